Context: an optimization exercise on an open-source flow, tuned for small area. The choices shown serve that exercise and are no tape-out recipe.
Only simulation tests tie the RTL to the original design; equivalence was not proved.
Order is by start time. A run may have started before the one above it ended, and the first run may already hold edits.
The series may have gaps, and a smaller design here may also do less where the tests do not look.
Power figures rest on the tool's default switching activity, not on a simulated workload.

<file path="flow/run.sh">
#!/bin/bash
# synth_recipe.tcl (not shown) runs the flow's synth.tcl, then flattens the netlist and writes it again
# the make line also repeats each setting of config.mk as NAME=value (left out here)
make -C /OpenROAD-flow-scripts/flow DESIGN_CONFIG=/design/flow/config.mk WORK_HOME=/design/flow/orfs CLKGATE_MAP_FILE= SYNTH_SCRIPT=/design/flow/synth_recipe.tcl finish
</file>
<file path="flow/config.mk">
export PLATFORM = sky130hd
export DESIGN_NAME = ws_systolic_top
export DESIGN_NICKNAME = ws_systolic_top
export VERILOG_FILES = /design/flow/design.v
export SDC_FILE = /design/flow/constraint.sdc
export NUM_CORES = 4
export LEC_CHECK = 0
export CAP_MARGIN = 20
export CORE_MARGIN = 2
export CORE_UTILIZATION = 40
export SLEW_MARGIN = 20
</file>
<file path="flow/constraint.sdc">
create_clock -name core_clock -period 7.2 [get_ports {clk}]
set_input_delay 1.4400 -clock core_clock [delete_from_list [all_inputs] [get_ports {clk}]]
set_output_delay 1.4400 -clock core_clock [all_outputs]
set_load 0.01 [all_outputs]
</file>
<file path="flow/design.v">
`default_nettype none
package sa_pkg;
    typedef logic [16-1:0] word_t;
    typedef word_t [4-1:0] row_bus_t;   
    typedef word_t [4-1:0] col_bus_t;   
    typedef logic [$clog2(4)-1:0] row_idx_t;
    typedef row_idx_t [4-1:0] proxy_idx_bus_t;
    typedef struct packed {
        logic stat_bit;
        logic out_select;
        logic op2_select;
    } ctl_t;
    typedef enum logic [1:0] {
        MODE_IDLE,
        MODE_LOAD,
        MODE_MATMUL
    } pe_mode_e;
    typedef enum logic {
        PROXY_TBD,   
        PROXY_SET
    } proxy_state_e;
endpackage
`default_nettype wire
`default_nettype none
module ws_pe (
    input  logic             clk,
    input  logic             rst,
    input  sa_pkg::pe_mode_e mode,
    input  sa_pkg::word_t    top,
    input  sa_pkg::word_t    left,
    output sa_pkg::word_t    bottom,
    output sa_pkg::word_t    right
);
    sa_pkg::word_t weight_q;   
    sa_pkg::word_t sum_q;
    sa_pkg::word_t pass_q;     
    always_ff @(posedge clk) begin
        if (rst) begin
            weight_q <= '0;
            sum_q    <= '0;
            pass_q   <= '0;
        end else begin
            case (mode)
                sa_pkg::MODE_LOAD: begin
                    weight_q <= top;
                    sum_q    <= top;
                end
                sa_pkg::MODE_MATMUL: begin
                    sum_q  <= top + left * weight_q;   
                    pass_q <= left;
                end
                default: begin
                end
            endcase
        end
    end
    assign bottom = sum_q;
    assign right  = pass_q;
endmodule
`default_nettype wire
`default_nettype none
module ws_array (
    input  logic                              clk,
    input  logic                              rst,
    input  sa_pkg::pe_mode_e                  mode,
    input  logic [4*16-1:0]      left_in,     
    input  logic [4*16-1:0]      top_in,      
    input  logic [4*$clog2(4)-1:0] proxy_idx,
    output logic [4*16-1:0]      bottom_out,
    output logic [4*16-1:0]      right_out,
    output logic [4*16-1:0]      proxy_out
);
    localparam int W  = 16;
    localparam int IW = $clog2(4);
    logic [4*4*W-1:0] ver;
    logic [4*4*W-1:0] hor;
    genvar r, c;
    generate
        for (r = 0; r < 4; r = r + 1) begin : row_genblk
            for (c = 0; c < 4; c = c + 1) begin : col_genblk
                logic [W-1:0] pe_top;
                logic [W-1:0] pe_left;
                if (r == 0) begin : top_edge
                    assign pe_top = top_in[c*W +: W];
                end else begin : top_peer
                    assign pe_top = ver[((r-1)*4 + c)*W +: W];
                end
                if (c == 0) begin : left_edge
                    assign pe_left = left_in[r*W +: W];
                end else begin : left_peer
                    assign pe_left = hor[(r*4 + c - 1)*W +: W];
                end
                ws_pe u_pe (
                    .clk    (clk),
                    .rst    (rst),
                    .mode   (mode),
                    .top    (pe_top),
                    .left   (pe_left),
                    .bottom (ver[(r*4 + c)*W +: W]),
                    .right  (hor[(r*4 + c)*W +: W])
                );
            end
        end
        for (c = 0; c < 4; c = c + 1) begin : bottom_genblk
            assign bottom_out[c*W +: W] = ver[((4-1)*4 + c)*W +: W];
        end
        for (r = 0; r < 4; r = r + 1) begin : right_genblk
            assign right_out[r*W +: W] = hor[(r*4 + 4-1)*W +: W];
        end
        for (c = 0; c < 4; c = c + 1) begin : proxy_genblk
            logic [IW-1:0] sel;
            logic [W-1:0]  tap;
            assign sel = proxy_idx[c*IW +: IW];
            always_comb begin
                tap = '0;
                for (int k = 0; k < 4; k++) begin
                    if (sel == IW'(k)) tap = ver[(k*4 + c)*W +: W];
                end
            end
            assign proxy_out[c*W +: W] = tap;
        end
    endgenerate
endmodule
`default_nettype wire
`default_nettype none
module array_control (
    input  logic                                 clk,
    input  logic                                 rst,
    input  sa_pkg::ctl_t                         ctl,
    input  logic [4*16-1:0]         top_in,
    output sa_pkg::pe_mode_e                     mode,
    output logic [4*$clog2(4)-1:0] proxy_idx,
    output logic [4-1:0]                  proxy_valid
);
    localparam int W  = 16;
    localparam int IW = $clog2(4);
    sa_pkg::proxy_state_e         state_q;
    logic [IW-1:0]                row_cnt_q;   
    logic [4*W-1:0]        min_w_q;
    logic [4*IW-1:0]       idx_q;
    logic [4-1:0]          found_q;     
    logic [4-1:0]          take_min;
    logic                         tracking;
    always_comb begin
        if (ctl.op2_select && !ctl.out_select) begin
            mode = sa_pkg::MODE_LOAD;
        end else if (ctl.out_select && !ctl.op2_select && ctl.stat_bit) begin
            mode = sa_pkg::MODE_MATMUL;
        end else begin
            mode = sa_pkg::MODE_IDLE;
        end
    end
    assign tracking = (state_q == sa_pkg::PROXY_TBD) && (mode == sa_pkg::MODE_LOAD);
    always_ff @(posedge clk) begin
        if (rst) begin
            state_q   <= sa_pkg::PROXY_TBD;
            row_cnt_q <= IW'(4 - 1);
        end else begin
            case (state_q)
                sa_pkg::PROXY_TBD: begin
                    if (mode == sa_pkg::MODE_LOAD) begin
                        row_cnt_q <= row_cnt_q - IW'(1);
                        if (row_cnt_q == '0) begin   
                            state_q <= sa_pkg::PROXY_SET;
                        end
                    end else if (mode == sa_pkg::MODE_MATMUL) begin
                        state_q <= sa_pkg::PROXY_SET;   
                    end
                end
                default: begin
                    state_q <= sa_pkg::PROXY_SET;   
                end
            endcase
        end
    end
    always_comb begin
        for (int c = 0; c < 4; c++) begin
            take_min[c] = tracking && (!found_q[c] || (top_in[c*W +: W] < min_w_q[c*W +: W]));
        end
    end
    always_ff @(posedge clk) begin
        if (rst) begin
            found_q <= '0;
            idx_q   <= '0;
        end else begin
            for (int c = 0; c < 4; c++) begin
                if (take_min[c]) begin
                    found_q[c]         <= 1'b1;
                    idx_q[c*IW +: IW]  <= row_cnt_q;
                end
            end
        end
    end
    always_ff @(posedge clk) begin
        for (int c = 0; c < 4; c++) begin
            if (take_min[c]) begin
                min_w_q[c*W +: W] <= top_in[c*W +: W];
            end
        end
    end
    assign proxy_idx = idx_q;
    always_comb begin
        for (int c = 0; c < 4; c++) begin
            proxy_valid[c] = (state_q == sa_pkg::PROXY_SET) && found_q[c];
        end
    end
endmodule
`default_nettype wire
`default_nettype none
module ws_systolic_top (
    input  logic                clk,
    input  logic                rst,
    input  sa_pkg::ctl_t        ctl,
    input  logic [4*16-1:0] left_in,      
    input  logic [4*16-1:0] top_in,       
    output logic [4*16-1:0] bottom_out,
    output logic [4*16-1:0] right_out,
    output logic [4*16-1:0] proxy_out,
    output logic [4-1:0] proxy_valid
);
    sa_pkg::pe_mode_e       mode;        
    logic [4*$clog2(4)-1:0] proxy_idx;
    array_control u_ctrl (
        .clk         (clk),
        .rst         (rst),
        .ctl         (ctl),
        .top_in      (top_in),
        .mode        (mode),
        .proxy_idx   (proxy_idx),
        .proxy_valid (proxy_valid)
    );
    ws_array u_array (
        .clk        (clk),
        .rst        (rst),
        .mode       (mode),
        .left_in    (left_in),
        .top_in     (top_in),
        .proxy_idx  (proxy_idx),
        .bottom_out (bottom_out),
        .right_out  (right_out),
        .proxy_out  (proxy_out)
    );
endmodule
`default_nettype wire
</file>
==> results.json, run 1 <==
{
  "overflow": 0,
  "critPathBufInv": 5,
  "grt_max_degree": 168,
  "final.setup.tns_ps": 0,
  "clkLatencyLatePin_ps": 790,
  "hold_viol_final": 0,
  "num_rows": 187,
  "period_minus_slack_ps": 6500,
  "synth_area_leaders": "fa_1 29%, dfxtp_1 15%, ha_1 11%, inv_1 9.3%, nand2_1 9.1%",
  "tightest_slew_ps": 1070,
  "synth_flop_cell": "dfxtp_1",
  "synth_top_cell_area_share": 0.289,
  "drive_gt1_frac": 0.0461,
  "crit_cells": 19,
  "cpMostUsedCell": "fa_1",
  "cp-end-kind": "flop",
  "cts.clk_slew.worst_paths_ps": 60,
  "critPathSlowestCell": "clkdlybuf4s50_1",
  "crit_fanout": 5,
  "powerDensity_nw_per_um2": 125,
  "timing.final.max_slew_violations": 0,
  "fp.dieArea_sq_um": 265000,
  "crit_path_start": "left_in[24]",
  "max_slew_margin": 0.287,
  "leakage_uw": 0.0526,
  "syn_area_sq_um": 104000,
  "viasPerCell": 5.07,
  "path_cells": "clkdlybuf4s50_1, and2_1, fa_1, inv_1, fa_1, fa_1, fa_1, inv_1, fa_1, inv_1, fa_1, inv_1, ha_1, a21oi_1, nor3b_1, nand2_1, a31oi_4, xnor2_1, a2111oi_2",
  "period_share": 0.902,
  "reg2reg_depth": 18,
  "area_delta_synth_final_pct": 10.3,
  "avgSynthCellArea_sq_um": 8.40,
  "grt_pass1_vias": 83500,
  "synth_cell_types": 54,
  "ys_async_sr_fraction": 0,
  "boundaryPins": 329,
  "cts_resized": 0,
  "setup_viol_count_final": 0,
  "die_w_um": 514,
  "postLayoutCoreUtil": 0.443,
  "wirelength_um": 320000,
  "antenna_found_initial": 19,
  "mostFrequentLayoutCells": "2582 x inv_1, 2528 x nand2_1, 1504 x fa_1, 893 x ha_1, 868 x and2_1",
  "dr.pass1.iters": 6,
  "start_util": 0.402,
  "pre_cts_slack_ps": -137,
  "drv_cap": 0,
  "cts.htree.levels": 3,
  "cts_inserted_buffers": 108,
  "worst_ep_required_time_ps": 7870,
  "synth_edf_count": 64,
  "hold_class": "reg2reg",
  "wl_per_cell_um": 20.1,
  "grt_usage": 0.246,
  "status": "no timing/DRC/antenna violations",
  "remaining_drc_errors": 0,
  "cts_tree": "done",
  "gp_congestion": 0.931,
  "skew_ps": 35.3,
  "start_kind": "input port",
  "first_iter_violations": 5601,
  "clk_path_buf_depth": 3,
  "cts.sinks": 847,
  "arrival_ps": 7160,
  "fin_ws_ps": 705,
  "clockRootBuffer": "clkbuf_16",
  "layout.nets": 14900,
  "yosys_warnings": 3,
  "reg2reg_slack_ps": 1000,
  "mostFrequentLayoutCell": "inv_1",
  "die_h_um": 514,
  "path_class": "in2reg",
  "grt_pass1_wl_um": 504000,
  "dpl.hpwl_um": 250000,
  "ir_drop_mv": 0.204,
  "critPathTopFamily": "adder cells",
  "rsz0062_at_grt": "false",
  "timing.fmax_ghz": 0.154,
  "postCtsSetupRepairBufs": 0,
  "synth.largest_area_cell": "fa_1",
  "final_antenna_net_count": 0,
  "ys_ff_latch": 847,
  "fillers": 25800,
  "core_area_sq_um": 259000,
  "crit_path_max_incr_delay_ps": 660,
  "dr_total_vias": 80800,
  "netlist_instances": 12400,
  "hold_buffers": 0,
  "synth_seq_area_share": 0.169,
  "io_buffers": 328
}
[worst min-delay path: stages, from the launching register on]
cell	delay, ps
dfxtp_1	300
nand2_1	50
a21oi_1	50
[cells by family (layout without fill, tap and decap cells)]
| kind of cell | after synthesis | after routing | synth area share |
|---|---|---|---|
| AND/OR/NAND/NOR | 3861 | 3861 | 0.164 |
| adder cells (fa/ha/maj) | 2397 | 2397 | 0.396 |
| XOR/XNOR | 606 | 606 | 0.0539 |
| buffers and inverters | 3231 | 3326 | 0.117 |
| other | 0 | 9 | 0 |
| flip-flops | 847 | 847 | 0.169 |
| multiplexers | 88 | 88 | 0.0164 |
| AO/OA/AOI/OAI | 1380 | 1380 | 0.0836 |
[cell usage after synthesis, types with 59 or more instances]
master / instances
inv_1: 2582
nand2_1: 2529
fa_1: 1504
ha_1: 893
and2_1: 868
a21oi_1: 794
dfxtp_1: 783
clkbuf_1: 565
xnor2_1: 460
nor2_1: 257
xor2_1: 118
o21ai_0: 94
a311oi_1: 79
o21a_1: 79
nand2b_1: 72
edfxtp_1: 64
o221a_2: 61
mux4_2: 60
a21o_1: 59
[worst min path at each step]
stage,from,endpoint,slack (ps),cells past startpoint
3_5_place_dp,flop,flop,450,2
6_report,flop,flop,450,2
2_1_floorplan,flop,flop,440,2
5_1_grt,flop,flop,470,2
3_3_place_gp,flop,flop,440,2
4_1_cts,flop,flop,450,2
[report_power, final]
part / total (uW) / internal, uW / switching, uW
Sequential: 5380 / 4940 / 446
Clock: 6090 / 3600 / 2490
Combinational: 2920 / 1210 / 1710
[sequential cells by signal, indices dropped and copies added (netlist names)]
name,cells
u_ctrl.idx_q,8
u_array.row_genblk.col_genblk.u_pe.sum_q,256
u_array.row_genblk.col_genblk.u_pe.pass_q,256
u_array.row_genblk.col_genblk.u_pe.weight_q,256
u_ctrl.state_q,1
u_ctrl.row_cnt_q,2
u_ctrl.found_q,4
u_ctrl.min_w_q,64
[stage by stage]
stage	hold slack, ps	instances	area [sq um]	total power, uW
2_1_floorplan	436	12400	104000	7160
3_3_place_gp	442	15700	111000	8390
3_5_place_dp	446	15700	111000	8410
4_1_cts	454	15900	115000	14500
5_1_grt	472	15900	115000	15100
6_report	450	15900	115000	14400
[area by class of cell]
type                            count  area (sq um)  area share
Antenna cell                        9          22.5    0.000196
Clock buffer                      142          3110      0.0270
Clock inverter                     64           815     0.00708
Inverter                         2582          9690      0.0843
Multi-Input combinational cell   8332         74500       0.648
Sequential cell                   847         17600       0.153
Tap cell                         3402          4260      0.0370
Timing Repair Buffer              538          5040      0.0438
[routing by layer]
| layer | global-route usage | routed length [um] |
|---|---|---|
| met5 | 0 | 133 |
| met3 | 0.0372 | 20400 |
| met1 | 0.328 | 137000 |
| met2 | 0.413 | 151000 |
| met4 | 0.0736 | 10500 |
==> run 2, diff against run 1 <==
--- a/flow/design.v
+++ b/flow/design.v
@@ -23,38 +23,620 @@
 `default_nettype wire
 `default_nettype none
-module ws_pe (
-    input  logic             clk,
-    input  logic             rst,
-    input  sa_pkg::pe_mode_e mode,
-    input  sa_pkg::word_t    top,
-    input  sa_pkg::word_t    left,
-    output sa_pkg::word_t    bottom,
-    output sa_pkg::word_t    right
+module ws_pe #(
+    parameter bit LAST_COL = 1'b0   
+) (
+    input  logic        clk,
+    input  logic        rst,
+    input  logic        ld,        
+    input  logic        mm,        
+    input  logic        g,         
+    input  logic        left_ok,   
+    input  logic [15:0] top_n,     
+    input  logic [15:0] left,
+    output logic [15:0] sum_n,     
+    output logic [15:0] pass
 );
-    sa_pkg::word_t weight_q;   
-    sa_pkg::word_t sum_q;
-    sa_pkg::word_t pass_q;     
+    logic [15:0] w_n;   
+    logic [15:0] y_n;
+    always_ff @(posedge clk) begin
+        if (ld) w_n <= top_n;
+    end
+    ws_mac u_mac (
+        .a  (left),
+        .w  (~w_n & {16{g}}),
+        .tn (top_n),
+        .yn (y_n)
+    );
     always_ff @(posedge clk) begin
         if (rst) begin
-            weight_q <= '0;
-            sum_q    <= '0;
-            pass_q   <= '0;
-        end else begin
-            case (mode)
-                sa_pkg::MODE_LOAD: begin
-                    weight_q <= top;
-                    sum_q    <= top;
-                end
-                sa_pkg::MODE_MATMUL: begin
-                    sum_q  <= top + left * weight_q;   
-                    pass_q <= left;
-                end
-                default: begin
-                end
-            endcase
+            sum_n <= '1;
+        end else if (ld || mm) begin
+            sum_n <= y_n;
+        end
+    end
+    if (LAST_COL) begin : pass_out
+        always_ff @(posedge clk) begin
+            if (rst) begin
+                pass <= '0;
+            end else if (mm) begin
+                pass <= left & {16{left_ok}};
+            end
+        end
+    end else begin : pass_inner
+        always_ff @(posedge clk) begin
+            if (mm) pass <= left;
         end
     end
-    assign bottom = sum_q;
-    assign right  = pass_q;
+endmodule
+`default_nettype wire
+`default_nettype none
+module ws_mac (
+    input  logic [15:0] a,
+    input  logic [15:0] w,
+    input  logic [15:0] tn,
+    output logic [15:0] yn
+);
+    logic [255:0] pn;   
+    for (genvar i = 0; i < 16; i++) begin : pp_genblk
+        assign pn[16*i +: 16] = ~({16{w[i]}} & a);
+    end
+    logic s1;
+    logic c2;
+    logic s3;
+    logic c4;
+    logic s5;
+    logic c6;
+    logic s7;
+    logic c8;
+    logic s9;
+    logic c10;
+    logic s11;
+    logic c12;
+    logic s13;
+    logic c14;
+    logic s15;
+    logic c16;
+    logic s17;
+    logic c18;
+    logic s19;
+    logic c20;
+    logic s21;
+    logic c22;
+    logic s23;
+    logic c24;
+    logic s25;
+    logic c26;
+    logic s27;
+    logic c28;
+    logic s29;
+    logic c30;
+    logic s31;
+    logic c32;
+    logic s33;
+    logic c34;
+    logic s35;
+    logic c36;
+    logic s37;
+    logic c38;
+    logic s39;
+    logic c40;
+    logic s41;
+    logic c42;
+    logic s43;
+    logic c44;
+    logic s45;
+    logic c46;
+    logic s47;
+    logic c48;
+    logic s49;
+    logic c50;
+    logic s51;
+    logic c52;
+    logic s53;
+    logic c54;
+    logic s55;
+    logic c56;
+    logic s57;
+    logic c58;
+    logic s59;
+    logic c60;
+    logic s61;
+    logic c62;
+    logic s63;
+    logic c64;
+    logic s65;
+    logic c66;
+    logic s67;
+    logic c68;
+    logic s69;
+    logic c70;
+    logic s71;
+    logic c72;
+    logic s73;
+    logic c74;
+    logic s75;
+    logic c76;
+    logic s77;
+    logic c78;
+    logic s79;
+    logic c80;
+    logic s81;
+    logic c82;
+    logic s83;
+    logic c84;
+    logic s85;
+    logic c86;
+    logic s87;
+    logic c88;
+    logic s89;
+    logic c90;
+    logic s91;
+    logic c92;
+    logic s93;
+    logic c94;
+    logic s95;
+    logic c96;
+    logic s97;
+    logic c98;
+    logic s99;
+    logic c100;
+    logic s101;
+    logic c102;
+    logic s103;
+    logic c104;
+    logic s105;
+    logic c106;
+    logic s107;
+    logic c108;
+    logic s109;
+    logic c110;
+    logic s111;
+    logic c112;
+    logic s113;
+    logic c114;
+    logic s115;
+    logic c116;
+    logic s117;
+    logic c118;
+    logic s119;
+    logic c120;
+    logic s121;
+    logic c122;
+    logic s123;
+    logic c124;
+    logic s125;
+    logic c126;
+    logic s127;
+    logic c128;
+    logic s129;
+    logic c130;
+    logic s131;
+    logic c132;
+    logic s133;
+    logic c134;
+    logic s135;
+    logic c136;
+    logic s137;
+    logic c138;
+    logic s139;
+    logic c140;
+    logic s141;
+    logic c142;
+    logic s143;
+    logic c144;
+    logic s145;
+    logic c146;
+    logic s147;
+    logic c148;
+    logic s149;
+    logic c150;
+    logic s151;
+    logic c152;
+    logic s153;
+    logic c154;
+    logic s155;
+    logic c156;
+    logic s157;
+    logic c158;
+    logic s159;
+    logic c160;
+    logic s161;
+    logic c162;
+    logic s163;
+    logic c164;
+    logic s165;
+    logic c166;
+    logic s167;
+    logic c168;
+    logic s169;
+    logic c170;
+    logic s171;
+    logic c172;
+    logic s173;
+    logic c174;
+    logic s175;
+    logic c176;
+    logic s177;
+    logic c178;
+    logic s179;
+    logic c180;
+    logic s181;
+    logic c182;
+    logic s183;
+    logic c184;
+    logic s185;
+    logic c186;
+    logic s187;
+    logic c188;
+    logic s189;
+    logic c190;
+    logic s191;
+    logic c192;
+    logic s193;
+    logic c194;
+    logic s195;
+    logic c196;
+    logic s197;
+    logic c198;
+    logic s199;
+    logic c200;
+    logic s201;
+    logic c202;
+    logic s203;
+    logic c204;
+    logic s205;
+    logic c206;
+    logic s207;
+    logic c208;
+    logic s209;
+    logic c210;
+    logic s211;
+    logic c212;
+    logic s213;
+    logic c214;
+    logic s215;
+    logic c216;
+    logic s217;
+    logic c218;
+    logic s219;
+    logic c220;
+    logic s221;
+    logic c222;
+    logic s223;
+    logic c224;
+    logic s225;
+    logic c226;
+    logic s227;
+    logic c228;
+    logic s229;
+    logic c230;
+    logic s231;
+    logic c232;
+    logic s233;
+    logic c234;
+    logic s235;
+    logic c236;
+    logic s237;
+    logic c238;
+    logic s239;
+    logic c240;
+    logic x241;
+    logic x242;
+    logic x243;
+    logic x244;
+    logic x245;
+    logic x246;
+    logic x247;
+    logic x248;
+    logic x249;
+    logic x250;
+    logic x251;
+    logic x252;
+    logic x253;
+    logic x254;
+    logic x255;
+    logic x256;
+    logic x257;
+    logic x258;
+    logic x259;
+    logic x260;
+    logic x261;
+    logic x262;
+    logic x263;
+    logic x264;
+    logic x265;
+    logic x266;
+    logic x267;
+    logic x268;
+    logic x269;
+    logic x270;
+    logic x271;
+    assign s1 = ~(pn[0] ^ tn[0]);
+    assign c2 = pn[0] | tn[0];
+    assign s3 = ~(pn[16] ^ pn[1]);
+    assign c4 = pn[16] | pn[1];
+    assign s5 = s3 ^ tn[1] ^ c2;
+    assign c6 = (s3 & tn[1]) | (c2 & (s3 ^ tn[1]));
+    assign s7 = ~(pn[17] ^ pn[2]);
+    assign c8 = pn[17] | pn[2];
+    assign s9 = pn[32] ^ c4 ^ s7;
+    assign c10 = (pn[32] & c4) | (s7 & (pn[32] ^ c4));
+    assign s11 = tn[2] ^ s9 ^ c6;
+    assign c12 = (tn[2] & s9) | (c6 & (tn[2] ^ s9));
+    assign s13 = ~(pn[18] ^ pn[33]);
+    assign c14 = pn[18] | pn[33];
+    assign s15 = pn[3] ^ pn[48] ^ c8;
+    assign c16 = (pn[3] & pn[48]) | (c8 & (pn[3] ^ pn[48]));
+    assign s17 = s13 ^ tn[3] ^ c10;
+    assign c18 = (s13 & tn[3]) | (c10 & (s13 ^ tn[3]));
+    assign s19 = s15 ^ s17 ^ c12;
+    assign c20 = (s15 & s17) | (c12 & (s15 ^ s17));
+    assign s21 = ~(pn[19] ^ pn[34]);
+    assign c22 = pn[19] | pn[34];
+    assign s23 = pn[49] ^ pn[4] ^ pn[64];
+    assign c24 = (pn[49] & pn[4]) | (pn[64] & (pn[49] ^ pn[4]));
+    assign s25 = c14 ^ s21 ^ s23;
+    assign c26 = (c14 & s21) | (s23 & (c14 ^ s21));
+    assign s27 = tn[4] ^ c16 ^ s25;
+    assign c28 = (tn[4] & c16) | (s25 & (tn[4] ^ c16));
+    assign s29 = c18 ^ s27 ^ c20;
+    assign c30 = (c18 & s27) | (c20 & (c18 ^ s27));
+    assign s31 = ~(pn[20] ^ pn[35]);
+    assign c32 = pn[20] | pn[35];
+    assign s33 = pn[50] ^ pn[5] ^ pn[65];
+    assign c34 = (pn[50] & pn[5]) | (pn[65] & (pn[50] ^ pn[5]));
+    assign s35 = pn[80] ^ c22 ^ s31;
+    assign c36 = (pn[80] & c22) | (s31 & (pn[80] ^ c22));
+    assign s37 = c24 ^ s33 ^ tn[5];
+    assign c38 = (c24 & s33) | (tn[5] & (c24 ^ s33));
+    assign s39 = s35 ^ c26 ^ s37;
+    assign c40 = (s35 & c26) | (s37 & (s35 ^ c26));
+    assign s41 = c28 ^ s39 ^ c30;
+    assign c42 = (c28 & s39) | (c30 & (c28 ^ s39));
+    assign s43 = ~(pn[21] ^ pn[36]);
+    assign c44 = pn[21] | pn[36];
+    assign s45 = pn[51] ^ pn[66] ^ pn[6];
+    assign c46 = (pn[51] & pn[66]) | (pn[6] & (pn[51] ^ pn[66]));
+    assign s47 = pn[81] ^ pn[96] ^ c32;
+    assign c48 = (pn[81] & pn[96]) | (c32 & (pn[81] ^ pn[96]));
+    assign s49 = s43 ^ c34 ^ s45;
+    assign c50 = (s43 & c34) | (s45 & (s43 ^ c34));
+    assign s51 = tn[6] ^ c36 ^ s47;
+    assign c52 = (tn[6] & c36) | (s47 & (tn[6] ^ c36));
+    assign s53 = c38 ^ s49 ^ s51;
+    assign c54 = (c38 & s49) | (s51 & (c38 ^ s49));
+    assign s55 = c40 ^ s53 ^ c42;
+    assign c56 = (c40 & s53) | (c42 & (c40 ^ s53));
+    assign s57 = ~(pn[112] ^ pn[22]);
+    assign c58 = pn[112] | pn[22];
+    assign s59 = pn[37] ^ pn[52] ^ pn[67];
+    assign c60 = (pn[37] & pn[52]) | (pn[67] & (pn[37] ^ pn[52]));
+    assign s61 = pn[7] ^ pn[82] ^ pn[97];
+    assign c62 = (pn[7] & pn[82]) | (pn[97] & (pn[7] ^ pn[82]));
+    assign s63 = c44 ^ s57 ^ c46;
+    assign c64 = (c44 & s57) | (c46 & (c44 ^ s57));
+    assign s65 = s59 ^ s61 ^ tn[7];
+    assign c66 = (s59 & s61) | (tn[7] & (s59 ^ s61));
+    assign s67 = c48 ^ c50 ^ s63;
+    assign c68 = (c48 & c50) | (s63 & (c48 ^ c50));
+    assign s69 = s65 ^ c52 ^ s67;
+    assign c70 = (s65 & c52) | (s67 & (s65 ^ c52));
+    assign s71 = c54 ^ s69 ^ c56;
+    assign c72 = (c54 & s69) | (c56 & (c54 ^ s69));
+    assign s73 = ~(pn[113] ^ pn[128]);
+    assign c74 = pn[113] | pn[128];
+    assign s75 = pn[23] ^ pn[38] ^ pn[53];
+    assign c76 = (pn[23] & pn[38]) | (pn[53] & (pn[23] ^ pn[38]));
+    assign s77 = pn[68] ^ pn[83] ^ pn[8];
+    assign c78 = (pn[68] & pn[83]) | (pn[8] & (pn[68] ^ pn[83]));
+    assign s79 = pn[98] ^ c58 ^ s73;
+    assign c80 = (pn[98] & c58) | (s73 & (pn[98] ^ c58));
+    assign s81 = c60 ^ c62 ^ s75;
+    assign c82 = (c60 & c62) | (s75 & (c60 ^ c62));
+    assign s83 = s77 ^ tn[8] ^ s79;
+    assign c84 = (s77 & tn[8]) | (s79 & (s77 ^ tn[8]));
+    assign s85 = c64 ^ c66 ^ s81;
+    assign c86 = (c64 & c66) | (s81 & (c64 ^ c66));
+    assign s87 = s83 ^ c68 ^ s85;
+    assign c88 = (s83 & c68) | (s85 & (s83 ^ c68));
+    assign s89 = c70 ^ s87 ^ c72;
+    assign c90 = (c70 & s87) | (c72 & (c70 ^ s87));
+    assign s91 = ~(pn[114] ^ pn[129]);
+    assign c92 = pn[114] | pn[129];
+    assign s93 = pn[144] ^ pn[24] ^ pn[39];
+    assign c94 = (pn[144] & pn[24]) | (pn[39] & (pn[144] ^ pn[24]));
+    assign s95 = pn[54] ^ pn[69] ^ pn[84];
+    assign c96 = (pn[54] & pn[69]) | (pn[84] & (pn[54] ^ pn[69]));
+    assign s97 = pn[99] ^ pn[9] ^ c74;
+    assign c98 = (pn[99] & pn[9]) | (c74 & (pn[99] ^ pn[9]));
+    assign s99 = s91 ^ c76 ^ c78;
+    assign c100 = (s91 & c76) | (c78 & (s91 ^ c76));
+    assign s101 = s93 ^ s95 ^ tn[9];
+    assign c102 = (s93 & s95) | (tn[9] & (s93 ^ s95));
+    assign s103 = c80 ^ s97 ^ c82;
+    assign c104 = (c80 & s97) | (c82 & (c80 ^ s97));
+    assign s105 = s99 ^ s101 ^ c84;
+    assign c106 = (s99 & s101) | (c84 & (s99 ^ s101));
+    assign s107 = c86 ^ s103 ^ s105;
+    assign c108 = (c86 & s103) | (s105 & (c86 ^ s103));
+    assign s109 = c88 ^ s107 ^ c90;
+    assign c110 = (c88 & s107) | (c90 & (c88 ^ s107));
+    assign s111 = ~(pn[100] ^ pn[10]);
+    assign c112 = pn[100] | pn[10];
+    assign s113 = pn[115] ^ pn[130] ^ pn[145];
+    assign c114 = (pn[115] & pn[130]) | (pn[145] & (pn[115] ^ pn[130]));
+    assign s115 = pn[160] ^ pn[25] ^ pn[40];
+    assign c116 = (pn[160] & pn[25]) | (pn[40] & (pn[160] ^ pn[25]));
+    assign s117 = pn[55] ^ pn[70] ^ pn[85];
+    assign c118 = (pn[55] & pn[70]) | (pn[85] & (pn[55] ^ pn[70]));
+    assign s119 = c92 ^ s111 ^ c94;
+    assign c120 = (c92 & s111) | (c94 & (c92 ^ s111));
+    assign s121 = c96 ^ s113 ^ s115;
+    assign c122 = (c96 & s113) | (s115 & (c96 ^ s113));
+    assign s123 = s117 ^ tn[10] ^ c98;
+    assign c124 = (s117 & tn[10]) | (c98 & (s117 ^ tn[10]));
+    assign s125 = c100 ^ s119 ^ c102;
+    assign c126 = (c100 & s119) | (c102 & (c100 ^ s119));
+    assign s127 = s121 ^ s123 ^ c104;
+    assign c128 = (s121 & s123) | (c104 & (s121 ^ s123));
+    assign s129 = s125 ^ c106 ^ s127;
+    assign c130 = (s125 & c106) | (s127 & (s125 ^ c106));
+    assign s131 = c108 ^ s129 ^ c110;
+    assign c132 = (c108 & s129) | (c110 & (c108 ^ s129));
+    assign s133 = ~(pn[101] ^ pn[116]);
+    assign c134 = pn[101] | pn[116];
+    assign s135 = pn[11] ^ pn[131] ^ pn[146];
+    assign c136 = (pn[11] & pn[131]) | (pn[146] & (pn[11] ^ pn[131]));
+    assign s137 = pn[161] ^ pn[176] ^ pn[26];
+    assign c138 = (pn[161] & pn[176]) | (pn[26] & (pn[161] ^ pn[176]));
+    assign s139 = pn[41] ^ pn[56] ^ pn[71];
+    assign c140 = (pn[41] & pn[56]) | (pn[71] & (pn[41] ^ pn[56]));
+    assign s141 = pn[86] ^ c112 ^ s133;
+    assign c142 = (pn[86] & c112) | (s133 & (pn[86] ^ c112));
+    assign s143 = c114 ^ c116 ^ c118;
+    assign c144 = (c114 & c116) | (c118 & (c114 ^ c116));
+    assign s145 = s135 ^ s137 ^ s139;
+    assign c146 = (s135 & s137) | (s139 & (s135 ^ s137));
+    assign s147 = tn[11] ^ s141 ^ c120;
+    assign c148 = (tn[11] & s141) | (c120 & (tn[11] ^ s141));
+    assign s149 = c122 ^ s143 ^ s145;
+    assign c150 = (c122 & s143) | (s145 & (c122 ^ s143));
+    assign s151 = c124 ^ s147 ^ c126;
+    assign c152 = (c124 & s147) | (c126 & (c124 ^ s147));
+    assign s153 = s149 ^ c128 ^ s151;
+    assign c154 = (s149 & c128) | (s151 & (s149 ^ c128));
+    assign s155 = c130 ^ s153 ^ c132;
+    assign c156 = (c130 & s153) | (c132 & (c130 ^ s153));
+    assign s157 = ~(pn[102] ^ pn[117]);
+    assign c158 = pn[102] | pn[117];
+    assign s159 = pn[12] ^ pn[132] ^ pn[147];
+    assign c160 = (pn[12] & pn[132]) | (pn[147] & (pn[12] ^ pn[132]));
+    assign s161 = pn[162] ^ pn[177] ^ pn[192];
+    assign c162 = (pn[162] & pn[177]) | (pn[192] & (pn[162] ^ pn[177]));
+    assign s163 = pn[27] ^ pn[42] ^ pn[57];
+    assign c164 = (pn[27] & pn[42]) | (pn[57] & (pn[27] ^ pn[42]));
+    assign s165 = pn[72] ^ pn[87] ^ c134;
+    assign c166 = (pn[72] & pn[87]) | (c134 & (pn[72] ^ pn[87]));
+    assign s167 = s157 ^ c136 ^ c138;
+    assign c168 = (s157 & c136) | (c138 & (s157 ^ c136));
+    assign s169 = c140 ^ s159 ^ s161;
+    assign c170 = (c140 & s159) | (s161 & (c140 ^ s159));
+    assign s171 = s163 ^ tn[12] ^ c142;
+    assign c172 = (s163 & tn[12]) | (c142 & (s163 ^ tn[12]));
+    assign s173 = s165 ^ c144 ^ c146;
+    assign c174 = (s165 & c144) | (c146 & (s165 ^ c144));
+    assign s175 = s167 ^ s169 ^ c148;
+    assign c176 = (s167 & s169) | (c148 & (s167 ^ s169));
+    assign s177 = s171 ^ c150 ^ s173;
+    assign c178 = (s171 & c150) | (s173 & (s171 ^ c150));
+    assign s179 = s175 ^ c152 ^ s177;
+    assign c180 = (s175 & c152) | (s177 & (s175 ^ c152));
+    assign s181 = c154 ^ s179 ^ c156;
+    assign c182 = (c154 & s179) | (c156 & (c154 ^ s179));
+    assign s183 = ~(pn[103] ^ pn[118]);
+    assign c184 = pn[103] | pn[118];
+    assign s185 = pn[133] ^ pn[13] ^ pn[148];
+    assign c186 = (pn[133] & pn[13]) | (pn[148] & (pn[133] ^ pn[13]));
+    assign s187 = pn[163] ^ pn[178] ^ pn[193];
+    assign c188 = (pn[163] & pn[178]) | (pn[193] & (pn[163] ^ pn[178]));
+    assign s189 = pn[208] ^ pn[28] ^ pn[43];
+    assign c190 = (pn[208] & pn[28]) | (pn[43] & (pn[208] ^ pn[28]));
+    assign s191 = pn[58] ^ pn[73] ^ pn[88];
+    assign c192 = (pn[58] & pn[73]) | (pn[88] & (pn[58] ^ pn[73]));
+    assign s193 = c158 ^ s183 ^ c160;
+    assign c194 = (c158 & s183) | (c160 & (c158 ^ s183));
+    assign s195 = c162 ^ c164 ^ s185;
+    assign c196 = (c162 & c164) | (s185 & (c162 ^ c164));
+    assign s197 = s187 ^ s189 ^ s191;
+    assign c198 = (s187 & s189) | (s191 & (s187 ^ s189));
+    assign s199 = tn[13] ^ c166 ^ c168;
+    assign c200 = (tn[13] & c166) | (c168 & (tn[13] ^ c166));
+    assign s201 = c170 ^ s193 ^ s195;
+    assign c202 = (c170 & s193) | (s195 & (c170 ^ s193));
+    assign s203 = s197 ^ c172 ^ c174;
+    assign c204 = (s197 & c172) | (c174 & (s197 ^ c172));
+    assign s205 = s199 ^ s201 ^ c176;
+    assign c206 = (s199 & s201) | (c176 & (s199 ^ s201));
+    assign s207 = c178 ^ s203 ^ s205;
+    assign c208 = (c178 & s203) | (s205 & (c178 ^ s203));
+    assign s209 = c180 ^ s207 ^ c182;
+    assign c210 = (c180 & s207) | (c182 & (c180 ^ s207));
+    assign s211 = ~(pn[104] ^ pn[119]);
+    assign c212 = pn[104] | pn[119];
+    assign s213 = pn[134] ^ pn[149] ^ pn[14];
+    assign c214 = (pn[134] & pn[149]) | (pn[14] & (pn[134] ^ pn[149]));
+    assign s215 = pn[164] ^ pn[179] ^ pn[194];
+    assign c216 = (pn[164] & pn[179]) | (pn[194] & (pn[164] ^ pn[179]));
+    assign s217 = pn[209] ^ pn[224] ^ pn[29];
+    assign c218 = (pn[209] & pn[224]) | (pn[29] & (pn[209] ^ pn[224]));
+    assign s219 = pn[44] ^ pn[59] ^ pn[74];
+    assign c220 = (pn[44] & pn[59]) | (pn[74] & (pn[44] ^ pn[59]));
+    assign s221 = pn[89] ^ c184 ^ s211;
+    assign c222 = (pn[89] & c184) | (s211 & (pn[89] ^ c184));
+    assign s223 = c186 ^ c188 ^ c190;
+    assign c224 = (c186 & c188) | (c190 & (c186 ^ c188));
+    assign s225 = c192 ^ s213 ^ s215;
+    assign c226 = (c192 & s213) | (s215 & (c192 ^ s213));
+    assign s227 = s217 ^ s219 ^ tn[14];
+    assign c228 = (s217 & s219) | (tn[14] & (s217 ^ s219));
+    assign s229 = s221 ^ c194 ^ c196;
+    assign c230 = (s221 & c194) | (c196 & (s221 ^ c194));
+    assign s231 = c198 ^ s223 ^ s225;
+    assign c232 = (c198 & s223) | (s225 & (c198 ^ s223));
+    assign s233 = s227 ^ c200 ^ c202;
+    assign c234 = (s227 & c200) | (c202 & (s227 ^ c200));
+    assign s235 = s229 ^ s231 ^ c204;
+    assign c236 = (s229 & s231) | (c204 & (s229 ^ s231));
+    assign s237 = s233 ^ c206 ^ s235;
+    assign c238 = (s233 & c206) | (s235 & (s233 ^ c206));
+    assign s239 = c208 ^ s237 ^ c210;
+    assign c240 = (c208 & s237) | (c210 & (c208 ^ s237));
+    assign x241 = pn[105] ^ pn[120];
+    assign x242 = pn[135] ^ pn[150];
+    assign x243 = pn[15] ^ pn[165];
+    assign x244 = pn[180] ^ pn[195];
+    assign x245 = pn[210] ^ pn[225];
+    assign x246 = pn[240] ^ pn[30];
+    assign x247 = pn[45] ^ pn[60];
+    assign x248 = pn[75] ^ pn[90];
+    assign x249 = c212 ^ x241;
+    assign x250 = x242 ^ x243;
+    assign x251 = x244 ^ x245;
+    assign x252 = x246 ^ x247;
+    assign x253 = x248 ^ c214;
+    assign x254 = c216 ^ c218;
+    assign x255 = c220 ^ tn[15];
+    assign x256 = x249 ^ x250;
+    assign x257 = x251 ^ x252;
+    assign x258 = c222 ^ x253;
+    assign x259 = x254 ^ c224;
+    assign x260 = c226 ^ x255;
+    assign x261 = x256 ^ x257;
+    assign x262 = c228 ^ x258;
+    assign x263 = x259 ^ x260;
+    assign x264 = x261 ^ c230;
+    assign x265 = x262 ^ c232;
+    assign x266 = x263 ^ x264;
+    assign x267 = x265 ^ c234;
+    assign x268 = x266 ^ x267;
+    assign x269 = c236 ^ x268;
+    assign x270 = c238 ^ x269;
+    assign x271 = x270 ^ c240;
+    assign yn[0] = s1;
+    assign yn[1] = s5;
+    assign yn[2] = s11;
+    assign yn[3] = s19;
+    assign yn[4] = s29;
+    assign yn[5] = s41;
+    assign yn[6] = s55;
+    assign yn[7] = s71;
+    assign yn[8] = s89;
+    assign yn[9] = s109;
+    assign yn[10] = s131;
+    assign yn[11] = s155;
+    assign yn[12] = s181;
+    assign yn[13] = s209;
+    assign yn[14] = s239;
+    assign yn[15] = ~x271;
 endmodule
 `default_nettype wire
@@ -63,5 +645,8 @@
     input  logic                              clk,
     input  logic                              rst,
-    input  sa_pkg::pe_mode_e                  mode,
+    input  logic                              ld,
+    input  logic                              mm,
+    input  logic [4-1:0]               g,           
+    input  logic                              pass_ok,     
     input  logic [4*16-1:0]      left_in,     
     input  logic [4*16-1:0]      top_in,      
@@ -73,5 +658,5 @@
     localparam int W  = 16;
     localparam int IW = $clog2(4);
-    logic [4*4*W-1:0] ver;
+    logic [4*4*W-1:0] ver_n;
     logic [4*4*W-1:0] hor;
     genvar r, c;
@@ -79,10 +664,10 @@
         for (r = 0; r < 4; r = r + 1) begin : row_genblk
             for (c = 0; c < 4; c = c + 1) begin : col_genblk
-                logic [W-1:0] pe_top;
+                logic [W-1:0] pe_top_n;
                 logic [W-1:0] pe_left;
                 if (r == 0) begin : top_edge
-                    assign pe_top = top_in[c*W +: W];
+                    assign pe_top_n = ~top_in[c*W +: W];
                 end else begin : top_peer
-                    assign pe_top = ver[((r-1)*4 + c)*W +: W];
+                    assign pe_top_n = ver_n[((r-1)*4 + c)*W +: W];
                 end
                 if (c == 0) begin : left_edge
@@ -91,17 +676,22 @@
                     assign pe_left = hor[(r*4 + c - 1)*W +: W];
                 end
-                ws_pe u_pe (
-                    .clk    (clk),
-                    .rst    (rst),
-                    .mode   (mode),
-                    .top    (pe_top),
-                    .left   (pe_left),
-                    .bottom (ver[(r*4 + c)*W +: W]),
-                    .right  (hor[(r*4 + c)*W +: W])
+                ws_pe #(
+                    .LAST_COL (c == 4-1)
+                ) u_pe (
+                    .clk     (clk),
+                    .rst     (rst),
+                    .ld      (ld),
+                    .mm      (mm),
+                    .g       (g[c]),
+                    .left_ok (pass_ok),
+                    .top_n   (pe_top_n),
+                    .left    (pe_left),
+                    .sum_n   (ver_n[(r*4 + c)*W +: W]),
+                    .pass    (hor[(r*4 + c)*W +: W])
                 );
             end
         end
         for (c = 0; c < 4; c = c + 1) begin : bottom_genblk
-            assign bottom_out[c*W +: W] = ver[((4-1)*4 + c)*W +: W];
+            assign bottom_out[c*W +: W] = ~ver_n[((4-1)*4 + c)*W +: W];
         end
         for (r = 0; r < 4; r = r + 1) begin : right_genblk
@@ -110,13 +700,13 @@
         for (c = 0; c < 4; c = c + 1) begin : proxy_genblk
             logic [IW-1:0] sel;
-            logic [W-1:0]  tap;
+            logic [W-1:0]  tap_n;
             assign sel = proxy_idx[c*IW +: IW];
             always_comb begin
-                tap = '0;
+                tap_n = '1;
                 for (int k = 0; k < 4; k++) begin
-                    if (sel == IW'(k)) tap = ver[(k*4 + c)*W +: W];
+                    if (sel == IW'(k)) tap_n = ver_n[(k*4 + c)*W +: W];
                 end
             end
-            assign proxy_out[c*W +: W] = tap;
+            assign proxy_out[c*W +: W] = ~tap_n;
         end
     endgenerate
@@ -129,5 +719,8 @@
     input  sa_pkg::ctl_t                         ctl,
     input  logic [4*16-1:0]         top_in,
-    output sa_pkg::pe_mode_e                     mode,
+    output logic                                 ld,
+    output logic                                 mm,
+    output logic [4-1:0]                  g,         
+    output logic                                 pass_ok,   
     output logic [4*$clog2(4)-1:0] proxy_idx,
     output logic [4-1:0]                  proxy_valid
@@ -142,4 +735,7 @@
     logic [4-1:0]          take_min;
     logic                         tracking;
+    sa_pkg::pe_mode_e             mode;
+    logic                         wz_q;        
+    logic [4-2:0]          pv_q;        
     always_comb begin
         if (ctl.op2_select && !ctl.out_select) begin
@@ -151,4 +747,22 @@
         end
     end
+    assign ld = (mode == sa_pkg::MODE_LOAD);
+    assign mm = (mode == sa_pkg::MODE_MATMUL);
+    always_ff @(posedge clk) begin
+        if (rst) begin
+            wz_q <= 1'b1;
+            pv_q <= '0;
+        end else begin
+            if (ld) wz_q <= 1'b0;
+            if (mm) pv_q <= {pv_q[4-3:0], 1'b1};
+        end
+    end
+    always_comb begin
+        g[0] = mm && !wz_q;
+        for (int c = 1; c < 4; c++) begin
+            g[c] = mm && !wz_q && pv_q[c-1];
+        end
+    end
+    assign pass_ok = pv_q[4-2];
     assign tracking = (state_q == sa_pkg::PROXY_TBD) && (mode == sa_pkg::MODE_LOAD);
     always_ff @(posedge clk) begin
@@ -219,5 +833,7 @@
     output logic [4-1:0] proxy_valid
 );
-    sa_pkg::pe_mode_e       mode;        
+    logic                   ld, mm;      
+    logic [4-1:0]    g;
+    logic                   pass_ok;
     logic [4*$clog2(4)-1:0] proxy_idx;
     array_control u_ctrl (
@@ -226,5 +842,8 @@
         .ctl         (ctl),
         .top_in      (top_in),
-        .mode        (mode),
+        .ld          (ld),
+        .mm          (mm),
+        .g           (g),
+        .pass_ok     (pass_ok),
         .proxy_idx   (proxy_idx),
         .proxy_valid (proxy_valid)
@@ -233,5 +852,8 @@
         .clk        (clk),
         .rst        (rst),
-        .mode       (mode),
+        .ld         (ld),
+        .mm         (mm),
+        .g          (g),
+        .pass_ok    (pass_ok),
         .left_in    (left_in),
         .top_in     (top_in),
==> run 2 against run 1 <==
  * The layout now fails its checks (negative setup slack)
  * Global-route usage is 0.74 points higher
  * Fmax down 22%
  * Worst hold slack improved by 2.2 ps
  * Setup slack got worse by 1800 ps
  * First-iteration DRC count fell by 17%
  * Sequential power rose by 5.9%
  * Critical path depth grew 21
  * Combinational power decreased by 43%
  * Sequential share of layout area up 5.5 points
==> results.json, run 2 <==
{
  "boundaryPins": 329,
  "overflow": 0,
  "die_w_um": 482,
  "remaining_drc_errors": 0,
  "critPathTopFamily": "adder cells",
  "cts.sinks": 851,
  "avgSynthCellArea_sq_um": 9.94,
  "tightest_slew_ps": 1110,
  "synth_seq_area_share": 0.242,
  "dpl.hpwl_um": 232000,
  "mostFrequentLayoutCells": "1875 x inv_1, 1479 x fa_1, 1295 x nand2_1, 628 x and2_1, 558 x buf_4",
  "cts_tree": "done",
  "io_buffers": 328,
  "critPathBufInv": 14,
  "worst_ep_required_time_ps": 7830,
  "grt_pass1_vias": 71200,
  "core_area_sq_um": 227000,
  "fillers": 21300,
  "syn_area_sq_um": 91500,
  "final_cell_count_no_fill": 12900,
  "gp_congestion": 0.948,
  "leakage_uw": 0.0433,
  "dp.cells": 12700,
  "fin_ws_ps": -1110,
  "dr_total_vias": 64600,
  "cts.clk_slew.worst_paths_ps": 70,
  "arrival_ps": 8930,
  "grt_usage": 0.254,
  "layout.nets": 12000,
  "drv_cap": 0,
  "period_share": 1.15,
  "clockRootBuffer": "clkbuf_16",
  "so_faults": "negative setup slack",
  "synth_cell_types": 50,
  "timing.final.max_slew_violations": 0,
  "ff_latch_area_sq_um": 22200,
  "synth.most_common_cell": "inv_1",
  "wl_per_cell_um": 22.2,
  "rsz0062_at_grt": "true",
  "netlist_instances": 9206,
  "first_iter_violations": 4624,
  "final_antenna_net_count": 0,
  "hold_class": "reg2reg",
  "setup_viol_count_final": 55,
  "cpMostUsedCell": "fa_2",
  "cts_inserted_buffers": 104,
  "dr.pass1.iters": 5,
  "hold_buffers": 0,
  "start_kind": "input port",
  "powerDensity_nw_per_um2": 122,
  "synth.largest_area_cell": "fa_1",
  "multi_input_area_sq_um": 61400,
  "synth_edf_count": 512,
  "max_slew_margin": 0.257,
  "drive_gt1_frac": 0.155,
  "hold_viol_final": 0,
  "fp.dieArea_sq_um": 233000,
  "critPathSlowestCell": "fa_1",
  "mostFrequentLayoutCell": "inv_1",
  "period_minus_slack_ps": 8310,
  "num_rows": 175,
  "pre_cts_slack_ps": -2370,
  "status": "failed layout checks",
  "antenna_found_initial": 8,
  "wirelength_um": 287000,
  "synth_top_cell_area_share": 0.367,
  "viasPerCell": 4.99,
  "ir_drop_mv": 0.196,
  "clk_path_buf_depth": 3,
  "crit_fanout": 4,
  "synth_area_leaders": "fa_1 37%, edfxtp_1 17%, inv_1 8.0%, dfxtp_1 7.4%, nand2_1 5.5%",
  "ys_async_sr_fraction": 0,
  "whs_ps": 452,
  "synth_flop_cell": "edfxtp_1",
  "path_class": "in2reg",
  "cts.htree.levels": 3,
  "grt_max_degree": 147,
  "largestRegisters": "u_array.row_genblk.col_genblk.u_pe.pass (256), u_array.row_genblk.col_genblk.u_pe.sum_n (256), u_array.row_genblk.col_genblk.u_pe.w_n (256)",
  "crit_path_max_incr_delay_ps": 540,
  "start_util": 0.402,
  "ys_ff_latch": 851,
  "ys_top_cells_by_count": "1960 x inv_1, 1680 x fa_1, 1346 x nand2_1",
  "skew_ps": 27.0,
  "area_delta_synth_final_pct": 16.7,
  "power.total_uw": 13000,
  "timing.fmax_ghz": 0.120,
  "cp-end-kind": "flop",
  "postLayoutCoreUtil": 0.469,
  "clkLatencyLatePin_ps": 760,
  "yosys_warnings": 4,
  "die_h_um": 482,
  "grt_pass1_wl_um": 442000
}
-- run 2: cell types whose count changed in the layout (fill, tap and decap cells not counted), moves of 445 or more --
| cell | previous run | this run |
|---|---|---|
| nand2_1 | 2528 | 1295 |
| dfxtp_1 | 783 | 338 |
| a21oi_1 | 794 | 81 |
| edfxtp_1 | 64 | 512 |
| inv_1 | 2582 | 1875 |
| ha_1 | 893 | 300 |
-- run 2: final cells by class --
type / count / area share
inverter: 1961 / 0.0691
sequential: 851 / 0.208
multi-input combinational: 5984 / 0.575
antenna: 2 / 0.0000469
tap: 3009 / 0.0353
clock inverter: 65 / 0.00644
timing repair buffer: 947 / 0.0792
clock buffer: 130 / 0.0272
-- run 2: repair_timing --
item / CTS / global route
cloned: 2 / 0
setup endpoints to repair: 79 / 72
resized for setup: 127 / 145
setup buffers: 31 / 28
pin swaps: 77 / 130
-- run 2: worst paths after layout --
check / start / to / slack [ps] / depth (start not counted)
setup reg to reg: u_ctrl.wz_q / flop / -470 / 37
hold reg to reg: flop / flop / 450 / 2
hold / removal: flop / flop / 450 / 2
setup / recovery: ctl[0] / flop / -1110 / 40
-- run 2: kinds of logic (layout without fill, tap and decap cells) --
| kind of cell | count (synthesis) | after routing | share of synthesized area |
|---|---|---|---|
| simple gates | 3089 | 3089 | 0.161 |
| buf+inv | 2371 | 3103 | 0.101 |
| fa+ha+maj | 1981 | 1981 | 0.409 |
| flops | 851 | 851 | 0.242 |
| xor+xnor | 484 | 484 | 0.0480 |
| compound gates | 358 | 358 | 0.0230 |
| mux | 72 | 72 | 0.0166 |
| other cells | 0 | 2 | 0 |
-- run 2: worst reg2reg max path, delay by kind of cell (launching register included) --
family	cells	cell delay, ps
and+or+nand+nor	4	560
AOI/OAI and AO/OA	1	60
adders and majority gates	14	4720
DFF	1	380
buffers and inverters	12	970
xor gates and xnor gates	6	830
-- run 2: power by group --
part           internal (uW)  switching [uW]  total, uW
sequential              5380             325       5700
clock                   3200            2450       5650
combinational            699             950       1650
total                   9270            3720      13000
-- run 2: metrics by stage --
stage / instance area [sq um] / TNS [ps]
3_5_place_dp: 102000 / -138380
3_3_place_gp: 102000 / -132930
6_report: 107000 / -24590
5_1_grt: 107000 / -35470
4_1_cts: 106000 / -30360
2_1_floorplan: 92700 / -30690
-- run 2: per-layer routing --
layer  part of all wire  vias to the layer above  wire (um)  GRT usage
met3              0.061                      463      17500     0.0325
li1                   -                    28400          -          -
met2               0.47                     2289     136000      0.415
met5            0.00012                        -         35          0
met4              0.048                        6      13800      0.103
met1               0.42                    33500     120000      0.342
==> run 3, diff against run 2 <==
==> flow/design.v (replaced) <==
`default_nettype none
package sa_pkg;
    typedef logic [16-1:0] word_t;
    typedef word_t [4-1:0] row_bus_t;   
    typedef word_t [4-1:0] col_bus_t;   
    typedef logic [$clog2(4)-1:0] row_idx_t;
    typedef row_idx_t [4-1:0] proxy_idx_bus_t;
    typedef struct packed {
        logic stat_bit;
        logic out_select;
        logic op2_select;
    } ctl_t;
    typedef enum logic [1:0] {
        MODE_IDLE,
        MODE_LOAD,
        MODE_MATMUL
    } pe_mode_e;
    typedef enum logic {
        PROXY_TBD,   
        PROXY_SET
    } proxy_state_e;
endpackage
`default_nettype wire
`default_nettype none
module ws_pe #(
    parameter bit LAST_COL = 1'b0   
) (
    input  logic        clk,
    input  logic        rst,
    input  logic        ld,        
    input  logic        mm,        
    input  logic        g,         
    input  logic        left_ok,   
    input  logic [15:0] top_n,     
    input  logic [15:0] left,
    output logic [15:0] sum_n,     
    output logic [15:0] pass,
    output logic [15:0] w_n        
);
    logic [15:0] y_n;
    always_ff @(posedge clk) begin
        if (ld) w_n <= top_n;
    end
    ws_mac u_mac (
        .a  (left),
        .w  (~w_n & {16{g}}),
        .tn (top_n),
        .yn (y_n)
    );
    always_ff @(posedge clk) begin
        if (rst) begin
            sum_n <= '1;
        end else if (ld || mm) begin
            sum_n <= y_n;
        end
    end
    if (LAST_COL) begin : pass_out
        always_ff @(posedge clk) begin
            if (rst) begin
                pass <= '0;
            end else if (mm) begin
                pass <= left & {16{left_ok}};
            end
        end
    end else begin : pass_inner
        always_ff @(posedge clk) begin
            if (mm) pass <= left;
        end
    end
endmodule
`default_nettype wire
`default_nettype none
module ws_mac (
    input  logic [15:0] a,
    input  logic [15:0] w,
    input  logic [15:0] tn,
    output logic [15:0] yn
);
    logic [255:0] pn;   
    for (genvar i = 0; i < 16; i++) begin : pp_genblk
        assign pn[16*i +: 16] = ~({16{w[i]}} & a);
    end
    logic s1;
    logic c2;
    logic s3;
    logic c4;
    logic s5;
    logic c6;
    logic s7;
    logic c8;
    logic s9;
    logic c10;
    logic s11;
    logic c12;
    logic s13;
    logic c14;
    logic s15;
    logic c16;
    logic s17;
    logic c18;
    logic s19;
    logic c20;
    logic s21;
    logic c22;
    logic s23;
    logic c24;
    logic s25;
    logic c26;
    logic s27;
    logic c28;
    logic s29;
    logic c30;
    logic s31;
    logic c32;
    logic s33;
    logic c34;
    logic s35;
    logic c36;
    logic s37;
    logic c38;
    logic s39;
    logic c40;
    logic s41;
    logic c42;
    logic s43;
    logic c44;
    logic s45;
    logic c46;
    logic s47;
    logic c48;
    logic s49;
    logic c50;
    logic s51;
    logic c52;
    logic s53;
    logic c54;
    logic s55;
    logic c56;
    logic s57;
    logic c58;
    logic s59;
    logic c60;
    logic s61;
    logic c62;
    logic s63;
    logic c64;
    logic s65;
    logic c66;
    logic s67;
    logic c68;
    logic s69;
    logic c70;
    logic s71;
    logic c72;
    logic s73;
    logic c74;
    logic s75;
    logic c76;
    logic s77;
    logic c78;
    logic s79;
    logic c80;
    logic s81;
    logic c82;
    logic s83;
    logic c84;
    logic s85;
    logic c86;
    logic s87;
    logic c88;
    logic s89;
    logic c90;
    logic s91;
    logic c92;
    logic s93;
    logic c94;
    logic s95;
    logic c96;
    logic s97;
    logic c98;
    logic s99;
    logic c100;
    logic s101;
    logic c102;
    logic s103;
    logic c104;
    logic s105;
    logic c106;
    logic s107;
    logic c108;
    logic s109;
    logic c110;
    logic s111;
    logic c112;
    logic s113;
    logic c114;
    logic s115;
    logic c116;
    logic s117;
    logic c118;
    logic s119;
    logic c120;
    logic s121;
    logic c122;
    logic s123;
    logic c124;
    logic s125;
    logic c126;
    logic s127;
    logic c128;
    logic s129;
    logic c130;
    logic s131;
    logic c132;
    logic s133;
    logic c134;
    logic s135;
    logic c136;
    logic s137;
    logic c138;
    logic s139;
    logic c140;
    logic s141;
    logic c142;
    logic s143;
    logic c144;
    logic s145;
    logic c146;
    logic s147;
    logic c148;
    logic s149;
    logic c150;
    logic s151;
    logic c152;
    logic s153;
    logic c154;
    logic s155;
    logic c156;
    logic s157;
    logic c158;
    logic s159;
    logic c160;
    logic s161;
    logic c162;
    logic s163;
    logic c164;
    logic s165;
    logic c166;
    logic s167;
    logic c168;
    logic s169;
    logic c170;
    logic s171;
    logic c172;
    logic s173;
    logic c174;
    logic s175;
    logic c176;
    logic s177;
    logic c178;
    logic s179;
    logic c180;
    logic s181;
    logic c182;
    logic s183;
    logic c184;
    logic s185;
    logic c186;
    logic s187;
    logic c188;
    logic s189;
    logic c190;
    logic s191;
    logic c192;
    logic s193;
    logic c194;
    logic s195;
    logic c196;
    logic s197;
    logic c198;
    logic s199;
    logic c200;
    logic s201;
    logic c202;
    logic s203;
    logic c204;
    logic s205;
    logic c206;
    logic s207;
    logic c208;
    logic s209;
    logic c210;
    logic s211;
    logic c212;
    logic s213;
    logic c214;
    logic s215;
    logic c216;
    logic s217;
    logic c218;
    logic s219;
    logic c220;
    logic s221;
    logic c222;
    logic g223;
    logic p224;
    logic g225;
    logic p226;
    logic g227;
    logic p228;
    logic g229;
    logic p230;
    logic g231;
    logic p232;
    logic g233;
    logic p234;
    logic g235;
    logic p236;
    logic g237;
    logic p238;
    logic g239;
    logic p240;
    logic ci241;
    logic g242;
    logic p243;
    logic g244;
    logic p245;
    logic g246;
    logic p247;
    logic g248;
    logic p249;
    logic g250;
    logic p251;
    logic g252;
    logic p253;
    logic g254;
    logic p255;
    logic g256;
    logic p257;
    logic g258;
    logic p259;
    logic g260;
    logic p261;
    logic g262;
    logic p263;
    logic g264;
    logic p265;
    logic g266;
    logic p267;
    logic g268;
    logic p269;
    logic g270;
    logic p271;
    logic x272;
    logic x273;
    logic x274;
    logic x275;
    logic x276;
    logic x277;
    logic x278;
    logic x279;
    logic x280;
    logic x281;
    logic x282;
    logic x283;
    logic x284;
    logic x285;
    logic x286;
    logic x287;
    logic x288;
    logic x289;
    logic x290;
    logic x291;
    logic x292;
    logic x293;
    logic x294;
    logic x295;
    logic x296;
    logic x297;
    logic x298;
    logic x299;
    logic x300;
    logic x301;
    sa_fa u_fa2 (.x(pn[16]), .y(pn[1]), .z(tn[1]), .s(s1), .c(c2));
    sa_fa u_fa4 (.x(pn[17]), .y(pn[2]), .z(pn[32]), .s(s3), .c(c4));
    sa_fa u_fa6 (.x(tn[2]), .y(c2), .z(s3), .s(s5), .c(c6));
    sa_fa u_fa8 (.x(pn[18]), .y(pn[33]), .z(pn[3]), .s(s7), .c(c8));
    sa_fa u_fa10 (.x(pn[48]), .y(tn[3]), .z(c4), .s(s9), .c(c10));
    sa_fa u_fa12 (.x(s7), .y(c6), .z(s9), .s(s11), .c(c12));
    sa_fa u_fa14 (.x(pn[19]), .y(pn[34]), .z(pn[49]), .s(s13), .c(c14));
    sa_fa u_fa16 (.x(pn[4]), .y(pn[64]), .z(tn[4]), .s(s15), .c(c16));
    sa_fa u_fa18 (.x(c8), .y(s13), .z(s15), .s(s17), .c(c18));
    sa_fa u_fa20 (.x(c10), .y(s17), .z(c12), .s(s19), .c(c20));
    sa_fa u_fa22 (.x(pn[20]), .y(pn[35]), .z(pn[50]), .s(s21), .c(c22));
    sa_fa u_fa24 (.x(pn[5]), .y(pn[65]), .z(pn[80]), .s(s23), .c(c24));
    sa_fa u_fa26 (.x(tn[5]), .y(c14), .z(c16), .s(s25), .c(c26));
    sa_fa u_fa28 (.x(s21), .y(s23), .z(c18), .s(s27), .c(c28));
    sa_fa u_fa30 (.x(s25), .y(s27), .z(c20), .s(s29), .c(c30));
    sa_fa u_fa32 (.x(pn[21]), .y(pn[36]), .z(pn[51]), .s(s31), .c(c32));
    sa_fa u_fa34 (.x(pn[66]), .y(pn[6]), .z(pn[81]), .s(s33), .c(c34));
    sa_fa u_fa36 (.x(pn[96]), .y(tn[6]), .z(c22), .s(s35), .c(c36));
    sa_fa u_fa38 (.x(c24), .y(s31), .z(s33), .s(s37), .c(c38));
    sa_fa u_fa40 (.x(c26), .y(s35), .z(s37), .s(s39), .c(c40));
    assign s41 = ~(c28 ^ s39);
    assign c42 = c28 | s39;
    sa_fa u_fa44 (.x(pn[112]), .y(pn[22]), .z(pn[37]), .s(s43), .c(c44));
    sa_fa u_fa46 (.x(pn[52]), .y(pn[67]), .z(pn[7]), .s(s45), .c(c46));
    sa_fa u_fa48 (.x(pn[82]), .y(pn[97]), .z(tn[7]), .s(s47), .c(c48));
    sa_fa u_fa50 (.x(c32), .y(c34), .z(s43), .s(s49), .c(c50));
    sa_fa u_fa52 (.x(s45), .y(s47), .z(c36), .s(s51), .c(c52));
    sa_fa u_fa54 (.x(c38), .y(s49), .z(s51), .s(s53), .c(c54));
    assign s55 = ~(c40 ^ c42);
    assign c56 = c40 | c42;
    sa_fa u_fa58 (.x(pn[113]), .y(pn[128]), .z(pn[23]), .s(s57), .c(c58));
    sa_fa u_fa60 (.x(pn[38]), .y(pn[53]), .z(pn[68]), .s(s59), .c(c60));
    sa_fa u_fa62 (.x(pn[83]), .y(pn[8]), .z(pn[98]), .s(s61), .c(c62));
    sa_fa u_fa64 (.x(tn[8]), .y(c44), .z(c46), .s(s63), .c(c64));
    sa_fa u_fa66 (.x(c48), .y(s57), .z(s59), .s(s65), .c(c66));
    sa_fa u_fa68 (.x(s61), .y(c50), .z(s63), .s(s67), .c(c68));
    sa_fa u_fa70 (.x(s65), .y(c52), .z(s67), .s(s69), .c(c70));
    assign s71 = ~(c54 ^ s69);
    assign c72 = c54 | s69;
    sa_fa u_fa74 (.x(pn[114]), .y(pn[129]), .z(pn[144]), .s(s73), .c(c74));
    sa_fa u_fa76 (.x(pn[24]), .y(pn[39]), .z(pn[54]), .s(s75), .c(c76));
    sa_fa u_fa78 (.x(pn[69]), .y(pn[84]), .z(pn[99]), .s(s77), .c(c78));
    sa_fa u_fa80 (.x(pn[9]), .y(tn[9]), .z(c58), .s(s79), .c(c80));
    sa_fa u_fa82 (.x(c60), .y(c62), .z(s73), .s(s81), .c(c82));
    sa_fa u_fa84 (.x(s75), .y(s77), .z(c64), .s(s83), .c(c84));
    sa_fa u_fa86 (.x(c66), .y(s79), .z(s81), .s(s85), .c(c86));
    sa_fa u_fa88 (.x(c68), .y(s83), .z(s85), .s(s87), .c(c88));
    assign s89 = ~(c70 ^ s87);
    assign c90 = c70 | s87;
    sa_fa u_fa92 (.x(pn[100]), .y(pn[10]), .z(pn[115]), .s(s91), .c(c92));
    sa_fa u_fa94 (.x(pn[130]), .y(pn[145]), .z(pn[160]), .s(s93), .c(c94));
    sa_fa u_fa96 (.x(pn[25]), .y(pn[40]), .z(pn[55]), .s(s95), .c(c96));
    sa_fa u_fa98 (.x(pn[70]), .y(pn[85]), .z(tn[10]), .s(s97), .c(c98));
    sa_fa u_fa100 (.x(c74), .y(c76), .z(c78), .s(s99), .c(c100));
    sa_fa u_fa102 (.x(s91), .y(s93), .z(s95), .s(s101), .c(c102));
    sa_fa u_fa104 (.x(s97), .y(c80), .z(c82), .s(s103), .c(c104));
    sa_fa u_fa106 (.x(s99), .y(s101), .z(c84), .s(s105), .c(c106));
    sa_fa u_fa108 (.x(c86), .y(s103), .z(s105), .s(s107), .c(c108));
    assign s109 = ~(c88 ^ c90);
    assign c110 = c88 | c90;
    sa_fa u_fa112 (.x(pn[101]), .y(pn[116]), .z(pn[11]), .s(s111), .c(c112));
    sa_fa u_fa114 (.x(pn[131]), .y(pn[146]), .z(pn[161]), .s(s113), .c(c114));
    sa_fa u_fa116 (.x(pn[176]), .y(pn[26]), .z(pn[41]), .s(s115), .c(c116));
    sa_fa u_fa118 (.x(pn[56]), .y(pn[71]), .z(pn[86]), .s(s117), .c(c118));
    sa_fa u_fa120 (.x(tn[11]), .y(c92), .z(c94), .s(s119), .c(c120));
    sa_fa u_fa122 (.x(c96), .y(c98), .z(s111), .s(s121), .c(c122));
    sa_fa u_fa124 (.x(s113), .y(s115), .z(s117), .s(s123), .c(c124));
    sa_fa u_fa126 (.x(c100), .y(c102), .z(s119), .s(s125), .c(c126));
    sa_fa u_fa128 (.x(s121), .y(s123), .z(c104), .s(s127), .c(c128));
    sa_fa u_fa130 (.x(s125), .y(c106), .z(s127), .s(s129), .c(c130));
    assign s131 = ~(c108 ^ s129);
    assign c132 = c108 | s129;
    sa_fa u_fa134 (.x(pn[102]), .y(pn[117]), .z(pn[12]), .s(s133), .c(c134));
    sa_fa u_fa136 (.x(pn[132]), .y(pn[147]), .z(pn[162]), .s(s135), .c(c136));
    sa_fa u_fa138 (.x(pn[177]), .y(pn[192]), .z(pn[27]), .s(s137), .c(c138));
    sa_fa u_fa140 (.x(pn[42]), .y(pn[57]), .z(pn[72]), .s(s139), .c(c140));
    sa_fa u_fa142 (.x(pn[87]), .y(tn[12]), .z(c112), .s(s141), .c(c142));
    sa_fa u_fa144 (.x(c114), .y(c116), .z(c118), .s(s143), .c(c144));
    sa_fa u_fa146 (.x(s133), .y(s135), .z(s137), .s(s145), .c(c146));
    sa_fa u_fa148 (.x(s139), .y(c120), .z(c122), .s(s147), .c(c148));
    sa_fa u_fa150 (.x(c124), .y(s141), .z(s143), .s(s149), .c(c150));
    sa_fa u_fa152 (.x(s145), .y(c126), .z(s147), .s(s151), .c(c152));
    sa_fa u_fa154 (.x(s149), .y(c128), .z(s151), .s(s153), .c(c154));
    assign s155 = ~(c130 ^ s153);
    assign c156 = c130 | s153;
    sa_fa u_fa158 (.x(pn[103]), .y(pn[118]), .z(pn[133]), .s(s157), .c(c158));
    sa_fa u_fa160 (.x(pn[13]), .y(pn[148]), .z(pn[163]), .s(s159), .c(c160));
    sa_fa u_fa162 (.x(pn[178]), .y(pn[193]), .z(pn[208]), .s(s161), .c(c162));
    sa_fa u_fa164 (.x(pn[28]), .y(pn[43]), .z(pn[58]), .s(s163), .c(c164));
    sa_fa u_fa166 (.x(pn[73]), .y(pn[88]), .z(tn[13]), .s(s165), .c(c166));
    sa_fa u_fa168 (.x(c134), .y(c136), .z(c138), .s(s167), .c(c168));
    sa_fa u_fa170 (.x(c140), .y(s157), .z(s159), .s(s169), .c(c170));
    sa_fa u_fa172 (.x(s161), .y(s163), .z(s165), .s(s171), .c(c172));
    sa_fa u_fa174 (.x(c142), .y(c144), .z(c146), .s(s173), .c(c174));
    sa_fa u_fa176 (.x(s167), .y(s169), .z(s171), .s(s175), .c(c176));
    sa_fa u_fa178 (.x(c148), .y(c150), .z(s173), .s(s177), .c(c178));
    sa_fa u_fa180 (.x(s175), .y(c152), .z(s177), .s(s179), .c(c180));
    assign s181 = ~(c154 ^ s179);
    assign c182 = c154 | s179;
    sa_fa u_fa184 (.x(pn[104]), .y(pn[119]), .z(pn[134]), .s(s183), .c(c184));
    sa_fa u_fa186 (.x(pn[149]), .y(pn[14]), .z(pn[164]), .s(s185), .c(c186));
    sa_fa u_fa188 (.x(pn[179]), .y(pn[194]), .z(pn[209]), .s(s187), .c(c188));
    sa_fa u_fa190 (.x(pn[224]), .y(pn[29]), .z(pn[44]), .s(s189), .c(c190));
    sa_fa u_fa192 (.x(pn[59]), .y(pn[74]), .z(pn[89]), .s(s191), .c(c192));
    sa_fa u_fa194 (.x(tn[14]), .y(c158), .z(c160), .s(s193), .c(c194));
    sa_fa u_fa196 (.x(c162), .y(c164), .z(c166), .s(s195), .c(c196));
    sa_fa u_fa198 (.x(s183), .y(s185), .z(s187), .s(s197), .c(c198));
    sa_fa u_fa200 (.x(s189), .y(s191), .z(c168), .s(s199), .c(c200));
    sa_fa u_fa202 (.x(c170), .y(c172), .z(s193), .s(s201), .c(c202));
    sa_fa u_fa204 (.x(s195), .y(s197), .z(c174), .s(s203), .c(c204));
    sa_fa u_fa206 (.x(s199), .y(c176), .z(s201), .s(s205), .c(c206));
    sa_fa u_fa208 (.x(c178), .y(s203), .z(s205), .s(s207), .c(c208));
    assign s209 = ~(c180 ^ s207);
    assign c210 = c180 | s207;
    assign s211 = ~(pn[0] ^ tn[0]);
    assign c212 = pn[0] | tn[0];
    assign s213 = ~(s1 ^ c212);
    assign c214 = s1 | c212;
    assign s215 = ~(s5 ^ c214);
    assign c216 = s5 | c214;
    assign s217 = ~(s11 ^ c216);
    assign c218 = s11 | c216;
    assign s219 = ~(s19 ^ c218);
    assign c220 = s19 | c218;
    assign s221 = ~(s29 ^ c220);
    assign c222 = s29 | c220;
    assign g223 = ~c30 & ~s41;
    assign p224 = c30 ^ s41;
    assign g225 = ~s53 & ~s55;
    assign p226 = s53 ^ s55;
    assign g227 = ~c56 & ~s71;
    assign p228 = c56 ^ s71;
    assign g229 = ~c72 & ~s89;
    assign p230 = c72 ^ s89;
    assign g231 = ~s107 & ~s109;
    assign p232 = s107 ^ s109;
    assign g233 = ~c110 & ~s131;
    assign p234 = c110 ^ s131;
    assign g235 = ~c132 & ~s155;
    assign p236 = c132 ^ s155;
    assign g237 = ~c156 & ~s181;
    assign p238 = c156 ^ s181;
    assign g239 = ~c182 & ~s209;
    assign p240 = c182 ^ s209;
    assign ci241 = ~c222;
    assign g242 = g223 | (p224 & ci241);
    assign p243 = p224 & 1'b0;
    assign g244 = g227 | (p228 & g225);
    assign p245 = p228 & p226;
    assign g246 = g231 | (p232 & g229);
    assign p247 = p232 & p230;
    assign g248 = g235 | (p236 & g233);
    assign p249 = p236 & p234;
    assign g250 = g239 | (p240 & g237);
    assign p251 = p240 & p238;
    assign g252 = g225 | (p226 & g242);
    assign p253 = p226 & p243;
    assign g254 = g244 | (p245 & g242);
    assign p255 = p245 & p243;
    assign g256 = g233 | (p234 & g246);
    assign p257 = p234 & p247;
    assign g258 = g248 | (p249 & g246);
    assign p259 = p249 & p247;
    assign g260 = g229 | (p230 & g254);
    assign p261 = p230 & p255;
    assign g262 = g246 | (p247 & g254);
    assign p263 = p247 & p255;
    assign g264 = g256 | (p257 & g254);
    assign p265 = p257 & p255;
    assign g266 = g258 | (p259 & g254);
    assign p267 = p259 & p255;
    assign g268 = g237 | (p238 & g266);
    assign p269 = p238 & p267;
    assign g270 = g250 | (p251 & g266);
    assign p271 = p251 & p267;
    assign x272 = pn[105] ^ pn[120];
    assign x273 = pn[135] ^ pn[150];
    assign x274 = pn[15] ^ pn[165];
    assign x275 = pn[180] ^ pn[195];
    assign x276 = pn[210] ^ pn[225];
    assign x277 = pn[240] ^ pn[30];
    assign x278 = pn[45] ^ pn[60];
    assign x279 = pn[75] ^ pn[90];
    assign x280 = tn[15] ^ x272;
    assign x281 = x273 ^ x274;
    assign x282 = x275 ^ x276;
    assign x283 = x277 ^ x278;
    assign x284 = x279 ^ x280;
    assign x285 = x281 ^ x282;
    assign x286 = x283 ^ c184;
    assign x287 = c186 ^ c188;
    assign x288 = c190 ^ c192;
    assign x289 = x284 ^ x285;
    assign x290 = x286 ^ x287;
    assign x291 = x288 ^ x289;
    assign x292 = x290 ^ c194;
    assign x293 = c196 ^ c198;
    assign x294 = x291 ^ x292;
    assign x295 = x293 ^ x294;
    assign x296 = c200 ^ c202;
    assign x297 = x295 ^ x296;
    assign x298 = x297 ^ c204;
    assign x299 = c206 ^ x298;
    assign x300 = x299 ^ c208;
    assign x301 = x300 ^ c210;
    assign yn[0] = s211;
    assign yn[1] = s213;
    assign yn[2] = s215;
    assign yn[3] = s217;
    assign yn[4] = s219;
    assign yn[5] = s221;
    assign yn[6] = ~(p224 ^ ci241);
    assign yn[7] = ~(p226 ^ g242);
    assign yn[8] = ~(p228 ^ g252);
    assign yn[9] = ~(p230 ^ g254);
    assign yn[10] = ~(p232 ^ g260);
    assign yn[11] = ~(p234 ^ g262);
    assign yn[12] = ~(p236 ^ g264);
    assign yn[13] = ~(p238 ^ g266);
    assign yn[14] = ~(p240 ^ g268);
    assign yn[15] = ~(~x301 ^ g270);
endmodule
module sa_fa (
    input  logic x,
    input  logic y,
    input  logic z,
    output logic s,
    output logic c
);
    assign s = x ^ y ^ z;
    assign c = (x & y) | (z & (x ^ y));
endmodule
`default_nettype wire
`default_nettype none
module ws_array (
    input  logic                              clk,
    input  logic                              rst,
    input  logic                              ld,
    input  logic                              mm,
    input  logic [4-1:0]               g,           
    input  logic                              pass_ok,     
    input  logic [4*16-1:0]      left_in,     
    input  logic [4*16-1:0]      top_in,      
    input  logic [4*$clog2(4)-1:0] proxy_idx,
    output logic [4*16-1:0]      bottom_out,
    output logic [4*16-1:0]      right_out,
    output logic [4*16-1:0]      proxy_out,
    output logic [4*4*16-1:0] w_n      
);
    localparam int W  = 16;
    localparam int IW = $clog2(4);
    logic [4*4*W-1:0] ver_n;
    logic [4*4*W-1:0] hor;
    genvar r, c;
    generate
        for (r = 0; r < 4; r = r + 1) begin : row_genblk
            for (c = 0; c < 4; c = c + 1) begin : col_genblk
                logic [W-1:0] pe_top_n;
                logic [W-1:0] pe_left;
                if (r == 0) begin : top_edge
                    assign pe_top_n = ~top_in[c*W +: W];
                end else begin : top_peer
                    assign pe_top_n = ver_n[((r-1)*4 + c)*W +: W];
                end
                if (c == 0) begin : left_edge
                    assign pe_left = left_in[r*W +: W];
                end else begin : left_peer
                    assign pe_left = hor[(r*4 + c - 1)*W +: W];
                end
                ws_pe #(
                    .LAST_COL (c == 4-1)
                ) u_pe (
                    .clk     (clk),
                    .rst     (rst),
                    .ld      (ld),
                    .mm      (mm),
                    .g       (g[c]),
                    .left_ok (pass_ok),
                    .top_n   (pe_top_n),
                    .left    (pe_left),
                    .sum_n   (ver_n[(r*4 + c)*W +: W]),
                    .pass    (hor[(r*4 + c)*W +: W]),
                    .w_n     (w_n[(r*4 + c)*W +: W])
                );
            end
        end
        for (c = 0; c < 4; c = c + 1) begin : bottom_genblk
            assign bottom_out[c*W +: W] = ~ver_n[((4-1)*4 + c)*W +: W];
        end
        for (r = 0; r < 4; r = r + 1) begin : right_genblk
            assign right_out[r*W +: W] = hor[(r*4 + 4-1)*W +: W];
        end
        for (c = 0; c < 4; c = c + 1) begin : proxy_genblk
            logic [IW-1:0] sel;
            logic [W-1:0]  tap_n;
            assign sel = proxy_idx[c*IW +: IW];
            always_comb begin
                tap_n = '1;
                for (int k = 0; k < 4; k++) begin
                    if (sel == IW'(k)) tap_n = ver_n[(k*4 + c)*W +: W];
                end
            end
            assign proxy_out[c*W +: W] = ~tap_n;
        end
    endgenerate
endmodule
`default_nettype wire
`default_nettype none
module array_control (
    input  logic                                 clk,
    input  logic                                 rst,
    input  sa_pkg::ctl_t                         ctl,
    input  logic [4*16-1:0]         top_in,
    input  logic [4*4*16-1:0] w_n,      
    output logic                                 ld,
    output logic                                 mm,
    output logic [4-1:0]                  g,         
    output logic                                 pass_ok,   
    output logic [4*$clog2(4)-1:0] proxy_idx,
    output logic [4-1:0]                  proxy_valid
);
    localparam int W  = 16;
    localparam int IW = $clog2(4);
    sa_pkg::proxy_state_e         state_q;
    logic [IW-1:0]                row_cnt_q;   
    logic [4*IW-1:0]       idx_q;
    logic                         found_q;     
    logic [4-1:0]          take_min;
    logic                         tracking;
    logic                         wl_q;        
    logic [4-2:0]          pv_q;        
    logic [4-1:0]          v_q;         
    logic                         wl_d;
    logic [4-2:0]          pv_d;
    assign ld = ctl.op2_select && !ctl.out_select;
    assign mm = ctl.out_select && !ctl.op2_select && ctl.stat_bit;
    always_comb begin
        wl_d = wl_q || ld;
        pv_d = mm ? {pv_q[4-3:0], 1'b1} : pv_q;
    end
    always_ff @(posedge clk) begin
        if (rst) begin
            wl_q <= 1'b0;
            pv_q <= '0;
            v_q  <= '0;
        end else begin
            wl_q <= wl_d;
            pv_q <= pv_d;
            v_q  <= {pv_d & {(4-1){wl_d}}, wl_d};
        end
    end
    assign g = {4{ctl.out_select}} & v_q;
    assign pass_ok = pv_q[4-2];
    assign tracking = (state_q == sa_pkg::PROXY_TBD) && ld;
    always_ff @(posedge clk) begin
        if (rst) begin
            state_q   <= sa_pkg::PROXY_TBD;
            row_cnt_q <= IW'(4 - 1);
            found_q   <= 1'b0;
        end else begin
            if (tracking) found_q <= 1'b1;
            case (state_q)
                sa_pkg::PROXY_TBD: begin
                    if (ld) begin
                        row_cnt_q <= row_cnt_q - IW'(1);
                        if (row_cnt_q == '0) begin   
                            state_q <= sa_pkg::PROXY_SET;
                        end
                    end else if (mm) begin
                        state_q <= sa_pkg::PROXY_SET;   
                    end
                end
                default: begin
                    state_q <= sa_pkg::PROXY_SET;   
                end
            endcase
        end
    end
    for (genvar c = 0; c < 4; c++) begin : cmp_genblk
        logic [IW-1:0] cur;      
        logic [W-1:0]  min_n;    
        logic [W:0]    lt;       
        logic [W-1:0]  t;
        assign cur = idx_q[c*IW +: IW] + ~row_cnt_q;
        assign t   = top_in[c*W +: W];
        always_comb begin
            min_n = '1;
            for (int r = 0; r < 4; r++) begin
                if (cur == IW'(r)) min_n = w_n[(r*4 + c)*W +: W];
            end
        end
        assign lt[0] = 1'b0;
        for (genvar k = 0; k < W; k++) begin : lt_genblk
            assign lt[k+1] = (!t[k] && !min_n[k]) || (!t[k] && lt[k]) || (!min_n[k] && lt[k]);
        end
        assign take_min[c] = tracking && (!found_q || lt[W]);
    end
    always_ff @(posedge clk) begin
        if (rst) begin
            idx_q <= '0;
        end else begin
            for (int c = 0; c < 4; c++) begin
                if (take_min[c]) begin
                    idx_q[c*IW +: IW] <= row_cnt_q;
                end
            end
        end
    end
    assign proxy_idx = idx_q;
    always_comb begin
        for (int c = 0; c < 4; c++) begin
            proxy_valid[c] = (state_q == sa_pkg::PROXY_SET) && found_q;
        end
    end
endmodule
`default_nettype wire
`default_nettype none
module ws_systolic_top (
    input  logic                clk,
    input  logic                rst,
    input  sa_pkg::ctl_t        ctl,
    input  logic [4*16-1:0] left_in,      
    input  logic [4*16-1:0] top_in,       
    output logic [4*16-1:0] bottom_out,
    output logic [4*16-1:0] right_out,
    output logic [4*16-1:0] proxy_out,
    output logic [4-1:0] proxy_valid
);
    logic                   ld, mm;      
    logic [4-1:0]    g;
    logic                   pass_ok;
    logic [4*4*16-1:0] w_n;
    logic [4*$clog2(4)-1:0] proxy_idx;
    array_control u_ctrl (
        .clk         (clk),
        .rst         (rst),
        .ctl         (ctl),
        .top_in      (top_in),
        .w_n         (w_n),
        .ld          (ld),
        .mm          (mm),
        .g           (g),
        .pass_ok     (pass_ok),
        .proxy_idx   (proxy_idx),
        .proxy_valid (proxy_valid)
    );
    ws_array u_array (
        .clk        (clk),
        .rst        (rst),
        .ld         (ld),
        .mm         (mm),
        .g          (g),
        .pass_ok    (pass_ok),
        .left_in    (left_in),
        .top_in     (top_in),
        .proxy_idx  (proxy_idx),
        .bottom_out (bottom_out),
        .right_out  (right_out),
        .proxy_out  (proxy_out),
        .w_n        (w_n)
    );
endmodule
`default_nettype wire
--- a/flow/config.mk
+++ b/flow/config.mk
@@ -10,2 +10,3 @@
 export CORE_UTILIZATION = 40
 export SLEW_MARGIN = 20
+export SYNTH_HIERARCHICAL = 1
==> run 3 against run 2 <==
  * Synthesized area shrank 2.5%
  * Cell count shrank 3.3%
  * Largest cell class unchanged
  * Sequential share of layout area shrank 1.3 points
  * Non-clock buffer count grew 306
  * Fmax grew 20%
  * Highest routed layer unchanged
  * Clock skew grew 9.0 ps
  * Largest power group unchanged
  * Worst hold slack gained 14 ps
  * Sequential cell count shrank 64
  * Register-to-register slack gained 1800 ps
  * Now clean on timing, DRC and antenna
  * Utilization shrank 0.18 points
==> results.json, run 3 <==
{
  "tightest_slew_ps": 1000,
  "powerDensity_nw_per_um2": 125,
  "synth_top_cell_area_share": 0.359,
  "gp_congestion": 1.00,
  "status": "no timing/DRC/antenna violations",
  "ys_async_sr_fraction": 0,
  "cts_inserted_buffers": 94,
  "clockRootBuffer": "clkbuf_16",
  "wl_met2_um": 144000,
  "syn_area_sq_um": 89300,
  "crit_fanout": 33,
  "power.total_uw": 13000,
  "postCtsSetupRepairBufs": 0,
  "viasPerCell": 5.43,
  "overflow": 0,
  "wirelength_um": 313000,
  "cts.htree.levels": 3,
  "grt_pass1_vias": 73000,
  "timing.fmax_ghz": 0.144,
  "worst_ep_required_time_ps": 7810,
  "start_util": 0.402,
  "die_h_um": 476,
  "dpl.hpwl_um": 252000,
  "area_delta_synth_final_pct": 16.3,
  "synth.largest_area_cell": "fa_1",
  "top_layer": "met5",
  "cts.sinks": 787,
  "first_iter_violations": 6432,
  "dr.pass1.iters": 6,
  "mostFrequentLayoutCells": "2197 x nand2_1, 1600 x fa_1, 881 x buf_4, 796 x inv_1, 448 x edfxtp_1",
  "layout.nets": 11600,
  "antenna_found_initial": 30,
  "cts_tree": "done",
  "remaining_drc_errors": 0,
  "avgSynthCellArea_sq_um": 10.2,
  "grt_max_degree": 171,
  "cp-end-kind": "flop",
  "synth_cell_types": 63,
  "cts.clk_slew.worst_paths_ps": 60,
  "max_slew_margin": 0.332,
  "dr_total_vias": 68000,
  "leakage_uw": 0.0328,
  "timing.final.max_slew_violations": 0,
  "arrival_ps": 7550,
  "final.setup.tns_ps": 0,
  "fin_ws_ps": 260,
  "die_w_um": 476,
  "grt_usage": 0.276,
  "clk_path_buf_depth": 3,
  "largestRegisters": "u_array.row_genblk.col_genblk.u_pe.pass (256), u_array.row_genblk.col_genblk.u_pe.sum_n (256), u_array.row_genblk.col_genblk.u_pe.w_n (256)",
  "fillers": 20800,
  "final_antenna_net_count": 0,
  "netlist_instances": 8721,
  "mostFrequentLayoutCell": "nand2_1",
  "wl_met1_um": 122000,
  "hold_path_depth": 2,
  "yosys_warnings": 10,
  "drive_gt1_frac": 0.133,
  "io_buffers": 328,
  "boundaryPins": 329,
  "wl_per_cell_um": 25.0,
  "start_kind": "input port",
  "synth_flop_cell": "edfxtp_1",
  "reg2reg_depth": 18,
  "wl_met3_um": 29100,
  "core_area_sq_um": 222000,
  "synth_area_leaders": "fa_1 36%, edfxtp_1 15%, nand2_1 9.2%, dfxtp_1 7.6%, ha_1 5.2%",
  "rsz0062_at_grt": "false",
  "hold_class": "reg2reg",
  "setup_viol_count_final": 0,
  "synth_seq_area_share": 0.227,
  "ir_drop_mv": 0.209,
  "hold_viol_final": 0,
  "path_class": "in2reg",
  "whs_ps": 466,
  "clkLatencyLatePin_ps": 760,
  "fp.dieArea_sq_um": 227000,
  "synth.most_common_cell": "nand2_1",
  "drv_cap": 0,
  "synth_edf_count": 448,
  "ys_top_cells_by_count": "2197 x nand2_1, 1600 x fa_1, 796 x inv_1",
  "num_rows": 173,
  "skew_ps": 36.1,
  "pre_cts_slack_ps": -641,
  "period_minus_slack_ps": 6940,
  "grt_pass1_wl_um": 468000,
  "period_share": 0.964,
  "ys_ff_latch": 787
}
run 3: kinds of logic (layout without fill, tap and decap cells):
group,after synthesis,in the layout,synth area share
adders and majority gates,1992,1992,0.413
DFF,787,787,0.227
xor gates and xnor gates,566,566,0.0600
AOI/OAI and AO/OA,520,520,0.0334
buffers and inverters,1403,2227,0.0708
muxes,139,139,0.0343
and+or+nand+nor,3314,3314,0.162
other,0,5,0
run 3: metal layers:
metal | up-vias | global-route usage
li1 | 29000 | -
met1 | 34700 | 0.351
met2 | 3519 | 0.438
met3 | 767 | 0.0665
met4 | 38 | 0.141
met5 | - | 0
run 3: power by group:
group          switching, uW  internal (uW)  total (uW)
registers                399           4930        5320
clock network           2230           3000        5230
logic                   1320           1110        2430
run 3: per-stage QoR:
stage	utilization	instances	cell area [sq um]
3_5_place_dp	0.452	12300	100000
5_1_grt	0.468	12500	104000
3_3_place_gp	0.452	12300	100000
4_1_cts	0.467	12500	104000
6_report	0.468	12500	104000
2_1_floorplan	-	8721	89300
run 3: worst paths after layout:
kind,slack (ps),to,from
hold reg to reg,470,flop,flop
setup reg to reg,1280,flop,u_ctrl.v_q[0]
setup / recovery,260,flop,ctl[1]
hold / removal,470,flop,flop
run 3: final cells by class:
class / instances / area (sq um) / share of cell area
Antenna cell: 5 / 12.5 / 0.000120
Clock buffer: 113 / 2620 / 0.0253
Clock inverter: 65 / 722 / 0.00695
Inverter: 796 / 2990 / 0.0288
Multi-Input combinational cell: 6531 / 62800 / 0.604
Sequential cell: 787 / 20200 / 0.195
Tap cell: 2975 / 3720 / 0.0358
Timing Repair Buffer: 1253 / 10800 / 0.104
run 3: what timing repair did:
action / in CTS / in global routing
hold buffers: 0 / 0
gates resized for setup: 0 / 2
setup endpoints to repair: 0 / 3
run 3: critical path: stages:
cell	delay, ps
clkdlybuf4s50_1	500
buf_12	140
and2_2	160
buf_12	190
buf_4	160
nor2b_2	210
nand2_1	110
fa_1	530
fa_1	450
fa_1	470
fa_1	430
fa_1	510
inv_1	50
ha_1	190
inv_1	70
fa_1	180
nor2b_1	60
o31a_1	260
or4_4	450
a31oi_4	290
fa_1	450
nor2_1	120
a21oi_1	90
run 3: per-module statistics from Yosys, one instance, submodules excluded, excerpt:
module	flip-flops and latches	copies in the design	cells
array_control	19	1	325
sa_fa	0	1536	1
ws_array	0	1	272
ws_mac	0	16	275
==> run 4, diff against run 3 <==
--- a/flow/config.mk
+++ b/flow/config.mk
@@ -8,5 +8,5 @@
 export CAP_MARGIN = 20
 export CORE_MARGIN = 2
-export CORE_UTILIZATION = 40
+export CORE_UTILIZATION = 60
 export SLEW_MARGIN = 20
 export SYNTH_HIERARCHICAL = 1
==> run 4 against run 3 <==
  * Register-to-register slack got worse by 40 ps
  * Critical path depth rose by 1
  * Critical path type unchanged
  * Cell count down 8.6%
  * Global-route usage increased by 13 points
  * Fmax down 0.75%
  * Sequential share of layout area grew 0.31 points
  * Combinational power is 3% lower
  * Non-clock buffer count down 32
  * Largest cell class unchanged
  * Die area fell by 33%
==> results.json, run 4 <==
{
  "status": "no timing/DRC/antenna violations",
  "cts.sinks": 787,
  "crit_fanout": 21,
  "synth_area_leaders": "fa_1 36%, edfxtp_1 15%, nand2_1 9.2%, dfxtp_1 7.6%, ha_1 5.2%",
  "timing.fmax_ghz": 0.143,
  "grt_pass1_wl_um": 452000,
  "reg2reg_depth": 21,
  "cts_resized": 0,
  "max_slew_margin": 0.293,
  "cts.htree.levels": 3,
  "crit_path_start": "ctl[1]",
  "synth_cell_types": 63,
  "clockRootBuffer": "clkbuf_16",
  "path_class": "in2reg",
  "start_kind": "input port",
  "clk_path_buf_depth": 3,
  "ys_ff_latch": 787,
  "wl_per_cell_um": 25.9,
  "die_w_um": 390,
  "ys_async_sr_fraction": 0,
  "rr_startpoint": "u_ctrl.v_q[1]",
  "mostFrequentLayoutCells": "2197 x nand2_1, 1599 x fa_1, 849 x buf_4, 796 x inv_1, 448 x edfxtp_1",
  "synth_flop_cell": "edfxtp_1",
  "power.total_uw": 12700,
  "postCtsSetupRepairBufs": 0,
  "start_util": 0.605,
  "dr_total_vias": 68200,
  "layout.nets": 11500,
  "synth.most_common_cell": "nand2_1",
  "placed_area_sq_um": 98900,
  "grt_max_degree": 152,
  "synth.largest_area_cell": "fa_1",
  "tightest_slew_ps": 1060,
  "period_minus_slack_ps": 6990,
  "mostFrequentLayoutCell": "nand2_1",
  "arrival_ps": 7560,
  "viasPerCell": 5.96,
  "reg2reg_slack_ps": 1240,
  "gp_congestion": 0.980,
  "netlist_instances": 8721,
  "overflow": 0,
  "drive_gt1_frac": 0.130,
  "leakage_uw": 0.0325,
  "powerDensity_nw_per_um2": 124,
  "synth_top_cell_area_share": 0.359,
  "area_delta_synth_final_pct": 14.5,
  "cts_tree": "done",
  "remaining_drc_errors": 0,
  "core_area_sq_um": 148000,
  "wirelength_um": 297000,
  "timing.final.max_slew_violations": 0,
  "clkLatencyLatePin_ps": 720,
  "final_antenna_net_count": 0,
  "drv_cap": 0,
  "dr.pass1.iters": 8,
  "boundaryPins": 329,
  "largestRegisters": "u_array.row_genblk.col_genblk.u_pe.pass (256), u_array.row_genblk.col_genblk.u_pe.sum_n (256), u_array.row_genblk.col_genblk.u_pe.w_n (256)",
  "skew_ps": 28.1,
  "synth_edf_count": 448,
  "cts_inserted_buffers": 93,
  "final.setup.tns_ps": 0,
  "cts.clk_slew.worst_paths_ps": 60,
  "io_buffers": 328,
  "yosys_warnings": 10,
  "ir_drop_mv": 0.187,
  "fin_ws_ps": 207,
  "num_rows": 141,
  "antenna_found_initial": 18,
  "hold_viol_final": 0,
  "first_iter_violations": 6892,
  "setup_viol_count_final": 0,
  "period_share": 0.971,
  "design_area_sq_um": 102000,
  "syn_area_sq_um": 89300,
  "fp.dieArea_sq_um": 152000,
  "synth_seq_area_share": 0.227,
  "worst_ep_required_time_ps": 7760,
  "die_h_um": 390,
  "dpl.hpwl_um": 237000,
  "hold_buffers": 0,
  "hold_class": "reg2reg",
  "grt_usage": 0.401,
  "ys_top_cells_by_count": "2197 x nand2_1, 1600 x fa_1, 796 x inv_1",
  "pre_cts_slack_ps": -494,
  "avgSynthCellArea_sq_um": 10.2,
  "rsz0062_at_grt": "false",
  "cp-end-kind": "flop",
  "grt_pass1_vias": 72100
}
-- run 4: layer usage --
layer / share of wire / vias to the layer above / global-route usage
li1: - / 28900 / -
met1: 0.38 / 34400 / 0.532
met2: 0.45 / 4016 / 0.616
met3: 0.10 / 831 / 0.0932
met4: 0.069 / 20 / 0.221
met5: 0.00043 / - / 0
-- run 4: cell type report --
class	instances	area, sq um
fill	11400	45500
inverter	796	2990
multi-input combinational	6531	62800
antenna	5	12.5
clock buffer	117	2580
timing repair buffer	1221	10500
clock inverter	57	643
tap	1930	2410
sequential	787	20200
-- run 4: modules after synthesis, one instance, submodules excluded, excerpt --
module | area (sq um) | times used
array_control | 3370 | 1
sa_fa | 20.0 | 1536
ws_array | 2420 | 1
ws_mac | 1570 | 16
-- run 4: worst max-delay path: stages --
cell	delay, ps
clkdlybuf4s50_1	510
buf_12	170
and2_2	190
buf_12	150
buf_4	140
buf_4	160
nor2b_1	260
buf_4	200
nand2_1	90
fa_1	540
fa_1	520
fa_1	460
fa_1	510
fa_1	530
inv_1	50
ha_1	200
xnor2_1	190
xnor2_1	160
xnor2_1	170
xnor2_1	150
xnor3_1	420
xnor2_1	130
nor2_1	110
a21oi_1	80
-- run 4: through the flow --
stage	utilization	cells	hold WS, ps
finish	0.692	11400	467
global route	0.692	11400	483
CTS	0.692	11400	468
detailed placement	0.670	11300	459
global placement	0.670	11300	453
floorplan	-	8721	421
-- run 4: logic make-up after synthesis --
logic type / count (synthesis) / share of synthesized area
adders and majority gates: 1992 / 0.413
muxes: 139 / 0.0343
DFF: 787 / 0.227
and+or+nand+nor: 3314 / 0.162
AOI/OAI and AO/OA: 520 / 0.0334
xor gates and xnor gates: 566 / 0.0600
buffers and inverters: 1403 / 0.0708
-- run 4: worst min-delay path by stage --
stage	startpoint	to	cells after the start
after floorplan	u_array.row_genblk[0].col_genblk[0].u_pe.pass[6]	u_array.row_genblk[0].col_genblk[1].u_pe.pass[6]	0
after global placement	flop	flop	2
after detailed placement	flop	flop	2
after CTS	flop	flop	2
after global routing	flop	flop	2
final	flop	flop	2
-- run 4: where the power goes --
| part | switching (uW) | internal [uW] | total [uW] |
|---|---|---|---|
| Combinational | 1260 | 1100 | 2350 |
| Sequential | 399 | 4930 | 5320 |
| Clock | 2150 | 2900 | 5040 |
==> run 5, diff against run 4 <==
--- a/flow/design.v
+++ b/flow/design.v
@@ -30,5 +30,6 @@
     input  logic        ld,        
     input  logic        mm,        
-    input  logic        g,         
+    input  logic        en,        
+    input  logic        gn,        
     input  logic        left_ok,   
     input  logic [15:0] top_n,     
@@ -44,5 +45,5 @@
     ws_mac u_mac (
         .a  (left),
-        .w  (~w_n & {16{g}}),
+        .w  (~(w_n | {16{gn}})),
         .tn (top_n),
         .yn (y_n)
@@ -51,5 +52,5 @@
         if (rst) begin
             sum_n <= '1;
-        end else if (ld || mm) begin
+        end else if (en) begin
             sum_n <= y_n;
         end
@@ -621,9 +622,10 @@
     input  logic                              ld,
     input  logic                              mm,
-    input  logic [4-1:0]               g,           
+    input  logic                              en,          
+    input  logic [4-1:0]               gn,          
     input  logic                              pass_ok,     
     input  logic [4*16-1:0]      left_in,     
     input  logic [4*16-1:0]      top_in,      
-    input  logic [4*$clog2(4)-1:0] proxy_idx,
+    input  logic [4*4-1:0]      proxy_sel,   
     output logic [4*16-1:0]      bottom_out,
     output logic [4*16-1:0]      right_out,
@@ -632,5 +634,4 @@
 );
     localparam int W  = 16;
-    localparam int IW = $clog2(4);
     logic [4*4*W-1:0] ver_n;
     logic [4*4*W-1:0] hor;
@@ -658,5 +659,6 @@
                     .ld      (ld),
                     .mm      (mm),
-                    .g       (g[c]),
+                    .en      (en),
+                    .gn      (gn[c]),
                     .left_ok (pass_ok),
                     .top_n   (pe_top_n),
@@ -675,11 +677,9 @@
         end
         for (c = 0; c < 4; c = c + 1) begin : proxy_genblk
-            logic [IW-1:0] sel;
-            logic [W-1:0]  tap_n;
-            assign sel = proxy_idx[c*IW +: IW];
+            logic [W-1:0] tap_n;
             always_comb begin
-                tap_n = '1;
+                tap_n = '0;
                 for (int k = 0; k < 4; k++) begin
-                    if (sel == IW'(k)) tap_n = ver_n[(k*4 + c)*W +: W];
+                    tap_n = tap_n | ({W{proxy_sel[c*4 + k]}} & ver_n[(k*4 + c)*W +: W]);
                 end
             end
@@ -698,7 +698,8 @@
     output logic                                 ld,
     output logic                                 mm,
-    output logic [4-1:0]                  g,         
+    output logic                                 en,        
+    output logic [4-1:0]                  gn,        
     output logic                                 pass_ok,   
-    output logic [4*$clog2(4)-1:0] proxy_idx,
+    output logic [4*4-1:0]         proxy_sel,   
     output logic [4-1:0]                  proxy_valid
 );
@@ -733,5 +734,6 @@
         end
     end
-    assign g = {4{ctl.out_select}} & v_q;
+    assign gn = ~({4{ctl.out_select}} & v_q);
+    assign en = ld || mm;
     assign pass_ok = pv_q[4-2];
     assign tracking = (state_q == sa_pkg::PROXY_TBD) && ld;
@@ -762,18 +764,15 @@
     for (genvar c = 0; c < 4; c++) begin : cmp_genblk
         logic [IW-1:0] cur;      
-        logic [W-1:0]  min_n;    
+        logic [W-1:0]  mn;       
         logic [W:0]    lt;       
         logic [W-1:0]  t;
         assign cur = idx_q[c*IW +: IW] + ~row_cnt_q;
         assign t   = top_in[c*W +: W];
-        always_comb begin
-            min_n = '1;
-            for (int r = 0; r < 4; r++) begin
-                if (cur == IW'(r)) min_n = w_n[(r*4 + c)*W +: W];
-            end
-        end
+        assign mn = ~(({W{cur == IW'(0)}} & w_n[(0*4 + c)*W +: W]) |
+                      ({W{cur == IW'(1)}} & w_n[(1*4 + c)*W +: W]) |
+                      ({W{cur == IW'(2)}} & w_n[(2*4 + c)*W +: W]));
         assign lt[0] = 1'b0;
         for (genvar k = 0; k < W; k++) begin : lt_genblk
-            assign lt[k+1] = (!t[k] && !min_n[k]) || (!t[k] && lt[k]) || (!min_n[k] && lt[k]);
+            assign lt[k+1] = (!t[k] && mn[k]) || (!t[k] && lt[k]) || (mn[k] && lt[k]);
         end
         assign take_min[c] = tracking && (!found_q || lt[W]);
@@ -790,5 +789,11 @@
         end
     end
-    assign proxy_idx = idx_q;
+    always_comb begin
+        for (int c = 0; c < 4; c++) begin
+            for (int r = 0; r < 4; r++) begin
+                proxy_sel[c*4 + r] = (idx_q[c*IW +: IW] == IW'(r));
+            end
+        end
+    end
     always_comb begin
         for (int c = 0; c < 4; c++) begin
@@ -811,8 +816,9 @@
 );
     logic                   ld, mm;      
-    logic [4-1:0]    g;
+    logic                   en;
+    logic [4-1:0]    gn;
     logic                   pass_ok;
     logic [4*4*16-1:0] w_n;
-    logic [4*$clog2(4)-1:0] proxy_idx;
+    logic [4*4-1:0] proxy_sel;
     array_control u_ctrl (
         .clk         (clk),
@@ -823,7 +829,8 @@
         .ld          (ld),
         .mm          (mm),
-        .g           (g),
+        .en          (en),
+        .gn          (gn),
         .pass_ok     (pass_ok),
-        .proxy_idx   (proxy_idx),
+        .proxy_sel   (proxy_sel),
         .proxy_valid (proxy_valid)
     );
@@ -833,9 +840,10 @@
         .ld         (ld),
         .mm         (mm),
-        .g          (g),
+        .en         (en),
+        .gn         (gn),
         .pass_ok    (pass_ok),
         .left_in    (left_in),
         .top_in     (top_in),
-        .proxy_idx  (proxy_idx),
+        .proxy_sel  (proxy_sel),
         .bottom_out (bottom_out),
         .right_out  (right_out),
--- a/flow/config.mk
+++ b/flow/config.mk
@@ -8,5 +8,6 @@
 export CAP_MARGIN = 20
 export CORE_MARGIN = 2
-export CORE_UTILIZATION = 60
+export CORE_UTILIZATION = 50
+export GPL_TIMING_DRIVEN = 0
 export SLEW_MARGIN = 20
 export SYNTH_HIERARCHICAL = 1
==> run 5 against run 4 <==
  * Fmax shrank 3.3%
  * Largest cell class unchanged
  * Wire length shrank 8.9%
  * The layout now fails its checks (negative setup slack)
  * Register-to-register slack lost 490 ps
  * Power grew 13%
  * Utilization shrank 13 points
  * Via count shrank 6.1%
  * Cell area shrank 3.4%
  * Cell count grew 0.14%
  * Clock power grew 6.2%
==> results.json, run 5 <==
{
  "cts.sinks": 787,
  "worst_ep_required_time_ps": 7820,
  "core_area_sq_um": 176000,
  "design_area_sq_um": 98800,
  "netlist_instances": 8597,
  "skew_ps": 32.2,
  "placed_area_sq_um": 94900,
  "die_w_um": 424,
  "max_slew_margin": 0.375,
  "layout.nets": 11100,
  "boundaryPins": 329,
  "drive_gt1_frac": 0.0887,
  "period_share": 1.00,
  "start_kind": "input port",
  "avgSynthCellArea_sq_um": 10.3,
  "viasPerCell": 5.59,
  "path_class": "in2reg",
  "tightest_slew_ps": 927,
  "clockRootBuffer": "clkbuf_16",
  "final_antenna_net_count": 0,
  "use_met1": 0.400,
  "dpl.hpwl_um": 218000,
  "cts_inserted_buffers": 96,
  "cp-end-kind": "flop",
  "synth_top_cell_area_share": 0.362,
  "grt_pass1_wl_um": 419000,
  "fp.dieArea_sq_um": 180000,
  "synth_flop_cell": "edfxtp_1",
  "clkLatencyLatePin_ps": 750,
  "timing.fmax_ghz": 0.138,
  "crit_fanout": 10,
  "grt_usage": 0.308,
  "ir_drop_mv": 0.189,
  "yosys_warnings": 10,
  "io_buffers": 328,
  "start_util": 0.502,
  "status": "failed layout checks",
  "hold_buffers": 0,
  "timing.final.max_slew_violations": 0,
  "clk_path_buf_depth": 3,
  "ys_async_sr_fraction": 0,
  "cts_tree": "done",
  "first_iter_violations": 5201,
  "crit_path_start": "ctl[1]",
  "rsz0062_at_grt": "true",
  "remaining_drc_errors": 0,
  "mostFrequentLayoutCell": "nand2_1",
  "antenna_found_initial": 3,
  "critPathBufInv": 4,
  "critPathSlowestCell": "fa_1",
  "synth.most_common_cell": "nand2_1",
  "leakage_uw": 0.0308,
  "postLayoutCoreUtil": 0.561,
  "powerDensity_nw_per_um2": 145,
  "whs_ps": 468,
  "rr_startpoint": "u_ctrl.v_q[2]",
  "synth.largest_area_cell": "fa_1",
  "gp_congestion": 0.963,
  "grt.busiest_layer": "met2",
  "grt_max_degree": 85,
  "path_cells": "clkdlybuf4s15_2, nand2_2, clkbuf_1, nor2_1, clkbuf_2, nand2_1, fa_1, fa_1, fa_1, fa_1, fa_1, inv_1, ha_1, xnor2_1, xnor2_1, xnor2_1, xnor2_1, xnor3_1, xnor2_1, a211o_1",
  "period_minus_slack_ps": 7230,
  "synth_edf_count": 448,
  "globalRouteMet3Util": 0.0454,
  "pre_cts_slack_ps": -1610,
  "dr_total_vias": 64100,
  "wirelength_um": 270000,
  "cts.clk_slew.worst_paths_ps": 60,
  "crit_path_max_incr_delay_ps": 610,
  "drv_cap": 0,
  "so_faults": "negative setup slack",
  "mostFrequentLayoutCells": "2230 x nand2_1, 1600 x fa_1, 733 x inv_1, 448 x edfxtp_1, 383 x xnor2_1",
  "cts.htree.levels": 3,
  "largestRegisters": "u_array.row_genblk.col_genblk.u_pe.pass (256), u_array.row_genblk.col_genblk.u_pe.sum_n (256), u_array.row_genblk.col_genblk.u_pe.w_n (256)",
  "setup_viol_count_final": 1,
  "synth_area_leaders": "fa_1 36%, edfxtp_1 15%, nand2_1 9.5%, dfxtp_1 7.7%, ha_1 5.3%",
  "use_met2": 0.490,
  "ys_top_cells_by_count": "2235 x nand2_1, 1600 x fa_1, 735 x inv_1",
  "num_rows": 154,
  "synth_seq_area_share": 0.229,
  "fin_ws_ps": -32.4,
  "grt_pass1_vias": 69100,
  "hold_viol_final": 0,
  "critPathTopFamily": "adder cells",
  "syn_area_sq_um": 88400,
  "wl_per_cell_um": 23.6,
  "dr.pass1.iters": 7,
  "die_h_um": 424,
  "hold_class": "reg2reg",
  "area_delta_synth_final_pct": 11.7,
  "ys_ff_latch": 787,
  "overflow": 0,
  "arrival_ps": 7850,
  "synth_cell_types": 74
}
[run 5: cell types whose count changed after synthesis, moves of 57 or more]
cell,previous run,this run
a211o_1,2,260
a21oi_1,352,97
clkbuf_1,340,280
inv_1,796,735
mux2i_1,12,69
mux4_2,101,2
nor4_1,256,0
[run 5: worst register-to-register path, delay by kind of cell (launching register included)]
| family | cells | cell delay (ps) |
|---|---|---|
| adders and majority gates | 6 | 2740 |
| xor gates and xnor gates | 6 | 1560 |
| and+or+nand+nor | 3 | 750 |
| buffers and inverters | 3 | 700 |
| DFF | 1 | 320 |
| AOI/OAI and AO/OA | 1 | 250 |
[run 5: path summary, 6_finish.rpt]
kind | endpoint | slack, ps | cells past startpoint
hold / removal | flop | 470 | 2
hold reg to reg | flop | 470 | 2
setup / recovery | flop | -30 | 20
setup reg to reg | flop | 750 | 19
[run 5: power by group]
part | leakage (uW) | internal, uW | switching (uW)
combinational | 0.0223 | 1620 | 1980
clock | 0.00167 | 3200 | 2160
sequential | 0.00680 | 5020 | 393
total | 0.0308 | 9840 | 4530
[run 5: what timing repair did]
action	4_1_cts	5_1_grt
hold endpoints to repair	0	0
gates cloned	0	0
resized for setup	86	179
setup buffers	0	0
endpoints found under the setup margin	58	40
pin swaps	0	0
[run 5: area by class of cell]
class	instances	area, sq um
Timing Repair Buffer	342	3590
Fill cell	15500	77200
Clock inverter	62	828
Clock buffer	118	2630
Multi-Input combinational cell	6487	62300
Buffer	588	3470
Sequential cell	787	20200
Tap cell	2340	2930
Antenna cell	1	2.50
Inverter	735	2770
[run 5: through the flow]
stage / TNS, ps / power, uW / std cells
2_1_floorplan: 0 / 7640 / 8597
3_3_place_gp: -1218300 / 9080 / 11300
3_5_place_dp: -113390 / 9100 / 11300
4_1_cts: 0 / 14500 / 11500
5_1_grt: -420 / 15000 / 11500
6_report: -32.4 / 14400 / 11500
[run 5: Yosys stat by module (local to each module, per instance), a selection]
module / copies in the design / cell area, sq um
array_control: 1 / 3660
sa_fa: 1536 / 20.0
ws_array: 1 / 2200
ws_mac: 16 / 1570
[run 5: kinds of logic (layout without fill, tap and decap cells)]
family | count (synthesis) | in the layout | synth area share
xor gates and xnor gates | 570 | 570 | 0.0612
adders and majority gates | 1982 | 1982 | 0.416
muxes | 78 | 78 | 0.00922
other | 0 | 1 | 0
buffers and inverters | 1323 | 1845 | 0.0685
and+or+nand+nor | 3113 | 3113 | 0.147
AOI/OAI and AO/OA | 744 | 744 | 0.0683
DFF | 787 | 787 | 0.229
[run 5: layer usage]
metal	up-vias	wire length (um)
li1	28000	-
met2	2628	126000
met1	32800	107000
met3	672	17300
met5	-	0
met4	0	20100
==> run 6, diff against run 5 <==
==> flow/flow/run.sh (new file) <==
#!/bin/bash
# The standard layout (standard.sh, unchanged synthesis and steps), with
# one difference: the port buffers that global placement inserts are plain
# sky130_fd_sc_hd__buf_1 cells instead of the delay buffer buffer_ports picks
# by default. Every input and output port still gets its own buffer.
set -euo pipefail
export BUFFER_PORTS_ARGS="-buffer_cell sky130_fd_sc_hd__buf_1"
bash standard.sh > standard_flow.log 2>&1
==> flow/standard.sh (new file) <==
#!/bin/bash
# synth_recipe.tcl (not shown) runs the flow's synth.tcl, then flattens the netlist and writes it again
# the make line also repeats each setting of config.mk as NAME=value (left out here)
make -C /OpenROAD-flow-scripts/flow DESIGN_CONFIG=/design/flow/config.mk WORK_HOME=/design/flow/orfs CLKGATE_MAP_FILE= SYNTH_SCRIPT=/design/flow/synth_recipe.tcl "${@:-finish}"
--- a/flow/config.mk
+++ b/flow/config.mk
@@ -9,4 +9,5 @@
 export CORE_MARGIN = 2
 export CORE_UTILIZATION = 50
+export CTS_BUF_LIST = sky130_fd_sc_hd__clkbuf_4 sky130_fd_sc_hd__clkbuf_8
 export GPL_TIMING_DRIVEN = 0
 export SLEW_MARGIN = 20
removed: flow/run.sh
==> run 6 against run 5 <==
  * The run now finishes clean
  * Sequential share of layout area increased by 0.52 points
  * Combinational power decreased by 6.1%
  * Power decreased by 4.0%
  * Count of clock-buffer cells in the layout increased by 89
  * Synthesized area unchanged
  * Largest power group unchanged
  * Highest routed layer is now met5
==> results.json, run 6 <==
{
  "critPathTopFamily": "adder cells",
  "wl_per_cell_um": 23.2,
  "grt_pass1_vias": 69000,
  "leakage_uw": 0.0298,
  "whs_ps": 467,
  "synth.largest_area_cell": "fa_1",
  "die_h_um": 424,
  "yosys_warnings": 10,
  "timing.fmax_ghz": 0.142,
  "area_delta_synth_final_pct": 8.98,
  "hold_buffers": 0,
  "path_class": "in2reg",
  "mostFrequentLayoutCell": "nand2_1",
  "pre_cts_slack_ps": -1310,
  "fp.dieArea_sq_um": 180000,
  "start_util": 0.502,
  "cts.clk_slew.worst_paths_ps": 60,
  "synth_cell_types": 74,
  "boundaryPins": 329,
  "remaining_drc_errors": 0,
  "grt_pass1_wl_um": 415000,
  "layout.nets": 11200,
  "ys_top_cells_by_count": "2235 x nand2_1, 1600 x fa_1, 735 x inv_1",
  "period_share": 0.977,
  "core_area_sq_um": 176000,
  "clk_path_buf_depth": 3,
  "synth_compound_area_frac": 0.0683,
  "fin_ws_ps": 167,
  "power.total_uw": 13800,
  "hold_class": "reg2reg",
  "final_antenna_net_count": 0,
  "ir_drop_mv": 0.184,
  "wirelength_um": 268000,
  "synth_mux_area_frac": 0.00922,
  "design_area_sq_um": 96300,
  "drv_cap": 0,
  "drive_gt1_frac": 0.0849,
  "ys_ff_latch": 787,
  "syn_area_sq_um": 88400,
  "reg2reg_depth": 19,
  "crit_cells": 20,
  "hold_path_depth": 2,
  "dpl.hpwl_um": 217000,
  "period_minus_slack_ps": 7030,
  "path_cells": "clkbuf_2, nand2_2, clkbuf_1, nor2_1, clkbuf_1, nand2_1, fa_1, fa_1, fa_1, fa_1, fa_1, inv_1, ha_1, xnor2_1, xnor2_1, xnor2_1, xnor2_1, xnor3_1, xnor2_1, a211o_1",
  "num_rows": 154,
  "io_buffers": 328,
  "cts.htree.levels": 4,
  "first_iter_violations": 5260,
  "synth_flop_cell": "edfxtp_1",
  "cp-end-kind": "flop",
  "max_slew_margin": 0.363,
  "setup_viol_count_final": 0,
  "gp_congestion": 0.947,
  "tightest_slew_ps": 945,
  "start_kind": "input port",
  "placed_area_sq_um": 92900,
  "arrival_ps": 7840,
  "netlist_instances": 8597,
  "synthXorXnorAreaFrac": 0.0612,
  "status": "no timing/DRC/antenna violations",
  "ys_async_sr_fraction": 0,
  "crit_fanout": 10,
  "synthAdderAreaFrac": 0.416,
  "crit_path_max_incr_delay_ps": 620,
  "clockRootBuffer": "clkbuf_8",
  "antenna_found_initial": 11,
  "clkLatencyLatePin_ps": 940,
  "synth_area_leaders": "fa_1 36%, edfxtp_1 15%, nand2_1 9.5%, dfxtp_1 7.7%, ha_1 5.3%",
  "hold_viol_final": 0,
  "critPathSlowestCell": "clkbuf_1",
  "synth.most_common_cell": "nand2_1",
  "final.setup.tns_ps": 0,
  "grt_max_degree": 99,
  "dr.pass1.iters": 7,
  "yosys.area_share.simple": 0.147,
  "timing.final.max_slew_violations": 0,
  "avgSynthCellArea_sq_um": 10.3,
  "overflow": 0,
  "dr_total_vias": 64500,
  "synth_edf_count": 448,
  "reg2reg_slack_ps": 600,
  "synth_seq_area_share": 0.229,
  "viasPerCell": 5.58,
  "cts.sinks": 787,
  "powerDensity_nw_per_um2": 143,
  "cts_tree": "done",
  "largestRegisters": "u_array.row_genblk.col_genblk.u_pe.pass (256), u_array.row_genblk.col_genblk.u_pe.sum_n (256), u_array.row_genblk.col_genblk.u_pe.w_n (256)",
  "skew_ps": 45.5,
  "die_w_um": 424,
  "cts_inserted_buffers": 147,
  "synth_top_cell_area_share": 0.362,
  "mostFrequentLayoutCells": "2231 x nand2_1, 1600 x fa_1, 733 x inv_1, 448 x edfxtp_1, 387 x xnor2_1",
  "rsz0062_at_grt": "true",
  "grt_usage": 0.306,
  "synth_comb_area_leader": "adder cells",
  "critPathBufInv": 4,
  "worst_ep_required_time_ps": 8010
}
==> run 6: cell count changes in the layout (fill, tap and decap cells not counted), sizes merged, moves of 6 or more <==
cell,change
diode,+6
clkinv,+13
inv,-9
buf,+316
clkbuf,+100
clkdlybuf4s50,-326
==> run 6: routing by layer <==
layer,global-route usage,part of all wire
met2,0.497,0.48
met1,0.393,0.39
met5,0,0.000045
met4,0.169,0.067
met3,0.0476,0.066
==> run 6: final timing paths <==
| path | startpoint | end |
|---|---|---|
| min reg2reg | flop | flop |
| max reg2reg | u_ctrl.v_q[0] | flop |
| max | ctl[1] | flop |
| min | flop | flop |
==> run 6: cells by family (layout without fill, tap and decap cells) <==
logic type | count (synthesis) | count (layout)
xor+xnor | 570 | 570
flops | 787 | 787
simple gates | 3113 | 3113
mux | 78 | 78
fa+ha+maj | 1982 | 1982
compound gates | 744 | 744
buf+inv | 1323 | 1936
other cells | 0 | 7
==> run 6: what timing repair did <==
item                       4_1_cts  5_1_grt
setup buffers                    0        0
resized for setup               43       43
setup endpoints to repair       23       44
pin swaps                        0        0
==> run 6: per-module statistics from Yosys (local to each module, per instance), excerpt <==
| module | area [sq um] | flip-flops and latches | copies in the design |
|---|---|---|---|
| sa_fa | 20.0 | 0 | 1536 |
| ws_mac | 1570 | 0 | 16 |
| array_control | 3660 | 19 | 1 |
| ws_array | 2200 | 0 | 1 |
==> run 6: stage by stage <==
step	utilization	instances
2_1_floorplan	-	8597
3_3_place_gp	0.526	11300
3_5_place_dp	0.528	11300
4_1_cts	0.547	11600
5_1_grt	0.548	11600
6_report	0.548	11600
==> run 6: area by class of cell <==
type	count	area [sq um]
Fill cell	15900	79600
Multi-Input combinational cell	6487	62100
Sequential cell	787	20200
Buffer	588	3360
Tap cell	2340	2930
Inverter	735	2770
Clock buffer	207	2580
Timing Repair Buffer	342	1540
Clock inverter	64	758
Antenna cell	7	17.5
==> run 6: worst reg2reg max path, cell delays in order, from the launching register on <==
cell	delay (ps)
dfxtp_1	340
nand2_2	230
clkbuf_1	290
nor2_1	340
clkbuf_1	620
nand2_1	180
fa_1	540
fa_1	480
fa_1	590
fa_1	460
fa_1	550
inv_1	50
ha_1	200
xnor2_1	190
xnor2_1	110
xnor2_1	290
xnor2_1	170
xnor3_1	470
xnor2_1	160
a211o_1	250
==> run 6: report_power, final <==
group	leakage [uW]	switching (uW)	internal (uW)	total (uW)
combinational	0.0213	1970	1410	3380
clock	0.00173	2090	2900	5000
sequential	0.00680	391	5020	5420
total	0.0298	4450	9330	13800
==> run 7, diff against run 6 <==
--- a/flow/design.v
+++ b/flow/design.v
@@ -31,5 +31,6 @@
     input  logic        mm,        
     input  logic        en,        
-    input  logic        gn,        
+    input  logic        mmsel,     
+    input  logic        valid,     
     input  logic        left_ok,   
     input  logic [15:0] top_n,     
@@ -45,5 +46,5 @@
     ws_mac u_mac (
         .a  (left),
-        .w  (~(w_n | {16{gn}})),
+        .w  (~w_n & {16{mmsel && valid}}),
         .tn (top_n),
         .yn (y_n)
@@ -300,8 +301,8 @@
     logic s217;
     logic c218;
-    logic s219;
-    logic c220;
-    logic s221;
-    logic c222;
+    logic g219;
+    logic p220;
+    logic g221;
+    logic p222;
     logic g223;
     logic p224;
@@ -353,14 +354,14 @@
     logic g270;
     logic p271;
-    logic x272;
-    logic x273;
-    logic x274;
-    logic x275;
-    logic x276;
-    logic x277;
-    logic x278;
-    logic x279;
-    logic x280;
-    logic x281;
+    logic g272;
+    logic p273;
+    logic g274;
+    logic p275;
+    logic g276;
+    logic p277;
+    logic g278;
+    logic p279;
+    logic g280;
+    logic p281;
     logic x282;
     logic x283;
@@ -383,4 +384,14 @@
     logic x300;
     logic x301;
+    logic x302;
+    logic x303;
+    logic x304;
+    logic x305;
+    logic x306;
+    logic x307;
+    logic x308;
+    logic x309;
+    logic x310;
+    logic x311;
     sa_fa u_fa2 (.x(pn[16]), .y(pn[1]), .z(tn[1]), .s(s1), .c(c2));
     sa_fa u_fa4 (.x(pn[17]), .y(pn[2]), .z(pn[32]), .s(s3), .c(c4));
@@ -411,6 +422,5 @@
     sa_fa u_fa52 (.x(s45), .y(s47), .z(c36), .s(s51), .c(c52));
     sa_fa u_fa54 (.x(c38), .y(s49), .z(s51), .s(s53), .c(c54));
-    assign s55 = ~(c40 ^ c42);
-    assign c56 = c40 | c42;
+    sa_fa u_fa56 (.x(c40), .y(c42), .z(s53), .s(s55), .c(c56));
     sa_fa u_fa58 (.x(pn[113]), .y(pn[128]), .z(pn[23]), .s(s57), .c(c58));
     sa_fa u_fa60 (.x(pn[38]), .y(pn[53]), .z(pn[68]), .s(s59), .c(c60));
@@ -420,6 +430,5 @@
     sa_fa u_fa68 (.x(s61), .y(c50), .z(s63), .s(s67), .c(c68));
     sa_fa u_fa70 (.x(s65), .y(c52), .z(s67), .s(s69), .c(c70));
-    assign s71 = ~(c54 ^ s69);
-    assign c72 = c54 | s69;
+    sa_fa u_fa72 (.x(c54), .y(s69), .z(c56), .s(s71), .c(c72));
     sa_fa u_fa74 (.x(pn[114]), .y(pn[129]), .z(pn[144]), .s(s73), .c(c74));
     sa_fa u_fa76 (.x(pn[24]), .y(pn[39]), .z(pn[54]), .s(s75), .c(c76));
@@ -441,6 +450,5 @@
     sa_fa u_fa106 (.x(s99), .y(s101), .z(c84), .s(s105), .c(c106));
     sa_fa u_fa108 (.x(c86), .y(s103), .z(s105), .s(s107), .c(c108));
-    assign s109 = ~(c88 ^ c90);
-    assign c110 = c88 | c90;
+    sa_fa u_fa110 (.x(c88), .y(c90), .z(s107), .s(s109), .c(c110));
     sa_fa u_fa112 (.x(pn[101]), .y(pn[116]), .z(pn[11]), .s(s111), .c(c112));
     sa_fa u_fa114 (.x(pn[131]), .y(pn[146]), .z(pn[161]), .s(s113), .c(c114));
@@ -453,6 +461,5 @@
     sa_fa u_fa128 (.x(s121), .y(s123), .z(c104), .s(s127), .c(c128));
     sa_fa u_fa130 (.x(s125), .y(c106), .z(s127), .s(s129), .c(c130));
-    assign s131 = ~(c108 ^ s129);
-    assign c132 = c108 | s129;
+    sa_fa u_fa132 (.x(c108), .y(s129), .z(c110), .s(s131), .c(c132));
     sa_fa u_fa134 (.x(pn[102]), .y(pn[117]), .z(pn[12]), .s(s133), .c(c134));
     sa_fa u_fa136 (.x(pn[132]), .y(pn[147]), .z(pn[162]), .s(s135), .c(c136));
@@ -480,6 +487,5 @@
     sa_fa u_fa178 (.x(c148), .y(c150), .z(s173), .s(s177), .c(c178));
     sa_fa u_fa180 (.x(s175), .y(c152), .z(s177), .s(s179), .c(c180));
-    assign s181 = ~(c154 ^ s179);
-    assign c182 = c154 | s179;
+    sa_fa u_fa182 (.x(c154), .y(s179), .z(c156), .s(s181), .c(c182));
     sa_fa u_fa184 (.x(pn[104]), .y(pn[119]), .z(pn[134]), .s(s183), .c(c184));
     sa_fa u_fa186 (.x(pn[149]), .y(pn[14]), .z(pn[164]), .s(s185), .c(c186));
@@ -505,103 +511,113 @@
     assign s217 = ~(s11 ^ c216);
     assign c218 = s11 | c216;
-    assign s219 = ~(s19 ^ c218);
-    assign c220 = s19 | c218;
-    assign s221 = ~(s29 ^ c220);
-    assign c222 = s29 | c220;
+    assign g219 = 1'b0;
+    assign p220 = ~s19;
+    assign g221 = 1'b0;
+    assign p222 = ~s29;
     assign g223 = ~c30 & ~s41;
     assign p224 = c30 ^ s41;
-    assign g225 = ~s53 & ~s55;
-    assign p226 = s53 ^ s55;
-    assign g227 = ~c56 & ~s71;
-    assign p228 = c56 ^ s71;
+    assign g225 = 1'b0;
+    assign p226 = ~s55;
+    assign g227 = 1'b0;
+    assign p228 = ~s71;
     assign g229 = ~c72 & ~s89;
     assign p230 = c72 ^ s89;
-    assign g231 = ~s107 & ~s109;
-    assign p232 = s107 ^ s109;
-    assign g233 = ~c110 & ~s131;
-    assign p234 = c110 ^ s131;
+    assign g231 = 1'b0;
+    assign p232 = ~s109;
+    assign g233 = 1'b0;
+    assign p234 = ~s131;
     assign g235 = ~c132 & ~s155;
     assign p236 = c132 ^ s155;
-    assign g237 = ~c156 & ~s181;
-    assign p238 = c156 ^ s181;
+    assign g237 = 1'b0;
+    assign p238 = ~s181;
     assign g239 = ~c182 & ~s209;
     assign p240 = c182 ^ s209;
-    assign ci241 = ~c222;
-    assign g242 = g223 | (p224 & ci241);
-    assign p243 = p224 & 1'b0;
-    assign g244 = g227 | (p228 & g225);
-    assign p245 = p228 & p226;
-    assign g246 = g231 | (p232 & g229);
-    assign p247 = p232 & p230;
-    assign g248 = g235 | (p236 & g233);
-    assign p249 = p236 & p234;
-    assign g250 = g239 | (p240 & g237);
-    assign p251 = p240 & p238;
-    assign g252 = g225 | (p226 & g242);
-    assign p253 = p226 & p243;
-    assign g254 = g244 | (p245 & g242);
-    assign p255 = p245 & p243;
-    assign g256 = g233 | (p234 & g246);
-    assign p257 = p234 & p247;
-    assign g258 = g248 | (p249 & g246);
-    assign p259 = p249 & p247;
-    assign g260 = g229 | (p230 & g254);
-    assign p261 = p230 & p255;
-    assign g262 = g246 | (p247 & g254);
-    assign p263 = p247 & p255;
-    assign g264 = g256 | (p257 & g254);
-    assign p265 = p257 & p255;
-    assign g266 = g258 | (p259 & g254);
-    assign p267 = p259 & p255;
-    assign g268 = g237 | (p238 & g266);
-    assign p269 = p238 & p267;
-    assign g270 = g250 | (p251 & g266);
-    assign p271 = p251 & p267;
-    assign x272 = pn[105] ^ pn[120];
-    assign x273 = pn[135] ^ pn[150];
-    assign x274 = pn[15] ^ pn[165];
-    assign x275 = pn[180] ^ pn[195];
-    assign x276 = pn[210] ^ pn[225];
-    assign x277 = pn[240] ^ pn[30];
-    assign x278 = pn[45] ^ pn[60];
-    assign x279 = pn[75] ^ pn[90];
-    assign x280 = tn[15] ^ x272;
-    assign x281 = x273 ^ x274;
-    assign x282 = x275 ^ x276;
-    assign x283 = x277 ^ x278;
-    assign x284 = x279 ^ x280;
-    assign x285 = x281 ^ x282;
-    assign x286 = x283 ^ c184;
-    assign x287 = c186 ^ c188;
-    assign x288 = c190 ^ c192;
-    assign x289 = x284 ^ x285;
-    assign x290 = x286 ^ x287;
-    assign x291 = x288 ^ x289;
-    assign x292 = x290 ^ c194;
-    assign x293 = c196 ^ c198;
-    assign x294 = x291 ^ x292;
-    assign x295 = x293 ^ x294;
-    assign x296 = c200 ^ c202;
-    assign x297 = x295 ^ x296;
-    assign x298 = x297 ^ c204;
-    assign x299 = c206 ^ x298;
-    assign x300 = x299 ^ c208;
-    assign x301 = x300 ^ c210;
+    assign ci241 = ~c218;
+    assign g242 = g219 | (p220 & ci241);
+    assign p243 = p220 & 1'b0;
+    assign g244 = g223 | (p224 & g221);
+    assign p245 = p224 & p222;
+    assign g246 = g227 | (p228 & g225);
+    assign p247 = p228 & p226;
+    assign g248 = g231 | (p232 & g229);
+    assign p249 = p232 & p230;
+    assign g250 = g235 | (p236 & g233);
+    assign p251 = p236 & p234;
+    assign g252 = g239 | (p240 & g237);
+    assign p253 = p240 & p238;
+    assign g254 = g221 | (p222 & g242);
+    assign p255 = p222 & p243;
+    assign g256 = g244 | (p245 & g242);
+    assign p257 = p245 & p243;
+    assign g258 = g229 | (p230 & g246);
+    assign p259 = p230 & p247;
+    assign g260 = g248 | (p249 & g246);
+    assign p261 = p249 & p247;
+    assign g262 = g237 | (p238 & g250);
+    assign p263 = p238 & p251;
+    assign g264 = g252 | (p253 & g250);
+    assign p265 = p253 & p251;
+    assign g266 = g225 | (p226 & g256);
+    assign p267 = p226 & p257;
+    assign g268 = g246 | (p247 & g256);
+    assign p269 = p247 & p257;
+    assign g270 = g258 | (p259 & g256);
+    assign p271 = p259 & p257;
+    assign g272 = g260 | (p261 & g256);
+    assign p273 = p261 & p257;
+    assign g274 = g233 | (p234 & g272);
+    assign p275 = p234 & p273;
+    assign g276 = g250 | (p251 & g272);
+    assign p277 = p251 & p273;
+    assign g278 = g262 | (p263 & g272);
+    assign p279 = p263 & p273;
+    assign g280 = g264 | (p265 & g272);
+    assign p281 = p265 & p273;
+    assign x282 = pn[105] ^ pn[120];
+    assign x283 = pn[135] ^ pn[150];
+    assign x284 = pn[15] ^ pn[165];
+    assign x285 = pn[180] ^ pn[195];
+    assign x286 = pn[210] ^ pn[225];
+    assign x287 = pn[240] ^ pn[30];
+    assign x288 = pn[45] ^ pn[60];
+    assign x289 = pn[75] ^ pn[90];
+    assign x290 = tn[15] ^ x282;
+    assign x291 = x283 ^ x284;
+    assign x292 = x285 ^ x286;
+    assign x293 = x287 ^ x288;
+    assign x294 = x289 ^ x290;
+    assign x295 = x291 ^ x292;
+    assign x296 = x293 ^ c184;
+    assign x297 = c186 ^ c188;
+    assign x298 = c190 ^ c192;
+    assign x299 = x294 ^ x295;
+    assign x300 = x296 ^ x297;
+    assign x301 = x298 ^ x299;
+    assign x302 = x300 ^ c194;
+    assign x303 = c196 ^ c198;
+    assign x304 = x301 ^ x302;
+    assign x305 = x303 ^ x304;
+    assign x306 = c200 ^ c202;
+    assign x307 = x305 ^ x306;
+    assign x308 = x307 ^ c204;
+    assign x309 = c206 ^ x308;
+    assign x310 = x309 ^ c208;
+    assign x311 = x310 ^ c210;
     assign yn[0] = s211;
     assign yn[1] = s213;
     assign yn[2] = s215;
     assign yn[3] = s217;
-    assign yn[4] = s219;
-    assign yn[5] = s221;
-    assign yn[6] = ~(p224 ^ ci241);
-    assign yn[7] = ~(p226 ^ g242);
-    assign yn[8] = ~(p228 ^ g252);
-    assign yn[9] = ~(p230 ^ g254);
-    assign yn[10] = ~(p232 ^ g260);
-    assign yn[11] = ~(p234 ^ g262);
-    assign yn[12] = ~(p236 ^ g264);
-    assign yn[13] = ~(p238 ^ g266);
-    assign yn[14] = ~(p240 ^ g268);
-    assign yn[15] = ~(~x301 ^ g270);
+    assign yn[4] = ~(p220 ^ ci241);
+    assign yn[5] = ~(p222 ^ g242);
+    assign yn[6] = ~(p224 ^ g254);
+    assign yn[7] = ~(p226 ^ g256);
+    assign yn[8] = ~(p228 ^ g266);
+    assign yn[9] = ~(p230 ^ g268);
+    assign yn[10] = ~(p232 ^ g270);
+    assign yn[11] = ~(p234 ^ g272);
+    assign yn[12] = ~(p236 ^ g274);
+    assign yn[13] = ~(p238 ^ g276);
+    assign yn[14] = ~(p240 ^ g278);
+    assign yn[15] = ~(~x311 ^ g280);
 endmodule
 module sa_fa (
@@ -623,5 +639,6 @@
     input  logic                              mm,
     input  logic                              en,          
-    input  logic [4-1:0]               gn,          
+    input  logic                              mmsel,       
+    input  logic [4-1:0]               valid,       
     input  logic                              pass_ok,     
     input  logic [4*16-1:0]      left_in,     
@@ -660,5 +677,6 @@
                     .mm      (mm),
                     .en      (en),
-                    .gn      (gn[c]),
+                    .mmsel   (mmsel),
+                    .valid   (valid[c]),
                     .left_ok (pass_ok),
                     .top_n   (pe_top_n),
@@ -699,5 +717,6 @@
     output logic                                 mm,
     output logic                                 en,        
-    output logic [4-1:0]                  gn,        
+    output logic                                 mmsel,     
+    output logic [4-1:0]                  valid,     
     output logic                                 pass_ok,   
     output logic [4*4-1:0]         proxy_sel,   
@@ -734,5 +753,6 @@
         end
     end
-    assign gn = ~({4{ctl.out_select}} & v_q);
+    assign mmsel = ctl.out_select;
+    assign valid = v_q;
     assign en = ld || mm;
     assign pass_ok = pv_q[4-2];
@@ -763,13 +783,12 @@
     end
     for (genvar c = 0; c < 4; c++) begin : cmp_genblk
-        logic [IW-1:0] cur;      
+        logic [2:0]    cur_q;
         logic [W-1:0]  mn;       
         logic [W:0]    lt;       
         logic [W-1:0]  t;
-        assign cur = idx_q[c*IW +: IW] + ~row_cnt_q;
-        assign t   = top_in[c*W +: W];
-        assign mn = ~(({W{cur == IW'(0)}} & w_n[(0*4 + c)*W +: W]) |
-                      ({W{cur == IW'(1)}} & w_n[(1*4 + c)*W +: W]) |
-                      ({W{cur == IW'(2)}} & w_n[(2*4 + c)*W +: W]));
+        assign t  = top_in[c*W +: W];
+        assign mn = ~(({W{cur_q[0]}} & w_n[(0*4 + c)*W +: W]) |
+                      ({W{cur_q[1]}} & w_n[(1*4 + c)*W +: W]) |
+                      ({W{cur_q[2]}} & w_n[(2*4 + c)*W +: W]));
         assign lt[0] = 1'b0;
         for (genvar k = 0; k < W; k++) begin : lt_genblk
@@ -777,4 +796,7 @@
         end
         assign take_min[c] = tracking && (!found_q || lt[W]);
+        always_ff @(posedge clk) begin
+            if (tracking) cur_q <= take_min[c] ? 3'b001 : {cur_q[1:0], 1'b0};
+        end
     end
     always_ff @(posedge clk) begin
@@ -817,5 +839,6 @@
     logic                   ld, mm;      
     logic                   en;
-    logic [4-1:0]    gn;
+    logic                   mmsel;
+    logic [4-1:0]    valid;
     logic                   pass_ok;
     logic [4*4*16-1:0] w_n;
@@ -830,5 +853,6 @@
         .mm          (mm),
         .en          (en),
-        .gn          (gn),
+        .mmsel       (mmsel),
+        .valid       (valid),
         .pass_ok     (pass_ok),
         .proxy_sel   (proxy_sel),
@@ -841,5 +865,6 @@
         .mm         (mm),
         .en         (en),
-        .gn         (gn),
+        .mmsel      (mmsel),
+        .valid      (valid),
         .pass_ok    (pass_ok),
         .left_in    (left_in),
==> flow/flow/run.sh (replaced) <==
#!/bin/bash
# The standard layout (standard.sh: unchanged synthesis and steps),
# with these differences:
# - the port buffers that global placement inserts are plain
#   sky130_fd_sc_hd__buf_1 cells instead of the delay buffer buffer_ports picks
#   by default; every input and output port still gets its own buffer;
# - the floorplan step removes the buffers synthesis inserted
#   (REMOVE_ABC_BUFFERS), leaving buffering to the placement-time repair;
# - clock tree synthesis uses somewhat larger sink clusters and no dummy loads.
set -euo pipefail
export BUFFER_PORTS_ARGS="-buffer_cell sky130_fd_sc_hd__buf_1"
export REMOVE_ABC_BUFFERS=1
export CTS_ARGS="-sink_clustering_enable -repair_clock_nets -dont_use_dummy_load -buf_list {sky130_fd_sc_hd__clkbuf_4 sky130_fd_sc_hd__clkbuf_8} -sink_clustering_size 12 -sink_clustering_max_diameter 100"
bash standard.sh > standard_flow.log 2>&1
--- a/flow/config.mk
+++ b/flow/config.mk
@@ -11,4 +11,5 @@
 export CTS_BUF_LIST = sky130_fd_sc_hd__clkbuf_4 sky130_fd_sc_hd__clkbuf_8
 export GPL_TIMING_DRIVEN = 0
+export SETUP_SLACK_MARGIN = 0.25
 export SLEW_MARGIN = 20
 export SYNTH_HIERARCHICAL = 1
==> run 7 against run 6 <==
  * First-iteration DRC count is 5.0% lower
  * Cell count is 8.9% lower
  * Die area is 2.7% lower
  * Utilization is 1.5 points lower
  * Sequential power is 2% higher
  * Sequential share of layout area is 1.6 points higher
  * Count of clock-buffer cells in the layout is 126 lower
  * Synthesized cell count is 3.8% lower
  * Critical path type unchanged
  * Largest cell class unchanged
==> results.json, run 7 <==
{
  "status": "no timing/DRC/antenna violations",
  "path_cells": "buf_4, nand2_2, nor2_2, nand2_1, fa_1, fa_1, fa_1, fa_1, fa_1, inv_1, ha_1, xnor2_1, xnor2_1, xnor2_1, xnor2_1, xnor3_1, xnor2_1, a211o_1",
  "layout.nets": 10300,
  "antenna_found_initial": 4,
  "design_area_sq_um": 91200,
  "grt_pass1_wl_um": 389000,
  "timing.final.max_slew_violations": 0,
  "path_class": "in2reg",
  "area_delta_synth_final_pct": 6.06,
  "ys_ff_latch": 799,
  "syn_area_sq_um": 86000,
  "cp-end-kind": "flop",
  "hold_viol_final": 0,
  "yosys_warnings": 10,
  "num_rows": 152,
  "wirelength_um": 250000,
  "postLayoutCoreUtil": 0.533,
  "rr_startpoint": "u_ctrl.v_q[0]",
  "synth_edf_count": 460,
  "drv_cap": 0,
  "leakage_uw": 0.0254,
  "grt_pass1_vias": 65800,
  "wl_per_cell_um": 23.7,
  "fp.dieArea_sq_um": 175000,
  "start_util": 0.502,
  "gp_congestion": 0.912,
  "setup_viol_count_final": 0,
  "mostFrequentLayoutCells": "2217 x nand2_1, 1616 x fa_1, 688 x inv_1, 460 x edfxtp_1, 417 x xnor2_1",
  "dpl.hpwl_um": 190000,
  "ys_top_cells_by_count": "2234 x nand2_1, 1616 x fa_1, 690 x inv_1",
  "mostFrequentLayoutCell": "nand2_1",
  "reg2reg_depth": 17,
  "power.total_uw": 10800,
  "grt_max_degree": 113,
  "viasPerCell": 5.73,
  "reg2reg_slack_ps": 710,
  "core_area_sq_um": 171000,
  "synth_area_leaders": "fa_1 38%, edfxtp_1 16%, nand2_1 9.8%, dfxtp_1 7.9%, xnor2_1 4.2%",
  "clk_path_buf_depth": 3,
  "die_w_um": 419,
  "rsz0062_at_grt": "true",
  "ir_drop_mv": 0.130,
  "ys_async_sr_fraction": 0,
  "hold_buffers": 0,
  "start_kind": "input port",
  "cts.sinks": 799,
  "timing.fmax_ghz": 0.143,
  "period_share": 0.970,
  "synth_flop_cell": "edfxtp_1",
  "crit_fanout": 18,
  "arrival_ps": 7710,
  "synth_top_cell_area_share": 0.376,
  "clkLatencyLatePin_ps": 860,
  "pre_cts_slack_ps": -1530,
  "critPathSlowestCell": "nor2_2",
  "boundaryPins": 329,
  "cts_inserted_buffers": 81,
  "hold_path_depth": 2,
  "avgSynthCellArea_sq_um": 10.4,
  "hold_class": "reg2reg",
  "powerDensity_nw_per_um2": 118,
  "cts.clk_slew.worst_paths_ps": 80,
  "dr_total_vias": 60400,
  "cts.htree.levels": 3,
  "synth.most_common_cell": "nand2_1",
  "die_h_um": 419,
  "drive_gt1_frac": 0.0674,
  "tightest_slew_ps": 1010,
  "remaining_drc_errors": 0,
  "final_antenna_net_count": 0,
  "first_iter_violations": 4996,
  "max_slew_margin": 0.330,
  "synth_seq_area_share": 0.240,
  "grt_usage": 0.293,
  "crit_path_max_incr_delay_ps": 630,
  "placed_area_sq_um": 87800,
  "largestRegisters": "u_array.row_genblk.col_genblk.u_pe.pass (256), u_array.row_genblk.col_genblk.u_pe.sum_n (256), u_array.row_genblk.col_genblk.u_pe.w_n (256)",
  "skew_ps": 111,
  "io_buffers": 328,
  "worst_ep_required_time_ps": 7920,
  "period_minus_slack_ps": 6980,
  "final.setup.tns_ps": 0,
  "cts_tree": "done",
  "dr.pass1.iters": 8,
  "synth_cell_types": 62,
  "clockRootBuffer": "clkbuf_8",
  "overflow": 0,
  "netlist_instances": 8267,
  "fin_ws_ps": 216,
  "synth.largest_area_cell": "fa_1"
}
## run 7: report_power, final
| group | internal, uW | switching [uW] | leakage, uW | total [uW] |
|---|---|---|---|---|
| Sequential | 5100 | 438 | 0.00691 | 5540 |
| Combinational | 1060 | 1500 | 0.0179 | 2570 |
| Clock | 999 | 1660 | 0.000582 | 2660 |
| Total | 7160 | 3600 | 0.0254 | 10800 |
## run 7: final cells by class
| type | count | area, sq um |
|---|---|---|
| fillers | 15500 | 80000 |
| multi-input cells | 6239 | 60900 |
| flip-flops and latches | 799 | 20600 |
| repair buffers | 479 | 3170 |
| well taps | 2233 | 2790 |
| inverters | 693 | 2620 |
| clock buffers | 81 | 1110 |
| diodes | 3 | 7.51 |
## run 7: worst max-delay path by stage
stage | from | to | slack [ps] | depth (start not counted)
global route | ctl[1] | flop | 70 | 18
floorplan | ctl[1] | flop | -3190 | 3
finish | ctl[1] | flop | 220 | 18
global placement | ctl[1] | u_ctrl.idx_q[1] | -8710 | 8
detailed placement | ctl[1] | flop | -1530 | 18
CTS | ctl[1] | flop | 260 | 18
## run 7: through the flow
step,hold slack (ps),instances
final,464,10500
after detailed placement,459,10300
after CTS,468,10400
after floorplan,427,7731
after global routing,466,10500
after global placement,453,10300
## run 7: cell families (layout without fill, tap and decap cells)
family                     Yosys count  after routing  synth area share
buffers and inverters             1229           1253            0.0650
other                                0              3                 0
adders and majority gates         1881           1881             0.415
and+or+nand+nor                   3064           3064             0.147
AOI/OAI and AO/OA                  693            693            0.0681
muxes                                8              8          0.000932
DFF                                799            799             0.240
xor gates and xnor gates           593            593            0.0644
## run 7: repair_timing
action / CTS / global route
setup endpoints to repair: 74 / 39
resized for setup: 172 / 74
pin swaps: 0 / 36
setup buffers: 0 / 118
## run 7: per-layer routing
| layer | routed length [um] | up-vias | track usage |
|---|---|---|---|
| met5 | 24 | - | 0 |
| met4 | 19200 | 4 | 0.188 |
| met3 | 15600 | 650 | 0.0382 |
| met2 | 121000 | 2671 | 0.479 |
| met1 | 93600 | 31000 | 0.368 |
| li1 | - | 26000 | - |
## run 7: worst max-delay path: cells and delay by family
kind                     cells  cell delay (ps)
adder cells (fa/ha/maj)      6             2760
XOR/XNOR                     6             1410
AND/OR/NAND/NOR              3             1280
buffers and inverters        2              500
AO/OA/AOI/OAI                1              270
## run 7: modules after synthesis, one instance, submodules excluded, excerpt
module / flops+latches / cells inside / times used / cell area, sq um
array_control: 31 / 419 / 1 / 3160
sa_fa: 0 / 1 / 1616 / 20.0
ws_array: 0 / 288 / 1 / 2200
ws_mac: 0 / 255 / 16 / 1350
==> run 8, diff against run 7 <==
--- a/flow/config.mk
+++ b/flow/config.mk
@@ -8,5 +8,5 @@
 export CAP_MARGIN = 20
 export CORE_MARGIN = 2
-export CORE_UTILIZATION = 50
+export CORE_UTILIZATION = 62
 export CTS_BUF_LIST = sky130_fd_sc_hd__clkbuf_4 sky130_fd_sc_hd__clkbuf_8
 export GPL_TIMING_DRIVEN = 0
==> run 8 against run 7 <==
  * Largest power group unchanged
  * Via count increased by 0.90%
  * Fmax decreased by 0.60%
  * Die area decreased by 19%
  * Utilization increased by 13 points
  * Wire length decreased by 2.6%
  * Sequential power about the same
  * Power about the same
==> results.json, run 8 <==
{
  "synth.largest_area_cell": "fa_1",
  "clockRootBuffer": "clkbuf_8",
  "leakage_uw": 0.0255,
  "reg2reg_slack_ps": 840,
  "postLayoutCoreUtil": 0.660,
  "hold_viol_final": 0,
  "num_rows": 136,
  "core_area_sq_um": 137000,
  "period_minus_slack_ps": 7030,
  "yosys_warnings": 10,
  "worst_ep_required_time_ps": 7870,
  "antenna_found_initial": 2,
  "path_class": "in2reg",
  "ys_top_cells_by_count": "2234 x nand2_1, 1616 x fa_1, 690 x inv_1",
  "io_buffers": 328,
  "p_seq_frac": 0.514,
  "cts_tree": "done",
  "remaining_drc_errors": 0,
  "die_w_um": 376,
  "fp.dieArea_sq_um": 142000,
  "pre_cts_slack_ps": -1440,
  "powerDensity_nw_per_um2": 119,
  "layout.nets": 10300,
  "syn_area_sq_um": 86000,
  "clkPwrFrac": 0.247,
  "timing.final.max_slew_violations": 0,
  "skew_ps": 76.4,
  "rsz0062_at_grt": "true",
  "timing.fmax_ghz": 0.142,
  "dr_total_vias": 60900,
  "synth.most_common_cell": "nand2_1",
  "final_antenna_net_count": 0,
  "switching_share": 0.334,
  "status": "no timing/DRC/antenna violations",
  "cts.sinks": 799,
  "setup_viol_count_final": 0,
  "avgSynthCellArea_sq_um": 10.4,
  "clkLatencyLatePin_ps": 830,
  "first_iter_violations": 5201,
  "final.setup.tns_ps": 0,
  "synth_edf_count": 460,
  "gp_congestion": 0.943,
  "area_delta_synth_final_pct": 5.50,
  "ir_drop_mv": 0.132,
  "synth_seq_area_share": 0.240,
  "final_cell_count_no_fill": 10100,
  "dpl.hpwl_um": 185000,
  "grt_pass1_vias": 66100,
  "grt_max_degree": 103,
  "wl_per_cell_um": 24.0,
  "tightest_slew_ps": 1100,
  "synth_flop_cell": "edfxtp_1",
  "mostFrequentLayoutCells": "2217 x nand2_1, 1616 x fa_1, 688 x inv_1, 460 x edfxtp_1, 417 x xnor2_1",
  "ys_async_sr_fraction": 0,
  "crit_fanout": 18,
  "hold_class": "reg2reg",
  "hold_path_depth": 2,
  "start_util": 0.625,
  "largestRegisters": "u_array.row_genblk.col_genblk.u_pe.pass (256), u_array.row_genblk.col_genblk.u_pe.sum_n (256), u_array.row_genblk.col_genblk.u_pe.w_n (256)",
  "synth_cell_types": 62,
  "dr.pass1.iters": 6,
  "power.total_uw": 10800,
  "grt_usage": 0.355,
  "start_kind": "input port",
  "p_int_uw": 7160,
  "netlist_instances": 8267,
  "dp.cells": 9883,
  "clk_path_buf_depth": 3,
  "synth_area_leaders": "fa_1 38%, edfxtp_1 16%, nand2_1 9.8%, dfxtp_1 7.9%, xnor2_1 4.2%",
  "viasPerCell": 6.02,
  "max_slew_margin": 0.268,
  "fin_ws_ps": 174,
  "cp-end-kind": "flop",
  "period_share": 0.976,
  "drv_cap": 0,
  "ys_ff_latch": 799,
  "cts_inserted_buffers": 81,
  "mostFrequentLayoutCell": "nand2_1",
  "boundaryPins": 329,
  "arrival_ps": 7690,
  "wirelength_um": 243000,
  "overflow": 0,
  "cts.htree.levels": 3,
  "p_sw_uw": 3600,
  "rr_startpoint": "u_ctrl.v_q[3]",
  "comb_power_share": 0.239,
  "reg2reg_depth": 17,
  "die_h_um": 376,
  "synth_top_cell_area_share": 0.376,
  "drive_gt1_frac": 0.0698,
  "cts.clk_slew.worst_paths_ps": 80,
  "grt_pass1_wl_um": 381000
}
==> run 8: cell count changes in the layout (fill, tap and decap cells not counted), sizes merged <==
| cell | delta |
|---|---|
| buf | +24 |
| diode | -1 |
==> run 8: metrics by stage <==
stage | hold WS, ps | instance area [sq um]
detailed placement | 458 | 87300
global placement | 453 | 86500
global route | 489 | 90700
floorplan | 427 | 83000
CTS | 470 | 89000
finish | 467 | 90700
==> run 8: kinds of logic (layout without fill, tap and decap cells) <==
| logic type | count (synthesis) | in the layout | share of synthesized area |
|---|---|---|---|
| mux | 8 | 8 | 0.000932 |
| xor+xnor | 593 | 593 | 0.0644 |
| compound gates | 693 | 693 | 0.0681 |
| other cells | 0 | 2 | 0 |
| buf+inv | 1229 | 1277 | 0.0650 |
| fa+ha+maj | 1881 | 1881 | 0.415 |
| flops | 799 | 799 | 0.240 |
| simple gates | 3064 | 3064 | 0.147 |
==> run 8: how the worst max path moves through the flow <==
stage | slack, ps | to | startpoint | cells past startpoint
floorplan | -3190 | flop | ctl[1] | 3
global placement | -8510 | u_ctrl.idx_q[1] | ctl[1] | 8
detailed placement | -1440 | flop | ctl[1] | 18
CTS | 250 | flop | ctl[1] | 18
global route | 10 | flop | ctl[1] | 18
finish | 170 | flop | ctl[1] | 18
==> run 8: Yosys stat by module, one instance, submodules excluded, excerpt <==
module / flops+latches / times used / area, sq um / cells
array_control: 31 / 1 / 3160 / 419
ws_array: 0 / 1 / 2200 / 288
ws_mac: 0 / 16 / 1350 / 255
sa_fa: 0 / 1616 / 20.0 / 1
==> run 8: cell type report <==
type                       instances  area (sq um)
clock buffer                      81          1110
multi-input combinational       6239         60900
fill                           11100         46800
antenna                            2          5.00
sequential                       799         20600
tap                             1794          2240
timing repair buffer             503          3200
inverter                         693          2620
==> run 8: timing repair <==
item	4_1_cts	5_1_grt
setup buffers	0	144
setup endpoints to repair	81	46
pin swaps	0	34
resized for setup	173	89
hold buffers	0	0
==> run 8: worst max-delay path, stage by stage <==
cell	delay, ps
buf_4	460
nand2_2	560
nor2_4	590
nand2_1	150
fa_1	490
fa_1	480
fa_1	500
fa_1	510
fa_1	550
inv_1	50
ha_1	190
xnor2_1	140
xnor2_1	220
xnor2_1	170
xnor2_1	180
xnor3_1	530
xnor2_1	180
a211o_1	260
==> run 8: layer usage <==
metal  part of all wire  GRT usage  wire [um]  up-vias
met5           0.000053          0         13        -
met1               0.36      0.440      88400    31200
met3              0.067     0.0439      16400      759
met2               0.48      0.580     117000     2915
li1                   -          -          -    26100
met4              0.088      0.261      21400        2
==> run 8: power by group through the flow <==
stage	Clock (uW)	Combinational [uW]	Sequential [uW]
final	2650	2570	5530
after global routing	2890	2850	5560
after CTS	2750	2570	5520
after detailed placement	0	2550	5620
after global placement	0	2610	5650
after floorplan	0	1780	5410
==> run 9, diff against run 8 <==
--- a/flow/config.mk
+++ b/flow/config.mk
@@ -8,8 +8,8 @@
 export CAP_MARGIN = 20
 export CORE_MARGIN = 2
-export CORE_UTILIZATION = 62
+export CORE_UTILIZATION = 50
 export CTS_BUF_LIST = sky130_fd_sc_hd__clkbuf_4 sky130_fd_sc_hd__clkbuf_8
 export GPL_TIMING_DRIVEN = 0
-export SETUP_SLACK_MARGIN = 0.25
+export SETUP_SLACK_MARGIN = 0.18
 export SLEW_MARGIN = 20
 export SYNTH_HIERARCHICAL = 1
==> run 9 against run 8 <==
  * Global-route usage decreased by 6.3 points
  * Sequential cell count unchanged
  * First-iteration DRC count decreased by 8.8%
  * Setup slack got worse by 14 ps
  * Clock power about the same
  * Die area increased by 24%
  * Fmax decreased by 0.19%
  * Power decreased by 0.16%
  * Cell count increased by 3.4%
  * Cell area decreased by 0.48%
  * Wire length increased by 2.1%
  * Clock skew increased by 44 ps
==> results.json, run 9 <==
{
  "boundaryPins": 329,
  "ys_ff_latch": 799,
  "cts_tree": "done",
  "max_slew_margin": 0.325,
  "first_iter_violations": 4741,
  "hold_viol_final": 0,
  "p_seq_frac": 0.515,
  "ys_top_cells_by_count": "2234 x nand2_1, 1616 x fa_1, 690 x inv_1",
  "synth_edf_count": 460,
  "avgSynthCellArea_sq_um": 10.4,
  "crit_fanout": 18,
  "ys_async_sr_fraction": 0,
  "tightest_slew_ps": 1010,
  "io_buffers": 328,
  "hold_class": "reg2reg",
  "overflow": 0,
  "fp.dieArea_sq_um": 175000,
  "p_int_uw": 7150,
  "drv_cap": 0,
  "clockRootBuffer": "clkbuf_8",
  "die_h_um": 419,
  "placed_area_sq_um": 87800,
  "cp-end-kind": "flop",
  "worst_ep_required_time_ps": 7890,
  "cts_inserted_buffers": 81,
  "arrival_ps": 7730,
  "core_area_sq_um": 171000,
  "reg2reg_depth": 17,
  "clk_path_buf_depth": 3,
  "grt_max_degree": 113,
  "start_kind": "input port",
  "period_minus_slack_ps": 7040,
  "final_cell_count_no_fill": 10500,
  "synth_seq_area_share": 0.240,
  "clkPwrFrac": 0.247,
  "ir_drop_mv": 0.130,
  "p_sw_uw": 3590,
  "synth.largest_area_cell": "fa_1",
  "synth_area_leaders": "fa_1 38%, edfxtp_1 16%, nand2_1 9.8%, dfxtp_1 7.9%, xnor2_1 4.2%",
  "area_delta_synth_final_pct": 4.99,
  "drive_gt1_frac": 0.0586,
  "skew_ps": 120,
  "setup_viol_count_final": 0,
  "synth.most_common_cell": "nand2_1",
  "layout.nets": 10200,
  "fin_ws_ps": 160,
  "status": "no timing/DRC/antenna violations",
  "gp_congestion": 0.912,
  "timing.fmax_ghz": 0.142,
  "syn_area_sq_um": 86000,
  "start_util": 0.502,
  "rsz0062_at_grt": "true",
  "clkLatencyLatePin_ps": 860,
  "viasPerCell": 5.76,
  "mostFrequentLayoutCell": "nand2_1",
  "cts.htree.levels": 3,
  "remaining_drc_errors": 0,
  "hold_path_depth": 2,
  "path_class": "in2reg",
  "wirelength_um": 248000,
  "reg2reg_slack_ps": 630,
  "period_share": 0.978,
  "dp.cells": 10300,
  "antenna_found_initial": 4,
  "powerDensity_nw_per_um2": 119,
  "cts.sinks": 799,
  "cts.clk_slew.worst_paths_ps": 80,
  "grt_usage": 0.293,
  "grt_pass1_wl_um": 389000,
  "synth_cell_types": 62,
  "dr_total_vias": 60200,
  "largestRegisters": "u_array.row_genblk.col_genblk.u_pe.pass (256), u_array.row_genblk.col_genblk.u_pe.sum_n (256), u_array.row_genblk.col_genblk.u_pe.w_n (256)",
  "leakage_uw": 0.0249,
  "synth_flop_cell": "edfxtp_1",
  "netlist_instances": 8267,
  "final_antenna_net_count": 0,
  "dpl.hpwl_um": 190000,
  "mostFrequentLayoutCells": "2217 x nand2_1, 1616 x fa_1, 688 x inv_1, 460 x edfxtp_1, 417 x xnor2_1",
  "num_rows": 152,
  "comb_power_share": 0.238,
  "final.setup.tns_ps": 0,
  "switching_share": 0.334,
  "design_area_sq_um": 90200,
  "dr.pass1.iters": 10,
  "timing.final.max_slew_violations": 0,
  "yosys_warnings": 10,
  "rr_startpoint": "u_ctrl.v_q[0]",
  "wl_per_cell_um": 23.7,
  "die_w_um": 419,
  "pre_cts_slack_ps": -1530,
  "synth_top_cell_area_share": 0.376,
  "grt_pass1_vias": 65800
}
-- run 9: cell counts after synthesis --
No cell type changed its count.
-- run 9: power groups by stage --
| stage | logic, uW | clock network, uW | registers [uW] |
|---|---|---|---|
| 6_report | 2550 | 2650 | 5530 |
| 5_1_grt | 2840 | 2910 | 5560 |
| 4_1_cts | 2570 | 2780 | 5530 |
| 3_5_place_dp | 2550 | 0 | 5620 |
| 3_3_place_gp | 2640 | 0 | 5660 |
| 2_1_floorplan | 1780 | 0 | 5410 |
-- run 9: critical path: stages --
cell     delay [ps]
buf_4           440
nand2_2         540
nor2_1          640
nand2_1         150
fa_1            530
fa_1            520
fa_1            470
fa_1            530
fa_1            510
inv_1            40
ha_1            180
xnor2_1         130
xnor2_1         140
xnor2_1         280
xnor2_1         190
xnor3_1         520
xnor2_1         170
a211o_1         250
-- run 9: worst max-delay path by stage --
stage	end	slack [ps]	start	depth (start not counted)
floorplan	flop	-3190	ctl[1]	3
global placement	u_ctrl.idx_q[1]	-8710	ctl[1]	8
detailed placement	flop	-1530	ctl[1]	18
CTS	flop	190	ctl[1]	20
global route	flop	60	ctl[1]	18
finish	flop	160	ctl[1]	18
-- run 9: cells by family (layout without fill, tap and decap cells) --
| family | after synthesis | in the layout | share of synthesized area |
|---|---|---|---|
| and+or+nand+nor | 3064 | 3064 | 0.147 |
| adders and majority gates | 1881 | 1881 | 0.415 |
| buffers and inverters | 1229 | 1177 | 0.0650 |
| DFF | 799 | 799 | 0.240 |
| AOI/OAI and AO/OA | 693 | 693 | 0.0681 |
| xor gates and xnor gates | 593 | 593 | 0.0644 |
| muxes | 8 | 8 | 0.000932 |
| other | 0 | 4 | 0 |
-- run 9: layout make-up --
cell class / instances / area (sq um)
Clock buffer: 81 / 1110
Inverter: 693 / 2620
Sequential cell: 799 / 20600
Tap cell: 2233 / 2790
Timing Repair Buffer: 403 / 2320
Antenna cell: 4 / 10.0
Multi-Input combinational cell: 6239 / 60800
Fill cell: 15500 / 80900
-- run 9: repair_timing --
action | in CTS | in global routing
hold buffers | 0 | 0
setup endpoints to repair | 64 | 44
setup buffers | 0 | 42
gates resized for setup | 133 | 96
pin swaps | 0 | 14
-- run 9: per-module statistics from Yosys (local to each module, per instance), a selection --
module / copies in the design / area, sq um
array_control: 1 / 3160
sa_fa: 1616 / 20.0
ws_array: 1 / 2200
ws_mac: 16 / 1350
-- run 9: per-stage QoR --
| stage | power (uW) | hold WS [ps] | util |
|---|---|---|---|
| floorplan | 7190 | 427 | - |
| global placement | 8290 | 453 | 0.508 |
| detailed placement | 8170 | 459 | 0.513 |
| CTS | 10900 | 468 | 0.522 |
| global route | 11300 | 466 | 0.527 |
| finish | 10700 | 464 | 0.527 |
-- run 9: layer usage --
layer / part of all wire / global-route usage
met1: 0.37 / 0.368
met2: 0.48 / 0.479
met3: 0.065 / 0.0388
met4: 0.078 / 0.189
met5: 0.000097 / 0

what the ideal ports hide:
Ports are ideal in the flow. The routed layouts listed here were re-timed in OpenROAD.
Step 1: set_driving_cell puts a clkbuf_16 on clk and a buf_2 on each other input, an assumption about the parent block.
Step 2, shift: input delay + t, output delay - t, t = (earliest + latest rising clock arrival at the registers) / 2. This alone moves slack from input paths to output paths.
Slacks: ideal ports / drivers / drivers and shift; pairs: ideal ports / drivers.
| run | shift t [ns] | setup WS [ns] | hold WS [ns] | slew at the worst register clock pin (ns) | worst slew at a driven data input, ns |
|---|---|---|---|---|---|
| run 1 | 0.875 | 0.705 / 0.776 / -0.098 | 0.450 / 0.450 / 0.450 | 0.07 / 0.07 | 0.13 |
| run 2 | 0.845 | -1.107 / -1.048 / -1.892 | 0.452 / 0.452 / 0.452 | 0.07 / 0.07 | 0.11 |
| run 3 | 0.838 | 0.260 / 0.330 / -0.508 | 0.466 / 0.466 / 0.466 | 0.07 / 0.07 | 0.22 |
| run 4 | 0.794 | 0.207 / 0.268 / -0.526 | 0.467 / 0.467 / 0.467 | 0.07 / 0.07 | 0.13 |
| run 5 | 0.819 | -0.032 / 0.033 / -0.785 | 0.468 / 0.468 / 0.468 | 0.07 / 0.07 | 0.12 |
| run 6 | 0.989 | 0.167 / 0.222 / -0.767 | 0.467 / 0.467 / 0.467 | 0.08 / 0.08 | 0.14 |
| run 7 | 0.877 | 0.216 / 0.174 / -0.703 | 0.464 / 0.464 / 0.464 | 0.11 / 0.11 | 0.11 |
| run 8 | 0.865 | 0.174 / 0.222 / -0.644 | 0.467 / 0.467 / 0.467 | 0.10 / 0.10 | 0.07 |
| run 9 | 0.875 | 0.160 / 0.110 / -0.766 | 0.464 / 0.464 / 0.464 | 0.10 / 0.10 | 0.12 |
With both steps, setup timing fails in 7 of these runs, where it was met with ideal ports. For run 6, which loses most, drivers alone change the setup slack by +0.055 ns; drivers and shift together by -0.934 ns.
